From an optimization exercise on the open Yosys and OpenROAD flow, aimed at small area, a short achievable clock period and few clock cycles per item; shortcuts taken in it are not production practice.
Where RTL was checked, it was by simulation tests only, not by an equivalence proof against the original.
Runs are listed by start time; runs that overlapped did not see each other's results, and the first one shown may already differ from the original design.
Some runs may be left out. An edit can pass the tests and still lose a function that they never use.
Function not checked in runs 4 to 7, 16, 19 and 22: the RTL went through the layout flow alone.
Power and IR drop assume default switching activity.

[run.sh]
#!/bin/bash
# synth_recipe.tcl (not shown) runs the flow's synth.tcl, then flattens the netlist and writes it again
# the make line also repeats each setting of config.mk as NAME=value (left out here)
make -C /OpenROAD-flow-scripts/flow DESIGN_CONFIG=/design/flow/config.mk WORK_HOME=/design/flow/orfs CLKGATE_MAP_FILE= SYNTH_SCRIPT=/design/flow/synth_recipe.tcl finish
[config.mk]
export PLATFORM = sky130hd
export DESIGN_NAME = link_force_sequencer
export DESIGN_NICKNAME = link_force_sequencer
export VERILOG_FILES = /design/flow/design.v
export SDC_FILE = /design/flow/constraint.sdc
export NUM_CORES = 4
export LEC_CHECK = 0
export CAP_MARGIN = 20
export CORE_MARGIN = 2
export CORE_UTILIZATION = 40
export SLEW_MARGIN = 20
[constraint.sdc]
create_clock -name core_clock -period 8.0 [get_ports {clk}]
set_input_delay 1.6000 -clock core_clock [delete_from_list [all_inputs] [get_ports {clk}]]
set_output_delay 1.6000 -clock core_clock [all_outputs]
set_load 0.01 [all_outputs]
[design.v]
package mi_pipeline_pkg;
  localparam int SIZE       = 27;
  localparam int ADDR_WIDTH = 4;
  localparam int LINK_WIDTH = 4;
  localparam int K_WIDTH    = 18;
  localparam int FRAC       = 16;
  typedef enum logic [1:0] {
    IDLE,
    RUN,
    DRAIN,
    FINISH
  } state_t;
  function automatic logic signed [63:0] sat_force(
    input logic signed [63:0] v,
    input int                 w
  );
    logic signed [63:0] hi;
    logic signed [63:0] lo;
    hi = (64'sd1 <<< (w - 1)) - 64'sd1;
    lo = -(64'sd1 <<< (w - 1));
    if (v > hi)
      sat_force = hi;
    else if (v < lo)
      sat_force = lo;
    else
      sat_force = v;
  endfunction
endpackage
module link_table #(
  parameter int LINK_WIDTH = 4,
  parameter int ADDR_WIDTH = 4,
  parameter int K_WIDTH    = 18
) (
  input  logic                      clk,
  input  logic                      rst_n,
  input  logic                      we,
  input  logic [LINK_WIDTH-1:0]     waddr,
  input  logic [ADDR_WIDTH-1:0]     wmass_a,
  input  logic [ADDR_WIDTH-1:0]     wmass_b,
  input  logic signed [K_WIDTH-1:0] wk,
  input  logic [LINK_WIDTH-1:0]     raddr,
  output logic [ADDR_WIDTH-1:0]     rmass_a,
  output logic [ADDR_WIDTH-1:0]     rmass_b,
  output logic signed [K_WIDTH-1:0] rk
);
  localparam int DEPTH = 1 << LINK_WIDTH;
  logic        [ADDR_WIDTH-1:0] a_mem [DEPTH];
  logic        [ADDR_WIDTH-1:0] b_mem [DEPTH];
  logic signed [K_WIDTH-1:0]    k_mem [DEPTH];
  always_ff @(posedge clk or negedge rst_n) begin
    if (!rst_n) begin
      for (int i = 0; i < DEPTH; i++) begin
        a_mem[i] <= '0;
        b_mem[i] <= '0;
        k_mem[i] <= '0;
      end
    end else if (we) begin
      a_mem[waddr] <= wmass_a;
      b_mem[waddr] <= wmass_b;
      k_mem[waddr] <= wk;
    end
  end
  assign rmass_a = a_mem[raddr];
  assign rmass_b = b_mem[raddr];
  assign rk      = k_mem[raddr];
endmodule
module link_force_sequencer #(
  parameter int SIZE       = mi_pipeline_pkg::SIZE,
  parameter int ADDR_WIDTH = mi_pipeline_pkg::ADDR_WIDTH,
  parameter int LINK_WIDTH = mi_pipeline_pkg::LINK_WIDTH,
  parameter int K_WIDTH    = mi_pipeline_pkg::K_WIDTH,
  parameter int FRAC       = mi_pipeline_pkg::FRAC
) (
  input  logic                      clk,
  input  logic                      rst_n,
  input  logic                      start,
  input  logic [LINK_WIDTH:0]       n_links,
  input  logic                      cfg_we,
  input  logic [LINK_WIDTH-1:0]     cfg_addr,
  input  logic [ADDR_WIDTH-1:0]     cfg_mass_a,
  input  logic [ADDR_WIDTH-1:0]     cfg_mass_b,
  input  logic signed [K_WIDTH-1:0] cfg_k,
  output logic [ADDR_WIDTH-1:0]     r_addr_q1,
  output logic [ADDR_WIDTH-1:0]     r_addr_q2,
  input  logic signed [SIZE-1:0]    q1,
  input  logic signed [SIZE-1:0]    q2,
  output logic                      out_valid,
  input  logic                      out_ready,
  output logic [ADDR_WIDTH-1:0]     out_mass_a,
  output logic [ADDR_WIDTH-1:0]     out_mass_b,
  output logic signed [SIZE-1:0]    out_force,
  output logic                      busy,
  output logic                      done
);
  localparam int PW = SIZE + K_WIDTH + 1;
  mi_pipeline_pkg::state_t state;
  mi_pipeline_pkg::state_t state_d;
  logic [LINK_WIDTH-1:0] idx;
  logic [LINK_WIDTH:0]   n_lat;
  logic                  last;
  logic                  run;
  logic                  stall;
  logic        [ADDR_WIDTH-1:0] t_a;
  logic        [ADDR_WIDTH-1:0] t_b;
  logic signed [K_WIDTH-1:0]    t_k;
  logic                         s1_valid;
  logic signed [SIZE:0]         s1_diff;
  logic signed [K_WIDTH-1:0]    s1_k;
  logic        [ADDR_WIDTH-1:0] s1_a;
  logic        [ADDR_WIDTH-1:0] s1_b;
  logic signed [SIZE:0]      diff_d;
  logic signed [PW-1:0]      prod;
  logic signed [PW-1:0]      shifted;
  logic signed [SIZE-1:0]    force_d;
  assign run   = (state == mi_pipeline_pkg::RUN);
  assign busy  = (state == mi_pipeline_pkg::RUN) || (state == mi_pipeline_pkg::DRAIN);
  assign done  = (state == mi_pipeline_pkg::FINISH);
  assign stall = out_valid & ~out_ready;
  assign last  = ({1'b0, idx} == (n_lat - 1'b1));
  link_table #(
    .LINK_WIDTH (LINK_WIDTH),
    .ADDR_WIDTH (ADDR_WIDTH),
    .K_WIDTH    (K_WIDTH)
  ) u_table (
    .clk     (clk),
    .rst_n   (rst_n),
    .we      (cfg_we & ~busy),
    .waddr   (cfg_addr),
    .wmass_a (cfg_mass_a),
    .wmass_b (cfg_mass_b),
    .wk      (cfg_k),
    .raddr   (idx),
    .rmass_a (t_a),
    .rmass_b (t_b),
    .rk      (t_k)
  );
  assign r_addr_q1 = run ? t_a : '0;
  assign r_addr_q2 = run ? t_b : '0;
  always_comb begin
    state_d = state;
    unique case (state)
      mi_pipeline_pkg::IDLE:
        if (start)
          state_d = (n_links == '0) ? mi_pipeline_pkg::FINISH : mi_pipeline_pkg::RUN;
      mi_pipeline_pkg::RUN:
        if (!stall && last)
          state_d = mi_pipeline_pkg::DRAIN;
      mi_pipeline_pkg::DRAIN:
        if (out_valid && out_ready && !s1_valid)
          state_d = mi_pipeline_pkg::FINISH;
      mi_pipeline_pkg::FINISH:
        state_d = mi_pipeline_pkg::IDLE;
      default:
        state_d = mi_pipeline_pkg::IDLE;
    endcase
  end
  always_ff @(posedge clk or negedge rst_n) begin
    if (!rst_n)
      state <= mi_pipeline_pkg::IDLE;
    else
      state <= state_d;
  end
  always_ff @(posedge clk or negedge rst_n) begin
    if (!rst_n) begin
      idx   <= '0;
      n_lat <= '0;
    end else if (state == mi_pipeline_pkg::IDLE && start) begin
      idx   <= '0;
      n_lat <= n_links;
    end else if (run && !stall && !last) begin
      idx <= idx + 1'b1;
    end
  end
  assign diff_d = {q2[SIZE-1], q2} - {q1[SIZE-1], q1};
  always_ff @(posedge clk or negedge rst_n) begin
    if (!rst_n) begin
      s1_valid <= 1'b0;
      s1_diff  <= '0;
      s1_k     <= '0;
      s1_a     <= '0;
      s1_b     <= '0;
    end else if (!stall) begin
      s1_valid <= run;
      if (run) begin
        s1_diff <= diff_d;
        s1_k    <= t_k;
        s1_a    <= t_a;
        s1_b    <= t_b;
      end
    end
  end
  assign prod    = PW'(s1_diff) * PW'(s1_k);
  assign shifted = prod >>> FRAC;
  assign force_d = SIZE'(mi_pipeline_pkg::sat_force(64'(shifted), SIZE));
  always_ff @(posedge clk or negedge rst_n) begin
    if (!rst_n) begin
      out_valid  <= 1'b0;
      out_mass_a <= '0;
      out_mass_b <= '0;
      out_force  <= '0;
    end else if (!stall) begin
      out_valid <= s1_valid;
      if (s1_valid) begin
        out_mass_a <= s1_a;
        out_mass_b <= s1_b;
        out_force  <= force_d;
      end
    end
  end
endmodule
==> results.toml, run 1 <==
[synth]
synth_warnings = 5
syn_nets = 4555
syn_inst = 3827
ys_types = 80
yosysTopAreaCellShare_pct = 31.6
seq_area_frac_synth_pct = 31.6
syn-cell-area_um2 = 41000
ys_ff_latch = 518
synth_edf_count = 0
ys_async_sr_fraction_pct = 100
avgSynthCellArea_um2 = 10.7
ys_top_cells_by_area = "dfrtp_1 (32%), fa_1 (24%), mux2_2 (12%), inv_1 (5.5%), ha_1 (4.4%)"
yosys.area.top_type = "dfrtp_1"
synth-main-ff-cell = "dfrtp_1"

[critical_path]
critPathMaxFanout = 26
critPathLaunch = "s1_diff[24]$_DFFE_PN0P_"
r2r_slack_ns = 0.58
crit_path_cell_trace = "and2_1 -> fa_1 -> fa_1 -> inv_1 -> fa_1 -> inv_1 -> fa_1 -> fa_1 -> inv_1 -> fa_1 -> inv_1 -> ha_1 -> nand2_1 -> nor4_1 -> o2111ai_1 -> a31oi_1 -> buf_4 -> o21ai_0 -> xor2_1 -> nor3_2 -> a211oi_4 -> buf_12 -> o311ai_0"
r2r-end = "out_force[4]$_DFFE_PN0P_"
cp-end-kind = "register"
reg2reg_depth = 23
critPathKind = "reg -> reg"
path_common_cell = "fa_1"
arrival_ns = 7.90
cp.depth = 23
cp.required_ns = 8.48
crit_buf_inv = 6
cpPeakStageDelay_ns = 0.94
reg2reg_from = "s1_diff[24]$_DFFE_PN0P_"
path_delay_family = "adder cells"
start_kind = "register"
crit_path_end = "out_force[4]$_DFFE_PN0P_"
slowest_stage = "dfrtp_1"

[clock_tree]
htree_levels = 2
cts_tree = "done"
cts_sinks = 518
clk_latency_ns = 0.65
cts_root_buf = "clkbuf_16"
path_clk_slew_ns = 0.06
cts_hold_buf = 0
numCtsBuffers = 56
clockBufferDepth = 3

[timing]
relSlewSlack_pct = 26.5
finClkSkew_ns = 0.0538
rsz0062_at_grt = "false"
fin_setup_tns_ns = 0
period_needed_ns = 7.42
max_clock_freq_ghz = 0.135
period_share_pct = 92.7
worstMarginPinSlew_ns = 1.10
drv_slew = 0
hold_viol = 0
setup_viol = 0

[floorplanning]
rows = 117
start_util_pct = 40.3
core_um2 = 102000
die_area_um2 = 105000
die_height_um = 324
die_w_um = 324
io_pins = 140

[placed_design]
hpwl_mm = 79.5
portBuffers = 139
place_inst = 5167
place_congestion = 0.839

[grt]
grt_pass1_wl_mm = 182
first_global_vias = 30400
antenna_found_initial = 9
grt_max_degree = 170
grt_usage_pct = 22.6
grt_overflow = 0

[routing]
drtAntennaViolNets = 0
vias = 28200
viasPerCell = 5.34
first_iter_violations = 1992
wl_per_cell_um = 21.9
drc_errors = 0
totalWireLength_mm = 116
drt_pass1_iterations = 5

[layout]
instances_no_fill = 5272
fill_cells = 9549
drive_above_1_share_pct = 16.7
area_growth_pct = 11.8
finish.net_count = 4585

[status]
status = "complete, no violations"

[job]
maxCapViolCount = 0

[min_path]
hold_class = "reg -> reg"
metrics by stage:
step,utilization (%),cell area [um2],hold slack [ns],worst slack (ns)
3_3_place_gp,43.1,43900,0.460,0.596
4_1_cts,45.0,45800,0.482,0.491
5_1_grt,45.0,45800,0.512,0.0896
2_1_floorplan,-,41000,0.440,1.04
6_report,45.0,45800,0.483,0.584
3_5_place_dp,43.1,43900,0.464,0.526
cells in the mapped netlist, types with 11 or more instances:
master,instances
inv_1,600
clkbuf_1,224
xor2_1,19
a221oi_1,47
o22a_1,18
a21o_1,20
a222oi_1,25
fa_1,489
a22oi_1,64
nand2b_1,13
a22o_1,49
o21ai_0,53
nor2b_1,11
dfrtp_1,518
nor2_1,84
o311ai_1,11
ha_1,145
nand4_1,32
xnor2_1,41
nand2_1,426
mux2_2,430
nand3_1,16
and3_1,11
a21oi_1,75
and2_1,209
nor3_1,16
o21a_1,11
layout by cell type, fill, tap and decap left out, types with 64 or more instances in the layout:
cell,n
and2_1,207
dfrtp_1,517
clkdlybuf4s50_1,138
mux2_2,430
a22oi_1,64
nand2_1,424
a21oi_1,75
nor2_1,82
fa_1,489
inv_1,600
ha_1,145
buf_4,72
final cells by class:
type	count	area [um2]	share of cell area, %
clock inverter	26	293	0.639
timing repair buffer	216	2040	4.45
multi-input combinational	2464	24900	54.4
inverter	601	2260	4.92
tap	1368	1710	3.74
sequential	518	13000	28.3
antenna	1	2.50	0.00546
clock buffer	78	1650	3.59
per-layer routing:
layer	vias to the layer above	track usage (%)	share of wire, %
li1	12500	-	-
met1	14600	31.0	45
met2	834	37.3	46
met3	181	3.65	6.4
met4	12	5.75	2.5
met5	-	0	0.064
flip-flops by register name, indices dropped and copies added, names as in the netlist:
register       count
state              2
s1_b               4
s1_valid           1
out_mass_a         4
u_table.b_mem     64
u_table.a_mem     64
out_mass_b         4
out_force         27
out_valid          1
s1_a               4
s1_k              18
s1_diff           28
n_lat              5
idx                4
u_table.k_mem    288
how the worst min path moves through the flow:
| stage | startpoint | end | cells after the start |
|---|---|---|---|
| after floorplan | s1_a[0]$_DFFE_PN0P_ | s1_a[0]$_DFFE_PN0P_ | 2 |
| after global placement | s1_a[1]$_DFFE_PN0P_ | s1_a[1]$_DFFE_PN0P_ | 2 |
| after detailed placement | s1_b[0]$_DFFE_PN0P_ | s1_b[0]$_DFFE_PN0P_ | 2 |
| after CTS | s1_b[3]$_DFFE_PN0P_ | s1_b[3]$_DFFE_PN0P_ | 2 |
| after global routing | s1_a[0]$_DFFE_PN0P_ | s1_a[0]$_DFFE_PN0P_ | 2 |
| final | s1_a[0]$_DFFE_PN0P_ | s1_a[0]$_DFFE_PN0P_ | 2 |
tightest hold or removal path, stage by stage (launching register included):
cell     delay, ns
dfrtp_1       0.35
nand2_1       0.05
nand2_1       0.05
what timing repair did:
item / in CTS / in global routing
setup buffers: 0 / 0
resized for setup: 0 / 1
endpoints found under the setup margin: 0 / 1
hold endpoints to repair: 0 / 0
logic make-up (layout without fill, tap and decap cells):
logic type | Yosys count | count (layout) | synth area share [%]
AND/OR/NAND/NOR | 849 | 849 | 9.89
buffers and inverters | 845 | 921 | 7.81
adder cells (fa/ha/maj) | 634 | 634 | 28.3
flip-flops | 518 | 518 | 31.6
AO/OA/AOI/OAI | 487 | 487 | 9.18
multiplexers | 434 | 434 | 11.9
XOR/XNOR | 60 | 60 | 1.28
other | 0 | 1 | 0
Testbench counts, summed over its fixed seeds: cycles 6,671, items 5,157.
Power of run 1 is left out: the tool's default activity adds up to more than one toggle a clock period on the data nets, which glitch-free logic cannot reach.
==> run 2: changes to the inputs <==
==> design.v (replaced) <==
package mi_pipeline_pkg;
  localparam int SIZE       = 27;
  localparam int ADDR_WIDTH = 4;
  localparam int LINK_WIDTH = 4;
  localparam int K_WIDTH    = 18;
  localparam int FRAC       = 16;
endpackage
module link_table #(
  parameter int LINK_WIDTH = 4,
  parameter int ADDR_WIDTH = 4,
  parameter int K_WIDTH    = 18
) (
  input  logic                      clk,
  input  logic                      rst_n,
  input  logic                      we,
  input  logic [LINK_WIDTH-1:0]     waddr,
  input  logic [ADDR_WIDTH-1:0]     wmass_a,
  input  logic [ADDR_WIDTH-1:0]     wmass_b,
  input  logic signed [K_WIDTH-1:0] wk,
  input  logic [LINK_WIDTH-1:0]     raddr,
  output logic [ADDR_WIDTH-1:0]     rmass_a,
  output logic [ADDR_WIDTH-1:0]     rmass_b,
  output logic signed [K_WIDTH-1:0] rk
);
  localparam int DEPTH = 1 << LINK_WIDTH;
  localparam int W     = 2 * ADDR_WIDTH + K_WIDTH;
  logic [DEPTH-1:0] vld;
  logic [W-1:0]     mem [DEPTH];
  logic [W-1:0]     rd;
  always_ff @(posedge clk or negedge rst_n) begin
    if (!rst_n)
      vld <= '0;
    else if (we)
      vld[waddr] <= 1'b1;
  end
  always_ff @(posedge clk) begin
    if (we)
      mem[waddr] <= {wmass_a, wmass_b, wk};
  end
  assign rd = vld[raddr] ? mem[raddr] : '0;
  assign {rmass_a, rmass_b, rk} = rd;
endmodule
module link_force_sequencer #(
  parameter int SIZE       = mi_pipeline_pkg::SIZE,
  parameter int ADDR_WIDTH = mi_pipeline_pkg::ADDR_WIDTH,
  parameter int LINK_WIDTH = mi_pipeline_pkg::LINK_WIDTH,
  parameter int K_WIDTH    = mi_pipeline_pkg::K_WIDTH,
  parameter int FRAC       = mi_pipeline_pkg::FRAC
) (
  input  logic                      clk,
  input  logic                      rst_n,
  input  logic                      start,
  input  logic [LINK_WIDTH:0]       n_links,
  input  logic                      cfg_we,
  input  logic [LINK_WIDTH-1:0]     cfg_addr,
  input  logic [ADDR_WIDTH-1:0]     cfg_mass_a,
  input  logic [ADDR_WIDTH-1:0]     cfg_mass_b,
  input  logic signed [K_WIDTH-1:0] cfg_k,
  output logic [ADDR_WIDTH-1:0]     r_addr_q1,
  output logic [ADDR_WIDTH-1:0]     r_addr_q2,
  input  logic signed [SIZE-1:0]    q1,
  input  logic signed [SIZE-1:0]    q2,
  output logic                      out_valid,
  input  logic                      out_ready,
  output logic [ADDR_WIDTH-1:0]     out_mass_a,
  output logic [ADDR_WIDTH-1:0]     out_mass_b,
  output logic signed [SIZE-1:0]    out_force,
  output logic                      busy,
  output logic                      done
);
  localparam int PW = SIZE + 1 + K_WIDTH;
  logic                  active;    
  logic                  zdone;     
  logic                  iss;       
  logic [LINK_WIDTH-1:0] idx;       
  logic [LINK_WIDTH-1:0] ntx;       
  logic [LINK_WIDTH-1:0] last;      
  logic                  stall;
  logic                  xfer;
  logic                  issue;
  logic                  fin;
  logic                  start_go;
  logic        [ADDR_WIDTH-1:0] t_a;
  logic        [ADDR_WIDTH-1:0] t_b;
  logic signed [K_WIDTH-1:0]    t_k;
  logic                         s1_valid;
  logic signed [SIZE:0]         s1_diff;
  logic signed [K_WIDTH-1:0]    s1_k;
  logic        [ADDR_WIDTH-1:0] s1_a;
  logic        [ADDR_WIDTH-1:0] s1_b;
  logic signed [PW-1:0]   prod;
  logic signed [SIZE-1:0] force_d;
  assign stall    = out_valid & ~out_ready;
  assign xfer     = out_valid & out_ready;
  assign fin      = xfer & (ntx == last);
  assign done     = fin | zdone;
  assign busy     = active & ~fin;
  assign start_go = start & ~active & (n_links != '0);
  assign issue    = start_go | iss;
  link_table #(
    .LINK_WIDTH (LINK_WIDTH),
    .ADDR_WIDTH (ADDR_WIDTH),
    .K_WIDTH    (K_WIDTH)
  ) u_table (
    .clk     (clk),
    .rst_n   (rst_n),
    .we      (cfg_we & ~active),
    .waddr   (cfg_addr),
    .wmass_a (cfg_mass_a),
    .wmass_b (cfg_mass_b),
    .wk      (cfg_k),
    .raddr   (idx),
    .rmass_a (t_a),
    .rmass_b (t_b),
    .rk      (t_k)
  );
  assign r_addr_q1 = t_a;
  assign r_addr_q2 = t_b;
  always_ff @(posedge clk or negedge rst_n) begin
    if (!rst_n) begin
      active   <= 1'b0;
      zdone    <= 1'b0;
      iss      <= 1'b0;
      idx      <= '0;
      ntx      <= '0;
      last     <= '0;
      s1_valid <= 1'b0;
    end else begin
      zdone <= start & ~active & (n_links == '0);
      if (start_go) begin
        active <= 1'b1;
        last   <= LINK_WIDTH'(n_links - 1'b1);
      end else if (fin) begin
        active <= 1'b0;
      end
      if (fin) begin
        ntx <= '0;
        idx <= '0;
        iss <= 1'b0;
      end else if (stall) begin
        idx      <= ntx + 1'b1;
        iss      <= (ntx != last);
        s1_valid <= 1'b0;
      end else begin
        if (xfer)
          ntx <= ntx + 1'b1;
        s1_valid <= issue;
        if (issue) begin
          idx <= idx + 1'b1;
          iss <= start_go ? (n_links > 5'd1) : (idx != last);
        end
      end
    end
  end
  always_ff @(posedge clk) begin
    s1_diff <= {q2[SIZE-1], q2} - {q1[SIZE-1], q1};
    s1_k    <= t_k;
    s1_a    <= t_a;
    s1_b    <= t_b;
  end
  assign prod = PW'(s1_diff) * PW'(s1_k);
  always_comb begin
    if (prod[PW-1:SIZE+FRAC-1] != '0 && prod[PW-1:SIZE+FRAC-1] != '1)
      force_d = prod[PW-1] ? {1'b1, {(SIZE-1){1'b0}}} : {1'b0, {(SIZE-1){1'b1}}};
    else
      force_d = prod[SIZE+FRAC-1:FRAC];
  end
  always_ff @(posedge clk or negedge rst_n) begin
    if (!rst_n)
      out_valid <= 1'b0;
    else if (!stall)
      out_valid <= s1_valid & ~fin;
  end
  always_ff @(posedge clk) begin
    if (!stall) begin
      out_mass_a <= s1_a;
      out_mass_b <= s1_b;
      out_force  <= force_d;
    end
  end
endmodule
==> run 2 against run 1 <==
Synthesized area down 4.8%. Synthesized cell count down 17%. Sequential share of layout area up 6.8 points. Routed wire length down 18%. Die area down 4.8%. First-iteration DRC count down 14%. Clock skew down 0.027 ns. Count of clock-buffer cells in the layout down 11. Critical path depth down 3. Setup slack worse by 0.23 ns. Sequential cell count up 20. Utilization up 0.55 points. Critical endpoint is now out_force[24]$_DFFE_PN_.
==> results.toml, run 2 <==
[synth]
synth_top_cells_by_count = "inv_1 (613), fa_1 (489), edfxtp_1 (451), nand2_1 (353), and2_1 (187)"
synth_edf_count = 451
ys_top_cells_by_area = "edfxtp_1 (35%), fa_1 (25%), mux4_2 (7.7%), inv_1 (5.9%), ha_1 (4.7%)"
ys_ff_latch = 538
seq_area_frac_synth_pct = 39.6
yosys.area.top_type = "edfxtp_1"
ys_async_sr_fraction_pct = 6.13
avgSynthCellArea_um2 = 12.3
yosysTopAreaCellShare_pct = 34.7
synth-main-ff-cell = "edfxtp_1"
syn-cell-area_um2 = 39000
synth_warnings = 2
syn_inst = 3159
synthMostInstantiatedCell = "inv_1"
ys_types = 66
syn_nets = 3887

[critical_path]
crit_buf_inv = 4
path_common_cell = "fa_1"
cp.required_ns = 8.34
r2r-end = "out_force[24]$_DFFE_PN_"
crit_path_end = "out_force[24]$_DFFE_PN_"
crit_path_cell_trace = "clkinvlp_4 -> buf_4 -> nor2_1 -> fa_1 -> fa_1 -> fa_1 -> fa_1 -> fa_1 -> inv_1 -> fa_1 -> inv_1 -> ha_1 -> nand2_1 -> or4_1 -> nor4_2 -> nor2_1 -> o41ai_1 -> xnor2_1 -> a21bo_2 -> a21o_1"
critPathMaxFanout = 26
slowest_stage = "dfxtp_1"
r2r_slack_ns = 0.35
reg2reg_depth = 20
arrival_ns = 7.99
reg2reg_from = "s1_k[17]$_SDFF_PN0_"
critPathLaunch = "s1_k[17]$_SDFF_PN0_"
critPathKind = "reg -> reg"
path_delay_family = "adder cells"
cp.depth = 20
cp-end-kind = "register"
start_kind = "register"
cpPeakStageDelay_ns = 0.73

[clock_tree]
clockBufferDepth = 3
cts_sinks = 538
cts_root_buf = "clkbuf_16"
clk_latency_ns = 0.61
path_clk_slew_ns = 0.06
htree_levels = 2
cts_tree = "done"
numCtsBuffers = 51
cts_hold_buf = 0

[layout]
final_core_util_pct = 45.6
largest_reg_flops = 416
regMostFlops = "u_table.mem"
finish.net_count = 4034
area_growth_pct = 13.0
layout_commonest_cell = "inv_1"
layout_common_cells = "inv_1 (612), fa_1 (489), edfxtp_1 (451)"
drive_above_1_share_pct = 10.7
largest_registers = "u_table.mem (416), s1_diff (28), out_force (27)"

[timing]
hold_slack_ns = 0.405
period_needed_ns = 7.65
finClkSkew_ns = 0.0269
period_share_pct = 95.6
drv_slew = 0
worst_slack_ns = 0.353
setup_viol = 0
rsz0062_at_grt = "false"
hold_viol = 0
worstMarginPinSlew_ns = 1.19
relSlewSlack_pct = 20.3
fin_setup_tns_ns = 0
max_clock_freq_ghz = 0.131

[routing]
viasPerCell = 5.14
drc_errors = 0
first_iter_violations = 1722
met1_length_mm = 39.9
wl_per_cell_um = 20.6
topRoutingLayerUsed = "met5"
met3_length_mm = 6.65
drt_pass1_iterations = 5
vias = 23800
drtAntennaViolNets = 0
totalWireLength_mm = 95.4
wl_met2_mm = 46.6

[min_path]
min_path_cells = 0
hold_class = "reg -> reg"

[floorplanning]
die_w_um = 316
rows = 114
die_height_um = 316
die_area_um2 = 100000
core_um2 = 96700
io_pins = 140
start_util_pct = 40.3

[grt]
grt_overflow = 0
grt_pass1_wl_mm = 149
antenna_found_initial = 3
grt_max_degree = 65
first_global_vias = 25200
grt_usage_pct = 19.8

[status]
status = "complete, no violations"

[placed_design]
portBuffers = 139
pre_cts_slack_ns = 0.0615
place_congestion = 0.856
hpwl_mm = 68.8

[job]
maxCapViolCount = 0
==> run 2: cell types whose count changed in the layout (fill, tap and decap cells not counted), moves of 24 or more <==
| cell | change |
|---|---|
| a221oi_1 | -46 |
| buf_4 | +30 |
| nand4_1 | -24 |
| mux2_2 | -427 |
| dfxtp_1 | +54 |
| nor2b_1 | +24 |
| a22o_1 | -48 |
| edfxtp_1 | +451 |
| a222oi_1 | -25 |
| mux4_2 | +134 |
| dfrtp_1 | -488 |
| a22oi_1 | -61 |
| nand2_1 | -71 |
==> run 2: timing repair <==
item	in CTS	in global routing
setup buffers	0	2
setup endpoints to repair	0	26
resized for setup	0	3
==> run 2: area by class of cell <==
class,count,area [um2]
Fill cell,8828,52600
Sequential cell,538,15500
Antenna cell,2,5.00
Multi-Input combinational cell,1859,20800
Clock inverter,29,333
Timing Repair Buffer,243,2190
Inverter,613,2300
Tap cell,1276,1600
Clock buffer,67,1390
==> run 2: worst reg2reg max path: stages, from the launching register on <==
cell and delay (ns):
dfxtp_1 0.73, clkinvlp_4 0.19, buf_4 0.23, nor2_1 0.22, fa_1 0.47, fa_1 0.46, fa_1 0.52, fa_1 0.43
fa_1 0.50, inv_1 0.05, fa_1 0.47, inv_1 0.04, ha_1 0.41, nand2_1 0.20, or4_1 0.65, nor4_2 0.29
nor2_1 0.19, o41ai_1 0.33, xnor2_1 0.33, a21bo_2 0.46, a21o_1 0.24
==> run 2: through the flow <==
stage / area, um2 / std cells
after floorplan: 39000 / 3159
after global placement: 42300 / 4527
after detailed placement: 42300 / 4527
after CTS: 44000 / 4623
after global routing: 44100 / 4626
final: 44100 / 4627
==> run 2: worst min path at each step <==
stage / startpoint / end
floorplan: s1_a[0]$_DFF_P_ / out_mass_a[0]$_DFFE_PN_
global placement: s1_b[2]$_DFF_P_ / out_mass_b[2]$_DFFE_PN_
detailed placement: s1_a[0]$_DFF_P_ / out_mass_a[0]$_DFFE_PN_
CTS: s1_a[0]$_DFF_P_ / out_mass_a[0]$_DFFE_PN_
global route: s1_a[0]$_DFF_P_ / out_mass_a[0]$_DFFE_PN_
finish: s1_a[0]$_DFF_P_ / out_mass_a[0]$_DFFE_PN_
==> run 2: cells by family (layout without fill, tap and decap cells) <==
logic type / count (synthesis) / in the layout / share of synthesized area (%)
DFF: 538 / 538 / 39.6
muxes: 140 / 140 / 7.90
and+or+nand+nor: 756 / 756 / 9.21
adders and majority gates: 634 / 634 / 29.7
AOI/OAI and AO/OA: 249 / 249 / 4.31
other: 0 / 2 / 0
xor gates and xnor gates: 80 / 80 / 1.80
buffers and inverters: 762 / 952 / 7.43
==> run 2: layer usage <==
layer	GRT usage, %	vias to the layer above
li1	-	10600
met1	26.9	12400
met2	33.0	690
met3	3.73	116
met4	4.78	2
met5	0	-
Testbench counts for the RTL of run 2, summed over its fixed seeds: cycles 5,925, items 5,157.
Power of run 2 is left out for the same reason.
==> run 3: changes to the inputs <==
--- a/design.v
+++ b/design.v
@@ -88,7 +88,17 @@
   logic signed [K_WIDTH-1:0]    s1_k;
   logic        [ADDR_WIDTH-1:0] s1_a;
   logic        [ADDR_WIDTH-1:0] s1_b;
-  logic signed [PW-1:0]   prod;
+  localparam int HW = PW - FRAC;
+  logic [HW-1:0] cs_s;
+  logic [HW-1:0] cs_c;
+  logic          cs_cl;
+  logic                         s2_valid;
+  logic [HW-1:0]                s2_s;
+  logic [HW-1:0]                s2_c;
+  logic                         s2_cl;
+  logic        [ADDR_WIDTH-1:0] s2_a;
+  logic        [ADDR_WIDTH-1:0] s2_b;
+  logic [HW-1:0]          hi;
   logic signed [SIZE-1:0] force_d;
   assign stall    = out_valid & ~out_ready;
   assign xfer     = out_valid & out_ready;
@@ -125,6 +135,7 @@
       ntx      <= '0;
       last     <= '0;
       s1_valid <= 1'b0;
+      s2_valid <= 1'b0;
     end else begin
       zdone <= start & ~active & (n_links == '0);
       if (start_go) begin
@@ -141,10 +152,12 @@
         idx      <= ntx + 1'b1;
         iss      <= (ntx != last);
         s1_valid <= 1'b0;
+        s2_valid <= 1'b0;
       end else begin
         if (xfer)
           ntx <= ntx + 1'b1;
         s1_valid <= issue;
+        s2_valid <= s1_valid;
         if (issue) begin
           idx <= idx + 1'b1;
           iss <= start_go ? (n_links > 5'd1) : (idx != last);
@@ -158,24 +171,846 @@
     s1_a    <= t_a;
     s1_b    <= t_b;
   end
-  assign prod = PW'(s1_diff) * PW'(s1_k);
+  lfs_booth_csa u_mul (
+    .diff (s1_diff),
+    .k    (s1_k),
+    .s_hi (cs_s),
+    .c_hi (cs_c),
+    .c_lo (cs_cl)
+  );
+  always_ff @(posedge clk) begin
+    s2_s  <= cs_s;
+    s2_c  <= cs_c;
+    s2_cl <= cs_cl;
+    s2_a  <= s1_a;
+    s2_b  <= s1_b;
+  end
+  assign hi = s2_s + s2_c + HW'(s2_cl);
   always_comb begin
-    if (prod[PW-1:SIZE+FRAC-1] != '0 && prod[PW-1:SIZE+FRAC-1] != '1)
-      force_d = prod[PW-1] ? {1'b1, {(SIZE-1){1'b0}}} : {1'b0, {(SIZE-1){1'b1}}};
+    if (hi[HW-1:SIZE-1] != '0 && hi[HW-1:SIZE-1] != '1)
+      force_d = hi[HW-1] ? {1'b1, {(SIZE-1){1'b0}}} : {1'b0, {(SIZE-1){1'b1}}};
     else
-      force_d = prod[SIZE+FRAC-1:FRAC];
+      force_d = hi[SIZE-1:0];
   end
   always_ff @(posedge clk or negedge rst_n) begin
     if (!rst_n)
       out_valid <= 1'b0;
     else if (!stall)
-      out_valid <= s1_valid & ~fin;
+      out_valid <= s2_valid & ~fin;
   end
   always_ff @(posedge clk) begin
     if (!stall) begin
-      out_mass_a <= s1_a;
-      out_mass_b <= s1_b;
+      out_mass_a <= s2_a;
+      out_mass_b <= s2_b;
       out_force  <= force_d;
     end
   end
 endmodule
+module lfs_booth_csa (
+  input  logic [27:0] diff,
+  input  logic [17:0] k,
+  output logic [29:0] s_hi,
+  output logic [29:0] c_hi,
+  output logic        c_lo
+);
+  logic [28:0] dx;
+  logic [8:0] one, two, neg;
+  logic [45:0] rs, rc;
+  logic [16:0] lo;
+  logic [28:0] pp0;
+  logic [28:0] pp1;
+  logic [28:0] pp2;
+  logic [28:0] pp3;
+  logic [28:0] pp4;
+  logic [28:0] pp5;
+  logic [28:0] pp6;
+  logic [28:0] pp7;
+  logic [28:0] pp8;
+  assign dx = {diff[27], diff};
+  logic [18:0] kx;
+  assign kx = {k, 1'b0};
+  always_comb begin
+    for (int j = 0; j < 9; j++) begin
+      one[j] = kx[2*j+1] ^ kx[2*j];
+      two[j] = (kx[2*j+2] & ~kx[2*j+1] & ~kx[2*j]) | (~kx[2*j+2] & kx[2*j+1] & kx[2*j]);
+      neg[j] = kx[2*j+2];
+    end
+  end
+  assign pp0 = ({29{one[0]}} & dx | {29{two[0]}} & {dx[27:0], 1'b0}) ^ {29{neg[0]}};
+  assign pp1 = ({29{one[1]}} & dx | {29{two[1]}} & {dx[27:0], 1'b0}) ^ {29{neg[1]}};
+  assign pp2 = ({29{one[2]}} & dx | {29{two[2]}} & {dx[27:0], 1'b0}) ^ {29{neg[2]}};
+  assign pp3 = ({29{one[3]}} & dx | {29{two[3]}} & {dx[27:0], 1'b0}) ^ {29{neg[3]}};
+  assign pp4 = ({29{one[4]}} & dx | {29{two[4]}} & {dx[27:0], 1'b0}) ^ {29{neg[4]}};
+  assign pp5 = ({29{one[5]}} & dx | {29{two[5]}} & {dx[27:0], 1'b0}) ^ {29{neg[5]}};
+  assign pp6 = ({29{one[6]}} & dx | {29{two[6]}} & {dx[27:0], 1'b0}) ^ {29{neg[6]}};
+  assign pp7 = ({29{one[7]}} & dx | {29{two[7]}} & {dx[27:0], 1'b0}) ^ {29{neg[7]}};
+  assign pp8 = ({29{one[8]}} & dx | {29{two[8]}} & {dx[27:0], 1'b0}) ^ {29{neg[8]}};
+  logic s1, c2;
+  logic s3, c4;
+  logic s5, c6;
+  logic s7, c8;
+  logic s9, c10;
+  logic s11, c12;
+  logic s13, c14;
+  logic s15, c16;
+  logic s17, c18;
+  logic s19, c20;
+  logic s21, c22;
+  logic s23, c24;
+  logic s25, c26;
+  logic s27, c28;
+  logic s29, c30;
+  logic s31, c32;
+  logic s33, c34;
+  logic s35, c36;
+  logic s37, c38;
+  logic s39, c40;
+  logic s41, c42;
+  logic s43, c44;
+  logic s45, c46;
+  logic s47, c48;
+  logic s49, c50;
+  logic s51, c52;
+  logic s53, c54;
+  logic s55, c56;
+  logic s57, c58;
+  logic s59, c60;
+  logic s61, c62;
+  logic s63, c64;
+  logic s65, c66;
+  logic s67, c68;
+  logic s69, c70;
+  logic s71, c72;
+  logic s73, c74;
+  logic s75, c76;
+  logic s77, c78;
+  logic s79, c80;
+  logic s81, c82;
+  logic s83, c84;
+  logic s85, c86;
+  logic s87, c88;
+  logic s89, c90;
+  logic s91, c92;
+  logic s93, c94;
+  logic s95, c96;
+  logic s97, c98;
+  logic s99, c100;
+  logic s101, c102;
+  logic s103, c104;
+  logic s105, c106;
+  logic s107, c108;
+  logic s109, c110;
+  logic s111, c112;
+  logic s113, c114;
+  logic s115, c116;
+  logic s117, c118;
+  logic s119, c120;
+  logic s121, c122;
+  logic s123, c124;
+  logic s125, c126;
+  logic s127, c128;
+  logic s129, c130;
+  logic s131, c132;
+  logic s133, c134;
+  logic s135, c136;
+  logic s137, c138;
+  logic s139, c140;
+  logic s141, c142;
+  logic s143, c144;
+  logic s145, c146;
+  logic s147, c148;
+  logic s149, c150;
+  logic s151, c152;
+  logic s153, c154;
+  logic s155, c156;
+  logic s157, c158;
+  logic s159, c160;
+  logic s161, c162;
+  logic s163, c164;
+  logic s165, c166;
+  logic s167, c168;
+  logic s169, c170;
+  logic s171, c172;
+  logic s173, c174;
+  logic s175, c176;
+  logic s177, c178;
+  logic s179, c180;
+  logic s181, c182;
+  logic s183, c184;
+  logic s185, c186;
+  logic s187, c188;
+  logic s189, c190;
+  logic s191, c192;
+  logic s193, c194;
+  logic s195, c196;
+  logic s197, c198;
+  logic s199, c200;
+  logic s201, c202;
+  logic s203, c204;
+  logic s205, c206;
+  logic s207, c208;
+  logic s209, c210;
+  logic s211, c212;
+  logic s213, c214;
+  logic s215, c216;
+  logic s217, c218;
+  logic s219, c220;
+  logic s221, c222;
+  logic s223, c224;
+  logic s225, c226;
+  logic s227, c228;
+  logic s229, c230;
+  logic s231, c232;
+  logic s233, c234;
+  logic s235, c236;
+  logic s237, c238;
+  logic s239, c240;
+  logic s241, c242;
+  logic s243, c244;
+  logic s245, c246;
+  logic s247, c248;
+  logic s249, c250;
+  logic s251, c252;
+  logic s253, c254;
+  logic s255, c256;
+  logic s257, c258;
+  logic s259, c260;
+  logic s261, c262;
+  logic s263, c264;
+  logic s265, c266;
+  logic s267, c268;
+  logic s269, c270;
+  logic s271, c272;
+  logic s273, c274;
+  logic s275, c276;
+  logic s277, c278;
+  logic s279, c280;
+  logic s281, c282;
+  logic s283, c284;
+  logic s285, c286;
+  logic s287, c288;
+  logic s289, c290;
+  logic s291, c292;
+  logic s293, c294;
+  logic s295, c296;
+  logic s297, c298;
+  logic s299, c300;
+  logic s301, c302;
+  logic s303, c304;
+  logic s305, c306;
+  logic s307, c308;
+  logic s309, c310;
+  logic s311, c312;
+  logic s313, c314;
+  logic s315, c316;
+  logic s317, c318;
+  logic s319, c320;
+  logic s321, c322;
+  logic s323, c324;
+  logic s325, c326;
+  logic s327, c328;
+  logic s329, c330;
+  logic s331, c332;
+  logic s333, c334;
+  logic s335, c336;
+  logic s337, c338;
+  logic s339, c340;
+  logic s341, c342;
+  logic s343, c344;
+  logic s345, c346;
+  logic s347, c348;
+  logic s349, c350;
+  logic s351, c352;
+  logic s353, c354;
+  logic s355, c356;
+  logic s357, c358;
+  logic s359, c360;
+  logic s361, c362;
+  logic s363, c364;
+  logic s365, c366;
+  logic s367, c368;
+  logic s369, c370;
+  logic s371, c372;
+  logic s373, c374;
+  logic s375, c376;
+  logic s377, c378;
+  logic s379, c380;
+  logic s381, c382;
+  logic s383, c384;
+  logic s385, c386;
+  logic s387, c388;
+  logic s389, c390;
+  logic s391, c392;
+  logic s393, c394;
+  logic s395, c396;
+  logic s397, c398;
+  logic s399, c400;
+  logic s401, c402;
+  logic s403, c404;
+  logic s405, c406;
+  logic s407, c408;
+  logic s409, c410;
+  logic s411, c412;
+  logic s413, c414;
+  logic s415, c416;
+  logic s417, c418;
+  logic s419, c420;
+  logic s421, c422;
+  logic s423, c424;
+  logic s425, c426;
+  logic s427, c428;
+  logic s429, c430;
+  logic s431, c432;
+  logic s433, c434;
+  logic s435, c436;
+  logic s437, c438;
+  logic s439, c440;
+  logic s441, c442;
+  logic s443, c444;
+  logic s445, c446;
+  logic s447, c448;
+  assign s1 = neg[1] ^ pp0[2] ^ pp1[0];
+  assign c2 = (neg[1] & pp0[2]) | (neg[1] & pp1[0]) | (pp0[2] & pp1[0]);
+  assign s3 = pp0[3] ^ pp1[1];
+  assign c4 = pp0[3] & pp1[1];
+  assign s5 = neg[2] ^ pp0[4] ^ pp1[2];
+  assign c6 = (neg[2] & pp0[4]) | (neg[2] & pp1[2]) | (pp0[4] & pp1[2]);
+  assign s7 = pp2[0] ^ c4;
+  assign c8 = pp2[0] & c4;
+  assign s9 = pp0[5] ^ pp1[3] ^ pp2[1];
+  assign c10 = (pp0[5] & pp1[3]) | (pp0[5] & pp2[1]) | (pp1[3] & pp2[1]);
+  assign s11 = c6 ^ c8;
+  assign c12 = c6 & c8;
+  assign s13 = neg[3] ^ pp0[6] ^ pp1[4];
+  assign c14 = (neg[3] & pp0[6]) | (neg[3] & pp1[4]) | (pp0[6] & pp1[4]);
+  assign s15 = pp2[2] ^ pp3[0] ^ c10;
+  assign c16 = (pp2[2] & pp3[0]) | (pp2[2] & c10) | (pp3[0] & c10);
+  assign s17 = s13 ^ c12;
+  assign c18 = s13 & c12;
+  assign s19 = pp0[7] ^ pp1[5] ^ pp2[3];
+  assign c20 = (pp0[7] & pp1[5]) | (pp0[7] & pp2[3]) | (pp1[5] & pp2[3]);
+  assign s21 = pp3[1] ^ c14 ^ s19;
+  assign c22 = (pp3[1] & c14) | (pp3[1] & s19) | (c14 & s19);
+  assign s23 = c16 ^ c18;
+  assign c24 = c16 & c18;
+  assign s25 = neg[4] ^ pp0[8] ^ pp1[6];
+  assign c26 = (neg[4] & pp0[8]) | (neg[4] & pp1[6]) | (pp0[8] & pp1[6]);
+  assign s27 = pp2[4] ^ pp3[2] ^ pp4[0];
+  assign c28 = (pp2[4] & pp3[2]) | (pp2[4] & pp4[0]) | (pp3[2] & pp4[0]);
+  assign s29 = c20 ^ s25 ^ s27;
+  assign c30 = (c20 & s25) | (c20 & s27) | (s25 & s27);
+  assign s31 = c22 ^ c24 ^ s29;
+  assign c32 = (c22 & c24) | (c22 & s29) | (c24 & s29);
+  assign s33 = pp0[9] ^ pp1[7] ^ pp2[5];
+  assign c34 = (pp0[9] & pp1[7]) | (pp0[9] & pp2[5]) | (pp1[7] & pp2[5]);
+  assign s35 = pp3[3] ^ pp4[1] ^ c26;
+  assign c36 = (pp3[3] & pp4[1]) | (pp3[3] & c26) | (pp4[1] & c26);
+  assign s37 = c28 ^ s33 ^ c30;
+  assign c38 = (c28 & s33) | (c28 & c30) | (s33 & c30);
+  assign s39 = s35 ^ c32 ^ s37;
+  assign c40 = (s35 & c32) | (s35 & s37) | (c32 & s37);
+  assign s41 = neg[5] ^ pp0[10] ^ pp1[8];
+  assign c42 = (neg[5] & pp0[10]) | (neg[5] & pp1[8]) | (pp0[10] & pp1[8]);
+  assign s43 = pp2[6] ^ pp3[4] ^ pp4[2];
+  assign c44 = (pp2[6] & pp3[4]) | (pp2[6] & pp4[2]) | (pp3[4] & pp4[2]);
+  assign s45 = pp5[0] ^ c34 ^ s41;
+  assign c46 = (pp5[0] & c34) | (pp5[0] & s41) | (c34 & s41);
+  assign s47 = s43 ^ c36 ^ s45;
+  assign c48 = (s43 & c36) | (s43 & s45) | (c36 & s45);
+  assign s49 = c38 ^ s47;
+  assign c50 = c38 & s47;
+  assign s51 = pp0[11] ^ pp1[9] ^ pp2[7];
+  assign c52 = (pp0[11] & pp1[9]) | (pp0[11] & pp2[7]) | (pp1[9] & pp2[7]);
+  assign s53 = pp3[5] ^ pp4[3] ^ pp5[1];
+  assign c54 = (pp3[5] & pp4[3]) | (pp3[5] & pp5[1]) | (pp4[3] & pp5[1]);
+  assign s55 = c42 ^ c44 ^ s51;
+  assign c56 = (c42 & c44) | (c42 & s51) | (c44 & s51);
+  assign s57 = s53 ^ c46 ^ s55;
+  assign c58 = (s53 & c46) | (s53 & s55) | (c46 & s55);
+  assign s59 = c48 ^ s57;
+  assign c60 = c48 & s57;
+  assign s61 = neg[6] ^ pp0[12] ^ pp1[10];
+  assign c62 = (neg[6] & pp0[12]) | (neg[6] & pp1[10]) | (pp0[12] & pp1[10]);
+  assign s63 = pp2[8] ^ pp3[6] ^ pp4[4];
+  assign c64 = (pp2[8] & pp3[6]) | (pp2[8] & pp4[4]) | (pp3[6] & pp4[4]);
+  assign s65 = pp5[2] ^ pp6[0] ^ c52;
+  assign c66 = (pp5[2] & pp6[0]) | (pp5[2] & c52) | (pp6[0] & c52);
+  assign s67 = c54 ^ s61 ^ s63;
+  assign c68 = (c54 & s61) | (c54 & s63) | (s61 & s63);
+  assign s69 = c56 ^ s65 ^ s67;
+  assign c70 = (c56 & s65) | (c56 & s67) | (s65 & s67);
+  assign s71 = c58 ^ s69;
+  assign c72 = c58 & s69;
+  assign s73 = pp0[13] ^ pp1[11] ^ pp2[9];
+  assign c74 = (pp0[13] & pp1[11]) | (pp0[13] & pp2[9]) | (pp1[11] & pp2[9]);
+  assign s75 = pp3[7] ^ pp4[5] ^ pp5[3];
+  assign c76 = (pp3[7] & pp4[5]) | (pp3[7] & pp5[3]) | (pp4[5] & pp5[3]);
+  assign s77 = pp6[1] ^ c62 ^ c64;
+  assign c78 = (pp6[1] & c62) | (pp6[1] & c64) | (c62 & c64);
+  assign s79 = s73 ^ s75 ^ c66;
+  assign c80 = (s73 & s75) | (s73 & c66) | (s75 & c66);
+  assign s81 = c68 ^ s77 ^ s79;
+  assign c82 = (c68 & s77) | (c68 & s79) | (s77 & s79);
+  assign s83 = c70 ^ c72;
+  assign c84 = c70 & c72;
+  assign s85 = neg[7] ^ pp0[14] ^ pp1[12];
+  assign c86 = (neg[7] & pp0[14]) | (neg[7] & pp1[12]) | (pp0[14] & pp1[12]);
+  assign s87 = pp2[10] ^ pp3[8] ^ pp4[6];
+  assign c88 = (pp2[10] & pp3[8]) | (pp2[10] & pp4[6]) | (pp3[8] & pp4[6]);
+  assign s89 = pp5[4] ^ pp6[2] ^ pp7[0];
+  assign c90 = (pp5[4] & pp6[2]) | (pp5[4] & pp7[0]) | (pp6[2] & pp7[0]);
+  assign s91 = c74 ^ c76 ^ s85;
+  assign c92 = (c74 & c76) | (c74 & s85) | (c76 & s85);
+  assign s93 = s87 ^ s89 ^ c78;
+  assign c94 = (s87 & s89) | (s87 & c78) | (s89 & c78);
+  assign s95 = s91 ^ c80 ^ s93;
+  assign c96 = (s91 & c80) | (s91 & s93) | (c80 & s93);
+  assign s97 = c82 ^ s95;
+  assign c98 = c82 & s95;
+  assign s99 = pp0[15] ^ pp1[13] ^ pp2[11];
+  assign c100 = (pp0[15] & pp1[13]) | (pp0[15] & pp2[11]) | (pp1[13] & pp2[11]);
+  assign s101 = pp3[9] ^ pp4[7] ^ pp5[5];
+  assign c102 = (pp3[9] & pp4[7]) | (pp3[9] & pp5[5]) | (pp4[7] & pp5[5]);
+  assign s103 = pp6[3] ^ pp7[1] ^ c86;
+  assign c104 = (pp6[3] & pp7[1]) | (pp6[3] & c86) | (pp7[1] & c86);
+  assign s105 = c88 ^ c90 ^ s99;
+  assign c106 = (c88 & c90) | (c88 & s99) | (c90 & s99);
+  assign s107 = s101 ^ c92 ^ s103;
+  assign c108 = (s101 & c92) | (s101 & s103) | (c92 & s103);
+  assign s109 = s105 ^ c94 ^ s107;
+  assign c110 = (s105 & c94) | (s105 & s107) | (c94 & s107);
+  assign s111 = c96 ^ s109;
+  assign c112 = c96 & s109;
+  assign s113 = neg[8] ^ pp0[16] ^ pp1[14];
+  assign c114 = (neg[8] & pp0[16]) | (neg[8] & pp1[14]) | (pp0[16] & pp1[14]);
+  assign s115 = pp2[12] ^ pp3[10] ^ pp4[8];
+  assign c116 = (pp2[12] & pp3[10]) | (pp2[12] & pp4[8]) | (pp3[10] & pp4[8]);
+  assign s117 = pp5[6] ^ pp6[4] ^ pp7[2];
+  assign c118 = (pp5[6] & pp6[4]) | (pp5[6] & pp7[2]) | (pp6[4] & pp7[2]);
+  assign s119 = pp8[0] ^ c100 ^ c102;
+  assign c120 = (pp8[0] & c100) | (pp8[0] & c102) | (c100 & c102);
+  assign s121 = s113 ^ s115 ^ s117;
+  assign c122 = (s113 & s115) | (s113 & s117) | (s115 & s117);
+  assign s123 = c104 ^ c106 ^ s119;
+  assign c124 = (c104 & c106) | (c104 & s119) | (c106 & s119);
+  assign s125 = s121 ^ c108 ^ s123;
+  assign c126 = (s121 & c108) | (s121 & s123) | (c108 & s123);
+  assign s127 = c110 ^ s125;
+  assign c128 = c110 & s125;
+  assign s129 = pp0[17] ^ pp1[15] ^ pp2[13];
+  assign c130 = (pp0[17] & pp1[15]) | (pp0[17] & pp2[13]) | (pp1[15] & pp2[13]);
+  assign s131 = pp3[11] ^ pp4[9] ^ pp5[7];
+  assign c132 = (pp3[11] & pp4[9]) | (pp3[11] & pp5[7]) | (pp4[9] & pp5[7]);
+  assign s133 = pp6[5] ^ pp7[3] ^ pp8[1];
+  assign c134 = (pp6[5] & pp7[3]) | (pp6[5] & pp8[1]) | (pp7[3] & pp8[1]);
+  assign s135 = c114 ^ c116 ^ c118;
+  assign c136 = (c114 & c116) | (c114 & c118) | (c116 & c118);
+  assign s137 = s129 ^ s131 ^ s133;
+  assign c138 = (s129 & s131) | (s129 & s133) | (s131 & s133);
+  assign s139 = c120 ^ c122 ^ s135;
+  assign c140 = (c120 & c122) | (c120 & s135) | (c122 & s135);
+  assign s141 = s137 ^ c124 ^ s139;
+  assign c142 = (s137 & c124) | (s137 & s139) | (c124 & s139);
+  assign s143 = c126 ^ s141;
+  assign c144 = c126 & s141;
+  assign s145 = pp0[18] ^ pp1[16] ^ pp2[14];
+  assign c146 = (pp0[18] & pp1[16]) | (pp0[18] & pp2[14]) | (pp1[16] & pp2[14]);
+  assign s147 = pp3[12] ^ pp4[10] ^ pp5[8];
+  assign c148 = (pp3[12] & pp4[10]) | (pp3[12] & pp5[8]) | (pp4[10] & pp5[8]);
+  assign s149 = pp6[6] ^ pp7[4] ^ pp8[2];
+  assign c150 = (pp6[6] & pp7[4]) | (pp6[6] & pp8[2]) | (pp7[4] & pp8[2]);
+  assign s151 = c130 ^ c132 ^ c134;
+  assign c152 = (c130 & c132) | (c130 & c134) | (c132 & c134);
+  assign s153 = s145 ^ s147 ^ s149;
+  assign c154 = (s145 & s147) | (s145 & s149) | (s147 & s149);
+  assign s155 = c136 ^ c138 ^ s151;
+  assign c156 = (c136 & c138) | (c136 & s151) | (c138 & s151);
+  assign s157 = s153 ^ c140 ^ s155;
+  assign c158 = (s153 & c140) | (s153 & s155) | (c140 & s155);
+  assign s159 = c142 ^ s157;
+  assign c160 = c142 & s157;
+  assign s161 = pp0[19] ^ pp1[17] ^ pp2[15];
+  assign c162 = (pp0[19] & pp1[17]) | (pp0[19] & pp2[15]) | (pp1[17] & pp2[15]);
+  assign s163 = pp3[13] ^ pp4[11] ^ pp5[9];
+  assign c164 = (pp3[13] & pp4[11]) | (pp3[13] & pp5[9]) | (pp4[11] & pp5[9]);
+  assign s165 = pp6[7] ^ pp7[5] ^ pp8[3];
+  assign c166 = (pp6[7] & pp7[5]) | (pp6[7] & pp8[3]) | (pp7[5] & pp8[3]);
+  assign s167 = c146 ^ c148 ^ c150;
+  assign c168 = (c146 & c148) | (c146 & c150) | (c148 & c150);
+  assign s169 = s161 ^ s163 ^ s165;
+  assign c170 = (s161 & s163) | (s161 & s165) | (s163 & s165);
+  assign s171 = c152 ^ c154 ^ s167;
+  assign c172 = (c152 & c154) | (c152 & s167) | (c154 & s167);
+  assign s173 = s169 ^ c156 ^ s171;
+  assign c174 = (s169 & c156) | (s169 & s171) | (c156 & s171);
+  assign s175 = c158 ^ s173;
+  assign c176 = c158 & s173;
+  assign s177 = pp0[20] ^ pp1[18] ^ pp2[16];
+  assign c178 = (pp0[20] & pp1[18]) | (pp0[20] & pp2[16]) | (pp1[18] & pp2[16]);
+  assign s179 = pp3[14] ^ pp4[12] ^ pp5[10];
+  assign c180 = (pp3[14] & pp4[12]) | (pp3[14] & pp5[10]) | (pp4[12] & pp5[10]);
+  assign s181 = pp6[8] ^ pp7[6] ^ pp8[4];
+  assign c182 = (pp6[8] & pp7[6]) | (pp6[8] & pp8[4]) | (pp7[6] & pp8[4]);
+  assign s183 = c162 ^ c164 ^ c166;
+  assign c184 = (c162 & c164) | (c162 & c166) | (c164 & c166);
+  assign s185 = s177 ^ s179 ^ s181;
+  assign c186 = (s177 & s179) | (s177 & s181) | (s179 & s181);
+  assign s187 = c168 ^ c170 ^ s183;
+  assign c188 = (c168 & c170) | (c168 & s183) | (c170 & s183);
+  assign s189 = s185 ^ c172 ^ s187;
+  assign c190 = (s185 & c172) | (s185 & s187) | (c172 & s187);
+  assign s191 = c174 ^ s189;
+  assign c192 = c174 & s189;
+  assign s193 = pp0[21] ^ pp1[19] ^ pp2[17];
+  assign c194 = (pp0[21] & pp1[19]) | (pp0[21] & pp2[17]) | (pp1[19] & pp2[17]);
+  assign s195 = pp3[15] ^ pp4[13] ^ pp5[11];
+  assign c196 = (pp3[15] & pp4[13]) | (pp3[15] & pp5[11]) | (pp4[13] & pp5[11]);
+  assign s197 = pp6[9] ^ pp7[7] ^ pp8[5];
+  assign c198 = (pp6[9] & pp7[7]) | (pp6[9] & pp8[5]) | (pp7[7] & pp8[5]);
+  assign s199 = c178 ^ c180 ^ c182;
+  assign c200 = (c178 & c180) | (c178 & c182) | (c180 & c182);
+  assign s201 = s193 ^ s195 ^ s197;
+  assign c202 = (s193 & s195) | (s193 & s197) | (s195 & s197);
+  assign s203 = c184 ^ c186 ^ s199;
+  assign c204 = (c184 & c186) | (c184 & s199) | (c186 & s199);
+  assign s205 = s201 ^ c188 ^ s203;
+  assign c206 = (s201 & c188) | (s201 & s203) | (c188 & s203);
+  assign s207 = c190 ^ s205;
+  assign c208 = c190 & s205;
+  assign s209 = pp0[22] ^ pp1[20] ^ pp2[18];
+  assign c210 = (pp0[22] & pp1[20]) | (pp0[22] & pp2[18]) | (pp1[20] & pp2[18]);
+  assign s211 = pp3[16] ^ pp4[14] ^ pp5[12];
+  assign c212 = (pp3[16] & pp4[14]) | (pp3[16] & pp5[12]) | (pp4[14] & pp5[12]);
+  assign s213 = pp6[10] ^ pp7[8] ^ pp8[6];
+  assign c214 = (pp6[10] & pp7[8]) | (pp6[10] & pp8[6]) | (pp7[8] & pp8[6]);
+  assign s215 = c194 ^ c196 ^ c198;
+  assign c216 = (c194 & c196) | (c194 & c198) | (c196 & c198);
+  assign s217 = s209 ^ s211 ^ s213;
+  assign c218 = (s209 & s211) | (s209 & s213) | (s211 & s213);
+  assign s219 = c200 ^ c202 ^ s215;
+  assign c220 = (c200 & c202) | (c200 & s215) | (c202 & s215);
+  assign s221 = s217 ^ c204 ^ s219;
+  assign c222 = (s217 & c204) | (s217 & s219) | (c204 & s219);
+  assign s223 = c206 ^ s221;
+  assign c224 = c206 & s221;
+  assign s225 = pp0[23] ^ pp1[21] ^ pp2[19];
+  assign c226 = (pp0[23] & pp1[21]) | (pp0[23] & pp2[19]) | (pp1[21] & pp2[19]);
+  assign s227 = pp3[17] ^ pp4[15] ^ pp5[13];
+  assign c228 = (pp3[17] & pp4[15]) | (pp3[17] & pp5[13]) | (pp4[15] & pp5[13]);
+  assign s229 = pp6[11] ^ pp7[9] ^ pp8[7];
+  assign c230 = (pp6[11] & pp7[9]) | (pp6[11] & pp8[7]) | (pp7[9] & pp8[7]);
+  assign s231 = c210 ^ c212 ^ c214;
+  assign c232 = (c210 & c212) | (c210 & c214) | (c212 & c214);
+  assign s233 = s225 ^ s227 ^ s229;
+  assign c234 = (s225 & s227) | (s225 & s229) | (s227 & s229);
+  assign s235 = c216 ^ c218 ^ s231;
+  assign c236 = (c216 & c218) | (c216 & s231) | (c218 & s231);
+  assign s237 = s233 ^ c220 ^ s235;
+  assign c238 = (s233 & c220) | (s233 & s235) | (c220 & s235);
+  assign s239 = c222 ^ s237;
+  assign c240 = c222 & s237;
+  assign s241 = pp0[24] ^ pp1[22] ^ pp2[20];
+  assign c242 = (pp0[24] & pp1[22]) | (pp0[24] & pp2[20]) | (pp1[22] & pp2[20]);
+  assign s243 = pp3[18] ^ pp4[16] ^ pp5[14];
+  assign c244 = (pp3[18] & pp4[16]) | (pp3[18] & pp5[14]) | (pp4[16] & pp5[14]);
+  assign s245 = pp6[12] ^ pp7[10] ^ pp8[8];
+  assign c246 = (pp6[12] & pp7[10]) | (pp6[12] & pp8[8]) | (pp7[10] & pp8[8]);
+  assign s247 = c226 ^ c228 ^ c230;
+  assign c248 = (c226 & c228) | (c226 & c230) | (c228 & c230);
+  assign s249 = s241 ^ s243 ^ s245;
+  assign c250 = (s241 & s243) | (s241 & s245) | (s243 & s245);
+  assign s251 = c232 ^ c234 ^ s247;
+  assign c252 = (c232 & c234) | (c232 & s247) | (c234 & s247);
+  assign s253 = s249 ^ c236 ^ s251;
+  assign c254 = (s249 & c236) | (s249 & s251) | (c236 & s251);
+  assign s255 = c238 ^ s253;
+  assign c256 = c238 & s253;
+  assign s257 = pp0[25] ^ pp1[23] ^ pp2[21];
+  assign c258 = (pp0[25] & pp1[23]) | (pp0[25] & pp2[21]) | (pp1[23] & pp2[21]);
+  assign s259 = pp3[19] ^ pp4[17] ^ pp5[15];
+  assign c260 = (pp3[19] & pp4[17]) | (pp3[19] & pp5[15]) | (pp4[17] & pp5[15]);
+  assign s261 = pp6[13] ^ pp7[11] ^ pp8[9];
+  assign c262 = (pp6[13] & pp7[11]) | (pp6[13] & pp8[9]) | (pp7[11] & pp8[9]);
+  assign s263 = c242 ^ c244 ^ c246;
+  assign c264 = (c242 & c244) | (c242 & c246) | (c244 & c246);
+  assign s265 = s257 ^ s259 ^ s261;
+  assign c266 = (s257 & s259) | (s257 & s261) | (s259 & s261);
+  assign s267 = c248 ^ c250 ^ s263;
+  assign c268 = (c248 & c250) | (c248 & s263) | (c250 & s263);
+  assign s269 = s265 ^ c252 ^ s267;
+  assign c270 = (s265 & c252) | (s265 & s267) | (c252 & s267);
+  assign s271 = c254 ^ s269;
+  assign c272 = c254 & s269;
+  assign s273 = pp0[26] ^ pp1[24] ^ pp2[22];
+  assign c274 = (pp0[26] & pp1[24]) | (pp0[26] & pp2[22]) | (pp1[24] & pp2[22]);
+  assign s275 = pp3[20] ^ pp4[18] ^ pp5[16];
+  assign c276 = (pp3[20] & pp4[18]) | (pp3[20] & pp5[16]) | (pp4[18] & pp5[16]);
+  assign s277 = pp6[14] ^ pp7[12] ^ pp8[10];
+  assign c278 = (pp6[14] & pp7[12]) | (pp6[14] & pp8[10]) | (pp7[12] & pp8[10]);
+  assign s279 = c258 ^ c260 ^ c262;
+  assign c280 = (c258 & c260) | (c258 & c262) | (c260 & c262);
+  assign s281 = s273 ^ s275 ^ s277;
+  assign c282 = (s273 & s275) | (s273 & s277) | (s275 & s277);
+  assign s283 = c264 ^ c266 ^ s279;
+  assign c284 = (c264 & c266) | (c264 & s279) | (c266 & s279);
+  assign s285 = s281 ^ c268 ^ s283;
+  assign c286 = (s281 & c268) | (s281 & s283) | (c268 & s283);
+  assign s287 = c270 ^ s285;
+  assign c288 = c270 & s285;
+  assign s289 = pp0[27] ^ pp1[25] ^ pp2[23];
+  assign c290 = (pp0[27] & pp1[25]) | (pp0[27] & pp2[23]) | (pp1[25] & pp2[23]);
+  assign s291 = pp3[21] ^ pp4[19] ^ pp5[17];
+  assign c292 = (pp3[21] & pp4[19]) | (pp3[21] & pp5[17]) | (pp4[19] & pp5[17]);
+  assign s293 = pp6[15] ^ pp7[13] ^ pp8[11];
+  assign c294 = (pp6[15] & pp7[13]) | (pp6[15] & pp8[11]) | (pp7[13] & pp8[11]);
+  assign s295 = c274 ^ c276 ^ c278;
+  assign c296 = (c274 & c276) | (c274 & c278) | (c276 & c278);
+  assign s297 = s289 ^ s291 ^ s293;
+  assign c298 = (s289 & s291) | (s289 & s293) | (s291 & s293);
+  assign s299 = c280 ^ c282 ^ s295;
+  assign c300 = (c280 & c282) | (c280 & s295) | (c282 & s295);
+  assign s301 = s297 ^ c284 ^ s299;
+  assign c302 = (s297 & c284) | (s297 & s299) | (c284 & s299);
+  assign s303 = c286 ^ s301;
+  assign c304 = c286 & s301;
+  assign s305 = 1'b1 ^ ~pp0[28] ^ pp1[26];
+  assign c306 = (1'b1 & ~pp0[28]) | (1'b1 & pp1[26]) | (~pp0[28] & pp1[26]);
+  assign s307 = pp2[24] ^ pp3[22] ^ pp4[20];
+  assign c308 = (pp2[24] & pp3[22]) | (pp2[24] & pp4[20]) | (pp3[22] & pp4[20]);
+  assign s309 = pp5[18] ^ pp6[16] ^ pp7[14];
+  assign c310 = (pp5[18] & pp6[16]) | (pp5[18] & pp7[14]) | (pp6[16] & pp7[14]);
+  assign s311 = pp8[12] ^ c290 ^ c292;
+  assign c312 = (pp8[12] & c290) | (pp8[12] & c292) | (c290 & c292);
+  assign s313 = c294 ^ s305 ^ s307;
+  assign c314 = (c294 & s305) | (c294 & s307) | (s305 & s307);
+  assign s315 = s309 ^ c296 ^ c298;
+  assign c316 = (s309 & c296) | (s309 & c298) | (c296 & c298);
+  assign s317 = s311 ^ s313 ^ c300;
+  assign c318 = (s311 & s313) | (s311 & c300) | (s313 & c300);
+  assign s319 = s315 ^ c302 ^ s317;
+  assign c320 = (s315 & c302) | (s315 & s317) | (c302 & s317);
+  assign s321 = 1'b1 ^ pp1[27] ^ pp2[25];
+  assign c322 = (1'b1 & pp1[27]) | (1'b1 & pp2[25]) | (pp1[27] & pp2[25]);
+  assign s323 = pp3[23] ^ pp4[21] ^ pp5[19];
+  assign c324 = (pp3[23] & pp4[21]) | (pp3[23] & pp5[19]) | (pp4[21] & pp5[19]);
+  assign s325 = pp6[17] ^ pp7[15] ^ pp8[13];
+  assign c326 = (pp6[17] & pp7[15]) | (pp6[17] & pp8[13]) | (pp7[15] & pp8[13]);
+  assign s327 = c306 ^ c308 ^ c310;
+  assign c328 = (c306 & c308) | (c306 & c310) | (c308 & c310);
+  assign s329 = s321 ^ s323 ^ s325;
+  assign c330 = (s321 & s323) | (s321 & s325) | (s323 & s325);
+  assign s331 = c312 ^ c314 ^ s327;
+  assign c332 = (c312 & c314) | (c312 & s327) | (c314 & s327);
+  assign s333 = s329 ^ c316 ^ s331;
+  assign c334 = (s329 & c316) | (s329 & s331) | (c316 & s331);
+  assign s335 = c318 ^ s333;
+  assign c336 = c318 & s333;
+  assign s337 = ~pp1[28] ^ pp2[26] ^ pp3[24];
+  assign c338 = (~pp1[28] & pp2[26]) | (~pp1[28] & pp3[24]) | (pp2[26] & pp3[24]);
+  assign s339 = pp4[22] ^ pp5[20] ^ pp6[18];
+  assign c340 = (pp4[22] & pp5[20]) | (pp4[22] & pp6[18]) | (pp5[20] & pp6[18]);
+  assign s341 = pp7[16] ^ pp8[14] ^ c322;
+  assign c342 = (pp7[16] & pp8[14]) | (pp7[16] & c322) | (pp8[14] & c322);
+  assign s343 = c324 ^ c326 ^ s337;
+  assign c344 = (c324 & c326) | (c324 & s337) | (c326 & s337);
+  assign s345 = s339 ^ c328 ^ c330;
+  assign c346 = (s339 & c328) | (s339 & c330) | (c328 & c330);
+  assign s347 = s341 ^ s343 ^ c332;
+  assign c348 = (s341 & s343) | (s341 & c332) | (s343 & c332);
+  assign s349 = s345 ^ c334 ^ s347;
+  assign c350 = (s345 & c334) | (s345 & s347) | (c334 & s347);
+  assign s351 = 1'b1 ^ pp2[27] ^ pp3[25];
+  assign c352 = (1'b1 & pp2[27]) | (1'b1 & pp3[25]) | (pp2[27] & pp3[25]);
+  assign s353 = pp4[23] ^ pp5[21] ^ pp6[19];
+  assign c354 = (pp4[23] & pp5[21]) | (pp4[23] & pp6[19]) | (pp5[21] & pp6[19]);
+  assign s355 = pp7[17] ^ pp8[15] ^ c338;
+  assign c356 = (pp7[17] & pp8[15]) | (pp7[17] & c338) | (pp8[15] & c338);
+  assign s357 = c340 ^ s351 ^ s353;
+  assign c358 = (c340 & s351) | (c340 & s353) | (s351 & s353);
+  assign s359 = c342 ^ c344 ^ s355;
+  assign c360 = (c342 & c344) | (c342 & s355) | (c344 & s355);
+  assign s361 = s357 ^ c346 ^ s359;
+  assign c362 = (s357 & c346) | (s357 & s359) | (c346 & s359);
+  assign s363 = c348 ^ s361;
+  assign c364 = c348 & s361;
+  assign s365 = ~pp2[28] ^ pp3[26] ^ pp4[24];
+  assign c366 = (~pp2[28] & pp3[26]) | (~pp2[28] & pp4[24]) | (pp3[26] & pp4[24]);
+  assign s367 = pp5[22] ^ pp6[20] ^ pp7[18];
+  assign c368 = (pp5[22] & pp6[20]) | (pp5[22] & pp7[18]) | (pp6[20] & pp7[18]);
+  assign s369 = pp8[16] ^ c352 ^ c354;
+  assign c370 = (pp8[16] & c352) | (pp8[16] & c354) | (c352 & c354);
+  assign s371 = s365 ^ s367 ^ c356;
+  assign c372 = (s365 & s367) | (s365 & c356) | (s367 & c356);
+  assign s373 = c358 ^ s369 ^ c360;
+  assign c374 = (c358 & s369) | (c358 & c360) | (s369 & c360);
+  assign s375 = s371 ^ c362 ^ s373;
+  assign c376 = (s371 & c362) | (s371 & s373) | (c362 & s373);
+  assign s377 = 1'b1 ^ pp3[27] ^ pp4[25];
+  assign c378 = (1'b1 & pp3[27]) | (1'b1 & pp4[25]) | (pp3[27] & pp4[25]);
+  assign s379 = pp5[23] ^ pp6[21] ^ pp7[19];
+  assign c380 = (pp5[23] & pp6[21]) | (pp5[23] & pp7[19]) | (pp6[21] & pp7[19]);
+  assign s381 = pp8[17] ^ c366 ^ c368;
+  assign c382 = (pp8[17] & c366) | (pp8[17] & c368) | (c366 & c368);
+  assign s383 = s377 ^ s379 ^ c370;
+  assign c384 = (s377 & s379) | (s377 & c370) | (s379 & c370);
+  assign s385 = s381 ^ c372 ^ s383;
+  assign c386 = (s381 & c372) | (s381 & s383) | (c372 & s383);
+  assign s387 = c374 ^ s385;
+  assign c388 = c374 & s385;
+  assign s389 = ~pp3[28] ^ pp4[26] ^ pp5[24];
+  assign c390 = (~pp3[28] & pp4[26]) | (~pp3[28] & pp5[24]) | (pp4[26] & pp5[24]);
+  assign s391 = pp6[22] ^ pp7[20] ^ pp8[18];
+  assign c392 = (pp6[22] & pp7[20]) | (pp6[22] & pp8[18]) | (pp7[20] & pp8[18]);
+  assign s393 = c378 ^ c380 ^ s389;
+  assign c394 = (c378 & c380) | (c378 & s389) | (c380 & s389);
+  assign s395 = s391 ^ c382 ^ s393;
+  assign c396 = (s391 & c382) | (s391 & s393) | (c382 & s393);
+  assign s397 = c384 ^ s395 ^ c386;
+  assign c398 = (c384 & s395) | (c384 & c386) | (s395 & c386);
+  assign s399 = 1'b1 ^ pp4[27] ^ pp5[25];
+  assign c400 = (1'b1 & pp4[27]) | (1'b1 & pp5[25]) | (pp4[27] & pp5[25]);
+  assign s401 = pp6[23] ^ pp7[21] ^ pp8[19];
+  assign c402 = (pp6[23] & pp7[21]) | (pp6[23] & pp8[19]) | (pp7[21] & pp8[19]);
+  assign s403 = c390 ^ c392 ^ s399;
+  assign c404 = (c390 & c392) | (c390 & s399) | (c392 & s399);
+  assign s405 = s401 ^ c394 ^ s403;
+  assign c406 = (s401 & c394) | (s401 & s403) | (c394 & s403);
+  assign s407 = c396 ^ s405;
+  assign c408 = c396 & s405;
+  assign s409 = ~pp4[28] ^ pp5[26] ^ pp6[24];
+  assign c410 = (~pp4[28] & pp5[26]) | (~pp4[28] & pp6[24]) | (pp5[26] & pp6[24]);
+  assign s411 = pp7[22] ^ pp8[20] ^ c400;
+  assign c412 = (pp7[22] & pp8[20]) | (pp7[22] & c400) | (pp8[20] & c400);
+  assign s413 = c402 ^ s409 ^ c404;
+  assign c414 = (c402 & s409) | (c402 & c404) | (s409 & c404);
+  assign s415 = s411 ^ c406 ^ s413;
+  assign c416 = (s411 & c406) | (s411 & s413) | (c406 & s413);
+  assign s417 = 1'b1 ^ pp5[27] ^ pp6[25];
+  assign c418 = (1'b1 & pp5[27]) | (1'b1 & pp6[25]) | (pp5[27] & pp6[25]);
+  assign s419 = pp7[23] ^ pp8[21] ^ c410;
+  assign c420 = (pp7[23] & pp8[21]) | (pp7[23] & c410) | (pp8[21] & c410);
+  assign s421 = s417 ^ c412 ^ s419;
+  assign c422 = (s417 & c412) | (s417 & s419) | (c412 & s419);
+  assign s423 = c414 ^ s421;
+  assign c424 = c414 & s421;
+  assign s425 = ~pp5[28] ^ pp6[26] ^ pp7[24];
+  assign c426 = (~pp5[28] & pp6[26]) | (~pp5[28] & pp7[24]) | (pp6[26] & pp7[24]);
+  assign s427 = pp8[22] ^ c418 ^ s425;
+  assign c428 = (pp8[22] & c418) | (pp8[22] & s425) | (c418 & s425);
+  assign s429 = c420 ^ s427 ^ c422;
+  assign c430 = (c420 & s427) | (c420 & c422) | (s427 & c422);
+  assign s431 = 1'b1 ^ pp6[27] ^ pp7[25];
+  assign c432 = (1'b1 & pp6[27]) | (1'b1 & pp7[25]) | (pp6[27] & pp7[25]);
+  assign s433 = pp8[23] ^ c426 ^ s431;
+  assign c434 = (pp8[23] & c426) | (pp8[23] & s431) | (c426 & s431);
+  assign s435 = c428 ^ s433;
+  assign c436 = c428 & s433;
+  assign s437 = ~pp6[28] ^ pp7[26] ^ pp8[24];
+  assign c438 = (~pp6[28] & pp7[26]) | (~pp6[28] & pp8[24]) | (pp7[26] & pp8[24]);
+  assign s439 = c432 ^ s437 ^ c434;
+  assign c440 = (c432 & s437) | (c432 & c434) | (s437 & c434);
+  assign s441 = 1'b1 ^ pp7[27] ^ pp8[25];
+  assign c442 = (1'b1 & pp7[27]) | (1'b1 & pp8[25]) | (pp7[27] & pp8[25]);
+  assign s443 = c438 ^ s441;
+  assign c444 = c438 & s441;
+  assign s445 = ~pp7[28] ^ pp8[26] ^ c442;
+  assign c446 = (~pp7[28] & pp8[26]) | (~pp7[28] & c442) | (pp8[26] & c442);
+  assign s447 = 1'b1 ^ pp8[27];
+  assign c448 = 1'b1 & pp8[27];
+  assign rs[0] = pp0[0];
+  assign rc[0] = neg[0];
+  assign rs[1] = pp0[1];
+  assign rc[1] = 1'b0;
+  assign rs[2] = s1;
+  assign rc[2] = 1'b0;
+  assign rs[3] = c2;
+  assign rc[3] = s3;
+  assign rs[4] = s5;
+  assign rc[4] = s7;
+  assign rs[5] = s9;
+  assign rc[5] = s11;
+  assign rs[6] = s15;
+  assign rc[6] = s17;
+  assign rs[7] = s21;
+  assign rc[7] = s23;
+  assign rs[8] = s31;
+  assign rc[8] = 1'b0;
+  assign rs[9] = s39;
+  assign rc[9] = 1'b0;
+  assign rs[10] = c40;
+  assign rc[10] = s49;
+  assign rs[11] = c50;
+  assign rc[11] = s59;
+  assign rs[12] = c60;
+  assign rc[12] = s71;
+  assign rs[13] = s81;
+  assign rc[13] = s83;
+  assign rs[14] = c84;
+  assign rc[14] = s97;
+  assign rs[15] = c98;
+  assign rc[15] = s111;
+  assign rs[16] = c112;
+  assign rc[16] = s127;
+  assign rs[17] = c128;
+  assign rc[17] = s143;
+  assign rs[18] = c144;
+  assign rc[18] = s159;
+  assign rs[19] = c160;
+  assign rc[19] = s175;
+  assign rs[20] = c176;
+  assign rc[20] = s191;
+  assign rs[21] = c192;
+  assign rc[21] = s207;
+  assign rs[22] = c208;
+  assign rc[22] = s223;
+  assign rs[23] = c224;
+  assign rc[23] = s239;
+  assign rs[24] = c240;
+  assign rc[24] = s255;
+  assign rs[25] = c256;
+  assign rc[25] = s271;
+  assign rs[26] = c272;
+  assign rc[26] = s287;
+  assign rs[27] = c288;
+  assign rc[27] = s303;
+  assign rs[28] = c304;
+  assign rc[28] = s319;
+  assign rs[29] = c320;
+  assign rc[29] = s335;
+  assign rs[30] = c336;
+  assign rc[30] = s349;
+  assign rs[31] = c350;
+  assign rc[31] = s363;
+  assign rs[32] = c364;
+  assign rc[32] = s375;
+  assign rs[33] = c376;
+  assign rc[33] = s387;
+  assign rs[34] = c388;
+  assign rc[34] = s397;
+  assign rs[35] = c398;
+  assign rc[35] = s407;
+  assign rs[36] = c408;
+  assign rc[36] = s415;
+  assign rs[37] = c416;
+  assign rc[37] = s423;
+  assign rs[38] = c424;
+  assign rc[38] = s429;
+  assign rs[39] = c430;
+  assign rc[39] = s435;
+  assign rs[40] = c436;
+  assign rc[40] = s439;
+  assign rs[41] = c440;
+  assign rc[41] = s443;
+  assign rs[42] = c444;
+  assign rc[42] = s445;
+  assign rs[43] = c446;
+  assign rc[43] = s447;
+  assign rs[44] = ~pp8[28];
+  assign rc[44] = c448;
+  assign rs[45] = 1'b1;
+  assign rc[45] = 1'b0;
+  assign lo = {1'b0, rs[15:0]} + {1'b0, rc[15:0]};
+  assign c_lo = lo[16];
+  assign s_hi = rs[45:16];
+  assign c_hi = rc[45:16];
+endmodule
==> run 3 against run 2 <==
Setup slack gained 2.0 ns. Critical endpoint is now s2_cl$_DFF_P_. Critical path depth shrank 4. Synthesized area shrank 0.97%. Synthesized cell count grew 15%. Still clean.
==> results.toml, run 3 <==
[min_path]
hold_class = "reg -> reg"

[clock_tree]
clk_latency_ns = 0.65
cts_tree = "done"
path_clk_slew_ns = 0.07
cts_sinks = 606
numCtsBuffers = 68
clockBufferDepth = 3
cts_hold_buf = 0
cts_resized = 0
cts_root_buf = "clkbuf_16"
post_cts_buffers = 0
htree_levels = 3

[synth]
yosysTopAreaCellShare_pct = 35.1
syn_inst = 3640
synth_edf_count = 451
seq_area_frac_synth_pct = 43.5
ys_top_cells_by_area = "edfxtp_1 (35%), fa_1 (9.7%), dfxtp_1 (6.3%), mux4_2 (5.9%), a21oi_1 (4.2%)"
yosys.area.top_type = "edfxtp_1"
ys_ff_latch = 606
ys_async_sr_fraction_pct = 5.61
synthMostInstantiatedCell = "edfxtp_1"
synth_top_cells_by_count = "edfxtp_1 (451), nand2_1 (357), a21oi_1 (321), clkbuf_1 (302), nor2_1 (235)"
avgSynthCellArea_um2 = 10.6
ys_types = 68
synth_warnings = 3
syn_nets = 4035
synth-main-ff-cell = "edfxtp_1"
syn-cell-area_um2 = 38600

[critical_path]
critPathLaunch = "s1_k[6]$_SDFF_PN0_"
crit_path_end = "s2_cl$_DFF_P_"
cp-end-kind = "register"
reg2reg_depth = 16
arrival_ns = 6.17
r2r-end = "s2_cl$_DFF_P_"
reg2reg_from = "s1_k[6]$_SDFF_PN0_"
critPathMaxFanout = 36
start_kind = "register"
critPathKind = "reg -> reg"
cp.required_ns = 8.51
r2r_slack_ns = 2.34

[timing]
period_share_pct = 70.7
fin_setup_tns_ns = 0
setup_viol = 0
hold_viol = 0
finClkSkew_ns = 0.0470
drv_slew = 0
period_needed_ns = 5.66
max_clock_freq_ghz = 0.177
relSlewSlack_pct = 29.0
rsz0062_at_grt = "false"
worstMarginPinSlew_ns = 1.06

[placed_design]
place_congestion = 0.870
portBuffers = 139
hpwl_mm = 68.8

[routing]
first_iter_violations = 2799
wl_per_cell_um = 21.7
vias = 28300
totalWireLength_mm = 107
drc_errors = 0
viasPerCell = 5.77
drtAntennaViolNets = 0
drt_pass1_iterations = 6

[floorplanning]
rows = 113
die_w_um = 315
io_pins = 140
core_um2 = 95300
die_height_um = 315
start_util_pct = 40.5
die_area_um2 = 99100

[grt]
gr-max-usage-layer = "met2"
use_met2_pct = 35.0
first_global_vias = 27000
grt_util_met1_pct = 29.0
grt_usage_pct = 21.3
grt_util_met3_pct = 3.68
antenna_found_initial = 3
grt_overflow = 0
grt_pass1_wl_mm = 163
grt_max_degree = 106

[layout]
area_growth_pct = 12.4
layout_common_cells = "edfxtp_1 (451), nand2_1 (356), a21oi_1 (321)"
layout_commonest_cell = "edfxtp_1"
largest_reg_flops = 416
finish.net_count = 3975
drive_above_1_share_pct = 9.66
largest_registers = "u_table.mem (416), s2_c (29), s2_s (29)"
fill_cells = 8822
regMostFlops = "u_table.mem"

[status]
status = "complete, no violations"

[job]
maxCapViolCount = 0
==> run 3: per-stage QoR <==
| stage | setup slack (ns) | cells | cell area, um2 | hold WS (ns) | utilization [%] |
|---|---|---|---|---|---|
| after global routing | 1.94 | 4899 | 43400 | 0.340 | 45.6 |
| after detailed placement | 2.45 | 4774 | 41100 | 0.314 | 43.1 |
| after floorplan | 3.36 | 3640 | 38600 | 0.310 | - |
| after CTS | 2.34 | 4898 | 43400 | 0.328 | 45.5 |
| after global placement | 2.50 | 4773 | 41100 | 0.310 | 43.1 |
| final | 2.34 | 4900 | 43400 | 0.326 | 45.6 |
==> run 3: how the worst min path moves through the flow <==
stage	to	startpoint	slack, ns	cells after the start
finish	s2_a[0]$_DFF_P_	s1_a[0]$_DFF_P_	0.33	0
global route	s2_b[3]$_DFF_P_	s1_b[3]$_DFF_P_	0.34	0
CTS	s2_a[0]$_DFF_P_	s1_a[0]$_DFF_P_	0.33	0
detailed placement	s2_b[1]$_DFF_P_	s1_b[1]$_DFF_P_	0.31	0
global placement	s2_a[3]$_DFF_P_	s1_a[3]$_DFF_P_	0.31	0
floorplan	s2_a[0]$_DFF_P_	s1_a[0]$_DFF_P_	0.31	0
==> run 3: worst max-delay path, cell delays in order (launching register included) <==
cell and delay, ns:
dfxtp_1 0.31, buf_4 0.34, clkinv_1 0.51, nor2_1 0.93, nand2_1 0.12, a21oi_1 0.15
o21ai_0 0.12, fa_1 0.53, fa_1 0.53, fa_1 0.55, inv_1 0.05, ha_1 0.19
ha_1 0.30, ha_1 0.29, a2111o_1 0.40, o21ai_0 0.07, o21ai_0 0.09
==> run 3: cells by family after synthesis <==
group | share of synthesized area, %
xor gates and xnor gates | 1.79
muxes | 7.85
and+or+nand+nor | 8.64
DFF | 43.5
buffers and inverters | 5.65
adders and majority gates | 15.2
AOI/OAI and AO/OA | 17.3
==> run 3: layer usage <==
layer  wire length (um)  share of wire [%]  vias to the layer above
met1              46000                 43                    13900
met4               2820                2.7                        6
met3               7330                6.9                      161
met2              50300                 47                     1043
met5                 34              0.032                        -
li1                   -                  -                    13100
==> run 3: area by class of cell <==
| cell class | count | area (um2) | area share (%) |
|---|---|---|---|
| clock inverter | 37 | 509 | 1.17 |
| antenna | 1 | 2.50 | 0.00576 |
| inverter | 208 | 781 | 1.80 |
| tap | 1265 | 1580 | 3.65 |
| clock buffer | 87 | 1800 | 4.15 |
| multi-input combinational | 2462 | 19800 | 45.5 |
| timing repair buffer | 234 | 2120 | 4.88 |
| sequential | 606 | 16800 | 38.8 |
Testbench counts for the RTL of run 3, summed over its fixed seeds: cycles 6,298, items 5,157.
Power of run 3 is not shown: the default activity estimate is doubtful for this run.
==> run 4: changes to the inputs <==
--- a/design.v
+++ b/design.v
@@ -85,19 +85,25 @@
   logic signed [K_WIDTH-1:0]    t_k;
   logic                         s1_valid;
   logic signed [SIZE:0]         s1_diff;
-  logic signed [K_WIDTH-1:0]    s1_k;
+  localparam int ND = K_WIDTH / 2;
+  logic [K_WIDTH:0] kx;
+  logic [ND-1:0]    b_one;
+  logic [ND-1:0]    b_two;
+  logic [ND-1:0]    b_neg;
+  logic [ND-1:0]    s1_one;
+  logic [ND-1:0]    s1_two;
+  logic [ND-1:0]    s1_neg;
   logic        [ADDR_WIDTH-1:0] s1_a;
   logic        [ADDR_WIDTH-1:0] s1_b;
   localparam int HW = PW - FRAC;
-  logic [HW-1:0] cs_s;
-  logic [HW-1:0] cs_c;
-  logic          cs_cl;
+  logic [PW-1:0] cs_s;
+  logic [PW-1:0] cs_c;
   logic                         s2_valid;
-  logic [HW-1:0]                s2_s;
-  logic [HW-1:0]                s2_c;
-  logic                         s2_cl;
+  logic [PW-1:0]                s2_s;
+  logic [PW-1:0]                s2_c;
   logic        [ADDR_WIDTH-1:0] s2_a;
   logic        [ADDR_WIDTH-1:0] s2_b;
+  logic [PW-1:0]          prod;
   logic [HW-1:0]          hi;
   logic signed [SIZE-1:0] force_d;
   assign stall    = out_valid & ~out_ready;
@@ -167,25 +173,36 @@
   end
   always_ff @(posedge clk) begin
     s1_diff <= {q2[SIZE-1], q2} - {q1[SIZE-1], q1};
-    s1_k    <= t_k;
+    s1_one  <= b_one;
+    s1_two  <= b_two;
+    s1_neg  <= b_neg;
     s1_a    <= t_a;
     s1_b    <= t_b;
   end
+  assign kx = {t_k, 1'b0};
+  always_comb begin
+    for (int j = 0; j < ND; j++) begin
+      b_one[j] = kx[2*j+1] ^ kx[2*j];
+      b_two[j] = (kx[2*j+2] & ~kx[2*j+1] & ~kx[2*j]) | (~kx[2*j+2] & kx[2*j+1] & kx[2*j]);
+      b_neg[j] = kx[2*j+2];
+    end
+  end
   lfs_booth_csa u_mul (
-    .diff (s1_diff),
-    .k    (s1_k),
-    .s_hi (cs_s),
-    .c_hi (cs_c),
-    .c_lo (cs_cl)
+    .diff  (s1_diff),
+    .b_one (s1_one),
+    .b_two (s1_two),
+    .b_neg (s1_neg),
+    .rs    (cs_s),
+    .rc    (cs_c)
   );
   always_ff @(posedge clk) begin
     s2_s  <= cs_s;
     s2_c  <= cs_c;
-    s2_cl <= cs_cl;
     s2_a  <= s1_a;
     s2_b  <= s1_b;
   end
-  assign hi = s2_s + s2_c + HW'(s2_cl);
+  assign prod = s2_s + s2_c;
+  assign hi   = prod[PW-1:FRAC];
   always_comb begin
     if (hi[HW-1:SIZE-1] != '0 && hi[HW-1:SIZE-1] != '1)
       force_d = hi[HW-1] ? {1'b1, {(SIZE-1){1'b0}}} : {1'b0, {(SIZE-1){1'b1}}};
@@ -208,15 +225,14 @@
 endmodule
 module lfs_booth_csa (
   input  logic [27:0] diff,
-  input  logic [17:0] k,
-  output logic [29:0] s_hi,
-  output logic [29:0] c_hi,
-  output logic        c_lo
+  input  logic [8:0] b_one,
+  input  logic [8:0] b_two,
+  input  logic [8:0] b_neg,
+  output logic [45:0] rs,
+  output logic [45:0] rc
 );
   logic [28:0] dx;
   logic [8:0] one, two, neg;
-  logic [45:0] rs, rc;
-  logic [16:0] lo;
   logic [28:0] pp0;
   logic [28:0] pp1;
   logic [28:0] pp2;
@@ -227,15 +243,9 @@
   logic [28:0] pp7;
   logic [28:0] pp8;
   assign dx = {diff[27], diff};
-  logic [18:0] kx;
-  assign kx = {k, 1'b0};
-  always_comb begin
-    for (int j = 0; j < 9; j++) begin
-      one[j] = kx[2*j+1] ^ kx[2*j];
-      two[j] = (kx[2*j+2] & ~kx[2*j+1] & ~kx[2*j]) | (~kx[2*j+2] & kx[2*j+1] & kx[2*j]);
-      neg[j] = kx[2*j+2];
-    end
-  end
+  assign one = b_one;
+  assign two = b_two;
+  assign neg = b_neg;
   assign pp0 = ({29{one[0]}} & dx | {29{two[0]}} & {dx[27:0], 1'b0}) ^ {29{neg[0]}};
   assign pp1 = ({29{one[1]}} & dx | {29{two[1]}} & {dx[27:0], 1'b0}) ^ {29{neg[1]}};
   assign pp2 = ({29{one[2]}} & dx | {29{two[2]}} & {dx[27:0], 1'b0}) ^ {29{neg[2]}};
@@ -1009,8 +1019,4 @@
   assign rc[44] = c448;
   assign rs[45] = 1'b1;
   assign rc[45] = 1'b0;
-  assign lo = {1'b0, rs[15:0]} + {1'b0, rc[15:0]};
-  assign c_lo = lo[16];
-  assign s_hi = rs[45:16];
-  assign c_hi = rc[45:16];
 endmodule
--- a/config.mk
+++ b/config.mk
@@ -8,4 +8,5 @@
 export CAP_MARGIN = 20
 export CORE_MARGIN = 2
 export CORE_UTILIZATION = 40
+export SETUP_SLACK_MARGIN = 3.5
 export SLEW_MARGIN = 20
==> run 4 against run 3 <==
Hold slack lost 0.0021 ns. Synthesized cell count decreased by 30%. Sequential cell count up 36. Global-route usage fell by 1.8 points. Count of clock-buffer cells in the layout fell by 2. Utilization up 1.0 points. Setup slack improved by 1.2 ns. Fmax is 27% higher. Via count shrank 25%. Register-to-register slack gained 1.5 ns. Final area decreased by 7.2%. Critical path depth fell by 10. Highest routed layer unchanged.
==> results.toml, run 4 <==
[synth]
yosys.area.top_type = "edfxtp_1"
synth_edf_count = 451
ys_ff_latch = 642
ys_async_sr_fraction_pct = 5.30
ys_types = 65
yosysTopAreaCellShare_pct = 38.9
seq_area_frac_synth_pct = 50.4
synth_warnings = 2
synth_top_cells_by_count = "edfxtp_1 (451), a22oi_1 (244), inv_1 (236), xnor2_1 (197), fa_1 (185)"
syn_inst = 2556
synth-main-ff-cell = "edfxtp_1"
synthMostInstantiatedCell = "edfxtp_1"
ys_top_cells_by_area = "edfxtp_1 (39%), fa_1 (11%), dfxtp_1 (9.0%), mux4_2 (8.6%), a22oi_1 (5.3%)"
syn_nets = 2950
syn-cell-area_um2 = 34800
avgSynthCellArea_um2 = 13.6

[grt]
antenna_found_initial = 6
grt_usage_pct = 19.5
grt_pass1_wl_mm = 134
grt_max_degree = 55
grt_overflow = 0
grt_util_met3_pct = 4.15
first_global_vias = 22300
use_met2_pct = 33.3
grt_util_met1_pct = 25.3
gr-max-usage-layer = "met2"

[timing]
setup_viol = 0
fin_setup_tns_ns = 0
finClkSkew_ns = 0.0370
worst_slack_ns = 3.55
max_clock_freq_ghz = 0.225
rsz0062_at_grt = "true"
period_needed_ns = 4.45
hold_viol = 0
period_share_pct = 55.6
relSlewSlack_pct = 24.0
worstMarginPinSlew_ns = 1.14
drv_slew = 0

[routing]
wl_per_cell_um = 22.6
vias = 21100
totalWireLength_mm = 87.6
drtAntennaViolNets = 0
drc_errors = 0
drt_pass1_iterations = 6
first_iter_violations = 1941
viasPerCell = 5.46

[critical_path]
start_kind = "register"
arrival_ns = 2.85
cp-end-kind = "output port"
critPathMaxFanout = 7
cp.required_ns = 6.40
critPathKind = "reg -> out"

[placed_design]
pre_cts_slack_ns = 2.21
place_inst = 3717
portBuffers = 139
hpwl_mm = 54.4
place_congestion = 0.847

[job]
maxCapViolCount = 0

[floorplanning]
die_area_um2 = 89400
start_util_pct = 40.3
io_pins = 140
rows = 108
die_height_um = 299
die_w_um = 299
core_um2 = 86500

[layout]
largest_reg_flops = 416
seq_area_um2 = 17600
regMostFlops = "u_table.mem"
multi_input_area_um2 = 15800
drive_above_1_share_pct = 14.1
area_growth_pct = 15.7
layout_commonest_cell = "edfxtp_1"
antenna-diode-count = 0
largest_registers = "u_table.mem (416), s2_s (45), s2_c (41)"
layout_common_cells = "edfxtp_1 (451), a22oi_1 (244), inv_1 (236)"
fill_cells = 7595
finish.net_count = 3056
instances_no_fill = 3874

[clock_tree]
path_clk_slew_ns = 0.06
clk_latency_ns = 0.65
numCtsBuffers = 71
cts_tree = "done"
htree_levels = 3
cts_sinks = 642
cts_hold_buf = 0
cts_root_buf = "clkbuf_16"
clockBufferDepth = 3

[min_path]
hold_class = "reg -> reg"

[status]
status = "complete, no violations"
-- run 4: kinds of logic (layout without fill, tap and decap cells) --
kind of cell / count (synthesis) / in the layout / share of synthesized area, %
DFF: 642 / 642 / 50.4
AOI/OAI and AO/OA: 477 / 477 / 9.57
buffers and inverters: 424 / 587 / 4.65
xor gates and xnor gates: 336 / 336 / 8.45
adders and majority gates: 300 / 300 / 14.8
and+or+nand+nor: 237 / 237 / 3.36
muxes: 140 / 140 / 8.82
-- run 4: layer usage --
layer | up-vias | routed length (um)
li1 | 9405 | -
met1 | 10800 | 35600
met2 | 770 | 43700
met3 | 138 | 6460
met5 | - | 64
met4 | 12 | 1660
-- run 4: through the flow --
step           utilization, %  instance area [um2]  hold WS [ns]
2_1_floorplan               -                34800         0.310
3_3_place_gp             43.3                37400         0.310
3_5_place_dp             43.3                37400         0.312
4_1_cts                  46.5                40200         0.323
5_1_grt                  46.6                40300         0.332
6_report                 46.6                40300         0.324
-- run 4: worst paths after layout --
path                                          to  slack (ns)                from  cells past startpoint
setup / recovery                    r_addr_q1[3]        3.55  idx[0]$_DFFE_PN0P_                      6
hold / removal                   s2_a[0]$_DFF_P_        0.32     s1_a[0]$_DFF_P_                      0
setup reg to reg                s2_c[32]$_DFF_P_        3.83   s1_neg[2]$_DFF_P_                     11
hold reg to reg                  s2_a[0]$_DFF_P_        0.32     s1_a[0]$_DFF_P_                      0
max in group asynchronous     idx[0]$_DFFE_PN0P_        6.27               rst_n                      2
min in group asynchronous  out_valid$_DFFE_PN0N_        1.39               rst_n                      2
-- run 4: cell type report --
type                    count  area share (%)
repair buffers            220            5.52
well taps                1155            3.59
multi-input cells        1490            39.1
clock inverters            45            1.35
flip-flops and latches    642            43.6
clock buffers              85            4.61
inverters                 237            2.22
-- run 4: what timing repair did --
action	4_1_cts	5_1_grt
resized for setup	44	16
cloned	4	1
hold endpoints to repair	0	0
pin swaps	1	2
endpoints found under the setup margin	16	14
setup buffers	20	2
-- run 4: worst max-delay path, cell delays in order (launching register included) --
cell      delay (ns)
dfrtp_4         0.55
buf_12          0.14
buf_16          0.11
mux4_2          0.50
mux4_2          0.54
nor2b_2         0.21
clkbuf_2        0.15
Power of run 4 is not shown: the default activity estimate is doubtful for this run.
==> run 5: changes to the inputs <==
--- a/config.mk
+++ b/config.mk
@@ -8,5 +8,5 @@
 export CAP_MARGIN = 20
 export CORE_MARGIN = 2
 export CORE_UTILIZATION = 40
-export SETUP_SLACK_MARGIN = 3.5
+export SETUP_SLACK_MARGIN = 4.2
 export SLEW_MARGIN = 20
==> run 5 against run 4 <==
Clock skew up 0.0098 ns. Setup slack better by 0.10 ns. Still clean. Via count up 0.44%. Highest routed layer unchanged. First-iteration DRC count down 18%.
==> results.toml, run 5 <==
[synth]
yosysTopAreaCellShare_pct = 38.9
seq_area_frac_synth_pct = 50.4
ys_async_sr_fraction_pct = 5.30
synth_top_cells_by_count = "edfxtp_1 (451), a22oi_1 (244), inv_1 (236), xnor2_1 (197), fa_1 (185)"
synth-main-ff-cell = "edfxtp_1"
syn_inst = 2556
yosys.area.top_type = "edfxtp_1"
avgSynthCellArea_um2 = 13.6
syn_nets = 2950
synth_warnings = 2
ys_types = 65
synth_edf_count = 451
ys_top_cells_by_area = "edfxtp_1 (39%), fa_1 (11%), dfxtp_1 (9.0%), mux4_2 (8.6%), a22oi_1 (5.3%)"
ys_ff_latch = 642
syn-cell-area_um2 = 34800
synthMostInstantiatedCell = "edfxtp_1"

[routing]
drt_pass1_iterations = 6
viasPerCell = 5.48
first_iter_violations = 1594
drc_errors = 0
wl_per_cell_um = 22.4
vias = 21200
drtAntennaViolNets = 0
totalWireLength_mm = 86.8

[critical_path]
crit_buf_inv = 4
critPathMaxFanout = 6
cp-end-kind = "output port"
critPathKind = "reg -> out"
cpPeakStageDelay_ns = 0.53
cp.required_ns = 6.40
slowest_stage = "dfrtp_4"
arrival_ns = 2.75
path_delay_family = "multiplexers"
start_kind = "register"
crit_path_cell_trace = "buf_6 -> buf_16 -> buf_4 -> mux4_2 -> mux4_2 -> nor2b_4 -> buf_6"

[floorplanning]
core_um2 = 86500
start_util_pct = 40.3
io_pins = 140
die_area_um2 = 89400
die_height_um = 299
rows = 108
die_w_um = 299

[timing]
rsz0062_at_grt = "true"
period_share_pct = 54.3
hold_slack_ns = 0.326
hold_viol = 0
setup_viol = 0
finClkSkew_ns = 0.0468
worst_slack_ns = 3.65
fin_setup_tns_ns = 0
drv_slew = 0
worstMarginPinSlew_ns = 0.994
period_needed_ns = 4.35
max_clock_freq_ghz = 0.230
relSlewSlack_pct = 33.7

[layout]
regMostFlops = "u_table.mem"
drive_above_1_share_pct = 16.2
finish.net_count = 3059
fill_cells = 7682
layout_common_cells = "edfxtp_1 (451), a22oi_1 (244), inv_1 (233)"
largest_registers = "u_table.mem (416), s2_s (45), s2_c (41)"
area_growth_pct = 16.5
largest_reg_flops = 416
layout_commonest_cell = "edfxtp_1"

[placed_design]
portBuffers = 139
hpwl_mm = 54.6
pre_cts_slack_ns = 3.00
place_congestion = 0.880

[min_path]
hold_class = "reg -> reg"

[status]
status = "complete, no violations"

[clock_tree]
cts_tree = "done"
clockBufferDepth = 3
htree_levels = 3
cts_root_buf = "clkbuf_16"
numCtsBuffers = 71
clk_latency_ns = 0.64
path_clk_slew_ns = 0.06
cts_sinks = 642
cts_hold_buf = 0

[grt]
grt_pass1_wl_mm = 134
first_global_vias = 22400
grt_overflow = 0
grt_max_degree = 65
antenna_found_initial = 5
grt_usage_pct = 19.5

[job]
maxCapViolCount = 0
-- run 5: cell counts after synthesis --
Identical to the previous run, type by type.
-- run 5: worst register-to-register path, stage by stage, from the launching register on --
cell     delay (ns)
dfxtp_1        0.31
buf_4          0.29
inv_4          0.24
xnor2_1        0.22
fa_1           0.47
fa_1           0.52
fa_1           0.49
fa_1           0.54
inv_1          0.05
fa_1           0.41
-- run 5: worst paths after layout --
kind | start | end | slack (ns) | cells after the start
max | idx[0]$_DFFE_PN0P_ | r_addr_q2[3] | 3.65 | 7
min | s1_b[0]$_DFF_P_ | s2_b[0]$_DFF_P_ | 0.33 | 0
max reg2reg | s1_neg[8]$_DFF_P_ | s2_c[28]$_DFF_P_ | 4.37 | 9
min reg2reg | s1_b[0]$_DFF_P_ | s2_b[0]$_DFF_P_ | 0.33 | 0
max in group asynchronous | rst_n | idx[1]$_DFFE_PN0P_ | 6.26 | 2
min in group asynchronous | rst_n | zdone$_DFF_PN0_ | 1.39 | 2
-- run 5: final cells by class --
type,instances,area [um2],share of cell area [%]
clock inverter,36,384,0.947
antenna,2,5.00,0.0123
clock buffer,93,1870,4.61
sequential,642,17600,43.4
tap,1155,1450,3.56
multi-input combinational,1491,16100,39.7
timing repair buffer,222,2210,5.46
inverter,237,910,2.24
-- run 5: cells by family after synthesis --
family / count (synthesis) / synth area share, %
muxes: 140 / 8.82
buffers and inverters: 424 / 4.65
adders and majority gates: 300 / 14.8
xor gates and xnor gates: 336 / 8.45
DFF: 642 / 50.4
and+or+nand+nor: 237 / 3.36
AOI/OAI and AO/OA: 477 / 9.57
-- run 5: layer usage --
layer	global-route usage, %	wire length (um)	part of all wire [%]	vias up
li1	-	-	-	9422
met1	25.2	35800	41	10900
met2	33.3	43400	50	720
met3	3.89	5280	6.1	152
met4	6.10	2270	2.6	6
met5	0	39	0.045	-
-- run 5: metrics by stage --
step	cell area [um2]	utilization [%]	cells
after CTS	40300	46.6	3870
final	40500	46.9	3878
after floorplan	34900	-	2556
after detailed placement	37500	43.3	3708
after global placement	37500	43.3	3708
after global routing	40500	46.9	3878
-- run 5: timing repair --
action                     in CTS  in global routing
setup endpoints to repair     163                160
gates cloned                    2                  0
gates resized for setup       130                 39
pin swaps                      18                 11
setup buffers                  31                  6
Power of run 5 is not shown: the default activity estimate is doubtful for this run.
==> run 6: changes to the inputs <==
--- a/design.v
+++ b/design.v
@@ -4,29 +4,30 @@
   localparam int LINK_WIDTH = 4;
   localparam int K_WIDTH    = 18;
   localparam int FRAC       = 16;
+  localparam int CS_LO      = 8;
 endpackage
 module link_table #(
   parameter int LINK_WIDTH = 4,
   parameter int ADDR_WIDTH = 4,
   parameter int K_WIDTH    = 18
 ) (
-  input  logic                      clk,
-  input  logic                      rst_n,
-  input  logic                      we,
-  input  logic [LINK_WIDTH-1:0]     waddr,
-  input  logic [ADDR_WIDTH-1:0]     wmass_a,
-  input  logic [ADDR_WIDTH-1:0]     wmass_b,
-  input  logic signed [K_WIDTH-1:0] wk,
-  input  logic [LINK_WIDTH-1:0]     raddr,
-  output logic [ADDR_WIDTH-1:0]     rmass_a,
-  output logic [ADDR_WIDTH-1:0]     rmass_b,
-  output logic signed [K_WIDTH-1:0] rk
+  input  logic                        clk,
+  input  logic                        rst_n,
+  input  logic                        we,
+  input  logic [LINK_WIDTH-1:0]       waddr,
+  input  logic [ADDR_WIDTH-1:0]       wmass_a,
+  input  logic [ADDR_WIDTH-1:0]       wmass_b,
+  input  logic signed [K_WIDTH-1:0]   wk,
+  input  logic [LINK_WIDTH-1:0]       raddr,
+  output logic                        rvalid,
+  output logic signed [K_WIDTH-1:0]   rk,
+  input  logic [LINK_WIDTH-1:0]       paddr,
+  output logic [2*ADDR_WIDTH-1:0]     pmass
 );
   localparam int DEPTH = 1 << LINK_WIDTH;
-  localparam int W     = 2 * ADDR_WIDTH + K_WIDTH;
-  logic [DEPTH-1:0] vld;
-  logic [W-1:0]     mem [DEPTH];
-  logic [W-1:0]     rd;
+  logic [DEPTH-1:0]        vld;
+  logic [2*ADDR_WIDTH-1:0] m_mem [DEPTH];
+  logic [K_WIDTH-1:0]      k_mem [DEPTH];
   always_ff @(posedge clk or negedge rst_n) begin
     if (!rst_n)
       vld <= '0;
@@ -34,11 +35,14 @@
       vld[waddr] <= 1'b1;
   end
   always_ff @(posedge clk) begin
-    if (we)
-      mem[waddr] <= {wmass_a, wmass_b, wk};
+    if (we) begin
+      m_mem[waddr] <= {wmass_a, wmass_b};
+      k_mem[waddr] <= wk;
+    end
   end
-  assign rd = vld[raddr] ? mem[raddr] : '0;
-  assign {rmass_a, rmass_b, rk} = rd;
+  assign rvalid = vld[raddr];
+  assign rk     = vld[raddr] ? k_mem[raddr] : '0;
+  assign pmass  = m_mem[paddr];
 endmodule
 module link_force_sequencer #(
   parameter int SIZE       = mi_pipeline_pkg::SIZE,
@@ -68,11 +72,15 @@
   output logic                      busy,
   output logic                      done
 );
-  localparam int PW = SIZE + 1 + K_WIDTH;
+  localparam int PW = SIZE + 1 + K_WIDTH;   
+  localparam int HW = PW - FRAC;            
+  localparam int ND = K_WIDTH / 2;          
+  localparam int LO = mi_pipeline_pkg::CS_LO;
   logic                  active;    
   logic                  zdone;     
   logic                  iss;       
   logic [LINK_WIDTH-1:0] idx;       
+  logic [LINK_WIDTH-1:0] idx_d;
   logic [LINK_WIDTH-1:0] ntx;       
   logic [LINK_WIDTH-1:0] last;      
   logic                  stall;
@@ -80,32 +88,32 @@
   logic                  issue;
   logic                  fin;
   logic                  start_go;
-  logic        [ADDR_WIDTH-1:0] t_a;
-  logic        [ADDR_WIDTH-1:0] t_b;
-  logic signed [K_WIDTH-1:0]    t_k;
-  logic                         s1_valid;
-  logic signed [SIZE:0]         s1_diff;
-  localparam int ND = K_WIDTH / 2;
+  logic                  we;
+  logic                         t_valid;
+  logic        [K_WIDTH-1:0]    t_k;
+  logic [2*ADDR_WIDTH-1:0]      t_m;
+  logic [2*ADDR_WIDTH-1:0]      pm;       
   logic [K_WIDTH:0] kx;
   logic [ND-1:0]    b_one;
   logic [ND-1:0]    b_two;
   logic [ND-1:0]    b_neg;
-  logic [ND-1:0]    s1_one;
-  logic [ND-1:0]    s1_two;
-  logic [ND-1:0]    s1_neg;
-  logic        [ADDR_WIDTH-1:0] s1_a;
-  logic        [ADDR_WIDTH-1:0] s1_b;
-  localparam int HW = PW - FRAC;
-  logic [PW-1:0] cs_s;
-  logic [PW-1:0] cs_c;
+  logic                         s1_valid;
+  logic        [SIZE:0]         s1_diff;
+  logic [ND-1:0]                s1_one;
+  logic [ND-1:0]                s1_two;
+  logic [ND-1:0]                s1_neg;
+  logic [2*ADDR_WIDTH-1:0]      s1_m;
+  logic [PW-1:LO] cs_s;
+  logic [PW-1:LO] cs_c;
+  logic           cs_cl;
   logic                         s2_valid;
-  logic [PW-1:0]                s2_s;
-  logic [PW-1:0]                s2_c;
-  logic        [ADDR_WIDTH-1:0] s2_a;
-  logic        [ADDR_WIDTH-1:0] s2_b;
-  logic [PW-1:0]          prod;
+  logic [PW-1:LO]               s2_s;
+  logic [PW-1:LO]               s2_c;
+  logic                         s2_cl;
+  logic [2*ADDR_WIDTH-1:0]      s2_m;
+  logic [PW-1:LO]         prod;
   logic [HW-1:0]          hi;
-  logic signed [SIZE-1:0] force_d;
+  logic [SIZE-1:0]        force_d;
   assign stall    = out_valid & ~out_ready;
   assign xfer     = out_valid & out_ready;
   assign fin      = xfer & (ntx == last);
@@ -113,6 +121,17 @@
   assign busy     = active & ~fin;
   assign start_go = start & ~active & (n_links != '0);
   assign issue    = start_go | iss;
+  assign we       = cfg_we & ~active;
+  always_comb begin
+    if (fin)
+      idx_d = '0;
+    else if (stall)
+      idx_d = ntx + 1'b1;
+    else if (issue)
+      idx_d = idx + 1'b1;
+    else
+      idx_d = idx;
+  end
   link_table #(
     .LINK_WIDTH (LINK_WIDTH),
     .ADDR_WIDTH (ADDR_WIDTH),
@@ -120,18 +139,24 @@
   ) u_table (
     .clk     (clk),
     .rst_n   (rst_n),
-    .we      (cfg_we & ~active),
+    .we      (we),
     .waddr   (cfg_addr),
     .wmass_a (cfg_mass_a),
     .wmass_b (cfg_mass_b),
     .wk      (cfg_k),
     .raddr   (idx),
-    .rmass_a (t_a),
-    .rmass_b (t_b),
-    .rk      (t_k)
+    .rvalid  (t_valid),
+    .rk      (t_k),
+    .paddr   (idx_d),
+    .pmass   (t_m)
   );
-  assign r_addr_q1 = t_a;
-  assign r_addr_q2 = t_b;
+  always_ff @(posedge clk) begin
+    if (we && cfg_addr == idx_d)
+      pm <= {cfg_mass_a, cfg_mass_b};
+    else
+      pm <= t_m;
+  end
+  assign {r_addr_q1, r_addr_q2} = pm;
   always_ff @(posedge clk or negedge rst_n) begin
     if (!rst_n) begin
       active   <= 1'b0;
@@ -144,6 +169,7 @@
       s2_valid <= 1'b0;
     end else begin
       zdone <= start & ~active & (n_links == '0);
+      idx   <= idx_d;
       if (start_go) begin
         active <= 1'b1;
         last   <= LINK_WIDTH'(n_links - 1'b1);
@@ -152,10 +178,8 @@
       end
       if (fin) begin
         ntx <= '0;
-        idx <= '0;
         iss <= 1'b0;
       end else if (stall) begin
-        idx      <= ntx + 1'b1;
         iss      <= (ntx != last);
         s1_valid <= 1'b0;
         s2_valid <= 1'b0;
@@ -164,21 +188,11 @@
           ntx <= ntx + 1'b1;
         s1_valid <= issue;
         s2_valid <= s1_valid;
-        if (issue) begin
-          idx <= idx + 1'b1;
+        if (issue)
           iss <= start_go ? (n_links > 5'd1) : (idx != last);
-        end
       end
     end
   end
-  always_ff @(posedge clk) begin
-    s1_diff <= {q2[SIZE-1], q2} - {q1[SIZE-1], q1};
-    s1_one  <= b_one;
-    s1_two  <= b_two;
-    s1_neg  <= b_neg;
-    s1_a    <= t_a;
-    s1_b    <= t_b;
-  end
   assign kx = {t_k, 1'b0};
   always_comb begin
     for (int j = 0; j < ND; j++) begin
@@ -187,21 +201,29 @@
       b_neg[j] = kx[2*j+2];
     end
   end
+  always_ff @(posedge clk) begin
+    s1_diff <= {q2[SIZE-1], q2} - {q1[SIZE-1], q1};
+    s1_one  <= b_one;
+    s1_two  <= b_two;
+    s1_neg  <= b_neg;
+    s1_m    <= t_valid ? pm : '0;
+  end
   lfs_booth_csa u_mul (
     .diff  (s1_diff),
     .b_one (s1_one),
     .b_two (s1_two),
     .b_neg (s1_neg),
-    .rs    (cs_s),
-    .rc    (cs_c)
+    .s_hi  (cs_s),
+    .c_hi  (cs_c),
+    .c_lo  (cs_cl)
   );
   always_ff @(posedge clk) begin
     s2_s  <= cs_s;
     s2_c  <= cs_c;
-    s2_a  <= s1_a;
-    s2_b  <= s1_b;
+    s2_cl <= cs_cl;
+    s2_m  <= s1_m;
   end
-  assign prod = s2_s + s2_c;
+  assign prod = s2_s + s2_c + (PW-LO)'(s2_cl);
   assign hi   = prod[PW-1:FRAC];
   always_comb begin
     if (hi[HW-1:SIZE-1] != '0 && hi[HW-1:SIZE-1] != '1)
@@ -217,9 +239,8 @@
   end
   always_ff @(posedge clk) begin
     if (!stall) begin
-      out_mass_a <= s2_a;
-      out_mass_b <= s2_b;
-      out_force  <= force_d;
+      {out_mass_a, out_mass_b} <= s2_m;
+      out_force                <= force_d;
     end
   end
 endmodule
@@ -228,11 +249,14 @@
   input  logic [8:0] b_one,
   input  logic [8:0] b_two,
   input  logic [8:0] b_neg,
-  output logic [45:0] rs,
-  output logic [45:0] rc
+  output logic [37:0] s_hi,
+  output logic [37:0] c_hi,
+  output logic        c_lo
 );
   logic [28:0] dx;
   logic [8:0] one, two, neg;
+  logic [45:0] rs, rc;
+  logic [8:0] lo;
   logic [28:0] pp0;
   logic [28:0] pp1;
   logic [28:0] pp2;
@@ -1019,4 +1043,8 @@
   assign rc[44] = c448;
   assign rs[45] = 1'b1;
   assign rc[45] = 1'b0;
+  assign lo = {1'b0, rs[7:0]} + {1'b0, rc[7:0]};
+  assign c_lo = lo[8];
+  assign s_hi = rs[45:8];
+  assign c_hi = rc[45:8];
 endmodule
--- a/config.mk
+++ b/config.mk
@@ -8,5 +8,5 @@
 export CAP_MARGIN = 20
 export CORE_MARGIN = 2
 export CORE_UTILIZATION = 40
-export SETUP_SLACK_MARGIN = 4.2
+export SETUP_SLACK_MARGIN = 4.4
 export SLEW_MARGIN = 20
==> run 6 against run 5 <==
Final cell count rose by 1.9%. First-iteration DRC count increased by 15%. Hold slack better by 0.0019 ns. Critical path depth shrank 2. Setup slack better by 0.26 ns. Fmax rose by 6.3%. Utilization increased by 0.68 points. Final area is 1.8% higher. Routed wire length grew 4.5%. Highest routed layer unchanged.
==> results.toml, run 6 <==
[status]
status = "complete, no violations"

[critical_path]
critPathKind = "reg -> out"
arrival_ns = 2.49
r2r_slack_ns = 4.45
cp-end-kind = "output port"
critPathMaxFanout = 8
cp.required_ns = 6.40
reg2reg_from = "s1_neg[8]$_DFF_P_"
start_kind = "register"
r2r-end = "s2_c[24]$_DFF_P_"
reg2reg_depth = 11

[placed_design]
place_inst = 3766
place_congestion = 0.866
hpwl_mm = 54.5
pre_cts_slack_ns = 3.04
portBuffers = 139

[clock_tree]
cts_sinks = 633
path_clk_slew_ns = 0.06
htree_levels = 3
cts_tree = "done"
numCtsBuffers = 70
clockBufferDepth = 3
clk_latency_ns = 0.63
cts_root_buf = "clkbuf_16"

[synth]
avgSynthCellArea_um2 = 13.4
synth_warnings = 2
ys_types = 74
syn-cell-area_um2 = 35000
yosysTopAreaCellShare_pct = 38.7
syn_nets = 3002
syn_inst = 2608
synth_top_cells_by_count = "edfxtp_1 (451), inv_1 (247), a22oi_1 (243), fa_1 (185), xnor2_1 (176)"
synth-main-ff-cell = "edfxtp_1"
ys_top_cells_by_area = "edfxtp_1 (39%), fa_1 (11%), dfxtp_1 (8.5%), mux4_2 (8.2%), a22oi_1 (5.2%)"
synth_edf_count = 451
synthMostInstantiatedCell = "edfxtp_1"
yosys.area.top_type = "edfxtp_1"
ys_ff_latch = 633
seq_area_frac_synth_pct = 49.6
ys_async_sr_fraction_pct = 5.37

[routing]
totalWireLength_mm = 90.7
drt_pass1_iterations = 5
vias = 21900
first_iter_violations = 1841
wl_per_cell_um = 23.0
drtAntennaViolNets = 0
drc_errors = 0
viasPerCell = 5.54

[layout]
layout_commonest_cell = "edfxtp_1"
drive_above_1_share_pct = 17.3
largest_reg_flops = 288
finish.net_count = 3130
largest_registers = "u_table.k_mem (288), u_table.m_mem (128), s2_s (37)"
layout_common_cells = "edfxtp_1 (451), inv_1 (246), a22oi_1 (237)"
regMostFlops = "u_table.k_mem"
area_growth_pct = 17.9
instances_no_fill = 3951

[grt]
grt_usage_pct = 19.6
antenna_found_initial = 5
grt_overflow = 0
grt_max_degree = 76
grt_pass1_wl_mm = 136
first_global_vias = 22800

[floorplanning]
die_height_um = 300
core_um2 = 86800
rows = 108
die_w_um = 300
start_util_pct = 40.3
io_pins = 140
die_area_um2 = 89900

[timing]
setup_viol = 0
relSlewSlack_pct = 33.3
max_clock_freq_ghz = 0.245
rsz0062_at_grt = "true"
worstMarginPinSlew_ns = 0.993
hold_viol = 0
finClkSkew_ns = 0.0261
fin_setup_tns_ns = 0
drv_slew = 0
worst_slack_ns = 3.91
period_share_pct = 51.1
period_needed_ns = 4.09

[min_path]
min_to = "s2_m[3]$_DFF_P_"
hold_class = "reg -> reg"
min_path_cells = 0
hold_start = "s1_m[3]$_SDFF_PN0_"

[job]
maxCapViolCount = 0
[run 6: changes by cell type after synthesis, moves of 8 or more]
cell	change
and2_1	+8
a21o_1	-10
o21ai_0	-17
inv_1	+11
xnor2_1	-21
nand2_1	+13
a21oi_2	+20
nor2b_1	-8
xor2_1	+15
a21oi_1	+15
nand3_1	+8
dfxtp_1	-9
[run 6: worst max path at each step]
stage | start | endpoint | slack, ns | depth (start not counted)
finish | register | r_addr_q2[3] | 3.91 | 5
global route | register | r_addr_q2[3] | 3.83 | 5
CTS | register | r_addr_q2[0] | 3.85 | 5
detailed placement | q1[1] | s1_diff[25]$_DFF_P_ | 3.04 | 12
global placement | q1[1] | s1_diff[25]$_DFF_P_ | 3.06 | 12
floorplan | out_ready | done | 4.30 | 3
[run 6: cells by family after synthesis]
family,after synthesis,share of synthesized area [%]
DFF,633,49.6
AOI/OAI and AO/OA,501,10.2
buffers and inverters,435,4.79
xor gates and xnor gates,331,8.30
adders and majority gates,300,14.7
and+or+nand+nor,263,3.67
muxes,145,8.75
[run 6: repair_timing]
action                                  4_1_cts  5_1_grt
gates cloned                                  2        9
resized for setup                           157      103
endpoints found under the setup margin       76       96
hold buffers                                  0        0
pin swaps                                    14       14
setup buffers                                22       20
[run 6: per-stage QoR]
step / cell area, um2 / hold WS, ns / utilization, %
after floorplan: 35100 / 0.310 / -
after detailed placement: 37500 / 0.315 / 43.3
final: 41300 / 0.328 / 47.6
after global placement: 37500 / 0.312 / 43.3
after global routing: 41300 / 0.331 / 47.6
after CTS: 40500 / 0.328 / 46.7
[run 6: routing by layer]
layer / wire (um) / track usage, %
met4: 3150 / 6.90
met5: 46 / 0
met1: 36400 / 25.1
met3: 6450 / 3.99
met2: 44700 / 33.2
[run 6: final cells by class]
type	instances	area (um2)
Clock inverter	29	374
Clock buffer	101	1960
Timing Repair Buffer	243	2760
Antenna cell	2	5.00
Fill cell	7524	45500
Sequential cell	633	17500
Tap cell	1155	1450
Inverter	247	931
Multi-Input combinational cell	1541	16300
[run 6: critical path: stages, from the launching register on]
cell     delay (ns)
dfxtp_4        0.42
buf_12         0.13
buf_16         0.13
mux4_2         0.51
mux4_2         0.52
buf_6          0.15
Power of run 6 is not shown: the default activity estimate is doubtful for this run.
==> run 7: changes to the inputs <==
==> flow/run.sh (new file) <==
#!/bin/bash
# The standard layout (standard.sh), with the port buffers that
# buffer_ports inserts made sky130_fd_sc_hd__buf_2 cells.
set -euo pipefail
bash standard.sh "BUFFER_PORTS_ARGS=-buffer_cell sky130_fd_sc_hd__buf_2" finish > standard_make.log 2>&1
==> standard.sh (new file) <==
#!/bin/bash
# synth_recipe.tcl (not shown) runs the flow's synth.tcl, then flattens the netlist and writes it again
# the make line also repeats each setting of config.mk as NAME=value (left out here)
make -C /OpenROAD-flow-scripts/flow DESIGN_CONFIG=/design/flow/config.mk WORK_HOME=/design/flow/orfs CLKGATE_MAP_FILE= SYNTH_SCRIPT=/design/flow/synth_recipe.tcl "${@:-finish}"
removed: run.sh
==> run 7 against run 6 <==
Utilization is 1.3 points lower. Register-to-register slack hardly changed. Hold slack worse by 0.0063 ns. Count of clock-buffer cells in the layout is 11 lower. Sequential cell count stayed put. Synthesized cell count stayed put. Critical path depth stayed put. Via count is 0.88% lower. Routed wire length is 3.0% lower. Synthesized area stayed put. Highest routed layer unchanged.
==> results.toml, run 7 <==
[status]
status = "complete, no violations"

[synth]
synthMostInstantiatedCell = "edfxtp_1"
yosys.area.top_type = "edfxtp_1"
seq_area_frac_synth_pct = 49.6
ys_types = 74
syn-cell-area_um2 = 35000
yosysTopAreaCellShare_pct = 38.7
synth_warnings = 2
synth_top_cells_by_count = "edfxtp_1 (451), inv_1 (247), a22oi_1 (243), fa_1 (185), xnor2_1 (176)"
syn_nets = 3002
avgSynthCellArea_um2 = 13.4
ys_top_cells_by_area = "edfxtp_1 (39%), fa_1 (11%), dfxtp_1 (8.5%), mux4_2 (8.2%), a22oi_1 (5.2%)"
synth-main-ff-cell = "edfxtp_1"
synth_edf_count = 451
syn_inst = 2608
ys_ff_latch = 633
ys_async_sr_fraction_pct = 5.37

[grt]
grt_usage_pct = 19.2
grt_max_degree = 77
grt_pass1_wl_mm = 132
grt_overflow = 0
antenna_found_initial = 8
first_global_vias = 22300

[timing]
fin_setup_tns_ns = 0
period_needed_ns = 4.10
max_clock_freq_ghz = 0.244
hold_viol = 0
setup_viol = 0
worstMarginPinSlew_ns = 0.943
finClkSkew_ns = 0.0266
rsz0062_at_grt = "true"
period_share_pct = 51.3
drv_slew = 0
relSlewSlack_pct = 37.1

[critical_path]
arrival_ns = 2.50
cp.required_ns = 6.40
start_kind = "register"
critPathMaxFanout = 8
cp-end-kind = "output port"
critPathKind = "reg -> out"

[placed_design]
hpwl_mm = 54.6
portBuffers = 139
place_congestion = 0.861
place_inst = 3761

[clock_tree]
path_clk_slew_ns = 0.06
cts_sinks = 633
cts_hold_buf = 0
clockBufferDepth = 3
cts_root_buf = "clkbuf_16"
clk_latency_ns = 0.64
htree_levels = 3
numCtsBuffers = 71
cts_tree = "done"

[routing]
drc_errors = 0
wl_per_cell_um = 22.4
drt_pass1_iterations = 6
first_iter_violations = 1787
totalWireLength_mm = 88.0
drtAntennaViolNets = 0
vias = 21700
viasPerCell = 5.54

[layout]
drive_above_1_share_pct = 20.5
layout_commonest_cell = "edfxtp_1"
area_growth_pct = 14.6
finish.net_count = 3102
instances_no_fill = 3921
largest_registers = "u_table.k_mem (288), u_table.m_mem (128), s2_s (37)"
seq_area_um2 = 17500
fill_cells = 7668
multi_input_area_um2 = 16100
layout_common_cells = "edfxtp_1 (451), inv_1 (246), a22oi_1 (241)"
regMostFlops = "u_table.k_mem"
largest_reg_flops = 288

[job]
maxCapViolCount = 0

[floorplanning]
die_height_um = 300
start_util_pct = 40.3
die_w_um = 300
io_pins = 140
die_area_um2 = 89900
rows = 108
core_um2 = 86800

[min_path]
hold_class = "reg -> reg"
## run 7: cell counts after synthesis
No cell type changed its count.
## run 7: logic make-up (layout without fill, tap and decap cells)
| logic type | after synthesis | after routing | share of synthesized area (%) |
|---|---|---|---|
| mux | 145 | 145 | 8.75 |
| compound gates | 501 | 502 | 10.2 |
| xor+xnor | 331 | 331 | 8.30 |
| other cells | 0 | 1 | 0 |
| buf+inv | 435 | 591 | 4.79 |
| fa+ha+maj | 300 | 300 | 14.7 |
| simple gates | 263 | 263 | 3.67 |
| flops | 633 | 633 | 49.6 |
## run 7: critical path, stage by stage (launching register included)
cell	delay (ns)
dfxtp_4	0.40
buf_6	0.11
buf_12	0.13
mux4_2	0.51
mux4_2	0.56
buf_6	0.16
## run 7: through the flow
stage                     utilization [%]  worst slack [ns]  area [um2]  hold WS (ns)
after floorplan                         -              4.30       35100         0.310
after global placement               42.4              3.51       36800         0.314
after detailed placement             42.4              3.50       36800         0.319
after CTS                            45.7              3.86       39700         0.315
after global routing                 46.2              3.83       40100         0.336
final                                46.2              3.90       40100         0.321
## run 7: what timing repair did
| item | in CTS | in global routing |
|---|---|---|
| setup endpoints to repair | 70 | 58 |
| resized for setup | 88 | 62 |
| pin swaps | 3 | 5 |
| setup buffers | 12 | 10 |
| cloned | 4 | 3 |
## run 7: per-layer routing
metal  GRT usage [%]  vias up  routed length, um
met3            3.83      189               6060
li1                -     9586                  -
met2            32.6      845              43500
met4            6.54       12               2830
met5               0        -                 66
met1            24.4    11100              35500
## run 7: worst paths after layout
check / from / endpoint / slack, ns / cells past startpoint
setup / recovery: register / r_addr_q2[0] / 3.90 / 5
setup reg to reg: s1_two[4]$_DFF_P_ / s2_s[23]$_DFF_P_ / 4.46 / 9
hold reg to reg: s1_m[6]$_SDFF_PN0_ / s2_m[6]$_DFF_P_ / 0.32 / 0
hold / removal: s1_m[6]$_SDFF_PN0_ / s2_m[6]$_DFF_P_ / 0.32 / 0
max in group asynchronous: rst_n / idx[1]$_DFF_PN0_ / 6.34 / 1
min in group asynchronous: rst_n / last[2]$_DFFE_PN0P_ / 1.06 / 1
## run 7: cell type report
class / instances / share of cell area (%)
Inverter: 247 / 2.32
Sequential cell: 633 / 43.6
Clock buffer: 90 / 4.92
Tap cell: 1155 / 3.60
Multi-Input combinational cell: 1541 / 40.1
Timing Repair Buffer: 214 / 4.39
Clock inverter: 40 / 1.00
Antenna cell: 1 / 0.00624
Power of run 7 is not shown: the default activity estimate is doubtful for this run.
==> run 8: changes to the inputs <==
--- a/design.v
+++ b/design.v
@@ -25,24 +25,38 @@
   output logic [2*ADDR_WIDTH-1:0]     pmass
 );
   localparam int DEPTH = 1 << LINK_WIDTH;
-  logic [DEPTH-1:0]        vld;
-  logic [2*ADDR_WIDTH-1:0] m_mem [DEPTH];
-  logic [K_WIDTH-1:0]      k_mem [DEPTH];
+  localparam int MW    = 2 * ADDR_WIDTH;
+  logic [DEPTH-1:0]              vld;
+  logic [DEPTH-1:0][MW-1:0]      m_ent;
+  logic [DEPTH-1:0][K_WIDTH-1:0] k_ent;
+  logic [DEPTH-1:0]              rsel;
+  logic [DEPTH-1:0]              psel;
   always_ff @(posedge clk or negedge rst_n) begin
     if (!rst_n)
       vld <= '0;
     else if (we)
       vld[waddr] <= 1'b1;
   end
-  always_ff @(posedge clk) begin
-    if (we) begin
-      m_mem[waddr] <= {wmass_a, wmass_b};
-      k_mem[waddr] <= wk;
+  for (genvar e = 0; e < DEPTH; e++) begin : g_ent
+    always_ff @(posedge clk) begin
+      if (we && waddr == e) begin
+        m_ent[e] <= {wmass_a, wmass_b};
+        k_ent[e] <= wk;
+      end
+    end
+    assign rsel[e] = (raddr == e);
+    assign psel[e] = (paddr == e);
+  end
+  always_comb begin
+    rvalid = 1'b0;
+    rk     = '0;
+    pmass  = '0;
+    for (int e = 0; e < DEPTH; e++) begin
+      rvalid = rvalid | (rsel[e] & vld[e]);
+      rk     = rk | ({K_WIDTH{rsel[e] & vld[e]}} & k_ent[e]);
+      pmass  = pmass | ({MW{psel[e]}} & m_ent[e]);
     end
   end
-  assign rvalid = vld[raddr];
-  assign rk     = vld[raddr] ? k_mem[raddr] : '0;
-  assign pmass  = m_mem[paddr];
 endmodule
 module link_force_sequencer #(
   parameter int SIZE       = mi_pipeline_pkg::SIZE,
@@ -83,6 +97,7 @@
   logic [LINK_WIDTH-1:0] idx_d;
   logic [LINK_WIDTH-1:0] ntx;       
   logic [LINK_WIDTH-1:0] last;      
+  logic                  olast;     
   logic                  stall;
   logic                  xfer;
   logic                  issue;
@@ -116,7 +131,7 @@
   logic [SIZE-1:0]        force_d;
   assign stall    = out_valid & ~out_ready;
   assign xfer     = out_valid & out_ready;
-  assign fin      = xfer & (ntx == last);
+  assign fin      = out_ready & olast;
   assign done     = fin | zdone;
   assign busy     = active & ~fin;
   assign start_go = start & ~active & (n_links != '0);
@@ -165,6 +180,7 @@
       idx      <= '0;
       ntx      <= '0;
       last     <= '0;
+      olast    <= 1'b0;
       s1_valid <= 1'b0;
       s2_valid <= 1'b0;
     end else begin
@@ -176,6 +192,8 @@
       end else if (fin) begin
         active <= 1'b0;
       end
+      if (!stall)
+        olast <= s2_valid & ~fin & ((out_valid ? ntx + 1'b1 : ntx) == last);
       if (fin) begin
         ntx <= '0;
         iss <= 1'b0;
==> run 8 against run 7 <==
Still clean. Count of clock-buffer cells in the layout shrank 3. Register-to-register slack better by 0.03 ns. Global-route usage rose by 3.5 points. Die area is 2.1% lower. Final cell count up 4.8%. Via count rose by 10%.
==> results.toml, run 8 <==
[placed_design]
portBuffers = 139
hpwl_mm = 62.6
place_area_um2 = 36300
place_congestion = 0.889

[clock_tree]
htree_levels = 3
cts_hold_buf = 0
numCtsBuffers = 71
path_clk_slew_ns = 0.07
clockBufferDepth = 3
cts_sinks = 638
clk_latency_ns = 0.63
cts_tree = "done"
cts_root_buf = "clkbuf_16"

[synth]
ys_top_cells_by_area = "edfxtp_1 (40%), fa_1 (11%), dfxtp_1 (8.9%), a22oi_1 (7.5%), xor2_1 (5.5%)"
synthMuxAreaShare_pct = 0.391
ys_types = 79
synthAdderAreaFrac_pct = 15.1
synth_edf_count = 451
synthSimpleGateAreaFrac_pct = 5.62
syn-cell-area_um2 = 34300
syn_nets = 3158
ys_async_sr_fraction_pct = 5.49
synthMostInstantiatedCell = "edfxtp_1"
synth-main-ff-cell = "edfxtp_1"
seq_area_frac_synth_pct = 51.0
synth_compound_area_share_pct = 14.9
synth_comb_area_leader = "adder cells"
synth_warnings = 2
avgSynthCellArea_um2 = 12.4
yosysTopAreaCellShare_pct = 39.5
syn_inst = 2761
ys_ff_latch = 638
synth_top_cells_by_count = "edfxtp_1 (451), a22oi_1 (342), xor2_1 (216), inv_1 (199), fa_1 (185)"
yosys.area.top_type = "edfxtp_1"
synth_xor_area_share_pct = 8.51

[timing]
fin_setup_tns_ns = 0
relSlewSlack_pct = 43.3
hold_viol = 0
max_clock_freq_ghz = 0.263
rsz0062_at_grt = "true"
period_share_pct = 47.6
finClkSkew_ns = 0.0314
worstMarginPinSlew_ns = 0.851
period_needed_ns = 3.81
drv_slew = 0
setup_viol = 0

[critical_path]
reg2reg_depth = 8
cp.required_ns = 8.50
critPathMaxFanout = 7
cp-end-kind = "register"
arrival_ns = 4.31
r2r_slack_ns = 4.49
r2r-end = "s2_c[16]$_DFF_P_"
critPathKind = "in -> reg"
start_kind = "primary input"
reg2reg_from = "s1_diff[6]$_DFF_P_"

[floorplanning]
start_util_pct = 40.3
die_w_um = 297
core_um2 = 85000
rows = 107
die_height_um = 297
die_area_um2 = 88000
io_pins = 140

[layout]
fill_cells = 7438
drive_above_1_share_pct = 17.9
finish.net_count = 3304
largest_registers = "u_table.k_ent (288), u_table.m_ent (128), s2_s (37)"
area_growth_pct = 17.3
layout_commonest_cell = "edfxtp_1"
final_area_um2 = 40200
largest_reg_flops = 288
regMostFlops = "u_table.k_ent"
layout_common_cells = "edfxtp_1 (451), a22oi_1 (325), xor2_1 (216)"

[grt]
grt_util_met1_pct = 29.8
antenna_found_initial = 7
use_met2_pct = 38.2
gr-max-usage-layer = "met2"
grt_util_met3_pct = 4.17
grt_max_degree = 36
grt_overflow = 0
first_global_vias = 24100
grt_usage_pct = 22.6
grt_pass1_wl_mm = 150

[routing]
vias = 23900
drt_pass1_iterations = 6
drc_errors = 0
first_iter_violations = 2654
viasPerCell = 5.82
drtAntennaViolNets = 0
totalWireLength_mm = 102
wl_per_cell_um = 24.7

[min_path]
hold_start = "s1_m[4]$_SDFF_PN0_"
min_to = "s2_m[4]$_DFF_P_"
min_path_cells = 0
hold_class = "reg -> reg"

[status]
status = "complete, no violations"

[job]
maxCapViolCount = 0
-- run 8: cell types whose count changed in the layout (fill, tap and decap cells not counted), sizes merged, moves of 22 or more --
cell,change
nand3,+35
o21ai,+22
inv,-42
buf,+48
a22o,+42
xor2,+61
xnor2,-59
nor2,+34
a22oi,+99
a21oi,-28
mux4,-128
a221oi,+40
-- run 8: worst max-delay path by stage --
stage,depth (start not counted),slack (ns),from,end
3_5_place_dp,11,2.42,out_ready,pm[0]$_DFF_P_
3_3_place_gp,11,2.48,out_ready,pm[0]$_DFF_P_
2_1_floorplan,13,3.97,n_links[1],pm[7]$_DFF_P_
5_1_grt,15,4.15,n_links[1],pm[5]$_DFF_P_
4_1_cts,11,4.27,s2_s[7]$_DFF_P_,out_force[16]$_DFFE_PN_
6_report,15,4.19,n_links[1],pm[5]$_DFF_P_
-- run 8: cells by family (layout without fill, tap and decap cells) --
logic type	Yosys count	count (layout)
AOI/OAI and AO/OA	697	699
DFF	638	638
buffers and inverters	399	598
and+or+nand+nor	378	378
xor gates and xnor gates	333	333
adders and majority gates	303	303
muxes	13	13
other	0	2
-- run 8: timing repair --
action,CTS,global route
setup buffers,26,34
endpoints found under the setup margin,104,198
gates resized for setup,126,102
gates cloned,4,5
pin swaps,15,35
-- run 8: layout make-up --
class	instances	area (um2)	share of cell area, %
clock buffer	87	1910	4.76
timing repair buffer	265	2150	5.36
multi-input combinational	1726	15900	39.5
inverter	203	813	2.02
tap	1144	1430	3.56
clock inverter	41	388	0.965
sequential	638	17600	43.7
antenna	2	5.00	0.0125
timing repair inverter	2	17.5	0.0436
-- run 8: critical path: stages --
cell and delay, ns:
buf_12 0.12, inv_16 0.05, ha_4 0.12, or4b_4 0.52, a211oi_4 0.27, a211oi_4 0.09, buf_6 0.14, o21ai_4 0.17
buf_4 0.18, nor3_4 0.05, buf_12 0.15, a22oi_2 0.17, nand4_1 0.23, a311oi_2 0.34, a21oi_1 0.12
-- run 8: routing by layer --
layer  vias to the layer above  share of wire [%]
met3                       261                8.2
li1                      10400                  -
met1                     12100                 40
met5                         -              0.066
met2                      1189                 48
met4                        10                3.2
-- run 8: stage by stage --
| step | setup WS [ns] | hold WS (ns) | util, % | std cells |
|---|---|---|---|---|
| floorplan | 3.97 | 0.310 | - | 2761 |
| global placement | 2.48 | 0.311 | 42.6 | 3909 |
| detailed placement | 2.42 | 0.312 | 42.6 | 3909 |
| CTS | 4.27 | 0.328 | 46.2 | 4067 |
| global route | 4.15 | 0.338 | 47.3 | 4107 |
| finish | 4.19 | 0.328 | 47.3 | 4108 |
Testbench counts for the RTL of run 8, summed over its fixed seeds: cycles 6,298, items 5,157.
Power of run 8 is not shown: the default activity estimate is doubtful for this run.
==> run 9: changes to the inputs <==
--- a/design.v
+++ b/design.v
@@ -22,7 +22,8 @@
   output logic                        rvalid,
   output logic signed [K_WIDTH-1:0]   rk,
   input  logic [LINK_WIDTH-1:0]       paddr,
-  output logic [2*ADDR_WIDTH-1:0]     pmass
+  output logic [2*ADDR_WIDTH-1:0]     pmass,
+  output logic [2*ADDR_WIDTH-1:0]     pmass0
 );
   localparam int DEPTH = 1 << LINK_WIDTH;
   localparam int MW    = 2 * ADDR_WIDTH;
@@ -47,6 +48,7 @@
     assign rsel[e] = (raddr == e);
     assign psel[e] = (paddr == e);
   end
+  assign pmass0 = m_ent[0];
   always_comb begin
     rvalid = 1'b0;
     rk     = '0;
@@ -95,6 +97,8 @@
   logic                  iss;       
   logic [LINK_WIDTH-1:0] idx;       
   logic [LINK_WIDTH-1:0] idx_d;
+  logic [LINK_WIDTH-1:0] pidx;
+  logic                  rsm;       
   logic [LINK_WIDTH-1:0] ntx;       
   logic [LINK_WIDTH-1:0] last;      
   logic                  olast;     
@@ -107,6 +111,7 @@
   logic                         t_valid;
   logic        [K_WIDTH-1:0]    t_k;
   logic [2*ADDR_WIDTH-1:0]      t_m;
+  logic [2*ADDR_WIDTH-1:0]      t_m0;
   logic [2*ADDR_WIDTH-1:0]      pm;       
   logic [K_WIDTH:0] kx;
   logic [ND-1:0]    b_one;
@@ -135,7 +140,7 @@
   assign done     = fin | zdone;
   assign busy     = active & ~fin;
   assign start_go = start & ~active & (n_links != '0);
-  assign issue    = start_go | iss;
+  assign issue    = start_go | (iss & ~rsm);
   assign we       = cfg_we & ~active;
   always_comb begin
     if (fin)
@@ -147,6 +152,7 @@
     else
       idx_d = idx;
   end
+  assign pidx = active ? (iss & ~rsm ? idx + 1'b1 : idx) : LINK_WIDTH'(1);
   link_table #(
     .LINK_WIDTH (LINK_WIDTH),
     .ADDR_WIDTH (ADDR_WIDTH),
@@ -162,12 +168,15 @@
     .raddr   (idx),
     .rvalid  (t_valid),
     .rk      (t_k),
-    .paddr   (idx_d),
-    .pmass   (t_m)
+    .paddr   (pidx),
+    .pmass   (t_m),
+    .pmass0  (t_m0)
   );
   always_ff @(posedge clk) begin
     if (we && cfg_addr == idx_d)
       pm <= {cfg_mass_a, cfg_mass_b};
+    else if (idx_d == '0)
+      pm <= t_m0;
     else
       pm <= t_m;
   end
@@ -181,11 +190,13 @@
       ntx      <= '0;
       last     <= '0;
       olast    <= 1'b0;
+      rsm      <= 1'b0;
       s1_valid <= 1'b0;
       s2_valid <= 1'b0;
     end else begin
       zdone <= start & ~active & (n_links == '0);
       idx   <= idx_d;
+      rsm   <= stall;
       if (start_go) begin
         active <= 1'b1;
         last   <= LINK_WIDTH'(n_links - 1'b1);
--- a/config.mk
+++ b/config.mk
@@ -7,6 +7,7 @@
 export LEC_CHECK = 0
 export CAP_MARGIN = 20
 export CORE_MARGIN = 2
-export CORE_UTILIZATION = 40
-export SETUP_SLACK_MARGIN = 4.4
+export CORE_UTILIZATION = 60
+export CTS_BUF_LIST = sky130_fd_sc_hd__clkbuf_8
+export SETUP_SLACK_MARGIN = 4.5
 export SLEW_MARGIN = 20
==> run 9 against run 8 <==
Still clean. Largest cell class unchanged. Fmax up 5.1%. Register-to-register slack worse by 0.04 ns. Global-route usage up 8.9 points. First-iteration DRC count up 3.6%. Setup slack better by 0.18 ns. Final cell count down 6.7%. Highest routed layer unchanged. Utilization up 23 points. Count of clock-buffer cells in the layout up 23. Via count up 2.8%. Routed wire length down 1.8%. Critical path depth down 11. Sequential cell count up 1.
==> results.toml, run 9 <==
[routing]
first_iter_violations = 2750
totalWireLength_mm = 99.9
drtAntennaViolNets = 0
viasPerCell = 6.41
wl_per_cell_um = 26.1
drc_errors = 0
drt_pass1_iterations = 7
vias = 24600

[synth]
syn_inst = 2792
syn_nets = 3189
seq_area_frac_synth_pct = 50.4
synth_edf_count = 451
ys_top_cells_by_area = "edfxtp_1 (39%), fa_1 (11%), dfxtp_1 (8.8%), a22oi_1 (7.7%), xor2_1 (5.5%)"
ys_ff_latch = 639
yosys.area.top_type = "edfxtp_1"
ys_types = 90
synthMostInstantiatedCell = "edfxtp_1"
ys_async_sr_fraction_pct = 5.63
synth_top_cells_by_count = "edfxtp_1 (451), a22oi_1 (358), xor2_1 (218), inv_1 (199), fa_1 (185)"
synth-main-ff-cell = "edfxtp_1"
synth_warnings = 2
syn-cell-area_um2 = 34700
avgSynthCellArea_um2 = 12.4
yosysTopAreaCellShare_pct = 39.0

[timing]
hold_viol = 0
relSlewSlack_pct = 36.2
fin_setup_tns_ns = 0
rsz0062_at_grt = "true"
worst_slack_ns = 4.38
finClkSkew_ns = 0.0615
drv_slew = 0
setup_viol = 0
worstMarginPinSlew_ns = 0.957
period_needed_ns = 3.62
period_share_pct = 45.3
max_clock_freq_ghz = 0.276

[critical_path]
reg2reg_depth = 9
critPathKind = "in -> out"
cp.required_ns = 6.40
r2r_slack_ns = 4.45
reg2reg_from = "s1_one[1]$_DFF_P_"
crit_path_end = "busy"
cp-end-kind = "output port"
r2r-end = "s2_c[19]$_DFF_P_"
critPathMaxFanout = 3
arrival_ns = 2.02
start_kind = "primary input"
critPathLaunch = "out_ready"

[grt]
grt_overflow = 0
antenna_found_initial = 4
grt_util_met1_pct = 39.4
grt_usage_pct = 31.5
use_met2_pct = 54.1
first_global_vias = 24300
grt_pass1_wl_mm = 142
grt_max_degree = 50
grt_util_met3_pct = 5.56
gr-max-usage-layer = "met2"

[floorplanning]
core_um2 = 57500
die_area_um2 = 59800
die_height_um = 244
start_util_pct = 60.4
rows = 88
io_pins = 140
die_w_um = 244

[layout]
area_growth_pct = 16.8
largest_reg_flops = 288
regMostFlops = "u_table.k_ent"
layout_commonest_cell = "edfxtp_1"
layout_common_cells = "edfxtp_1 (451), a22oi_1 (304), inv_1 (220)"
drive_above_1_share_pct = 22.5
finish.net_count = 3384
largest_registers = "u_table.k_ent (288), u_table.m_ent (128), s2_s (37)"
final_core_util_pct = 70.5

[clock_tree]
htree_levels = 3
cts_tree = "done"
clockBufferDepth = 3
numCtsBuffers = 101
cts_sinks = 639
path_clk_slew_ns = 0.06
clk_latency_ns = 0.74
cts_root_buf = "clkbuf_8"

[min_path]
hold_class = "reg -> reg"

[placed_design]
hpwl_mm = 55.8
portBuffers = 139
place_congestion = 0.875
pre_cts_slack_ns = 3.27

[job]
maxCapViolCount = 0

[status]
status = "complete, no violations"
## run 9: worst max-delay path: stages
cell and delay (ns):
buf_12 0.08, nand2_8 0.05, and2_4 0.18, buf_6 0.11
## run 9: cells by family (layout without fill, tap and decap cells)
kind of cell,after synthesis,in the layout,synth area share [%]
adder cells (fa/ha/maj),303,303,14.9
multiplexers,5,5,0.151
buffers and inverters,412,685,4.69
AND/OR/NAND/NOR,375,376,5.79
XOR/XNOR,338,338,8.53
AO/OA/AOI/OAI,720,721,15.5
flip-flops,639,639,50.4
other,0,2,0
## run 9: timing repair
item | CTS | global route
pin swaps | 12 | 71
endpoints found under the setup margin | 87 | 68
hold endpoints to repair | 0 | 0
setup buffers | 21 | 66
hold buffers | 0 | 0
gates cloned | 4 | 16
resized for setup | 129 | 165
## run 9: area by class of cell
cell class                 instances  area [um2]
tap                              765         957
timing repair buffer             303        2760
sequential                       639       17600
multi-input combinational       1743       16400
antenna                            2        5.00
clock inverter                    73         443
fill                            4108       17000
inverter                         199         811
clock buffer                     110        1510
## run 9: worst min path at each step
stage / endpoint / slack (ns) / cells after the start / start
floorplan: s2_m[0]$_DFF_P_ / 0.31 / 0 / s1_m[0]$_SDFF_PN0_
global placement: s2_m[1]$_DFF_P_ / 0.31 / 0 / s1_m[1]$_SDFF_PN0_
detailed placement: s2_m[2]$_DFF_P_ / 0.31 / 0 / s1_m[2]$_SDFF_PN0_
CTS: s2_m[2]$_DFF_P_ / 0.33 / 0 / s1_m[2]$_SDFF_PN0_
global route: s2_m[0]$_DFF_P_ / 0.34 / 0 / s1_m[0]$_SDFF_PN0_
finish: s2_m[2]$_DFF_P_ / 0.33 / 0 / s1_m[2]$_SDFF_PN0_
## run 9: per-layer routing
metal  vias to the layer above  part of all wire, %
met5                         -                0.027
met4                         4                  5.2
met3                       381                  9.0
met2                      1350                   50
met1                     12200                   36
li1                      10600                    -
## run 9: per-stage QoR
step	hold WS, ns	std cells	instance area [um2]
2_1_floorplan	0.310	2792	35100
3_3_place_gp	0.310	3542	36200
3_5_place_dp	0.312	3542	36200
4_1_cts	0.326	3750	38900
5_1_grt	0.339	3834	40500
6_report	0.327	3834	40500
Testbench counts for the RTL of run 9, summed over its fixed seeds: cycles 6,298, items 5,157.
Power of run 9 is not shown: the default activity estimate is doubtful for this run.
==> run 10: changes to the inputs <==
--- a/design.v
+++ b/design.v
@@ -22,8 +22,7 @@
   output logic                        rvalid,
   output logic signed [K_WIDTH-1:0]   rk,
   input  logic [LINK_WIDTH-1:0]       paddr,
-  output logic [2*ADDR_WIDTH-1:0]     pmass,
-  output logic [2*ADDR_WIDTH-1:0]     pmass0
+  output logic [2*ADDR_WIDTH-1:0]     pmass
 );
   localparam int DEPTH = 1 << LINK_WIDTH;
   localparam int MW    = 2 * ADDR_WIDTH;
@@ -48,7 +47,6 @@
     assign rsel[e] = (raddr == e);
     assign psel[e] = (paddr == e);
   end
-  assign pmass0 = m_ent[0];
   always_comb begin
     rvalid = 1'b0;
     rk     = '0;
@@ -97,8 +95,6 @@
   logic                  iss;       
   logic [LINK_WIDTH-1:0] idx;       
   logic [LINK_WIDTH-1:0] idx_d;
-  logic [LINK_WIDTH-1:0] pidx;
-  logic                  rsm;       
   logic [LINK_WIDTH-1:0] ntx;       
   logic [LINK_WIDTH-1:0] last;      
   logic                  olast;     
@@ -111,7 +107,6 @@
   logic                         t_valid;
   logic        [K_WIDTH-1:0]    t_k;
   logic [2*ADDR_WIDTH-1:0]      t_m;
-  logic [2*ADDR_WIDTH-1:0]      t_m0;
   logic [2*ADDR_WIDTH-1:0]      pm;       
   logic [K_WIDTH:0] kx;
   logic [ND-1:0]    b_one;
@@ -140,7 +135,7 @@
   assign done     = fin | zdone;
   assign busy     = active & ~fin;
   assign start_go = start & ~active & (n_links != '0);
-  assign issue    = start_go | (iss & ~rsm);
+  assign issue    = start_go | iss;
   assign we       = cfg_we & ~active;
   always_comb begin
     if (fin)
@@ -152,7 +147,6 @@
     else
       idx_d = idx;
   end
-  assign pidx = active ? (iss & ~rsm ? idx + 1'b1 : idx) : LINK_WIDTH'(1);
   link_table #(
     .LINK_WIDTH (LINK_WIDTH),
     .ADDR_WIDTH (ADDR_WIDTH),
@@ -168,15 +162,12 @@
     .raddr   (idx),
     .rvalid  (t_valid),
     .rk      (t_k),
-    .paddr   (pidx),
-    .pmass   (t_m),
-    .pmass0  (t_m0)
+    .paddr   (idx_d),
+    .pmass   (t_m)
   );
   always_ff @(posedge clk) begin
     if (we && cfg_addr == idx_d)
       pm <= {cfg_mass_a, cfg_mass_b};
-    else if (idx_d == '0)
-      pm <= t_m0;
     else
       pm <= t_m;
   end
@@ -190,13 +181,11 @@
       ntx      <= '0;
       last     <= '0;
       olast    <= 1'b0;
-      rsm      <= 1'b0;
       s1_valid <= 1'b0;
       s2_valid <= 1'b0;
     end else begin
       zdone <= start & ~active & (n_links == '0);
       idx   <= idx_d;
-      rsm   <= stall;
       if (start_go) begin
         active <= 1'b1;
         last   <= LINK_WIDTH'(n_links - 1'b1);
==> run 10 against run 9 <==
Still clean. Routed wire length is 1.4% lower. Die area is 1.2% lower. Utilization increased by 0.45 points.
==> results.toml, run 10 <==
[status]
status = "complete, no violations"

[critical_path]
reg2reg_from = "s1_diff[14]$_DFF_P_"
cp.depth = 14
reg2reg_depth = 9
crit_path_cell_trace = "buf_12 -> inv_16 -> ha_4 -> or4b_4 -> nand2_1 -> o22ai_1 -> or3_4 -> clkinv_8 -> nor2_4 -> buf_4 -> a32oi_1 -> nand4_1 -> a311oi_2 -> a21oi_1"
critPathMaxFanout = 7
path_delay_family = "simple AND/OR/NAND/NOR gates"
start_kind = "primary input"
crit_path_end = "pm[1]$_DFF_P_"
cpPeakStageDelay_ns = 0.52
r2r_slack_ns = 4.50
critPathKind = "in -> reg"
slowest_stage = "or4b_4"
cp-end-kind = "register"
arrival_ns = 4.21
cp.required_ns = 8.58
critPathLaunch = "n_links[1]"
r2r-end = "s2_c[10]$_DFF_P_"
crit_buf_inv = 4

[floorplanning]
core_um2 = 56400
die_w_um = 243
die_area_um2 = 59000
rows = 87
start_util_pct = 60.8
io_pins = 140
die_height_um = 243

[synth]
synthMostInstantiatedCell = "edfxtp_1"
yosys.area.top_type = "edfxtp_1"
ys_top_cells_by_area = "edfxtp_1 (40%), fa_1 (11%), dfxtp_1 (8.9%), a22oi_1 (7.5%), xor2_1 (5.5%)"
ys_async_sr_fraction_pct = 5.49
synth_edf_count = 451
yosysTopAreaCellShare_pct = 39.5
syn_nets = 3158
synth_comb_area_leader = "adder cells"
synthMuxAreaShare_pct = 0.391
synth_xor_area_share_pct = 8.51
ys_types = 79
syn_inst = 2761
ys_ff_latch = 638
synth_top_cells_by_count = "edfxtp_1 (451), a22oi_1 (342), xor2_1 (216), inv_1 (199), fa_1 (185)"
synthAdderAreaFrac_pct = 15.1
synth_warnings = 2
seq_area_frac_synth_pct = 51.0
avgSynthCellArea_um2 = 12.4
synth_compound_area_share_pct = 14.9
syn-cell-area_um2 = 34300
synthSimpleGateAreaFrac_pct = 5.62
synth-main-ff-cell = "edfxtp_1"

[timing]
fin_setup_tns_ns = 0
worst_slack_ns = 4.37
worstMarginPinSlew_ns = 1.07
hold_viol = 0
max_clock_freq_ghz = 0.275
period_needed_ns = 3.63
relSlewSlack_pct = 28.7
drv_slew = 0
finClkSkew_ns = 0.0391
period_share_pct = 45.4
rsz0062_at_grt = "true"
setup_viol = 0

[layout]
fill_cells = 3976
regMostFlops = "u_table.k_ent"
seq_area_um2 = 17600
area_growth_pct = 16.7
finish.net_count = 3350
multi_input_area_um2 = 16100
largest_registers = "u_table.k_ent (288), u_table.m_ent (128), s2_s (37)"
layout_common_cells = "edfxtp_1 (451), a22oi_1 (303), inv_1 (224)"
drive_above_1_share_pct = 20.9
final_core_util_pct = 70.9
largest_reg_flops = 288
layout_commonest_cell = "edfxtp_1"

[job]
maxCapViolCount = 0

[grt]
grt_overflow = 0
grt_usage_pct = 32.3
first_global_vias = 24500
grt_util_met1_pct = 40.4
gr-max-usage-layer = "met2"
grt_pass1_wl_mm = 144
grt_max_degree = 36
grt_util_met3_pct = 5.53
use_met2_pct = 54.8
antenna_found_initial = 4

[routing]
totalWireLength_mm = 98.4
vias = 24200
drt_pass1_iterations = 6
viasPerCell = 6.40
drc_errors = 0
wl_per_cell_um = 26.0
first_iter_violations = 2357
drtAntennaViolNets = 0

[clock_tree]
path_clk_slew_ns = 0.06
numCtsBuffers = 101
htree_levels = 3
clk_latency_ns = 0.73
cts_root_buf = "clkbuf_8"
cts_tree = "done"
cts_hold_buf = 0
cts_sinks = 638
clockBufferDepth = 3

[min_path]
hold_class = "reg -> reg"

[placed_design]
portBuffers = 139
hpwl_mm = 57.1
place_congestion = 0.886
pre_cts_slack_ns = 2.44
## run 10: metrics by stage
stage | std cells | hold WS (ns) | area [um2]
after floorplan | 2761 | 0.310 | 34600
after global placement | 3516 | 0.311 | 35800
after detailed placement | 3516 | 0.318 | 35800
after CTS | 3735 | 0.333 | 38900
after global routing | 3786 | 0.337 | 40000
final | 3786 | 0.328 | 40000
## run 10: layer usage
layer	share of wire, %	wire (um)
met5	0.036	35
met4	5.4	5320
met3	8.3	8130
met2	49	48700
met1	37	36300
## run 10: cell type report
class | count | area share [%]
antenna | 1 | 0.00626
clock buffer | 103 | 3.54
clock inverter | 76 | 1.61
inverter | 203 | 2.03
multi-input combinational | 1725 | 40.2
sequential | 638 | 44.0
tap | 756 | 2.37
timing repair buffer | 283 | 6.15
timing repair inverter | 1 | 0.0219
## run 10: worst register-to-register path, cell delays in order (launching register included)
cell and delay, ns:
dfxtp_4 0.40, buf_4 0.21, a22oi_1 0.23, xor2_1 0.26
fa_1 0.50, fa_1 0.40, fa_1 0.49, fa_1 0.55
inv_1 0.05, ha_1 0.27
## run 10: timing repair
action | 4_1_cts | 5_1_grt
gates resized for setup | 177 | 121
pin swaps | 23 | 78
setup buffers | 34 | 40
setup endpoints to repair | 86 | 61
cloned | 6 | 9
## run 10: cell families after synthesis
family,Yosys count
compound gates,697
xor+xnor,333
fa+ha+maj,303
buf+inv,399
flops,638
mux,13
simple gates,378
## run 10: worst min path at each step
stage,end,cells past startpoint,from,slack [ns]
2_1_floorplan,s2_m[0]$_DFF_P_,0,s1_m[0]$_SDFF_PN0_,0.31
3_3_place_gp,s2_m[0]$_DFF_P_,0,s1_m[0]$_SDFF_PN0_,0.31
3_5_place_dp,s2_m[5]$_DFF_P_,0,s1_m[5]$_SDFF_PN0_,0.32
4_1_cts,s2_m[3]$_DFF_P_,0,s1_m[3]$_SDFF_PN0_,0.33
5_1_grt,s2_m[3]$_DFF_P_,0,s1_m[3]$_SDFF_PN0_,0.34
6_report,s2_m[3]$_DFF_P_,0,s1_m[3]$_SDFF_PN0_,0.33
Testbench counts for the RTL of run 10, summed over its fixed seeds: cycles 6,298, items 5,157.
Power of run 10 is not shown: the default activity estimate is doubtful for this run.
==> run 11: changes to the inputs <==
--- a/design.v
+++ b/design.v
@@ -22,7 +22,8 @@
   output logic                        rvalid,
   output logic signed [K_WIDTH-1:0]   rk,
   input  logic [LINK_WIDTH-1:0]       paddr,
-  output logic [2*ADDR_WIDTH-1:0]     pmass
+  output logic [2*ADDR_WIDTH-1:0]     pmass,
+  output logic [2*ADDR_WIDTH-1:0]     pmass0
 );
   localparam int DEPTH = 1 << LINK_WIDTH;
   localparam int MW    = 2 * ADDR_WIDTH;
@@ -47,6 +48,7 @@
     assign rsel[e] = (raddr == e);
     assign psel[e] = (paddr == e);
   end
+  assign pmass0 = m_ent[0];
   always_comb begin
     rvalid = 1'b0;
     rk     = '0;
@@ -95,6 +97,8 @@
   logic                  iss;       
   logic [LINK_WIDTH-1:0] idx;       
   logic [LINK_WIDTH-1:0] idx_d;
+  logic [LINK_WIDTH-1:0] pidx;
+  logic                  rsm;       
   logic [LINK_WIDTH-1:0] ntx;       
   logic [LINK_WIDTH-1:0] last;      
   logic                  olast;     
@@ -107,6 +111,7 @@
   logic                         t_valid;
   logic        [K_WIDTH-1:0]    t_k;
   logic [2*ADDR_WIDTH-1:0]      t_m;
+  logic [2*ADDR_WIDTH-1:0]      t_m0;
   logic [2*ADDR_WIDTH-1:0]      pm;       
   logic [K_WIDTH:0] kx;
   logic [ND-1:0]    b_one;
@@ -135,7 +140,7 @@
   assign done     = fin | zdone;
   assign busy     = active & ~fin;
   assign start_go = start & ~active & (n_links != '0);
-  assign issue    = start_go | iss;
+  assign issue    = start_go | (iss & ~rsm);
   assign we       = cfg_we & ~active;
   always_comb begin
     if (fin)
@@ -147,6 +152,7 @@
     else
       idx_d = idx;
   end
+  assign pidx = active ? (iss & ~rsm ? idx + 1'b1 : idx) : LINK_WIDTH'(1);
   link_table #(
     .LINK_WIDTH (LINK_WIDTH),
     .ADDR_WIDTH (ADDR_WIDTH),
@@ -162,12 +168,15 @@
     .raddr   (idx),
     .rvalid  (t_valid),
     .rk      (t_k),
-    .paddr   (idx_d),
-    .pmass   (t_m)
+    .paddr   (pidx),
+    .pmass   (t_m),
+    .pmass0  (t_m0)
   );
   always_ff @(posedge clk) begin
     if (we && cfg_addr == idx_d)
       pm <= {cfg_mass_a, cfg_mass_b};
+    else if (idx_d == '0)
+      pm <= t_m0;
     else
       pm <= t_m;
   end
@@ -181,11 +190,13 @@
       ntx      <= '0;
       last     <= '0;
       olast    <= 1'b0;
+      rsm      <= 1'b0;
       s1_valid <= 1'b0;
       s2_valid <= 1'b0;
     end else begin
       zdone <= start & ~active & (n_links == '0);
       idx   <= idx_d;
+      rsm   <= stall;
       if (start_go) begin
         active <= 1'b1;
         last   <= LINK_WIDTH'(n_links - 1'b1);
--- a/config.mk
+++ b/config.mk
@@ -5,6 +5,7 @@
 export SDC_FILE = /design/flow/constraint.sdc
 export NUM_CORES = 4
 export LEC_CHECK = 0
+export ABC_AREA = 1
 export CAP_MARGIN = 20
 export CORE_MARGIN = 2
 export CORE_UTILIZATION = 60
==> run 11 against run 10 <==
Still clean on timing, DRC and antenna. Count of clock-buffer cells in the layout rose by 14. First-iteration DRC count is 38% higher. Register-to-register slack lost 0.02 ns. Global-route usage rose by 1.7 points. Utilization decreased by 0.70 points. Sequential cell count increased by 1. Critical endpoint is now done. Largest cell class unchanged.
==> results.toml, run 11 <==
[clock_tree]
clockBufferDepth = 3
htree_levels = 3
numCtsBuffers = 101
cts_tree = "done"
cts_sinks = 639
path_clk_slew_ns = 0.06
cts_root_buf = "clkbuf_8"
clk_latency_ns = 0.73

[routing]
drtAntennaViolNets = 0
drc_errors = 0
totalWireLength_mm = 110
wl_per_cell_um = 23.2
first_iter_violations = 3242
vias = 28200
drt_pass1_iterations = 19
viasPerCell = 5.95

[critical_path]
start_kind = "primary input"
cpPeakStageDelay_ns = 0.22
cp-end-kind = "output port"
arrival_ns = 2.15
path_delay_family = "simple AND/OR/NAND/NOR gates"
crit_buf_inv = 3
r2r_slack_ns = 4.48
critPathKind = "in -> out"
slowest_stage = "or2_4"
cp.required_ns = 6.40
critPathMaxFanout = 3
crit_path_cell_trace = "buf_12 -> nand2_8 -> inv_8 -> or2_4 -> buf_6"

[placed_design]
place_congestion = 0.940
hpwl_mm = 68.8
portBuffers = 139
place_area_um2 = 37700

[synth]
avgSynthCellArea_um2 = 10.1
yosys.area.top_type = "edfxtp_1"
yosysTopAreaCellShare_pct = 37.4
syn_nets = 3973
seq_area_frac_synth_pct = 48.3
ys_types = 60
synth_warnings = 2
syn_inst = 3576
ys_top_cells_by_area = "edfxtp_1 (37%), fa_1 (10%), dfxtp_1 (8.4%), nand2_1 (7.9%), xor2_1 (7.3%)"
ys_async_sr_fraction_pct = 5.63
ys_ff_latch = 639
synth_edf_count = 451
syn-cell-area_um2 = 36200
synth_top_cells_by_count = "nand2_1 (758), edfxtp_1 (451), inv_1 (398), xor2_1 (300), o22ai_1 (241)"
synth-main-ff-cell = "edfxtp_1"
synthMostInstantiatedCell = "nand2_1"

[layout]
drive_above_1_share_pct = 18.5
largest_registers = "u_table.k_ent (288), u_table.m_ent (128), s2_s (37)"
final_area_um2 = 42200
layout_commonest_cell = "nand2_1"
multi_input_area_um2 = 17100
finish.net_count = 4270
seq_area_um2 = 17600
largest_reg_flops = 288
fill_cells = 4457
area_growth_pct = 16.4
regMostFlops = "u_table.k_ent"
final_core_util_pct = 70.2
layout_common_cells = "nand2_1 (757), edfxtp_1 (451), inv_1 (429)"

[grt]
grt_max_degree = 50
grt_usage_pct = 34.1
grt_overflow = 0
grt_pass1_wl_mm = 160
first_global_vias = 27200
antenna_found_initial = 4

[status]
status = "complete, no violations"

[timing]
hold_slack_ns = 0.316
period_share_pct = 46.8
worstMarginPinSlew_ns = 1.21
max_clock_freq_ghz = 0.267
setup_viol = 0
drv_slew = 0
finClkSkew_ns = 0.0401
period_needed_ns = 3.75
rsz0062_at_grt = "true"
fin_setup_tns_ns = 0
relSlewSlack_pct = 19.4
hold_viol = 0

[floorplanning]
die_area_um2 = 62300
die_w_um = 250
io_pins = 140
core_um2 = 60000
die_height_um = 250
rows = 90
start_util_pct = 60.3

[job]
maxCapViolCount = 0

[min_path]
hold_class = "reg -> reg"
## run 11: cell types whose count changed in the layout (fill, tap and decap cells not counted), sizes merged, moves of 25 or more
cell	delta
xor2	+84
and3	-26
a22oi	-342
nand4	+35
clkinv	+38
nand3	+62
nor2	+144
nor2b	-25
inv	+235
xnor2	-93
o22ai	+239
a21o	-27
nand2	+691
## run 11: path summary, 6_finish.rpt
path                               startpoint                    endpoint  cells after the start
hold / removal             s1_m[5]$_SDFF_PN0_             s2_m[5]$_DFF_P_                      0
hold reg to reg            s1_m[5]$_SDFF_PN0_             s2_m[5]$_DFF_P_                      0
setup reg to reg            s1_one[4]$_DFF_P_             s2_c[8]$_DFF_P_                     10
setup / recovery                    out_ready                        done                      5
min in group asynchronous               rst_n  u_table.vld[1]$_DFFE_PN0P_                      1
max in group asynchronous               rst_n  u_table.vld[9]$_DFFE_PN0P_                      1
## run 11: cell type report
class / count / area share (%)
sequential: 639 / 41.7
multi-input combinational: 2359 / 40.6
timing repair buffer: 288 / 5.12
inverter: 462 / 4.84
clock buffer: 117 / 3.82
tap: 782 / 2.32
clock inverter: 72 / 1.23
timing repair inverter: 22 / 0.327
antenna: 2 / 0.0119
## run 11: metal layers
metal / up-vias / track usage [%] / wire, um
met5: - / 0 / 86
met4: 8 / 16.5 / 6150
met3: 456 / 8.35 / 11900
met2: 1715 / 55.1 / 51400
met1: 13400 / 43.1 / 40400
li1: 12600 / - / -
## run 11: kinds of logic after synthesis
family | Yosys count | synth area share (%)
buffers and inverters | 578 | 6.19
adder cells (fa/ha/maj) | 303 | 14.3
AND/OR/NAND/NOR | 1227 | 14.4
XOR/XNOR | 324 | 7.84
multiplexers | 2 | 0.0587
flip-flops | 639 | 48.3
AO/OA/AOI/OAI | 503 | 8.86
## run 11: repair_timing
item,CTS,global route
gates resized for setup,180,144
setup buffers,41,67
gates cloned,16,10
pin swaps,17,67
setup endpoints to repair,71,42
hold buffers,0,0
## run 11: worst reg2reg max path: stages (launching register included)
cell and delay (ns):
dfxtp_4 0.44, clkinv_8 0.13, buf_4 0.16, o22ai_1 0.21
xor2_1 0.12, fa_1 0.44, fa_2 0.58, fa_1 0.43
fa_1 0.63, inv_2 0.07, ha_4 0.21
## run 11: stage by stage
step	cells	setup WS, ns
2_1_floorplan	3576	4.44
3_3_place_gp	4417	3.54
3_5_place_dp	4418	3.37
4_1_cts	4664	4.25
5_1_grt	4742	4.24
6_report	4743	4.25
Testbench counts for the RTL of run 11, summed over its fixed seeds: cycles 6,298, items 5,157.
Power of run 11 is not shown: the default activity estimate is doubtful for this run.
==> run 12: changes to the inputs <==
==> config.mk (replaced) <==
export PLATFORM = sky130hd
export DESIGN_NAME = link_force_sequencer
export DESIGN_NICKNAME = link_force_sequencer
export VERILOG_FILES = /design/flow/design.v
export SDC_FILE = /design/flow/constraint.sdc
export NUM_CORES = 4
export LEC_CHECK = 0
export CAP_MARGIN = 20
export CORE_MARGIN = 2
export CORE_UTILIZATION = 60
export CTS_BUF_LIST = sky130_fd_sc_hd__clkbuf_16
export CTS_CLUSTER_DIAMETER = 80
export CTS_CLUSTER_SIZE = 30
export SETUP_SLACK_MARGIN = 4.4
export SLEW_MARGIN = 20
==> run 12 against run 11 <==
Critical path depth decreased by 1. Non-clock buffer count is 64 lower. Sequential share of layout area grew 4.4 points. Synthesized cell count shrank 22%. Sequential cell count did not move. Final area down 9.4%.
==> results.toml, run 12 <==
[floorplanning]
die_w_um = 244
rows = 88
core_um2 = 57500
io_pins = 140
die_area_um2 = 59800
die_height_um = 244
start_util_pct = 60.4

[min_path]
hold_class = "reg -> reg"

[placed_design]
place_inst = 3540
hpwl_mm = 55.7
place_congestion = 0.847
portBuffers = 139

[critical_path]
critPathKind = "in -> out"
cpPeakStageDelay_ns = 0.18
critPathMaxFanout = 3
cp.required_ns = 6.40
slowest_stage = "and2_4"
cp-end-kind = "output port"
arrival_ns = 2.03
crit_path_cell_trace = "buf_12 -> nand2_8 -> and2_4 -> buf_6"
start_kind = "primary input"

[layout]
largest_reg_flops = 288
layout_commonest_cell = "edfxtp_1"
final_core_util_pct = 66.4
drive_above_1_share_pct = 14.1
layout_common_cells = "edfxtp_1 (451), a22oi_1 (348), xor2_1 (217)"
instances_no_fill = 3629
regMostFlops = "u_table.k_ent"
fill_cells = 4356
area_growth_pct = 10.1
largest_registers = "u_table.k_ent (288), u_table.m_ent (128), s2_s (37)"
finish.net_count = 3235

[clock_tree]
clockBufferDepth = 3
clk_latency_ns = 0.66
path_clk_slew_ns = 0.10
cts_hold_buf = 0
numCtsBuffers = 31
cts_sinks = 639
cts_root_buf = "clkbuf_16"
htree_levels = 1
cts_tree = "done"

[grt]
first_global_vias = 23500
antenna_found_initial = 4
grt_usage_pct = 30.7
grt_pass1_wl_mm = 140
grt_max_degree = 50
grt_overflow = 0

[synth]
synth_edf_count = 451
synth_warnings = 2
ys_async_sr_fraction_pct = 5.63
avgSynthCellArea_um2 = 12.4
synthMuxAreaShare_pct = 0.151
synthSimpleGateAreaFrac_pct = 5.79
synthAdderAreaFrac_pct = 14.9
ys_types = 90
yosys.area.top_type = "edfxtp_1"
ys_top_cells_by_area = "edfxtp_1 (39%), fa_1 (11%), dfxtp_1 (8.8%), a22oi_1 (7.7%), xor2_1 (5.5%)"
syn_inst = 2792
synth_compound_area_share_pct = 15.5
synth-main-ff-cell = "edfxtp_1"
synth_top_cells_by_count = "edfxtp_1 (451), a22oi_1 (358), xor2_1 (218), inv_1 (199), fa_1 (185)"
syn_nets = 3189
synth_comb_area_leader = "compound AO/OA/AOI/OAI gates"
synth_xor_area_share_pct = 8.53
synthMostInstantiatedCell = "edfxtp_1"
seq_area_frac_synth_pct = 50.4
ys_ff_latch = 639
syn-cell-area_um2 = 34700
yosysTopAreaCellShare_pct = 39.0

[timing]
rsz0062_at_grt = "true"
finClkSkew_ns = 0.0187
period_share_pct = 45.4
hold_viol = 0
drv_slew = 0
hold_slack_ns = 0.330
max_clock_freq_ghz = 0.275
fin_setup_tns_ns = 0
worstMarginPinSlew_ns = 0.857
setup_viol = 0
period_needed_ns = 3.63
relSlewSlack_pct = 42.1

[routing]
met1_length_mm = 35.4
first_iter_violations = 2450
met3_length_mm = 6.90
vias = 23500
drtAntennaViolNets = 0
totalWireLength_mm = 93.5
wl_per_cell_um = 25.8
wl_met2_mm = 48.0
viasPerCell = 6.47
drc_errors = 0
drt_pass1_iterations = 6
topRoutingLayerUsed = "met5"

[status]
status = "complete, no violations"

[job]
maxCapViolCount = 0
-- run 12: cells by family after synthesis --
| logic type | count (synthesis) |
|---|---|
| AOI/OAI and AO/OA | 720 |
| buffers and inverters | 412 |
| adders and majority gates | 303 |
| xor gates and xnor gates | 338 |
| muxes | 5 |
| and+or+nand+nor | 375 |
| DFF | 639 |
-- run 12: final timing paths --
kind / start / to / slack (ns) / depth (start not counted)
worst min register to register: s1_m[7]$_SDFF_PN0_ / s2_m[7]$_DFF_P_ / 0.33 / 0
max in group asynchronous: rst_n / u_table.vld[10]$_DFFE_PN0P_ / 6.42 / 1
min in group asynchronous: rst_n / u_table.vld[6]$_DFFE_PN0P_ / 1.04 / 1
worst max-delay path: out_ready / busy / 4.37 / 4
worst max register to register: s1_two[3]$_DFF_P_ / s2_c[21]$_DFF_P_ / 4.45 / 11
worst min-delay path: s1_m[7]$_SDFF_PN0_ / s2_m[7]$_DFF_P_ / 0.33 / 0
-- run 12: per-layer routing --
metal	up-vias	GRT usage, %
li1	10200	-
met1	11900	38.6
met2	1063	54.5
met3	224	4.37
met4	6	10.3
met5	-	0
-- run 12: cell type report --
type / count / area, um2 / area share, %
flip-flops and latches: 639 / 17600 / 46.1
well taps: 765 / 957 / 2.51
multi-input cells: 1743 / 15900 / 41.6
clock inverters: 27 / 333 / 0.872
clock buffers: 31 / 776 / 2.03
inverters: 199 / 747 / 1.96
repair buffers: 224 / 1880 / 4.92
diodes: 1 / 2.50 / 0.00655
-- run 12: timing repair --
item                                    CTS  global route
pin swaps                                 1            13
endpoints found under the setup margin   87            56
gates resized for setup                 107            43
setup buffers                             7            12
cloned                                    4             7
-- run 12: stage by stage --
| stage | instance area (um2) | worst slack, ns |
|---|---|---|
| after floorplan | 34900 | 4.32 |
| after global placement | 36100 | 3.52 |
| after detailed placement | 36100 | 3.29 |
| after CTS | 37700 | 4.37 |
| after global routing | 38200 | 4.35 |
| final | 38200 | 4.37 |
-- run 12: critical path: cells and delay by family --
kind	cells	cell delay, ns
AND/OR/NAND/NOR	2	0.23
buffers and inverters	2	0.20
Power of run 12 is not shown: the default activity estimate is doubtful for this run.
==> run 13: changes to the inputs <==
--- a/config.mk
+++ b/config.mk
@@ -11,5 +11,5 @@
 export CTS_BUF_LIST = sky130_fd_sc_hd__clkbuf_16
 export CTS_CLUSTER_DIAMETER = 80
 export CTS_CLUSTER_SIZE = 30
-export SETUP_SLACK_MARGIN = 4.4
+export SETUP_SLACK_MARGIN = 4.3
 export SLEW_MARGIN = 20
==> run 13 against run 12 <==
Sequential share of layout area grew 0.69 points. First-iteration DRC count shrank 12%. Synthesized area is the same. Utilization shrank 1.2 points. Non-clock buffer count shrank 16. Routed wire length shrank 3.7%. Die area is the same. Highest routed layer unchanged.
==> results.toml, run 13 <==
[timing]
period_needed_ns = 3.68
setup_viol = 0
hold_viol = 0
relSlewSlack_pct = 31.0
drv_slew = 0
rsz0062_at_grt = "true"
period_share_pct = 46.0
worst_slack_ns = 4.32
finClkSkew_ns = 0.0361
max_clock_freq_ghz = 0.272
hold_slack_ns = 0.337
fin_setup_tns_ns = 0
worstMarginPinSlew_ns = 1.03

[synth]
ys_types = 90
synthMuxAreaShare_pct = 0.151
yosysTopAreaCellShare_pct = 39.0
synth_top_cells_by_count = "edfxtp_1 (451), a22oi_1 (358), xor2_1 (218), inv_1 (199), fa_1 (185)"
synth_xor_area_share_pct = 8.53
synth_warnings = 2
synth-main-ff-cell = "edfxtp_1"
synthMostInstantiatedCell = "edfxtp_1"
synth_compound_area_share_pct = 15.5
avgSynthCellArea_um2 = 12.4
syn_nets = 3189
syn_inst = 2792
synth_edf_count = 451
synth_comb_area_leader = "compound AO/OA/AOI/OAI gates"
ys_async_sr_fraction_pct = 5.63
ys_top_cells_by_area = "edfxtp_1 (39%), fa_1 (11%), dfxtp_1 (8.8%), a22oi_1 (7.7%), xor2_1 (5.5%)"
synthAdderAreaFrac_pct = 14.9
seq_area_frac_synth_pct = 50.4
yosys.area.top_type = "edfxtp_1"
synthSimpleGateAreaFrac_pct = 5.79
ys_ff_latch = 639
syn-cell-area_um2 = 34700

[placed_design]
portBuffers = 139
place_congestion = 0.892
hpwl_mm = 54.8
place_area_um2 = 36000
pre_cts_slack_ns = 3.46

[critical_path]
cp.required_ns = 6.40
critPathMaxFanout = 6
cpPeakStageDelay_ns = 0.18
slowest_stage = "and2_4"
crit_path_cell_trace = "buf_12 -> nand2_8 -> and2_4 -> buf_2"
start_kind = "primary input"
crit_buf_inv = 2
path_delay_family = "simple AND/OR/NAND/NOR gates"
cp-end-kind = "output port"
critPathKind = "in -> out"
arrival_ns = 2.08

[routing]
viasPerCell = 6.38
first_iter_violations = 2157
drt_pass1_iterations = 7
drc_errors = 0
totalWireLength_mm = 90.0
wl_per_cell_um = 24.9
vias = 23100
drtAntennaViolNets = 0

[layout]
final_area_um2 = 37500
finish.net_count = 3223
drive_above_1_share_pct = 12.4
largest_registers = "u_table.k_ent (288), u_table.m_ent (128), s2_s (37)"
layout_common_cells = "edfxtp_1 (451), a22oi_1 (358), xor2_1 (218)"
regMostFlops = "u_table.k_ent"
area_growth_pct = 8.16
layout_commonest_cell = "edfxtp_1"
fill_cells = 4394
largest_reg_flops = 288

[clock_tree]
cts_root_buf = "clkbuf_16"
numCtsBuffers = 35
cts_hold_buf = 0
cts_sinks = 639
path_clk_slew_ns = 0.10
clk_latency_ns = 0.60
clockBufferDepth = 3
cts_tree = "done"
htree_levels = 2

[grt]
grt_pass1_wl_mm = 137
grt_usage_pct = 30.1
antenna_found_initial = 4
grt_overflow = 0
first_global_vias = 23400
grt_max_degree = 50

[floorplanning]
rows = 88
start_util_pct = 60.4
die_height_um = 244
io_pins = 140
die_w_um = 244
die_area_um2 = 59800
core_um2 = 57500

[job]
maxCapViolCount = 0

[status]
status = "complete, no violations"

[min_path]
hold_class = "reg -> reg"
-- run 13: cell counts after synthesis --
No cell type changed its count.
-- run 13: logic make-up (layout without fill, tap and decap cells) --
kind of cell    after synthesis  after routing
compound gates              720            721
xor+xnor                    338            338
fa+ha+maj                   303            303
buf+inv                     412            466
flops                       639            639
mux                           5              5
other cells                   0              1
simple gates                375            376
-- run 13: final cells by class --
cell class | count | area, um2 | share of cell area [%]
antenna | 1 | 2.50 | 0.00667
clock buffer | 35 | 876 | 2.33
clock inverter | 24 | 292 | 0.777
inverter | 199 | 747 | 1.99
multi-input combinational | 1743 | 15700 | 41.9
sequential | 639 | 17600 | 46.8
tap | 765 | 957 | 2.55
timing repair buffer | 208 | 1360 | 3.64
-- run 13: repair_timing --
action	CTS	global route
setup endpoints to repair	76	58
setup buffers	0	7
cloned	1	1
pin swaps	1	3
gates resized for setup	37	47
-- run 13: per-stage QoR --
step	std cells	util, %
5_1_grt	3614	65.3
6_report	3614	65.3
3_3_place_gp	3545	62.6
2_1_floorplan	2792	-
4_1_cts	3605	64.8
3_5_place_dp	3545	62.6
-- run 13: path summary, 6_finish.rpt --
check                                   start                    end  slack [ns]  depth (start not counted)
setup / recovery                    out_ready                   busy        4.32                          4
hold / removal             s1_m[4]$_SDFF_PN0_        s2_m[4]$_DFF_P_        0.34                          0
setup reg to reg            s1_neg[2]$_DFF_P_       s2_c[20]$_DFF_P_        4.37                          7
hold reg to reg            s1_m[4]$_SDFF_PN0_        s2_m[4]$_DFF_P_        0.34                          0
max in group asynchronous               rst_n  out_valid$_DFFE_PN0N_        6.37                          1
min in group asynchronous               rst_n        zdone$_DFF_PN0_        1.09                          1
-- run 13: routing by layer --
metal / vias to the layer above / share of wire (%) / track usage, %
met1: 11600 / 37 / 37.7
met2: 1006 / 51 / 52.4
met3: 251 / 7.4 / 4.65
met4: 6 / 4.0 / 12.4
li1: 10200 / - / -
met5: - / 0.044 / 0
Power of run 13 is not shown: the default activity estimate is doubtful for this run.
==> run 14: changes to the inputs <==
==> flow/run.sh (replaced) <==
#!/bin/bash
# The standard layout (standard.sh), with the port buffers that
# buffer_ports inserts made sky130_fd_sc_hd__buf_1 cells.
set -euo pipefail
bash standard.sh "BUFFER_PORTS_ARGS=-buffer_cell sky130_fd_sc_hd__buf_1" finish > standard_make.log 2>&1
==> run 14 against run 13 <==
Clock skew is 0.0026 ns higher. Count of clock-buffer cells in the layout is the same. Sequential share of layout area is 0.18 points higher. Final area is 0.41% lower. Synthesized cell count unchanged. Register-to-register slack got worse by 0.05 ns. Sequential cell count stayed put. Setup slack worse by 0.0078 ns. Fmax down 0.21%. Critical path depth unchanged. Non-clock buffer count is 4 lower. Largest cell class unchanged.
==> results.toml, run 14 <==
[routing]
viasPerCell = 6.41
drtAntennaViolNets = 0
drt_pass1_iterations = 6
totalWireLength_mm = 91.1
vias = 23200
first_iter_violations = 2265
drc_errors = 0
wl_per_cell_um = 25.2

[floorplanning]
die_w_um = 244
rows = 88
core_um2 = 57500
die_height_um = 244
start_util_pct = 60.4
io_pins = 140
die_area_um2 = 59800

[critical_path]
critPathKind = "in -> out"
critPathLaunch = "out_ready"
crit_path_cell_trace = "buf_8 -> nand2_8 -> and2_4 -> buf_2"
start_kind = "primary input"
r2r_slack_ns = 4.32
slowest_stage = "and2_4"
cpPeakStageDelay_ns = 0.17
reg2reg_depth = 9
cp-end-kind = "output port"
r2r-end = "s2_c[23]$_DFF_P_"
critPathMaxFanout = 10
reg2reg_from = "s1_diff[23]$_DFF_P_"
arrival_ns = 2.08
cp.required_ns = 6.40

[synth]
synth_top_cells_by_count = "edfxtp_1 (451), a22oi_1 (358), xor2_1 (218), inv_1 (199), fa_1 (185)"
seq_area_frac_synth_pct = 50.4
synth-main-ff-cell = "edfxtp_1"
synth_warnings = 2
syn_inst = 2792
syn-cell-area_um2 = 34700
ys_async_sr_fraction_pct = 5.63
yosys.area.top_type = "edfxtp_1"
ys_top_cells_by_area = "edfxtp_1 (39%), fa_1 (11%), dfxtp_1 (8.8%), a22oi_1 (7.7%), xor2_1 (5.5%)"
yosysTopAreaCellShare_pct = 39.0
ys_types = 90
ys_ff_latch = 639
syn_nets = 3189
synthMostInstantiatedCell = "edfxtp_1"
synth_edf_count = 451
avgSynthCellArea_um2 = 12.4

[placed_design]
portBuffers = 139
place_inst = 3544
pre_cts_slack_ns = 3.26
place_congestion = 0.873
hpwl_mm = 55.2

[timing]
setup_viol = 0
worstMarginPinSlew_ns = 1.03
period_share_pct = 46.1
max_clock_freq_ghz = 0.271
fin_setup_tns_ns = 0
relSlewSlack_pct = 31.5
worst_slack_ns = 4.32
hold_viol = 0
rsz0062_at_grt = "true"
period_needed_ns = 3.68
finClkSkew_ns = 0.0387
drv_slew = 0

[job]
maxCapViolCount = 0

[layout]
layout_commonest_cell = "edfxtp_1"
instances_no_fill = 3613
drive_above_1_share_pct = 7.59
finish.net_count = 3218
regMostFlops = "u_table.k_ent"
area_growth_pct = 7.71
largest_reg_flops = 288
layout_common_cells = "edfxtp_1 (451), a22oi_1 (357), xor2_1 (218)"
final_core_util_pct = 65.0
largest_registers = "u_table.k_ent (288), u_table.m_ent (128), s2_s (37)"

[clock_tree]
cts_sinks = 639
cts_tree = "done"
path_clk_slew_ns = 0.11
cts_hold_buf = 0
clockBufferDepth = 3
cts_root_buf = "clkbuf_16"
htree_levels = 2
numCtsBuffers = 35
clk_latency_ns = 0.60

[grt]
grt_usage_pct = 30.2
grt_overflow = 0
antenna_found_initial = 2
grt_pass1_wl_mm = 137
first_global_vias = 23300
grt_max_degree = 50
grt_util_met3_pct = 4.52
gr-max-usage-layer = "met2"
use_met2_pct = 53.5
grt_util_met1_pct = 37.6

[min_path]
min_to = "s2_m[0]$_DFF_P_"
hold_start = "s1_m[0]$_SDFF_PN0_"
hold_class = "reg -> reg"
min_path_cells = 0

[status]
status = "complete, no violations"
[run 14: cell counts after synthesis]
No cell type changed its count.
[run 14: worst max-delay path by stage]
| stage | slack [ns] | end |
|---|---|---|
| 2_1_floorplan | 4.26 | pm[0]$_DFF_P_ |
| 3_3_place_gp | 3.48 | pm[0]$_DFF_P_ |
| 3_5_place_dp | 3.26 | pm[1]$_DFF_P_ |
| 4_1_cts | 4.30 | s2_c[20]$_DFF_P_ |
| 5_1_grt | 4.26 | s2_c[20]$_DFF_P_ |
| 6_report | 4.32 | busy |
[run 14: cells by family after synthesis]
family          count (synthesis)  synth area share [%]
mux                             5                 0.151
compound gates                720                  15.5
xor+xnor                      338                  8.53
simple gates                  375                  5.79
fa+ha+maj                     303                  14.9
flops                         639                  50.4
buf+inv                       412                  4.69
[run 14: timing repair]
action / 4_1_cts / 5_1_grt
gates resized for setup: 39 / 42
cloned: 1 / 0
pin swaps: 1 / 2
setup buffers: 1 / 3
endpoints found under the setup margin: 75 / 54
[run 14: cell type report]
type | instances | area, um2
antenna | 1 | 2.50
clock buffer | 35 | 876
clock inverter | 28 | 324
fill | 4446 | 20100
inverter | 199 | 747
multi-input combinational | 1742 | 15700
sequential | 639 | 17600
tap | 765 | 957
timing repair buffer | 204 | 1160
[run 14: critical path, delay by kind of cell]
| kind | cells | cell delay (ns) |
|---|---|---|
| buffers and inverters | 2 | 0.25 |
| AND/OR/NAND/NOR | 2 | 0.23 |
[run 14: routing by layer]
layer | vias up | share of wire (%) | wire length (um)
li1 | 10200 | - | -
met1 | 11700 | 38 | 34500
met2 | 1011 | 51 | 46800
met3 | 223 | 7.2 | 6540
met4 | 4 | 3.6 | 3240
met5 | - | 0.030 | 27
[run 14: per-stage QoR]
step	area [um2]	hold slack [ns]
after global placement	35800	0.311
after CTS	37100	0.337
after floorplan	34800	0.310
after detailed placement	35800	0.312
final	37400	0.338
after global routing	37400	0.349
Power of run 14 is not shown: the default activity estimate is doubtful for this run.
==> run 15: changes to the inputs <==
==> flow/run.sh (replaced) <==
#!/bin/bash
# The standard layout (standard.sh), with the port buffers that
# buffer_ports inserts made sky130_fd_sc_hd__buf_2 cells.
set -euo pipefail
bash standard.sh "BUFFER_PORTS_ARGS=-buffer_cell sky130_fd_sc_hd__buf_2" finish > standard_make.log 2>&1
--- a/config.mk
+++ b/config.mk
@@ -5,11 +5,11 @@
 export SDC_FILE = /design/flow/constraint.sdc
 export NUM_CORES = 4
 export LEC_CHECK = 0
-export CAP_MARGIN = 20
+export CAP_MARGIN = 5
 export CORE_MARGIN = 2
 export CORE_UTILIZATION = 60
 export CTS_BUF_LIST = sky130_fd_sc_hd__clkbuf_16
 export CTS_CLUSTER_DIAMETER = 80
 export CTS_CLUSTER_SIZE = 30
 export SETUP_SLACK_MARGIN = 4.3
-export SLEW_MARGIN = 20
+export SLEW_MARGIN = 5
==> run 15 against run 14 <==
Still clean. Sequential share of layout area fell by 0.18 points. Final area increased by 0.42%. Clock skew fell by 0.0026 ns. Synthesized area is the same. Utilization increased by 0.27 points. Final cell count is essentially flat.
==> results.toml, run 15 <==
[status]
status = "complete, no violations"

[layout]
layout_commonest_cell = "edfxtp_1"
fill_cells = 4394
largest_registers = "u_table.k_ent (288), u_table.m_ent (128), s2_s (37)"
area_growth_pct = 8.16
finish.net_count = 3223
largest_reg_flops = 288
drive_above_1_share_pct = 12.4
final_core_util_pct = 65.3
regMostFlops = "u_table.k_ent"
layout_common_cells = "edfxtp_1 (451), a22oi_1 (358), xor2_1 (218)"

[placed_design]
portBuffers = 139
hpwl_mm = 54.8
place_congestion = 0.892

[routing]
wl_per_cell_um = 24.9
drc_errors = 0
drt_pass1_iterations = 7
first_iter_violations = 2157
totalWireLength_mm = 90.0
vias = 23100
viasPerCell = 6.38
drtAntennaViolNets = 0

[grt]
first_global_vias = 23400
grt_overflow = 0
grt_pass1_wl_mm = 137
antenna_found_initial = 4
grt_max_degree = 50
grt_usage_pct = 30.1

[synth]
ys_top_cells_by_area = "edfxtp_1 (39%), fa_1 (11%), dfxtp_1 (8.8%), a22oi_1 (7.7%), xor2_1 (5.5%)"
yosysTopAreaCellShare_pct = 39.0
syn-cell-area_um2 = 34700
ys_ff_latch = 639
synth-main-ff-cell = "edfxtp_1"
syn_inst = 2792
ys_types = 90
yosys.area.top_type = "edfxtp_1"
synthMostInstantiatedCell = "edfxtp_1"
ys_async_sr_fraction_pct = 5.63
avgSynthCellArea_um2 = 12.4
seq_area_frac_synth_pct = 50.4
synth_top_cells_by_count = "edfxtp_1 (451), a22oi_1 (358), xor2_1 (218), inv_1 (199), fa_1 (185)"
syn_nets = 3189
synth_edf_count = 451
synth_warnings = 2

[job]
maxCapViolCount = 0

[timing]
setup_viol = 0
rsz0062_at_grt = "true"
hold_viol = 0
max_clock_freq_ghz = 0.272
finClkSkew_ns = 0.0361
period_share_pct = 46.0
worstMarginPinSlew_ns = 1.03
period_needed_ns = 3.68
fin_setup_tns_ns = 0
relSlewSlack_pct = 31.0
drv_slew = 0

[floorplanning]
start_util_pct = 60.4
die_w_um = 244
die_area_um2 = 59800
rows = 88
core_um2 = 57500
die_height_um = 244
io_pins = 140

[clock_tree]
cts_sinks = 639
cts_root_buf = "clkbuf_16"
clk_latency_ns = 0.60
clockBufferDepth = 3
cts_tree = "done"
path_clk_slew_ns = 0.10
htree_levels = 2
numCtsBuffers = 35

[critical_path]
critPathMaxFanout = 6
arrival_ns = 2.08
cpPeakStageDelay_ns = 0.18
crit_buf_inv = 2
critPathKind = "in -> out"
start_kind = "primary input"
path_delay_family = "simple AND/OR/NAND/NOR gates"
cp-end-kind = "output port"
slowest_stage = "and2_4"
crit_path_cell_trace = "buf_12 -> nand2_8 -> and2_4 -> buf_2"
cp.required_ns = 6.40

[min_path]
hold_class = "reg -> reg"
==> run 15: cell counts after synthesis <==
No cell type changed its count.
==> run 15: final timing paths <==
check                                   start                     to  slack [ns]  depth (start not counted)
max                                 out_ready                   busy        4.32                          4
min                        s1_m[4]$_SDFF_PN0_        s2_m[4]$_DFF_P_        0.34                          0
max reg2reg                 s1_neg[2]$_DFF_P_       s2_c[20]$_DFF_P_        4.37                          7
min reg2reg                s1_m[4]$_SDFF_PN0_        s2_m[4]$_DFF_P_        0.34                          0
max in group asynchronous               rst_n  out_valid$_DFFE_PN0N_        6.37                          1
min in group asynchronous               rst_n        zdone$_DFF_PN0_        1.09                          1
==> run 15: timing repair <==
item / 4_1_cts / 5_1_grt
setup endpoints to repair: 76 / 58
gates resized for setup: 37 / 47
pin swaps: 1 / 3
gates cloned: 1 / 1
setup buffers: 0 / 7
hold buffers: 0 / 0
==> run 15: per-layer routing <==
layer  up-vias  GRT usage, %  wire [um]
li1      10200             -          -
met1     11600          37.7      33600
met2      1006          52.4      46200
met3       251          4.65       6690
met4         6          12.4       3560
met5         -             0         40
==> run 15: kinds of logic (layout without fill, tap and decap cells) <==
family / count (synthesis) / in the layout / synth area share, %
mux: 5 / 5 / 0.151
fa+ha+maj: 303 / 303 / 14.9
flops: 639 / 639 / 50.4
buf+inv: 412 / 466 / 4.69
compound gates: 720 / 721 / 15.5
xor+xnor: 338 / 338 / 8.53
other cells: 0 / 1 / 0
simple gates: 375 / 376 / 5.79
==> run 15: area by class of cell <==
class,instances,area [um2],share of cell area [%]
flip-flops and latches,639,17600,46.8
multi-input cells,1743,15700,41.9
repair buffers,208,1360,3.64
well taps,765,957,2.55
clock buffers,35,876,2.33
inverters,199,747,1.99
clock inverters,24,292,0.777
diodes,1,2.50,0.00667
==> run 15: per-stage QoR <==
stage	hold slack, ns	std cells	area (um2)	worst slack (ns)
2_1_floorplan	0.310	2792	34800	4.26
4_1_cts	0.337	3605	37300	4.30
3_3_place_gp	0.311	3545	36000	3.63
6_report	0.337	3614	37500	4.32
5_1_grt	0.348	3614	37500	4.24
3_5_place_dp	0.312	3545	36000	3.46
Power of run 15 is not shown: the default activity estimate is doubtful for this run.
==> run 16: changes to the inputs <==
--- a/design.v
+++ b/design.v
@@ -119,9 +119,7 @@
   logic [ND-1:0]    b_neg;
   logic                         s1_valid;
   logic        [SIZE:0]         s1_diff;
-  logic [ND-1:0]                s1_one;
-  logic [ND-1:0]                s1_two;
-  logic [ND-1:0]                s1_neg;
+  logic [K_WIDTH-1:0]           s1_k;
   logic [2*ADDR_WIDTH-1:0]      s1_m;
   logic [PW-1:LO] cs_s;
   logic [PW-1:LO] cs_c;
@@ -222,7 +220,7 @@
       end
     end
   end
-  assign kx = {t_k, 1'b0};
+  assign kx = {s1_k, 1'b0};
   always_comb begin
     for (int j = 0; j < ND; j++) begin
       b_one[j] = kx[2*j+1] ^ kx[2*j];
@@ -232,16 +230,14 @@
   end
   always_ff @(posedge clk) begin
     s1_diff <= {q2[SIZE-1], q2} - {q1[SIZE-1], q1};
-    s1_one  <= b_one;
-    s1_two  <= b_two;
-    s1_neg  <= b_neg;
+    s1_k    <= t_k;
     s1_m    <= t_valid ? pm : '0;
   end
   lfs_booth_csa u_mul (
     .diff  (s1_diff),
-    .b_one (s1_one),
-    .b_two (s1_two),
-    .b_neg (s1_neg),
+    .b_one (b_one),
+    .b_two (b_two),
+    .b_neg (b_neg),
     .s_hi  (cs_s),
     .c_hi  (cs_c),
     .c_lo  (cs_cl)
--- a/config.mk
+++ b/config.mk
@@ -5,11 +5,11 @@
 export SDC_FILE = /design/flow/constraint.sdc
 export NUM_CORES = 4
 export LEC_CHECK = 0
-export CAP_MARGIN = 5
+export CAP_MARGIN = 20
 export CORE_MARGIN = 2
 export CORE_UTILIZATION = 60
 export CTS_BUF_LIST = sky130_fd_sc_hd__clkbuf_16
 export CTS_CLUSTER_DIAMETER = 80
 export CTS_CLUSTER_SIZE = 30
 export SETUP_SLACK_MARGIN = 4.3
-export SLEW_MARGIN = 5
+export SLEW_MARGIN = 20
==> run 16 against run 15 <==
Critical path depth grew 7. Die area rose by 13%. Routed wire length rose by 47%. Critical endpoint is now s2_c[11]$_DFF_P_.
==> results.toml, run 16 <==
[status]
status = "complete, no violations"

[routing]
vias = 33200
drtAntennaViolNets = 0
met1_length_mm = 47.3
drc_errors = 0
met3_length_mm = 13.9
viasPerCell = 6.99
wl_per_cell_um = 27.8
wl_met2_mm = 61.5
drt_pass1_iterations = 6
totalWireLength_mm = 132
first_iter_violations = 4864
topRoutingLayerUsed = "met5"

[clock_tree]
cts_sinks = 630
cts_tree = "done"
path_clk_slew_ns = 0.10
cts_hold_buf = 0
htree_levels = 1
clk_latency_ns = 0.68
cts_root_buf = "clkbuf_16"
clockBufferDepth = 3
numCtsBuffers = 31

[critical_path]
reg2reg_depth = 11
cp-end-kind = "register"
critPathLaunch = "s1_diff[16]$_DFF_P_"
r2r-end = "s2_c[11]$_DFF_P_"
arrival_ns = 4.41
reg2reg_from = "s1_diff[16]$_DFF_P_"
r2r_slack_ns = 4.15
cp.required_ns = 8.56
critPathKind = "reg -> reg"
critPathMaxFanout = 36
start_kind = "register"
crit_path_end = "s2_c[11]$_DFF_P_"

[grt]
grt_usage_pct = 37.4
first_global_vias = 31400
grt_overflow = 0
antenna_found_initial = 7
grt_pass1_wl_mm = 192
grt_max_degree = 55

[layout]
largest_registers = "u_table.k_ent (288), u_table.m_ent (128), s2_s (37)"
drive_above_1_share_pct = 21.5
largest_reg_flops = 288
finish.net_count = 4270
layout_common_cells = "edfxtp_1 (451), nand2_1 (316), a21oi_1 (263)"
area_growth_pct = 17.7
fill_cells = 4612
layout_commonest_cell = "edfxtp_1"
regMostFlops = "u_table.k_ent"

[synth]
synth_top_cells_by_count = "edfxtp_1 (451), nand2_1 (321), clkbuf_1 (303), a21oi_1 (280), inv_1 (201)"
ys_top_cells_by_area = "edfxtp_1 (35%), fa_1 (9.5%), dfxtp_1 (7.3%), ha_1 (3.8%), a21oi_1 (3.6%)"
syn-cell-area_um2 = 39200
seq_area_frac_synth_pct = 44.2
ys_ff_latch = 630
yosysTopAreaCellShare_pct = 34.6
synth_warnings = 2
yosys.area.top_type = "edfxtp_1"
syn_nets = 4197
ys_async_sr_fraction_pct = 5.71
ys_types = 84
syn_inst = 3800
synth_edf_count = 451
synthMostInstantiatedCell = "edfxtp_1"
synth-main-ff-cell = "edfxtp_1"
avgSynthCellArea_um2 = 10.3

[timing]
drv_slew = 0
period_share_pct = 48.2
finClkSkew_ns = 0.0253
max_clock_freq_ghz = 0.260
relSlewSlack_pct = 20.6
hold_viol = 0
rsz0062_at_grt = "true"
setup_viol = 0
fin_setup_tns_ns = 0
period_needed_ns = 3.85
worstMarginPinSlew_ns = 1.18
hold_slack_ns = 0.335

[floorplanning]
rows = 93
core_um2 = 64500
die_area_um2 = 67400
start_util_pct = 60.8
die_w_um = 260
die_height_um = 260
io_pins = 140

[pwr]
leakage_nw = 17.2
combPwrFrac_pct = 60.9
power.switching_mw = 7.36
power_density_nw_per_um2 = 357
seqPwrFrac_pct = 27.2
vdd_drop_max_v = 0.000263
p_clk_share_pct = 11.9
swShare_pct = 44.6
p_int_mw = 9.13

[placed_design]
hpwl_mm = 74.2
place_congestion = 0.902
portBuffers = 139

[min_path]
hold_start = "s1_m[2]$_SDFF_PN0_"
hold_class = "reg -> reg"

[job]
maxCapViolCount = 0
[run 16: cell type report]
class	count	area [um2]	share of cell area, %
sequential	630	17400	37.7
timing repair inverter	2	15.0	0.0326
clock buffer	31	776	1.68
tap	855	1070	2.32
clock inverter	27	339	0.735
timing repair buffer	405	4370	9.47
antenna	2	5.00	0.0109
multi-input combinational	2599	21300	46.3
inverter	204	816	1.77
[run 16: repair_timing]
item	4_1_cts	5_1_grt
gates cloned	32	16
setup endpoints to repair	97	85
setup buffers	96	42
gates resized for setup	300	261
pin swaps	50	81
[run 16: logic make-up after synthesis]
family / count (synthesis) / share of synthesized area [%]
mux: 19 / 0.520
buf+inv: 582 / 5.66
xor+xnor: 111 / 2.48
compound gates: 1237 / 21.8
flops: 630 / 44.2
simple gates: 819 / 9.66
fa+ha+maj: 402 / 15.7
[run 16: metrics by stage]
| step | power [mW] | utilization [%] | area (um2) | setup WS (ns) | instances |
|---|---|---|---|---|---|
| final | 16.5 | 71.5 | 46100 | 4.15 | 4755 |
| after detailed placement | 12.8 | 62.8 | 40500 | 3.03 | 4508 |
| after floorplan | 10.5 | - | 39500 | 4.30 | 3800 |
| after global placement | 12.5 | 62.7 | 40400 | 3.23 | 4507 |
| after CTS | 15.6 | 69.0 | 44500 | 4.18 | 4694 |
| after global routing | 17.6 | 71.5 | 46100 | 4.11 | 4754 |
[run 16: per-layer routing]
metal	GRT usage (%)	up-vias
met5	0	-
met4	21.1	8
met3	6.83	610
met2	60.9	2207
met1	47.4	16200
li1	-	14200
[run 16: worst min path at each step]
stage,end,cells after the start
2_1_floorplan,s2_m[0]$_DFF_P_,0
3_3_place_gp,s2_m[7]$_DFF_P_,0
3_5_place_dp,s2_m[5]$_DFF_P_,0
4_1_cts,s2_m[5]$_DFF_P_,0
5_1_grt,s2_m[6]$_DFF_P_,0
6_report,s2_m[2]$_DFF_P_,0
[run 16: critical path, cell delays in order, from the launching register on]
cell and delay (ns):
dfxtp_1 0.36, buf_8 0.26, nor2b_1 0.29, nand2_1 0.12, o311a_1 0.16, o22ai_2 0.22
fa_1 0.53, fa_1 0.41, fa_1 0.51, fa_1 0.55, inv_1 0.04, ha_1 0.28
[run 16: power by group through the flow]
stage | clock [mW] | combinational (mW) | sequential, mW
after floorplan | 0 | 6.08 | 4.38
after detailed placement | 0 | 8.19 | 4.60
after global routing | 2.09 | 10.9 | 4.51
after global placement | 0 | 7.90 | 4.60
after CTS | 1.98 | 9.20 | 4.46
final | 1.96 | 10.0 | 4.48
==> run 17: changes to the inputs <==
--- a/design.v
+++ b/design.v
@@ -119,7 +119,9 @@
   logic [ND-1:0]    b_neg;
   logic                         s1_valid;
   logic        [SIZE:0]         s1_diff;
-  logic [K_WIDTH-1:0]           s1_k;
+  logic [ND-1:0]                s1_one;
+  logic [ND-1:0]                s1_two;
+  logic [ND-1:0]                s1_neg;
   logic [2*ADDR_WIDTH-1:0]      s1_m;
   logic [PW-1:LO] cs_s;
   logic [PW-1:LO] cs_c;
@@ -220,7 +222,7 @@
       end
     end
   end
-  assign kx = {s1_k, 1'b0};
+  assign kx = {t_k, 1'b0};
   always_comb begin
     for (int j = 0; j < ND; j++) begin
       b_one[j] = kx[2*j+1] ^ kx[2*j];
@@ -230,14 +232,16 @@
   end
   always_ff @(posedge clk) begin
     s1_diff <= {q2[SIZE-1], q2} - {q1[SIZE-1], q1};
-    s1_k    <= t_k;
+    s1_one  <= b_one;
+    s1_two  <= b_two;
+    s1_neg  <= b_neg;
     s1_m    <= t_valid ? pm : '0;
   end
   lfs_booth_csa u_mul (
     .diff  (s1_diff),
-    .b_one (b_one),
-    .b_two (b_two),
-    .b_neg (b_neg),
+    .b_one (s1_one),
+    .b_two (s1_two),
+    .b_neg (s1_neg),
     .s_hi  (cs_s),
     .c_hi  (cs_c),
     .c_lo  (cs_cl)
--- a/config.mk
+++ b/config.mk
@@ -7,9 +7,9 @@
 export LEC_CHECK = 0
 export CAP_MARGIN = 20
 export CORE_MARGIN = 2
-export CORE_UTILIZATION = 60
+export CORE_UTILIZATION = 72
 export CTS_BUF_LIST = sky130_fd_sc_hd__clkbuf_16
 export CTS_CLUSTER_DIAMETER = 80
 export CTS_CLUSTER_SIZE = 30
-export SETUP_SLACK_MARGIN = 4.3
+export SETUP_SLACK_MARGIN = 4.4
 export SLEW_MARGIN = 20
==> run 17 against run 16 <==
Synthesized cell count fell by 27%. Critical endpoint is now busy. Clock skew grew 0.0064 ns. Setup slack improved by 0.22 ns. Non-clock buffer count decreased by 184. Highest routed layer unchanged. Still clean on timing, DRC and antenna.
==> results.toml, run 17 <==
[floorplanning]
io_pins = 140
die_height_um = 223
die_area_um2 = 49900
rows = 80
core_um2 = 47600
start_util_pct = 72.8
die_w_um = 223

[synth]
syn-cell-area_um2 = 34700
yosys.area.top_type = "edfxtp_1"
avgSynthCellArea_um2 = 12.4
ys_types = 90
ys_ff_latch = 639
syn_nets = 3189
ys_async_sr_fraction_pct = 5.63
synth_warnings = 2
yosysTopAreaCellShare_pct = 39.0
synthMostInstantiatedCell = "edfxtp_1"
ys_top_cells_by_area = "edfxtp_1 (39%), fa_1 (11%), dfxtp_1 (8.8%), a22oi_1 (7.7%), xor2_1 (5.5%)"
syn_inst = 2792
synth_edf_count = 451
synth-main-ff-cell = "edfxtp_1"
synth_top_cells_by_count = "edfxtp_1 (451), a22oi_1 (358), xor2_1 (218), inv_1 (199), fa_1 (185)"
seq_area_frac_synth_pct = 50.4

[critical_path]
crit_buf_inv = 2
reg2reg_depth = 11
cpPeakStageDelay_ns = 0.18
slowest_stage = "and2_4"
r2r_slack_ns = 4.42
critPathKind = "in -> out"
r2r-end = "s2_c[21]$_DFF_P_"
path_delay_family = "simple AND/OR/NAND/NOR gates"
start_kind = "primary input"
cp-end-kind = "output port"
arrival_ns = 2.03
cp.required_ns = 6.40
crit_path_cell_trace = "buf_12 -> nand2_8 -> and2_4 -> buf_6"
critPathMaxFanout = 3
reg2reg_from = "s1_two[4]$_DFF_P_"

[status]
status = "complete, no violations"

[clock_tree]
clockBufferDepth = 3
cts_sinks = 639
htree_levels = 1
clk_latency_ns = 0.67
cts_tree = "done"
cts_hold_buf = 0
numCtsBuffers = 31
cts_root_buf = "clkbuf_16"
path_clk_slew_ns = 0.10

[layout]
layout_common_cells = "edfxtp_1 (451), a22oi_1 (353), xor2_1 (217)"
largest_reg_flops = 288
layout_commonest_cell = "edfxtp_1"
regMostFlops = "u_table.k_ent"
area_growth_pct = 8.74
drive_above_1_share_pct = 13.5
largest_registers = "u_table.k_ent (288), u_table.m_ent (128), s2_s (37)"
finish.net_count = 3232

[routing]
totalWireLength_mm = 90.1
topRoutingLayerUsed = "met5"
viasPerCell = 6.86
wl_met2_mm = 45.3
wl_per_cell_um = 25.9
drt_pass1_iterations = 7
met1_length_mm = 31.7
first_iter_violations = 3055
drc_errors = 0
vias = 23900
met3_length_mm = 8.79
drtAntennaViolNets = 0

[grt]
grt_usage_pct = 35.4
antenna_found_initial = 4
grt_overflow = 0
first_global_vias = 24100
grt_pass1_wl_mm = 135
grt_max_degree = 50

[timing]
max_clock_freq_ghz = 0.275
setup_viol = 0
worstMarginPinSlew_ns = 1.14
relSlewSlack_pct = 23.8
fin_setup_tns_ns = 0
hold_viol = 0
drv_slew = 0
period_share_pct = 45.4
finClkSkew_ns = 0.0317
period_needed_ns = 3.63
rsz0062_at_grt = "true"

[min_path]
min_path_cells = 0
hold_start = "s1_m[3]$_SDFF_PN0_"
min_to = "s2_m[3]$_DFF_P_"
hold_class = "reg -> reg"

[placed_design]
place_congestion = 0.929
portBuffers = 139
hpwl_mm = 54.3

[job]
maxCapViolCount = 0
-- run 17: worst max-delay path by stage --
stage | from | end | cells past startpoint
after global routing | s1_two[3]$_DFF_P_ | s2_c[21]$_DFF_P_ | 11
after floorplan | out_ready | busy | 4
after detailed placement | out_ready | pm[0]$_DFF_P_ | 9
after CTS | s1_diff[11]$_DFF_P_ | s2_c[20]$_DFF_P_ | 8
after global placement | out_ready | pm[0]$_DFF_P_ | 9
final | out_ready | busy | 4
-- run 17: what timing repair did --
action / 4_1_cts / 5_1_grt
setup buffers: 5 / 18
pin swaps: 2 / 6
gates resized for setup: 69 / 65
endpoints found under the setup margin: 79 / 60
gates cloned: 1 / 4
-- run 17: cell families after synthesis --
group                    share of synthesized area [%]
flip-flops                                        50.4
adder cells (fa/ha/maj)                           14.9
AO/OA/AOI/OAI                                     15.5
buffers and inverters                             4.69
XOR/XNOR                                          8.53
AND/OR/NAND/NOR                                   5.79
multiplexers                                     0.151
-- run 17: metrics by stage --
| step | instance area, um2 | worst slack, ns | hold WS, ns | util [%] | cells |
|---|---|---|---|---|---|
| 6_report | 37700 | 4.37 | 0.338 | 79.2 | 3477 |
| 5_1_grt | 37700 | 4.32 | 0.343 | 79.2 | 3477 |
| 4_1_cts | 37200 | 4.32 | 0.339 | 78.1 | 3453 |
| 3_5_place_dp | 35900 | 3.26 | 0.314 | 75.3 | 3389 |
| 3_3_place_gp | 35900 | 3.57 | 0.310 | 75.3 | 3389 |
| 2_1_floorplan | 34900 | 4.32 | 0.310 | - | 2792 |
-- run 17: layer usage --
metal  vias up  global-route usage (%)
li1      10200                       -
met1     11800                    43.9
met2      1505                    61.1
met3       343                    5.91
met4         4                    16.4
met5         -                       0
-- run 17: final cells by class --
type                            count  area [um2]
Inverter                          199         747
Clock buffer                       31         776
Fill cell                        2870        9930
Sequential cell                   639       17600
Tap cell                          615         769
Antenna cell                        2        5.00
Timing Repair Buffer              221        1660
Multi-Input combinational cell   1743       15900
Clock inverter                     27         308
Testbench counts for the RTL of run 17, summed over its fixed seeds: cycles 6,298, items 5,157.
Power of run 17 is not shown: the default activity estimate is doubtful for this run.
==> run 18: changes to the inputs <==
--- a/config.mk
+++ b/config.mk
@@ -11,5 +11,5 @@
 export CTS_BUF_LIST = sky130_fd_sc_hd__clkbuf_16
 export CTS_CLUSTER_DIAMETER = 80
 export CTS_CLUSTER_SIZE = 30
-export SETUP_SLACK_MARGIN = 4.4
+export SETUP_SLACK_MARGIN = 4.3
 export SLEW_MARGIN = 20
==> run 18 against run 17 <==
Non-clock buffer count shrank 21. Hold slack lost 0.0017 ns. Highest routed layer unchanged. Critical endpoint unchanged. Clock skew shrank 0.00091 ns. Global-route usage shrank 0.20 points. Register-to-register slack lost 0.07 ns. Setup slack lost 0.046 ns. Final cell count shrank 0.60%.
==> results.toml, run 18 <==
[grt]
grt_usage_pct = 35.2
grt_overflow = 0
grt_pass1_wl_mm = 134
antenna_found_initial = 4
first_global_vias = 24000
grt_max_degree = 50

[layout]
largest_registers = "u_table.k_ent (288), u_table.m_ent (128), s2_s (37)"
regMostFlops = "u_table.k_ent"
finish.net_count = 3210
area_growth_pct = 6.82
layout_common_cells = "edfxtp_1 (451), a22oi_1 (358), xor2_1 (218)"
drive_above_1_share_pct = 11.8
largest_reg_flops = 288
layout_commonest_cell = "edfxtp_1"
fill_cells = 2884

[synth]
synth_warnings = 2
yosysTopAreaCellShare_pct = 39.0
synth-main-ff-cell = "edfxtp_1"
seq_area_frac_synth_pct = 50.4
ys_async_sr_fraction_pct = 5.63
avgSynthCellArea_um2 = 12.4
ys_top_cells_by_area = "edfxtp_1 (39%), fa_1 (11%), dfxtp_1 (8.8%), a22oi_1 (7.7%), xor2_1 (5.5%)"
synth_edf_count = 451
syn_nets = 3189
ys_types = 90
synth_top_cells_by_count = "edfxtp_1 (451), a22oi_1 (358), xor2_1 (218), inv_1 (199), fa_1 (185)"
syn-cell-area_um2 = 34700
syn_inst = 2792
synthMostInstantiatedCell = "edfxtp_1"
yosys.area.top_type = "edfxtp_1"
ys_ff_latch = 639

[critical_path]
critPathMaxFanout = 10
cp-end-kind = "output port"
start_kind = "primary input"
critPathKind = "in -> out"
arrival_ns = 2.08
cp.required_ns = 6.40

[clock_tree]
clockBufferDepth = 3
numCtsBuffers = 31
htree_levels = 1
cts_hold_buf = 0
clk_latency_ns = 0.65
cts_tree = "done"
path_clk_slew_ns = 0.10
cts_root_buf = "clkbuf_16"
cts_sinks = 639

[job]
maxCapViolCount = 0

[timing]
fin_setup_tns_ns = 0
max_clock_freq_ghz = 0.272
drv_slew = 0
hold_viol = 0
worstMarginPinSlew_ns = 1.16
rsz0062_at_grt = "true"
period_share_pct = 46.0
relSlewSlack_pct = 22.7
finClkSkew_ns = 0.0308
setup_viol = 0
period_needed_ns = 3.68

[floorplanning]
die_height_um = 223
die_w_um = 223
die_area_um2 = 49900
rows = 80
io_pins = 140
core_um2 = 47600
start_util_pct = 72.8

[placed_design]
place_congestion = 0.906
portBuffers = 139
hpwl_mm = 53.9

[routing]
viasPerCell = 6.81
drc_errors = 0
wl_per_cell_um = 25.3
drt_pass1_iterations = 6
drtAntennaViolNets = 0
totalWireLength_mm = 87.6
first_iter_violations = 2561
vias = 23500

[status]
status = "complete, no violations"

[min_path]
hold_class = "reg -> reg"
run 18: per-stage QoR:
step | hold slack [ns] | instances | instance area [um2] | setup WS (ns) | util (%)
after global routing | 0.342 | 3455 | 37100 | 4.25 | 77.8
after global placement | 0.310 | 3390 | 35800 | 3.30 | 75.1
after floorplan | 0.310 | 2792 | 34800 | 4.26 | -
after detailed placement | 0.312 | 3390 | 35800 | 2.98 | 75.1
after CTS | 0.337 | 3449 | 36900 | 4.30 | 77.4
final | 0.337 | 3456 | 37100 | 4.32 | 77.8
run 18: worst paths after layout:
| check | startpoint | end | slack [ns] | cells past startpoint |
|---|---|---|---|---|
| max reg2reg | s1_diff[9]$_DFF_P_ | s2_c[20]$_DFF_P_ | 4.35 | 8 |
| min in group asynchronous | rst_n | u_table.vld[4]$_DFFE_PN0P_ | 1.05 | 1 |
| max | out_ready | busy | 4.32 | 4 |
| max in group asynchronous | rst_n | u_table.vld[10]$_DFFE_PN0P_ | 6.39 | 1 |
| min reg2reg | s1_m[7]$_SDFF_PN0_ | s2_m[7]$_DFF_P_ | 0.34 | 0 |
| min | s1_m[7]$_SDFF_PN0_ | s2_m[7]$_DFF_P_ | 0.34 | 0 |
run 18: final cells by class:
class	count	area (um2)	share of cell area [%]
flip-flops and latches	639	17600	47.4
multi-input cells	1742	15700	42.4
repair buffers	200	1260	3.41
clock buffers	32	801	2.16
well taps	615	769	2.08
inverters	199	747	2.02
clock inverters	26	210	0.567
diodes	3	7.51	0.0203
run 18: per-layer routing:
| metal | track usage, % | share of wire, % |
|---|---|---|
| met1 | 43.8 | 35 |
| met5 | 0 | 0.014 |
| met4 | 18.4 | 5.5 |
| met2 | 60.1 | 50 |
| met3 | 5.22 | 8.9 |
run 18: logic make-up (layout without fill, tap and decap cells):
family	after synthesis	count (layout)	synth area share, %
AOI/OAI and AO/OA	720	721	15.5
DFF	639	639	50.4
buffers and inverters	412	457	4.69
and+or+nand+nor	375	375	5.79
xor gates and xnor gates	338	338	8.53
adders and majority gates	303	303	14.9
muxes	5	5	0.151
other	0	3	0
run 18: repair_timing:
| action | CTS | global route |
|---|---|---|
| gates cloned | 1 | 0 |
| pin swaps | 2 | 2 |
| setup endpoints to repair | 78 | 35 |
| gates resized for setup | 39 | 34 |
| setup buffers | 0 | 4 |
run 18: critical path, cell delays in order:
cell     delay [ns]
buf_12         0.10
nand2_8        0.06
and2_4         0.18
buf_2          0.13
Power of run 18 is not shown: the default activity estimate is doubtful for this run.
==> run 19: changes to the inputs <==
--- a/design.v
+++ b/design.v
@@ -11,27 +11,23 @@
   parameter int ADDR_WIDTH = 4,
   parameter int K_WIDTH    = 18
 ) (
-  input  logic                        clk,
-  input  logic                        rst_n,
-  input  logic                        we,
-  input  logic [LINK_WIDTH-1:0]       waddr,
-  input  logic [ADDR_WIDTH-1:0]       wmass_a,
-  input  logic [ADDR_WIDTH-1:0]       wmass_b,
-  input  logic signed [K_WIDTH-1:0]   wk,
-  input  logic [LINK_WIDTH-1:0]       raddr,
-  output logic                        rvalid,
-  output logic signed [K_WIDTH-1:0]   rk,
-  input  logic [LINK_WIDTH-1:0]       paddr,
-  output logic [2*ADDR_WIDTH-1:0]     pmass,
-  output logic [2*ADDR_WIDTH-1:0]     pmass0
+  input  logic                          clk,
+  input  logic                          rst_n,
+  input  logic                          we,
+  input  logic [LINK_WIDTH-1:0]         waddr,
+  input  logic [ADDR_WIDTH-1:0]         wmass_a,
+  input  logic [ADDR_WIDTH-1:0]         wmass_b,
+  input  logic signed [K_WIDTH-1:0]     wk,
+  input  logic [(1 << LINK_WIDTH)-1:0]  rsel,
+  output logic                          rvalid,
+  output logic signed [K_WIDTH-1:0]     rk,
+  output logic [2*ADDR_WIDTH-1:0]       rmass
 );
   localparam int DEPTH = 1 << LINK_WIDTH;
   localparam int MW    = 2 * ADDR_WIDTH;
   logic [DEPTH-1:0]              vld;
   logic [DEPTH-1:0][MW-1:0]      m_ent;
   logic [DEPTH-1:0][K_WIDTH-1:0] k_ent;
-  logic [DEPTH-1:0]              rsel;
-  logic [DEPTH-1:0]              psel;
   always_ff @(posedge clk or negedge rst_n) begin
     if (!rst_n)
       vld <= '0;
@@ -45,18 +41,15 @@
         k_ent[e] <= wk;
       end
     end
-    assign rsel[e] = (raddr == e);
-    assign psel[e] = (paddr == e);
   end
-  assign pmass0 = m_ent[0];
   always_comb begin
     rvalid = 1'b0;
     rk     = '0;
-    pmass  = '0;
+    rmass  = '0;
     for (int e = 0; e < DEPTH; e++) begin
       rvalid = rvalid | (rsel[e] & vld[e]);
       rk     = rk | ({K_WIDTH{rsel[e] & vld[e]}} & k_ent[e]);
-      pmass  = pmass | ({MW{psel[e]}} & m_ent[e]);
+      rmass  = rmass | ({MW{rsel[e]}} & m_ent[e]);
     end
   end
 endmodule
@@ -97,8 +90,7 @@
   logic                  iss;       
   logic [LINK_WIDTH-1:0] idx;       
   logic [LINK_WIDTH-1:0] idx_d;
-  logic [LINK_WIDTH-1:0] pidx;
-  logic                  rsm;       
+  logic [(1 << LINK_WIDTH)-1:0] isel;   
   logic [LINK_WIDTH-1:0] ntx;       
   logic [LINK_WIDTH-1:0] last;      
   logic                  olast;     
@@ -110,9 +102,7 @@
   logic                  we;
   logic                         t_valid;
   logic        [K_WIDTH-1:0]    t_k;
-  logic [2*ADDR_WIDTH-1:0]      t_m;
-  logic [2*ADDR_WIDTH-1:0]      t_m0;
-  logic [2*ADDR_WIDTH-1:0]      pm;       
+  logic [2*ADDR_WIDTH-1:0]      t_m;      
   logic [K_WIDTH:0] kx;
   logic [ND-1:0]    b_one;
   logic [ND-1:0]    b_two;
@@ -140,7 +130,7 @@
   assign done     = fin | zdone;
   assign busy     = active & ~fin;
   assign start_go = start & ~active & (n_links != '0);
-  assign issue    = start_go | (iss & ~rsm);
+  assign issue    = start_go | iss;
   assign we       = cfg_we & ~active;
   always_comb begin
     if (fin)
@@ -152,7 +142,6 @@
     else
       idx_d = idx;
   end
-  assign pidx = active ? (iss & ~rsm ? idx + 1'b1 : idx) : LINK_WIDTH'(1);
   link_table #(
     .LINK_WIDTH (LINK_WIDTH),
     .ADDR_WIDTH (ADDR_WIDTH),
@@ -165,38 +154,29 @@
     .wmass_a (cfg_mass_a),
     .wmass_b (cfg_mass_b),
     .wk      (cfg_k),
-    .raddr   (idx),
+    .rsel    (isel),
     .rvalid  (t_valid),
     .rk      (t_k),
-    .paddr   (pidx),
-    .pmass   (t_m),
-    .pmass0  (t_m0)
+    .rmass   (t_m)
   );
-  always_ff @(posedge clk) begin
-    if (we && cfg_addr == idx_d)
-      pm <= {cfg_mass_a, cfg_mass_b};
-    else if (idx_d == '0)
-      pm <= t_m0;
-    else
-      pm <= t_m;
-  end
-  assign {r_addr_q1, r_addr_q2} = pm;
+  assign {r_addr_q1, r_addr_q2} = t_m;
   always_ff @(posedge clk or negedge rst_n) begin
     if (!rst_n) begin
       active   <= 1'b0;
       zdone    <= 1'b0;
       iss      <= 1'b0;
       idx      <= '0;
+      isel     <= '0;
       ntx      <= '0;
       last     <= '0;
       olast    <= 1'b0;
-      rsm      <= 1'b0;
       s1_valid <= 1'b0;
       s2_valid <= 1'b0;
     end else begin
       zdone <= start & ~active & (n_links == '0);
       idx   <= idx_d;
-      rsm   <= stall;
+      for (int e = 0; e < (1 << LINK_WIDTH); e++)
+        isel[e] <= (idx_d == e);
       if (start_go) begin
         active <= 1'b1;
         last   <= LINK_WIDTH'(n_links - 1'b1);
@@ -235,7 +215,7 @@
     s1_one  <= b_one;
     s1_two  <= b_two;
     s1_neg  <= b_neg;
-    s1_m    <= t_valid ? pm : '0;
+    s1_m    <= t_valid ? t_m : '0;
   end
   lfs_booth_csa u_mul (
     .diff  (s1_diff),
==> run 19 against run 18 <==
Routed wire length is 2.6% higher. Hold slack improved by 0.00089 ns. Global-route usage increased by 1.0 points. Final area up 0.46%. Critical path depth rose by 2. First-iteration DRC count rose by 6.5%. Non-clock buffer count increased by 15. Synthesized cell count increased by 1.1%. Final cell count up 1.5%. Highest routed layer unchanged. Clock skew up 0.0033 ns. Count of clock-buffer cells in the layout down 1. Sequential cell count is 7 higher.
==> results.toml, run 19 <==
[status]
status = "complete, no violations"

[floorplanning]
core_um2 = 47400
rows = 80
die_w_um = 222
start_util_pct = 72.4
io_pins = 140
die_height_um = 222
die_area_um2 = 49500

[synth]
avgSynthCellArea_um2 = 12.2
synthMostInstantiatedCell = "edfxtp_1"
synth_edf_count = 451
synth_top_cells_by_count = "edfxtp_1 (451), a22oi_1 (417), inv_1 (266), fa_1 (185), xnor2_1 (175)"
syn_inst = 2822
ys_async_sr_fraction_pct = 7.89
synth_warnings = 2
yosysTopAreaCellShare_pct = 39.4
ys_top_cells_by_area = "edfxtp_1 (39%), fa_1 (11%), a22oi_1 (9.1%), dfxtp_1 (8.4%), xnor2_1 (4.5%)"
ys_types = 65
syn-cell-area_um2 = 34300
seq_area_frac_synth_pct = 51.5
synth-main-ff-cell = "edfxtp_1"
syn_nets = 3216
ys_ff_latch = 646
yosys.area.top_type = "edfxtp_1"

[critical_path]
cp.required_ns = 6.40
critPathKind = "reg -> out"
r2r_slack_ns = 4.35
cp-end-kind = "output port"
arrival_ns = 2.11
start_kind = "register"
critPathMaxFanout = 6

[routing]
totalWireLength_mm = 89.9
vias = 23600
viasPerCell = 6.74
drt_pass1_iterations = 6
wl_per_cell_um = 25.6
drc_errors = 0
drtAntennaViolNets = 0
first_iter_violations = 2727

[grt]
grt_pass1_wl_mm = 136
antenna_found_initial = 3
grt_usage_pct = 36.2
first_global_vias = 23900
grt_max_degree = 52
grt_overflow = 0

[clock_tree]
path_clk_slew_ns = 0.10
cts_root_buf = "clkbuf_16"
cts_sinks = 646
numCtsBuffers = 31
cts_tree = "done"
clockBufferDepth = 3
clk_latency_ns = 0.66
htree_levels = 1
cts_hold_buf = 0

[layout]
drive_above_1_share_pct = 12.6
largest_reg_flops = 288
area_growth_pct = 8.37
finish.net_count = 3261
layout_commonest_cell = "edfxtp_1"
layout_common_cells = "edfxtp_1 (451), a22oi_1 (416), inv_1 (278)"
regMostFlops = "u_table.k_ent"
largest_registers = "u_table.k_ent (288), u_table.m_ent (128), s2_s (37)"
final_area_um2 = 37200

[timing]
worstMarginPinSlew_ns = 1.01
relSlewSlack_pct = 32.0
finClkSkew_ns = 0.0341
drv_slew = 0
period_share_pct = 46.3
max_clock_freq_ghz = 0.270
rsz0062_at_grt = "true"
fin_setup_tns_ns = 0
hold_viol = 0
setup_viol = 0
period_needed_ns = 3.71

[min_path]
hold_class = "reg -> reg"

[placed_design]
portBuffers = 139
hpwl_mm = 53.8
place_area_um2 = 35600
place_congestion = 0.901

[job]
maxCapViolCount = 0
-- run 19: cell types whose count changed in the layout (fill, tap and decap cells not counted), sizes merged, moves of 15 or more --
cell / change
xor2: -64
inv: +62
a22oi: +59
xnor2: +55
nand2: +42
nand3: -33
nor2: +32
a22o: -27
a221oi: -25
and3: -23
nor2b: -20
buf: +15
dfrtp: +15
-- run 19: logic make-up (layout without fill, tap and decap cells) --
logic type | after synthesis | count (layout) | synth area share [%]
simple gates | 364 | 364 | 5.05
xor+xnor | 329 | 329 | 8.39
buf+inv | 472 | 540 | 5.23
compound gates | 708 | 710 | 14.7
other cells | 0 | 2 | 0
flops | 646 | 646 | 51.5
mux | 3 | 3 | 0.0874
fa+ha+maj | 300 | 300 | 15.0
-- run 19: worst max-delay path, stage by stage, from the launching register on --
cell and delay [ns]:
dfrtp_2 0.48, buf_4 0.18, a22oi_1 0.16, nand2_1 0.13
nor4_4 0.32, inv_1 0.07, buf_2 0.14
-- run 19: final timing paths --
check                                   start           endpoint  cells after the start
max in group asynchronous               rst_n  isel[2]$_DFF_PN0_                      1
max reg2reg                 s1_one[3]$_DFF_P_   s2_c[23]$_DFF_P_                     11
min                        s1_m[7]$_SDFF_PN0_    s2_m[7]$_DFF_P_                      0
max                         isel[7]$_DFF_PN0_       r_addr_q1[1]                      6
min in group asynchronous               rst_n  olast$_DFFE_PN0N_                      1
min reg2reg                s1_m[7]$_SDFF_PN0_    s2_m[7]$_DFF_P_                      0
-- run 19: routing by layer --
layer	track usage [%]	share of wire, %	up-vias
li1	-	-	10100
met1	45.6	35	11700
met2	61.3	50	1489
met3	5.78	9.8	307
met4	18.6	5.0	2
met5	0	0.014	-
-- run 19: final cells by class --
| cell class | instances | area (um2) |
|---|---|---|
| clock inverter | 27 | 300 |
| tap | 615 | 769 |
| sequential | 646 | 17800 |
| clock buffer | 31 | 776 |
| timing repair inverter | 1 | 7.51 |
| timing repair buffer | 215 | 1440 |
| fill | 2914 | 10200 |
| multi-input combinational | 1706 | 15100 |
| inverter | 266 | 1000 |
| antenna | 2 | 5.00 |
-- run 19: per-stage QoR --
| stage | cells | util, % | hold WS [ns] | setup slack (ns) |
|---|---|---|---|---|
| 3_5_place_dp | 3430 | 75.0 | 0.313 | 3.65 |
| 2_1_floorplan | 2822 | - | 0.310 | 4.30 |
| 5_1_grt | 3509 | 78.5 | 0.346 | 4.22 |
| 3_3_place_gp | 3430 | 75.0 | 0.310 | 3.78 |
| 4_1_cts | 3494 | 77.6 | 0.338 | 4.30 |
| 6_report | 3509 | 78.5 | 0.338 | 4.29 |
-- run 19: timing repair --
| action | CTS | global route |
|---|---|---|
| endpoints found under the setup margin | 78 | 69 |
| setup buffers | 4 | 12 |
| resized for setup | 69 | 64 |
| cloned | 2 | 1 |
| pin swaps | 0 | 3 |
Power of run 19 is not shown: the default activity estimate is doubtful for this run.
==> run 20: changes to the inputs <==
==> design.v: back to that of run 9 <==
--- a/config.mk
+++ b/config.mk
@@ -7,9 +7,10 @@
 export LEC_CHECK = 0
 export CAP_MARGIN = 20
 export CORE_MARGIN = 2
-export CORE_UTILIZATION = 72
+export CORE_UTILIZATION = 80
 export CTS_BUF_LIST = sky130_fd_sc_hd__clkbuf_16
 export CTS_CLUSTER_DIAMETER = 80
 export CTS_CLUSTER_SIZE = 30
+export PLACE_DENSITY = 0.9
 export SETUP_SLACK_MARGIN = 4.3
 export SLEW_MARGIN = 20
==> run 20 against run 19 <==
Critical path depth rose by 2. Still clean on timing, DRC and antenna. First-iteration DRC count increased by 31%. Count of clock-buffer cells in the layout stayed put. Sequential cell count down 7. Synthesized area increased by 0.99%. Routed wire length is 2.8% higher. Utilization up 8.0 points. Fmax is 0.75% higher. Final cell count decreased by 2.4%. Die area is 9.0% lower. Hold slack gained 0.00083 ns. Global-route usage up 4.8 points.
==> results.toml, run 20 <==
[status]
status = "complete, no violations"

[floorplanning]
die_area_um2 = 45000
io_pins = 140
die_height_um = 212
rows = 76
die_w_um = 212
core_um2 = 43000
start_util_pct = 80.7

[critical_path]
path_common_cell = "fa_1"
arrival_ns = 4.20
crit_path_cell_trace = "a22oi_1 -> xor2_1 -> fa_1 -> fa_1 -> fa_1 -> fa_1 -> inv_1 -> fa_1"
start_kind = "register"
cpPeakStageDelay_ns = 0.68
critPathLaunch = "s1_diff[8]$_DFF_P_"
cp-end-kind = "register"
slowest_stage = "dfxtp_2"
path_delay_family = "adder cells"
reg2reg_depth = 8
r2r_slack_ns = 4.32
cp.depth = 8
r2r-end = "s2_c[20]$_DFF_P_"
critPathKind = "reg -> reg"
critPathMaxFanout = 18
cp.required_ns = 8.52
reg2reg_from = "s1_diff[8]$_DFF_P_"
crit_path_end = "s2_c[20]$_DFF_P_"
crit_buf_inv = 1

[synth]
syn-cell-area_um2 = 34700
ys_async_sr_fraction_pct = 5.63
seq_area_frac_synth_pct = 50.4
synth_warnings = 2
synth_edf_count = 451
syn_inst = 2792
yosysTopAreaCellShare_pct = 39.0
synthMostInstantiatedCell = "edfxtp_1"
yosys.area.top_type = "edfxtp_1"
synth_top_cells_by_count = "edfxtp_1 (451), a22oi_1 (358), xor2_1 (218), inv_1 (199), fa_1 (185)"
ys_top_cells_by_area = "edfxtp_1 (39%), fa_1 (11%), dfxtp_1 (8.8%), a22oi_1 (7.7%), xor2_1 (5.5%)"
ys_ff_latch = 639
syn_nets = 3189
synth-main-ff-cell = "edfxtp_1"
avgSynthCellArea_um2 = 12.4
ys_types = 90

[clock_tree]
htree_levels = 1
cts_sinks = 639
path_clk_slew_ns = 0.11
numCtsBuffers = 31
cts_root_buf = "clkbuf_16"
clk_latency_ns = 0.67
cts_tree = "done"
cts_hold_buf = 0
clockBufferDepth = 3

[layout]
fill_cells = 2037
instances_no_fill = 3425
regMostFlops = "u_table.k_ent"
drive_above_1_share_pct = 12.4
largest_reg_flops = 288
largest_registers = "u_table.k_ent (288), u_table.m_ent (128), s2_s (37)"
finish.net_count = 3207
area_growth_pct = 7.15
layout_commonest_cell = "edfxtp_1"
layout_common_cells = "edfxtp_1 (451), a22oi_1 (354), xor2_1 (216)"

[timing]
max_clock_freq_ghz = 0.272
finClkSkew_ns = 0.0345
worstMarginPinSlew_ns = 1.15
setup_viol = 0
relSlewSlack_pct = 23.3
fin_setup_tns_ns = 0
drv_slew = 0
period_share_pct = 46.0
period_needed_ns = 3.68
hold_viol = 0
rsz0062_at_grt = "true"

[routing]
first_iter_violations = 3568
drc_errors = 0
wl_per_cell_um = 27.0
met3_length_mm = 11.2
drtAntennaViolNets = 0
met1_length_mm = 29.8
totalWireLength_mm = 92.3
wl_met2_mm = 45.5
drt_pass1_iterations = 8
viasPerCell = 7.17
vias = 24600
topRoutingLayerUsed = "met5"

[grt]
first_global_vias = 24700
grt_max_degree = 50
grt_overflow = 0
antenna_found_initial = 7
grt_pass1_wl_mm = 138
grt_usage_pct = 41.0

[min_path]
hold_class = "reg -> reg"

[placed_design]
place_inst = 3355
portBuffers = 139
place_congestion = 0.912
hpwl_mm = 56.3

[job]
maxCapViolCount = 0
## run 20: cell types whose count changed in the layout (fill, tap and decap cells not counted), moves of 24 or more
cell,change
inv_1,-68
a22oi_1,-62
xor2_1,+62
xnor2_1,-54
nand2_1,-42
nand3_1,+33
a22o_1,+27
a221oi_1,+24
## run 20: final cells by class
cell class / count / area [um2] / share of cell area [%]
diodes: 5 / 12.5 / 0.0337
inverters: 199 / 747 / 2.01
multi-input cells: 1742 / 15700 / 42.4
clock buffers: 31 / 776 / 2.09
flip-flops and latches: 639 / 17600 / 47.3
clock inverters: 27 / 330 / 0.889
well taps: 585 / 732 / 1.97
repair buffers: 197 / 1240 / 3.34
## run 20: timing repair
action | 4_1_cts | 5_1_grt
hold endpoints to repair | 0 | 0
resized for setup | 46 | 52
setup endpoints to repair | 82 | 63
setup buffers | 1 | 5
gates cloned | 1 | 0
pin swaps | 1 | 4
## run 20: worst register-to-register path: cells and delay by family (launching register included)
family,cells,cell delay (ns)
fa+ha+maj,5,2.40
flops,1,0.68
compound gates,1,0.21
xor+xnor,1,0.20
buf+inv,1,0.06
## run 20: how the worst min path moves through the flow
stage | startpoint | end | slack (ns) | cells past startpoint
after floorplan | s1_m[0]$_SDFF_PN0_ | s2_m[0]$_DFF_P_ | 0.31 | 0
after global placement | s1_m[2]$_SDFF_PN0_ | s2_m[2]$_DFF_P_ | 0.31 | 0
after detailed placement | s1_m[6]$_SDFF_PN0_ | s2_m[6]$_DFF_P_ | 0.31 | 0
after CTS | s1_m[6]$_SDFF_PN0_ | s2_m[6]$_DFF_P_ | 0.34 | 0
after global routing | s1_m[2]$_SDFF_PN0_ | s2_m[2]$_DFF_P_ | 0.35 | 0
final | s1_m[6]$_SDFF_PN0_ | s2_m[6]$_DFF_P_ | 0.34 | 0
## run 20: kinds of logic after synthesis
kind of cell | Yosys count | synth area share [%]
AOI/OAI and AO/OA | 720 | 15.5
DFF | 639 | 50.4
and+or+nand+nor | 375 | 5.79
xor gates and xnor gates | 338 | 8.53
muxes | 5 | 0.151
buffers and inverters | 412 | 4.69
adders and majority gates | 303 | 14.9
## run 20: metrics by stage
| stage | utilization [%] | cell area (um2) | hold slack, ns | setup WS (ns) |
|---|---|---|---|---|
| final | 86.5 | 37200 | 0.338 | 4.32 |
| after global routing | 86.5 | 37200 | 0.350 | 4.19 |
| after CTS | 85.9 | 36900 | 0.337 | 4.30 |
| after detailed placement | 83.0 | 35700 | 0.312 | 2.99 |
| after global placement | 83.0 | 35700 | 0.310 | 3.30 |
| after floorplan | - | 34800 | 0.310 | 4.26 |
## run 20: layer usage
metal	up-vias	global-route usage, %
met2	1980	67.3
met4	4	25.4
met3	528	10.2
met1	11900	49.3
li1	10200	-
met5	-	0
Testbench counts for the RTL of run 20, summed over its fixed seeds: cycles 6,298, items 5,157.
Power of run 20 is not shown: the default activity estimate is doubtful for this run.
==> run 21: changes to the inputs <==
--- a/config.mk
+++ b/config.mk
@@ -7,10 +7,10 @@
 export LEC_CHECK = 0
 export CAP_MARGIN = 20
 export CORE_MARGIN = 2
-export CORE_UTILIZATION = 80
+export CORE_UTILIZATION = 72
 export CTS_BUF_LIST = sky130_fd_sc_hd__clkbuf_16
 export CTS_CLUSTER_DIAMETER = 80
 export CTS_CLUSTER_SIZE = 30
-export PLACE_DENSITY = 0.9
+export PLACE_DENSITY = 0.85
 export SETUP_SLACK_MARGIN = 4.3
 export SLEW_MARGIN = 20
==> run 21 against run 20 <==
Synthesized cell count is the same. Final cell count increased by 1.1%. Sequential cell count is the same. Clock skew increased by 0.029 ns. Count of clock-buffer cells in the layout grew 3. Routed wire length down 2.5%. Setup slack better by 0.011 ns. Largest cell class unchanged. Highest routed layer unchanged.
==> results.toml, run 21 <==
[clock_tree]
htree_levels = 2
path_clk_slew_ns = 0.10
clk_latency_ns = 0.62
numCtsBuffers = 34
cts_sinks = 639
cts_hold_buf = 0
cts_root_buf = "clkbuf_16"
cts_tree = "done"
clockBufferDepth = 3

[critical_path]
cp-end-kind = "register"
critPathKind = "reg -> reg"
arrival_ns = 4.12
start_kind = "register"
reg2reg_from = "s1_diff[25]$_DFF_P_"
critPathMaxFanout = 18
cp.required_ns = 8.45
critPathLaunch = "s1_diff[25]$_DFF_P_"

[synth]
ys_types = 90
synth-main-ff-cell = "edfxtp_1"
synth_edf_count = 451
syn_nets = 3189
ys_ff_latch = 639
yosys.area.top_type = "edfxtp_1"
syn-cell-area_um2 = 34700
synth_warnings = 2
synthMostInstantiatedCell = "edfxtp_1"
syn_inst = 2792
seq_area_frac_synth_pct = 50.4
avgSynthCellArea_um2 = 12.4
ys_async_sr_fraction_pct = 5.63
yosysTopAreaCellShare_pct = 39.0
synth_top_cells_by_count = "edfxtp_1 (451), a22oi_1 (358), xor2_1 (218), inv_1 (199), fa_1 (185)"
ys_top_cells_by_area = "edfxtp_1 (39%), fa_1 (11%), dfxtp_1 (8.8%), a22oi_1 (7.7%), xor2_1 (5.5%)"

[timing]
hold_viol = 0
rsz0062_at_grt = "true"
period_needed_ns = 3.67
drv_slew = 0
period_share_pct = 45.9
finClkSkew_ns = 0.0632
worstMarginPinSlew_ns = 1.20
setup_viol = 0
fin_setup_tns_ns = 0
max_clock_freq_ghz = 0.273
relSlewSlack_pct = 19.7

[layout]
seq_area_um2 = 17600
layout_commonest_cell = "edfxtp_1"
regMostFlops = "u_table.k_ent"
largest_reg_flops = 288
fill_cells = 2799
drive_above_1_share_pct = 12.3
largest_registers = "u_table.k_ent (288), u_table.m_ent (128), s2_s (37)"
layout_common_cells = "edfxtp_1 (451), a22oi_1 (358), xor2_1 (218)"
multi_input_area_um2 = 15700
instances_no_fill = 3462
finish.net_count = 3215
area_growth_pct = 7.60

[routing]
drc_errors = 0
totalWireLength_mm = 90.0
first_iter_violations = 3322
wl_per_cell_um = 26.0
drtAntennaViolNets = 0
drt_pass1_iterations = 7
vias = 24300
viasPerCell = 7.01

[grt]
grt_usage_pct = 36.0
antenna_found_initial = 6
grt_max_degree = 50
grt_pass1_wl_mm = 137
first_global_vias = 24500
grt_overflow = 0

[min_path]
hold_start = "s1_m[5]$_SDFF_PN0_"
hold_class = "reg -> reg"

[floorplanning]
die_w_um = 223
die_height_um = 223
io_pins = 140
core_um2 = 47600
rows = 80
start_util_pct = 72.8
die_area_um2 = 49900

[placed_design]
place_congestion = 0.915
hpwl_mm = 55.2
place_inst = 3390
portBuffers = 139

[status]
status = "complete, no violations"

[job]
maxCapViolCount = 0
-- run 21: cell counts after synthesis --
Identical to the previous run, type by type.
-- run 21: metal layers --
metal	up-vias	part of all wire [%]	routed length [um]	GRT usage, %
li1	10200	-	-	-
met1	11900	34	30300	43.5
met2	1721	49	44300	59.6
met3	452	11	9600	8.11
met4	6	6.3	5680	21.3
met5	-	0.046	41	0
-- run 21: kinds of logic after synthesis --
group / count (synthesis) / share of synthesized area [%]
and+or+nand+nor: 375 / 5.79
AOI/OAI and AO/OA: 720 / 15.5
muxes: 5 / 0.151
adders and majority gates: 303 / 14.9
buffers and inverters: 412 / 4.69
DFF: 639 / 50.4
xor gates and xnor gates: 338 / 8.53
-- run 21: what timing repair did --
action | CTS | global route
setup buffers | 2 | 4
gates resized for setup | 48 | 42
pin swaps | 2 | 6
cloned | 1 | 0
endpoints found under the setup margin | 75 | 47
-- run 21: path summary, 6_finish.rpt --
path	slack, ns	endpoint	depth (start not counted)
worst max-delay path	4.33	s2_c[23]$_DFF_P_	9
worst min-delay path	0.34	s2_m[5]$_DFF_P_	0
worst max register to register	4.33	s2_c[23]$_DFF_P_	9
worst min register to register	0.34	s2_m[5]$_DFF_P_	0
max in group asynchronous	6.36	olast$_DFFE_PN0N_	1
min in group asynchronous	1.08	last[1]$_DFFE_PN0P_	1
-- run 21: area by class of cell --
| cell class | count | area share (%) |
|---|---|---|
| Antenna cell | 4 | 0.0268 |
| Multi-Input combinational cell | 1742 | 42.2 |
| Clock inverter | 27 | 0.945 |
| Sequential cell | 639 | 47.1 |
| Timing Repair Buffer | 202 | 3.46 |
| Clock buffer | 34 | 2.28 |
| Tap cell | 615 | 2.06 |
| Inverter | 199 | 2.00 |
-- run 21: critical path, stage by stage (launching register included) --
cell and delay (ns):
dfxtp_2 0.65, a22oi_1 0.15, xnor2_1 0.23, fa_1 0.48, fa_1 0.44, inv_1 0.09, fa_1 0.45, fa_1 0.63
inv_1 0.09, ha_1 0.32
-- run 21: metrics by stage --
step / setup slack, ns / cell area (um2) / hold WS [ns] / utilization (%)
4_1_cts: 4.30 / 37100 / 0.339 / 77.9
2_1_floorplan: 4.26 / 34800 / 0.310 / -
3_5_place_dp: 2.97 / 35800 / 0.312 / 75.1
6_report: 4.33 / 37300 / 0.337 / 78.3
5_1_grt: 4.23 / 37300 / 0.345 / 78.3
3_3_place_gp: 3.23 / 35800 / 0.310 / 75.1
Power of run 21 is not shown: the default activity estimate is doubtful for this run.
==> run 22: changes to the inputs <==
==> design.v (replaced) <==
package mi_pipeline_pkg;
  localparam int SIZE       = 27;
  localparam int ADDR_WIDTH = 4;
  localparam int LINK_WIDTH = 4;
  localparam int K_WIDTH    = 18;
  localparam int FRAC       = 16;
  localparam int CS_LO      = 8;
endpackage
module link_table #(
  parameter int LINK_WIDTH = 4,
  parameter int ADDR_WIDTH = 4,
  parameter int K_WIDTH    = 18
) (
  input  logic                        clk,
  input  logic                        rst_n,
  input  logic                        we,
  input  logic [LINK_WIDTH-1:0]       waddr,
  input  logic [ADDR_WIDTH-1:0]       wmass_a,
  input  logic [ADDR_WIDTH-1:0]       wmass_b,
  input  logic signed [K_WIDTH-1:0]   wk,
  input  logic [LINK_WIDTH-1:0]       raddr,
  output logic                        rvalid,
  output logic signed [K_WIDTH-1:0]   rk,
  input  logic [LINK_WIDTH-1:0]       paddr,
  output logic [2*ADDR_WIDTH-1:0]     pmass,
  output logic [2*ADDR_WIDTH-1:0]     pmass0
);
  localparam int DEPTH = 1 << LINK_WIDTH;
  localparam int MW    = 2 * ADDR_WIDTH;
  logic [DEPTH-1:0]              vld;
  logic [DEPTH-1:0][MW-1:0]      m_ent;
  logic [DEPTH-1:0][K_WIDTH-1:0] k_ent;
  logic [DEPTH-1:0]              rsel;
  logic [DEPTH-1:0]              psel;
  always_ff @(posedge clk or negedge rst_n) begin
    if (!rst_n)
      vld <= '0;
    else if (we)
      vld[waddr] <= 1'b1;
  end
  for (genvar e = 0; e < DEPTH; e++) begin : g_ent
    always_ff @(posedge clk) begin
      if (we && waddr == e) begin
        m_ent[e] <= {wmass_a, wmass_b};
        k_ent[e] <= wk;
      end
    end
    assign rsel[e] = (raddr == e);
    assign psel[e] = (paddr == e);
  end
  assign pmass0 = m_ent[0];
  always_comb begin
    rvalid = 1'b0;
    rk     = '0;
    pmass  = '0;
    for (int e = 0; e < DEPTH; e++) begin
      rvalid = rvalid | (rsel[e] & vld[e]);
      rk     = rk | ({K_WIDTH{rsel[e] & vld[e]}} & k_ent[e]);
      pmass  = pmass | ({MW{psel[e]}} & m_ent[e]);
    end
  end
endmodule
module link_force_sequencer #(
  parameter int SIZE       = mi_pipeline_pkg::SIZE,
  parameter int ADDR_WIDTH = mi_pipeline_pkg::ADDR_WIDTH,
  parameter int LINK_WIDTH = mi_pipeline_pkg::LINK_WIDTH,
  parameter int K_WIDTH    = mi_pipeline_pkg::K_WIDTH,
  parameter int FRAC       = mi_pipeline_pkg::FRAC
) (
  input  logic                      clk,
  input  logic                      rst_n,
  input  logic                      start,
  input  logic [LINK_WIDTH:0]       n_links,
  input  logic                      cfg_we,
  input  logic [LINK_WIDTH-1:0]     cfg_addr,
  input  logic [ADDR_WIDTH-1:0]     cfg_mass_a,
  input  logic [ADDR_WIDTH-1:0]     cfg_mass_b,
  input  logic signed [K_WIDTH-1:0] cfg_k,
  output logic [ADDR_WIDTH-1:0]     r_addr_q1,
  output logic [ADDR_WIDTH-1:0]     r_addr_q2,
  input  logic signed [SIZE-1:0]    q1,
  input  logic signed [SIZE-1:0]    q2,
  output logic                      out_valid,
  input  logic                      out_ready,
  output logic [ADDR_WIDTH-1:0]     out_mass_a,
  output logic [ADDR_WIDTH-1:0]     out_mass_b,
  output logic signed [SIZE-1:0]    out_force,
  output logic                      busy,
  output logic                      done
);
  localparam int PW = SIZE + 1 + K_WIDTH;   
  localparam int HW = PW - FRAC;            
  localparam int ND = K_WIDTH / 2;          
  localparam int LO = mi_pipeline_pkg::CS_LO;
  logic                  active;    
  logic                  zdone;     
  logic                  iss;       
  logic [LINK_WIDTH-1:0] idx;       
  logic [LINK_WIDTH-1:0] idx_d;
  logic [LINK_WIDTH-1:0] pidx;
  logic                  rsm;       
  logic [LINK_WIDTH-1:0] ntx;       
  logic [LINK_WIDTH-1:0] last;      
  logic                  olast;     
  logic                  stall;
  logic                  xfer;
  logic                  issue;
  logic                  fin;
  logic                  start_go;
  logic                  we;
  logic                         t_valid;
  logic        [K_WIDTH-1:0]    t_k;
  logic [2*ADDR_WIDTH-1:0]      t_m;
  logic [2*ADDR_WIDTH-1:0]      t_m0;
  logic [2*ADDR_WIDTH-1:0]      pm;       
  logic [K_WIDTH:0] kx;
  logic [ND-1:0]    b_one;
  logic [ND-1:0]    b_two;
  logic [ND-1:0]    b_neg;
  logic                         s1_valid;
  logic        [SIZE:0]         s1_diff;
  logic [ND-1:0]                s1_one;
  logic [ND-1:0]                s1_two;
  logic [ND-1:0]                s1_neg;
  logic [2*ADDR_WIDTH-1:0]      s1_m;
  logic [PW-1:LO] cs_s;
  logic [PW-1:LO] cs_c;
  logic           cs_cl;
  logic                         s2_valid;
  logic [PW-1:LO]               s2_s;
  logic [PW-1:LO]               s2_c;
  logic                         s2_cl;
  logic [2*ADDR_WIDTH-1:0]      s2_m;
  logic [PW-1:LO]         prod;
  logic [HW-1:0]          hi;
  logic [SIZE-1:0]        force_d;
  assign stall    = out_valid & ~out_ready;
  assign xfer     = out_valid & out_ready;
  assign fin      = out_ready & olast;
  assign done     = fin | zdone;
  assign busy     = active & ~fin;
  assign start_go = start & ~active & (n_links != '0);
  assign issue    = start_go | (iss & ~rsm);
  assign we       = cfg_we & ~active;
  always_comb begin
    if (fin)
      idx_d = '0;
    else if (stall)
      idx_d = ntx + 1'b1;
    else if (issue)
      idx_d = idx + 1'b1;
    else
      idx_d = idx;
  end
  assign pidx = active ? (iss & ~rsm ? idx + 1'b1 : idx) : LINK_WIDTH'(1);
  link_table #(
    .LINK_WIDTH (LINK_WIDTH),
    .ADDR_WIDTH (ADDR_WIDTH),
    .K_WIDTH    (K_WIDTH)
  ) u_table (
    .clk     (clk),
    .rst_n   (rst_n),
    .we      (we),
    .waddr   (cfg_addr),
    .wmass_a (cfg_mass_a),
    .wmass_b (cfg_mass_b),
    .wk      (cfg_k),
    .raddr   (idx),
    .rvalid  (t_valid),
    .rk      (t_k),
    .paddr   (pidx),
    .pmass   (t_m),
    .pmass0  (t_m0)
  );
  always_ff @(posedge clk) begin
    if (we && cfg_addr == idx_d)
      pm <= {cfg_mass_a, cfg_mass_b};
    else if (idx_d == '0)
      pm <= t_m0;
    else
      pm <= t_m;
  end
  assign {r_addr_q1, r_addr_q2} = pm;
  always_ff @(posedge clk or negedge rst_n) begin
    if (!rst_n) begin
      active   <= 1'b0;
      zdone    <= 1'b0;
      iss      <= 1'b0;
      idx      <= '0;
      ntx      <= '0;
      last     <= '0;
      olast    <= 1'b0;
      rsm      <= 1'b0;
      s1_valid <= 1'b0;
      s2_valid <= 1'b0;
    end else begin
      zdone <= start & ~active & (n_links == '0);
      idx   <= idx_d;
      rsm   <= stall;
      if (start_go) begin
        active <= 1'b1;
        last   <= LINK_WIDTH'(n_links - 1'b1);
      end else if (fin) begin
        active <= 1'b0;
      end
      if (!stall)
        olast <= s2_valid & ~fin & ((out_valid ? ntx + 1'b1 : ntx) == last);
      if (fin) begin
        ntx <= '0;
        iss <= 1'b0;
      end else if (stall) begin
        iss      <= (ntx != last);
        s1_valid <= 1'b0;
        s2_valid <= 1'b0;
      end else begin
        if (xfer)
          ntx <= ntx + 1'b1;
        s1_valid <= issue;
        s2_valid <= s1_valid;
        if (issue)
          iss <= start_go ? (n_links > 5'd1) : (idx != last);
      end
    end
  end
  assign kx = {t_k, 1'b0};
  always_comb begin
    for (int j = 0; j < ND; j++) begin
      b_one[j] = kx[2*j+1] ^ kx[2*j];
      b_two[j] = (kx[2*j+2] & ~kx[2*j+1] & ~kx[2*j]) | (~kx[2*j+2] & kx[2*j+1] & kx[2*j]);
      b_neg[j] = kx[2*j+2];
    end
  end
  always_ff @(posedge clk) begin
    s1_diff <= {q2[SIZE-1], q2} - {q1[SIZE-1], q1};
    s1_one  <= b_one;
    s1_two  <= b_two;
    s1_neg  <= b_neg;
    s1_m    <= t_valid ? pm : '0;
  end
  lfs_booth_csa u_mul (
    .diff  (s1_diff),
    .b_one (s1_one),
    .b_two (s1_two),
    .b_neg (s1_neg),
    .s_hi  (cs_s),
    .c_hi  (cs_c),
    .c_lo  (cs_cl)
  );
  always_ff @(posedge clk) begin
    s2_s  <= cs_s;
    s2_c  <= cs_c;
    s2_cl <= cs_cl;
    s2_m  <= s1_m;
  end
  assign prod = s2_s + s2_c + (PW-LO)'(s2_cl);
  assign hi   = prod[PW-1:FRAC];
  always_comb begin
    if (hi[HW-1:SIZE-1] != '0 && hi[HW-1:SIZE-1] != '1)
      force_d = hi[HW-1] ? {1'b1, {(SIZE-1){1'b0}}} : {1'b0, {(SIZE-1){1'b1}}};
    else
      force_d = hi[SIZE-1:0];
  end
  always_ff @(posedge clk or negedge rst_n) begin
    if (!rst_n)
      out_valid <= 1'b0;
    else if (!stall)
      out_valid <= s2_valid & ~fin;
  end
  always_ff @(posedge clk) begin
    if (!stall) begin
      {out_mass_a, out_mass_b} <= s2_m;
      out_force                <= force_d;
    end
  end
endmodule
module lfs_booth_csa (
  input  logic [27:0] diff,
  input  logic [8:0] b_one,
  input  logic [8:0] b_two,
  input  logic [8:0] b_neg,
  output logic [37:0] s_hi,
  output logic [37:0] c_hi,
  output logic        c_lo
);
  logic [28:0] dx;
  logic [8:0] one, two, neg;
  logic [45:0] rs, rc;
  logic [8:0] lo;
  logic [28:0] pp0;
  logic [28:0] pp1;
  logic [28:0] pp2;
  logic [28:0] pp3;
  logic [28:0] pp4;
  logic [28:0] pp5;
  logic [28:0] pp6;
  logic [28:0] pp7;
  logic [28:0] pp8;
  assign dx = {diff[27], diff};
  assign one = b_one;
  assign two = b_two;
  assign neg = b_neg;
  assign pp0 = ({29{one[0]}} & dx | {29{two[0]}} & {dx[27:0], 1'b0}) ^ {29{neg[0]}};
  assign pp1 = ({29{one[1]}} & dx | {29{two[1]}} & {dx[27:0], 1'b0}) ^ {29{neg[1]}};
  assign pp2 = ({29{one[2]}} & dx | {29{two[2]}} & {dx[27:0], 1'b0}) ^ {29{neg[2]}};
  assign pp3 = ({29{one[3]}} & dx | {29{two[3]}} & {dx[27:0], 1'b0}) ^ {29{neg[3]}};
  assign pp4 = ({29{one[4]}} & dx | {29{two[4]}} & {dx[27:0], 1'b0}) ^ {29{neg[4]}};
  assign pp5 = ({29{one[5]}} & dx | {29{two[5]}} & {dx[27:0], 1'b0}) ^ {29{neg[5]}};
  assign pp6 = ({29{one[6]}} & dx | {29{two[6]}} & {dx[27:0], 1'b0}) ^ {29{neg[6]}};
  assign pp7 = ({29{one[7]}} & dx | {29{two[7]}} & {dx[27:0], 1'b0}) ^ {29{neg[7]}};
  assign pp8 = ({29{one[8]}} & dx | {29{two[8]}} & {dx[27:0], 1'b0}) ^ {29{neg[8]}};
  logic s1, c2;
  logic s3, c4;
  logic s5, c6;
  logic s7, c8;
  logic s9, c10;
  logic s11, c12;
  logic s13, c14;
  logic s15, c16;
  logic s17, c18;
  logic s19, c20;
  logic s21, c22;
  logic s23, c24;
  logic s25, c26;
  logic s27, c28;
  logic s29, c30;
  logic s31, c32;
  logic s33, c34;
  logic s35, c36;
  logic s37, c38;
  logic s39, c40;
  logic s41, c42;
  logic s43, c44;
  logic s45, c46;
  logic s47, c48;
  logic s49, c50;
  logic s51, c52;
  logic s53, c54;
  logic s55, c56;
  logic s57, c58;
  logic s59, c60;
  logic s61, c62;
  logic s63, c64;
  logic s65, c66;
  logic s67, c68;
  logic s69, c70;
  logic s71, c72;
  logic s73, c74;
  logic s75, c76;
  logic s77, c78;
  logic s79, c80;
  logic s81, c82;
  logic s83, c84;
  logic s85, c86;
  logic s87, c88;
  logic s89, c90;
  logic s91, c92;
  logic s93, c94;
  logic s95, c96;
  logic s97, c98;
  logic s99, c100;
  logic s101, c102;
  logic s103, c104;
  logic s105, c106;
  logic s107, c108;
  logic s109, c110;
  logic s111, c112;
  logic s113, c114;
  logic s115, c116;
  logic s117, c118;
  logic s119, c120;
  logic s121, c122;
  logic s123, c124;
  logic s125, c126;
  logic s127, c128;
  logic s129, c130;
  logic s131, c132;
  logic s133, c134;
  logic s135, c136;
  logic s137, c138;
  logic s139, c140;
  logic s141, c142;
  logic s143, c144;
  logic s145, c146;
  logic s147, c148;
  logic s149, c150;
  logic s151, c152;
  logic s153, c154;
  logic s155, c156;
  logic s157, c158;
  logic s159, c160;
  logic s161, c162;
  logic s163, c164;
  logic s165, c166;
  logic s167, c168;
  logic s169, c170;
  logic s171, c172;
  logic s173, c174;
  logic s175, c176;
  logic s177, c178;
  logic s179, c180;
  logic s181, c182;
  logic s183, c184;
  logic s185, c186;
  logic s187, c188;
  logic s189, c190;
  logic s191, c192;
  logic s193, c194;
  logic s195, c196;
  logic s197, c198;
  logic s199, c200;
  logic s201, c202;
  logic s203, c204;
  logic s205, c206;
  logic s207, c208;
  logic s209, c210;
  logic s211, c212;
  logic s213, c214;
  logic s215, c216;
  logic s217, c218;
  logic s219, c220;
  logic s221, c222;
  logic s223, c224;
  logic s225, c226;
  logic s227, c228;
  logic s229, c230;
  logic s231, c232;
  logic s233, c234;
  logic s235, c236;
  logic s237, c238;
  logic s239, c240;
  logic s241, c242;
  logic s243, c244;
  logic s245, c246;
  logic s247, c248;
  logic s249, c250;
  logic s251, c252;
  logic s253, c254;
  logic s255, c256;
  logic s257, c258;
  logic s259, c260;
  logic s261, c262;
  logic s263, c264;
  logic s265, c266;
  logic s267, c268;
  logic s269, c270;
  logic s271, c272;
  logic s273, c274;
  logic s275, c276;
  logic s277, c278;
  logic s279, c280;
  logic s281, c282;
  logic s283, c284;
  logic s285, c286;
  logic s287, c288;
  logic s289, c290;
  logic s291, c292;
  logic s293, c294;
  logic s295, c296;
  logic s297, c298;
  logic s299, c300;
  logic s301, c302;
  logic s303, c304;
  logic s305, c306;
  logic s307, c308;
  logic s309, c310;
  logic s311, c312;
  logic s313, c314;
  logic s315, c316;
  logic s317, c318;
  logic s319, c320;
  logic s321, c322;
  logic s323, c324;
  logic s325, c326;
  logic s327, c328;
  logic s329, c330;
  logic s331, c332;
  logic s333, c334;
  logic s335, c336;
  logic s337, c338;
  logic s339, c340;
  logic s341, c342;
  logic s343, c344;
  logic s345, c346;
  logic s347, c348;
  logic s349, c350;
  logic s351, c352;
  logic s353, c354;
  logic s355, c356;
  logic s357, c358;
  logic s359, c360;
  logic s361, c362;
  logic s363, c364;
  logic s365, c366;
  logic s367, c368;
  logic s369, c370;
  logic s371, c372;
  logic s373, c374;
  logic s375, c376;
  logic s377, c378;
  logic s379, c380;
  logic s381, c382;
  logic s383, c384;
  logic s385, c386;
  logic s387, c388;
  logic s389, c390;
  logic s391, c392;
  logic s393, c394;
  logic s395, c396;
  logic s397, c398;
  logic s399, c400;
  logic s401, c402;
  logic s403, c404;
  logic s405, c406;
  logic s407, c408;
  logic s409, c410;
  logic s411, c412;
  logic s413, c414;
  logic s415, c416;
  logic s417, c418;
  logic s419, c420;
  logic s421, c422;
  logic s423, c424;
  logic s425, c426;
  logic s427, c428;
  logic s429, c430;
  logic s431, c432;
  logic s433, c434;
  logic s435, c436;
  logic s437, c438;
  logic s439, c440;
  logic s441, c442;
  logic s443, c444;
  logic s445, c446;
  logic s447, c448;
  assign {c2, s1} = {neg[1]} + {pp0[2]} + {pp1[0]};
  assign s3 = pp0[3] ^ pp1[1];
  assign c4 = pp0[3] & pp1[1];
  assign {c6, s5} = {neg[2]} + {pp0[4]} + {pp1[2]};
  assign s7 = pp2[0] ^ c4;
  assign c8 = pp2[0] & c4;
  assign {c10, s9} = {pp0[5]} + {pp1[3]} + {pp2[1]};
  assign s11 = c6 ^ c8;
  assign c12 = c6 & c8;
  assign {c14, s13} = {neg[3]} + {pp0[6]} + {pp1[4]};
  assign {c16, s15} = {pp2[2]} + {pp3[0]} + {c10};
  assign s17 = s13 ^ c12;
  assign c18 = s13 & c12;
  assign {c20, s19} = {pp0[7]} + {pp1[5]} + {pp2[3]};
  assign {c22, s21} = {pp3[1]} + {c14} + {s19};
  assign s23 = c16 ^ c18;
  assign c24 = c16 & c18;
  assign {c26, s25} = {neg[4]} + {pp0[8]} + {pp1[6]};
  assign {c28, s27} = {pp2[4]} + {pp3[2]} + {pp4[0]};
  assign {c30, s29} = {c20} + {s25} + {s27};
  assign {c32, s31} = {c22} + {c24} + {s29};
  assign {c34, s33} = {pp0[9]} + {pp1[7]} + {pp2[5]};
  assign {c36, s35} = {pp3[3]} + {pp4[1]} + {c26};
  assign {c38, s37} = {c28} + {s33} + {c30};
  assign {c40, s39} = {s35} + {c32} + {s37};
  assign {c42, s41} = {neg[5]} + {pp0[10]} + {pp1[8]};
  assign {c44, s43} = {pp2[6]} + {pp3[4]} + {pp4[2]};
  assign {c46, s45} = {pp5[0]} + {c34} + {s41};
  assign {c48, s47} = {s43} + {c36} + {s45};
  assign s49 = c38 ^ s47;
  assign c50 = c38 & s47;
  assign {c52, s51} = {pp0[11]} + {pp1[9]} + {pp2[7]};
  assign {c54, s53} = {pp3[5]} + {pp4[3]} + {pp5[1]};
  assign {c56, s55} = {c42} + {c44} + {s51};
  assign {c58, s57} = {s53} + {c46} + {s55};
  assign s59 = c48 ^ s57;
  assign c60 = c48 & s57;
  assign {c62, s61} = {neg[6]} + {pp0[12]} + {pp1[10]};
  assign {c64, s63} = {pp2[8]} + {pp3[6]} + {pp4[4]};
  assign {c66, s65} = {pp5[2]} + {pp6[0]} + {c52};
  assign {c68, s67} = {c54} + {s61} + {s63};
  assign {c70, s69} = {c56} + {s65} + {s67};
  assign s71 = c58 ^ s69;
  assign c72 = c58 & s69;
  assign {c74, s73} = {pp0[13]} + {pp1[11]} + {pp2[9]};
  assign {c76, s75} = {pp3[7]} + {pp4[5]} + {pp5[3]};
  assign {c78, s77} = {pp6[1]} + {c62} + {c64};
  assign {c80, s79} = {s73} + {s75} + {c66};
  assign {c82, s81} = {c68} + {s77} + {s79};
  assign s83 = c70 ^ c72;
  assign c84 = c70 & c72;
  assign {c86, s85} = {neg[7]} + {pp0[14]} + {pp1[12]};
  assign {c88, s87} = {pp2[10]} + {pp3[8]} + {pp4[6]};
  assign {c90, s89} = {pp5[4]} + {pp6[2]} + {pp7[0]};
  assign {c92, s91} = {c74} + {c76} + {s85};
  assign {c94, s93} = {s87} + {s89} + {c78};
  assign {c96, s95} = {s91} + {c80} + {s93};
  assign s97 = c82 ^ s95;
  assign c98 = c82 & s95;
  assign {c100, s99} = {pp0[15]} + {pp1[13]} + {pp2[11]};
  assign {c102, s101} = {pp3[9]} + {pp4[7]} + {pp5[5]};
  assign {c104, s103} = {pp6[3]} + {pp7[1]} + {c86};
  assign {c106, s105} = {c88} + {c90} + {s99};
  assign {c108, s107} = {s101} + {c92} + {s103};
  assign {c110, s109} = {s105} + {c94} + {s107};
  assign s111 = c96 ^ s109;
  assign c112 = c96 & s109;
  assign {c114, s113} = {neg[8]} + {pp0[16]} + {pp1[14]};
  assign {c116, s115} = {pp2[12]} + {pp3[10]} + {pp4[8]};
  assign {c118, s117} = {pp5[6]} + {pp6[4]} + {pp7[2]};
  assign {c120, s119} = {pp8[0]} + {c100} + {c102};
  assign {c122, s121} = {s113} + {s115} + {s117};
  assign {c124, s123} = {c104} + {c106} + {s119};
  assign {c126, s125} = {s121} + {c108} + {s123};
  assign s127 = c110 ^ s125;
  assign c128 = c110 & s125;
  assign {c130, s129} = {pp0[17]} + {pp1[15]} + {pp2[13]};
  assign {c132, s131} = {pp3[11]} + {pp4[9]} + {pp5[7]};
  assign {c134, s133} = {pp6[5]} + {pp7[3]} + {pp8[1]};
  assign {c136, s135} = {c114} + {c116} + {c118};
  assign {c138, s137} = {s129} + {s131} + {s133};
  assign {c140, s139} = {c120} + {c122} + {s135};
  assign {c142, s141} = {s137} + {c124} + {s139};
  assign s143 = c126 ^ s141;
  assign c144 = c126 & s141;
  assign {c146, s145} = {pp0[18]} + {pp1[16]} + {pp2[14]};
  assign {c148, s147} = {pp3[12]} + {pp4[10]} + {pp5[8]};
  assign {c150, s149} = {pp6[6]} + {pp7[4]} + {pp8[2]};
  assign {c152, s151} = {c130} + {c132} + {c134};
  assign {c154, s153} = {s145} + {s147} + {s149};
  assign {c156, s155} = {c136} + {c138} + {s151};
  assign {c158, s157} = {s153} + {c140} + {s155};
  assign s159 = c142 ^ s157;
  assign c160 = c142 & s157;
  assign {c162, s161} = {pp0[19]} + {pp1[17]} + {pp2[15]};
  assign {c164, s163} = {pp3[13]} + {pp4[11]} + {pp5[9]};
  assign {c166, s165} = {pp6[7]} + {pp7[5]} + {pp8[3]};
  assign {c168, s167} = {c146} + {c148} + {c150};
  assign {c170, s169} = {s161} + {s163} + {s165};
  assign {c172, s171} = {c152} + {c154} + {s167};
  assign {c174, s173} = {s169} + {c156} + {s171};
  assign s175 = c158 ^ s173;
  assign c176 = c158 & s173;
  assign {c178, s177} = {pp0[20]} + {pp1[18]} + {pp2[16]};
  assign {c180, s179} = {pp3[14]} + {pp4[12]} + {pp5[10]};
  assign {c182, s181} = {pp6[8]} + {pp7[6]} + {pp8[4]};
  assign {c184, s183} = {c162} + {c164} + {c166};
  assign {c186, s185} = {s177} + {s179} + {s181};
  assign {c188, s187} = {c168} + {c170} + {s183};
  assign {c190, s189} = {s185} + {c172} + {s187};
  assign s191 = c174 ^ s189;
  assign c192 = c174 & s189;
  assign {c194, s193} = {pp0[21]} + {pp1[19]} + {pp2[17]};
  assign {c196, s195} = {pp3[15]} + {pp4[13]} + {pp5[11]};
  assign {c198, s197} = {pp6[9]} + {pp7[7]} + {pp8[5]};
  assign {c200, s199} = {c178} + {c180} + {c182};
  assign {c202, s201} = {s193} + {s195} + {s197};
  assign {c204, s203} = {c184} + {c186} + {s199};
  assign {c206, s205} = {s201} + {c188} + {s203};
  assign s207 = c190 ^ s205;
  assign c208 = c190 & s205;
  assign {c210, s209} = {pp0[22]} + {pp1[20]} + {pp2[18]};
  assign {c212, s211} = {pp3[16]} + {pp4[14]} + {pp5[12]};
  assign {c214, s213} = {pp6[10]} + {pp7[8]} + {pp8[6]};
  assign {c216, s215} = {c194} + {c196} + {c198};
  assign {c218, s217} = {s209} + {s211} + {s213};
  assign {c220, s219} = {c200} + {c202} + {s215};
  assign {c222, s221} = {s217} + {c204} + {s219};
  assign s223 = c206 ^ s221;
  assign c224 = c206 & s221;
  assign {c226, s225} = {pp0[23]} + {pp1[21]} + {pp2[19]};
  assign {c228, s227} = {pp3[17]} + {pp4[15]} + {pp5[13]};
  assign {c230, s229} = {pp6[11]} + {pp7[9]} + {pp8[7]};
  assign {c232, s231} = {c210} + {c212} + {c214};
  assign {c234, s233} = {s225} + {s227} + {s229};
  assign {c236, s235} = {c216} + {c218} + {s231};
  assign {c238, s237} = {s233} + {c220} + {s235};
  assign s239 = c222 ^ s237;
  assign c240 = c222 & s237;
  assign {c242, s241} = {pp0[24]} + {pp1[22]} + {pp2[20]};
  assign {c244, s243} = {pp3[18]} + {pp4[16]} + {pp5[14]};
  assign {c246, s245} = {pp6[12]} + {pp7[10]} + {pp8[8]};
  assign {c248, s247} = {c226} + {c228} + {c230};
  assign {c250, s249} = {s241} + {s243} + {s245};
  assign {c252, s251} = {c232} + {c234} + {s247};
  assign {c254, s253} = {s249} + {c236} + {s251};
  assign s255 = c238 ^ s253;
  assign c256 = c238 & s253;
  assign {c258, s257} = {pp0[25]} + {pp1[23]} + {pp2[21]};
  assign {c260, s259} = {pp3[19]} + {pp4[17]} + {pp5[15]};
  assign {c262, s261} = {pp6[13]} + {pp7[11]} + {pp8[9]};
  assign {c264, s263} = {c242} + {c244} + {c246};
  assign {c266, s265} = {s257} + {s259} + {s261};
  assign {c268, s267} = {c248} + {c250} + {s263};
  assign {c270, s269} = {s265} + {c252} + {s267};
  assign s271 = c254 ^ s269;
  assign c272 = c254 & s269;
  assign {c274, s273} = {pp0[26]} + {pp1[24]} + {pp2[22]};
  assign {c276, s275} = {pp3[20]} + {pp4[18]} + {pp5[16]};
  assign {c278, s277} = {pp6[14]} + {pp7[12]} + {pp8[10]};
  assign {c280, s279} = {c258} + {c260} + {c262};
  assign {c282, s281} = {s273} + {s275} + {s277};
  assign {c284, s283} = {c264} + {c266} + {s279};
  assign {c286, s285} = {s281} + {c268} + {s283};
  assign s287 = c270 ^ s285;
  assign c288 = c270 & s285;
  assign {c290, s289} = {pp0[27]} + {pp1[25]} + {pp2[23]};
  assign {c292, s291} = {pp3[21]} + {pp4[19]} + {pp5[17]};
  assign {c294, s293} = {pp6[15]} + {pp7[13]} + {pp8[11]};
  assign {c296, s295} = {c274} + {c276} + {c278};
  assign {c298, s297} = {s289} + {s291} + {s293};
  assign {c300, s299} = {c280} + {c282} + {s295};
  assign {c302, s301} = {s297} + {c284} + {s299};
  assign s303 = c286 ^ s301;
  assign c304 = c286 & s301;
  assign {c306, s305} = {1'b1} + {~pp0[28]} + {pp1[26]};
  assign {c308, s307} = {pp2[24]} + {pp3[22]} + {pp4[20]};
  assign {c310, s309} = {pp5[18]} + {pp6[16]} + {pp7[14]};
  assign {c312, s311} = {pp8[12]} + {c290} + {c292};
  assign {c314, s313} = {c294} + {s305} + {s307};
  assign {c316, s315} = {s309} + {c296} + {c298};
  assign {c318, s317} = {s311} + {s313} + {c300};
  assign {c320, s319} = {s315} + {c302} + {s317};
  assign {c322, s321} = {1'b1} + {pp1[27]} + {pp2[25]};
  assign {c324, s323} = {pp3[23]} + {pp4[21]} + {pp5[19]};
  assign {c326, s325} = {pp6[17]} + {pp7[15]} + {pp8[13]};
  assign {c328, s327} = {c306} + {c308} + {c310};
  assign {c330, s329} = {s321} + {s323} + {s325};
  assign {c332, s331} = {c312} + {c314} + {s327};
  assign {c334, s333} = {s329} + {c316} + {s331};
  assign s335 = c318 ^ s333;
  assign c336 = c318 & s333;
  assign {c338, s337} = {~pp1[28]} + {pp2[26]} + {pp3[24]};
  assign {c340, s339} = {pp4[22]} + {pp5[20]} + {pp6[18]};
  assign {c342, s341} = {pp7[16]} + {pp8[14]} + {c322};
  assign {c344, s343} = {c324} + {c326} + {s337};
  assign {c346, s345} = {s339} + {c328} + {c330};
  assign {c348, s347} = {s341} + {s343} + {c332};
  assign {c350, s349} = {s345} + {c334} + {s347};
  assign {c352, s351} = {1'b1} + {pp2[27]} + {pp3[25]};
  assign {c354, s353} = {pp4[23]} + {pp5[21]} + {pp6[19]};
  assign {c356, s355} = {pp7[17]} + {pp8[15]} + {c338};
  assign {c358, s357} = {c340} + {s351} + {s353};
  assign {c360, s359} = {c342} + {c344} + {s355};
  assign {c362, s361} = {s357} + {c346} + {s359};
  assign s363 = c348 ^ s361;
  assign c364 = c348 & s361;
  assign {c366, s365} = {~pp2[28]} + {pp3[26]} + {pp4[24]};
  assign {c368, s367} = {pp5[22]} + {pp6[20]} + {pp7[18]};
  assign {c370, s369} = {pp8[16]} + {c352} + {c354};
  assign {c372, s371} = {s365} + {s367} + {c356};
  assign {c374, s373} = {c358} + {s369} + {c360};
  assign {c376, s375} = {s371} + {c362} + {s373};
  assign {c378, s377} = {1'b1} + {pp3[27]} + {pp4[25]};
  assign {c380, s379} = {pp5[23]} + {pp6[21]} + {pp7[19]};
  assign {c382, s381} = {pp8[17]} + {c366} + {c368};
  assign {c384, s383} = {s377} + {s379} + {c370};
  assign {c386, s385} = {s381} + {c372} + {s383};
  assign s387 = c374 ^ s385;
  assign c388 = c374 & s385;
  assign {c390, s389} = {~pp3[28]} + {pp4[26]} + {pp5[24]};
  assign {c392, s391} = {pp6[22]} + {pp7[20]} + {pp8[18]};
  assign {c394, s393} = {c378} + {c380} + {s389};
  assign {c396, s395} = {s391} + {c382} + {s393};
  assign {c398, s397} = {c384} + {s395} + {c386};
  assign {c400, s399} = {1'b1} + {pp4[27]} + {pp5[25]};
  assign {c402, s401} = {pp6[23]} + {pp7[21]} + {pp8[19]};
  assign {c404, s403} = {c390} + {c392} + {s399};
  assign {c406, s405} = {s401} + {c394} + {s403};
  assign s407 = c396 ^ s405;
  assign c408 = c396 & s405;
  assign {c410, s409} = {~pp4[28]} + {pp5[26]} + {pp6[24]};
  assign {c412, s411} = {pp7[22]} + {pp8[20]} + {c400};
  assign {c414, s413} = {c402} + {s409} + {c404};
  assign {c416, s415} = {s411} + {c406} + {s413};
  assign {c418, s417} = {1'b1} + {pp5[27]} + {pp6[25]};
  assign {c420, s419} = {pp7[23]} + {pp8[21]} + {c410};
  assign {c422, s421} = {s417} + {c412} + {s419};
  assign s423 = c414 ^ s421;
  assign c424 = c414 & s421;
  assign {c426, s425} = {~pp5[28]} + {pp6[26]} + {pp7[24]};
  assign {c428, s427} = {pp8[22]} + {c418} + {s425};
  assign {c430, s429} = {c420} + {s427} + {c422};
  assign {c432, s431} = {1'b1} + {pp6[27]} + {pp7[25]};
  assign {c434, s433} = {pp8[23]} + {c426} + {s431};
  assign s435 = c428 ^ s433;
  assign c436 = c428 & s433;
  assign {c438, s437} = {~pp6[28]} + {pp7[26]} + {pp8[24]};
  assign {c440, s439} = {c432} + {s437} + {c434};
  assign {c442, s441} = {1'b1} + {pp7[27]} + {pp8[25]};
  assign s443 = c438 ^ s441;
  assign c444 = c438 & s441;
  assign {c446, s445} = {~pp7[28]} + {pp8[26]} + {c442};
  assign s447 = 1'b1 ^ pp8[27];
  assign c448 = 1'b1 & pp8[27];
  assign rs[0] = pp0[0];
  assign rc[0] = neg[0];
  assign rs[1] = pp0[1];
  assign rc[1] = 1'b0;
  assign rs[2] = s1;
  assign rc[2] = 1'b0;
  assign rs[3] = c2;
  assign rc[3] = s3;
  assign rs[4] = s5;
  assign rc[4] = s7;
  assign rs[5] = s9;
  assign rc[5] = s11;
  assign rs[6] = s15;
  assign rc[6] = s17;
  assign rs[7] = s21;
  assign rc[7] = s23;
  assign rs[8] = s31;
  assign rc[8] = 1'b0;
  assign rs[9] = s39;
  assign rc[9] = 1'b0;
  assign rs[10] = c40;
  assign rc[10] = s49;
  assign rs[11] = c50;
  assign rc[11] = s59;
  assign rs[12] = c60;
  assign rc[12] = s71;
  assign rs[13] = s81;
  assign rc[13] = s83;
  assign rs[14] = c84;
  assign rc[14] = s97;
  assign rs[15] = c98;
  assign rc[15] = s111;
  assign rs[16] = c112;
  assign rc[16] = s127;
  assign rs[17] = c128;
  assign rc[17] = s143;
  assign rs[18] = c144;
  assign rc[18] = s159;
  assign rs[19] = c160;
  assign rc[19] = s175;
  assign rs[20] = c176;
  assign rc[20] = s191;
  assign rs[21] = c192;
  assign rc[21] = s207;
  assign rs[22] = c208;
  assign rc[22] = s223;
  assign rs[23] = c224;
  assign rc[23] = s239;
  assign rs[24] = c240;
  assign rc[24] = s255;
  assign rs[25] = c256;
  assign rc[25] = s271;
  assign rs[26] = c272;
  assign rc[26] = s287;
  assign rs[27] = c288;
  assign rc[27] = s303;
  assign rs[28] = c304;
  assign rc[28] = s319;
  assign rs[29] = c320;
  assign rc[29] = s335;
  assign rs[30] = c336;
  assign rc[30] = s349;
  assign rs[31] = c350;
  assign rc[31] = s363;
  assign rs[32] = c364;
  assign rc[32] = s375;
  assign rs[33] = c376;
  assign rc[33] = s387;
  assign rs[34] = c388;
  assign rc[34] = s397;
  assign rs[35] = c398;
  assign rc[35] = s407;
  assign rs[36] = c408;
  assign rc[36] = s415;
  assign rs[37] = c416;
  assign rc[37] = s423;
  assign rs[38] = c424;
  assign rc[38] = s429;
  assign rs[39] = c430;
  assign rc[39] = s435;
  assign rs[40] = c436;
  assign rc[40] = s439;
  assign rs[41] = c440;
  assign rc[41] = s443;
  assign rs[42] = c444;
  assign rc[42] = s445;
  assign rs[43] = c446;
  assign rc[43] = s447;
  assign rs[44] = ~pp8[28];
  assign rc[44] = c448;
  assign rs[45] = 1'b1;
  assign rc[45] = 1'b0;
  assign lo = {1'b0, rs[7:0]} + {1'b0, rc[7:0]};
  assign c_lo = lo[8];
  assign s_hi = rs[45:8];
  assign c_hi = rc[45:8];
endmodule
--- a/config.mk
+++ b/config.mk
@@ -11,6 +11,5 @@
 export CTS_BUF_LIST = sky130_fd_sc_hd__clkbuf_16
 export CTS_CLUSTER_DIAMETER = 80
 export CTS_CLUSTER_SIZE = 30
-export PLACE_DENSITY = 0.85
 export SETUP_SLACK_MARGIN = 4.3
 export SLEW_MARGIN = 20
==> run 22 against run 21 <==
Utilization down 0.27 points. Hold slack improved by 0.0026 ns. Via count fell by 3.8%. Register-to-register slack better by 0.02 ns. Final area down 0.76%.
==> results.toml, run 22 <==
[grt]
antenna_found_initial = 2
grt_max_degree = 52
first_global_vias = 23500
grt_pass1_wl_mm = 135
grt_overflow = 0
grt_usage_pct = 35.7

[synth]
syn-cell-area_um2 = 34300
yosysTopAreaCellShare_pct = 39.4
synth_edf_count = 451
ys_top_cells_by_area = "edfxtp_1 (39%), fa_1 (11%), dfxtp_1 (8.9%), a22oi_1 (7.5%), xor2_1 (6.4%)"
synth_warnings = 2
synthMostInstantiatedCell = "edfxtp_1"
synth-main-ff-cell = "edfxtp_1"
syn_nets = 3123
synth_top_cells_by_count = "edfxtp_1 (451), a22oi_1 (345), xor2_1 (252), fa_1 (185), inv_1 (161)"
ys_types = 89
ys_async_sr_fraction_pct = 5.63
seq_area_frac_synth_pct = 50.9
ys_ff_latch = 639
syn_inst = 2726
avgSynthCellArea_um2 = 12.6
yosys.area.top_type = "edfxtp_1"

[floorplanning]
rows = 80
die_height_um = 222
core_um2 = 47400
die_area_um2 = 49500
die_w_um = 222
io_pins = 140
start_util_pct = 72.4

[layout]
largest_registers = "u_table.k_ent (288), u_table.m_ent (128), s2_s (37)"
finish.net_count = 3158
area_growth_pct = 7.84
largest_reg_flops = 288
drive_above_1_share_pct = 13.3
layout_common_cells = "edfxtp_1 (451), a22oi_1 (343), xor2_1 (251)"
layout_commonest_cell = "edfxtp_1"
regMostFlops = "u_table.k_ent"

[critical_path]
reg2reg_from = "s1_diff[11]$_DFF_P_"
critPathKind = "in -> out"
crit_path_end = "busy"
r2r-end = "s2_c[7]$_DFF_P_"
arrival_ns = 2.08
start_kind = "primary input"
cp.required_ns = 6.40
critPathLaunch = "out_ready"
critPathMaxFanout = 12
reg2reg_depth = 9
cp-end-kind = "output port"
r2r_slack_ns = 4.35

[min_path]
hold_class = "reg -> reg"
min_path_cells = 0

[placed_design]
hpwl_mm = 54.5
portBuffers = 139
place_congestion = 0.900

[timing]
finClkSkew_ns = 0.0713
max_clock_freq_ghz = 0.272
period_share_pct = 46.0
worstMarginPinSlew_ns = 1.21
setup_viol = 0
rsz0062_at_grt = "true"
period_needed_ns = 3.68
fin_setup_tns_ns = 0
hold_viol = 0
relSlewSlack_pct = 18.9
drv_slew = 0

[clock_tree]
htree_levels = 1
path_clk_slew_ns = 0.11
cts_sinks = 639
numCtsBuffers = 30
cts_tree = "done"
clockBufferDepth = 3
clk_latency_ns = 0.68
cts_root_buf = "clkbuf_16"

[routing]
totalWireLength_mm = 88.7
viasPerCell = 6.87
drc_errors = 0
wl_per_cell_um = 26.1
drtAntennaViolNets = 0
vias = 23400
first_iter_violations = 2881
drt_pass1_iterations = 9

[status]
status = "complete, no violations"

[job]
maxCapViolCount = 0
==> run 22: how the worst min path moves through the flow <==
stage | from | to | slack, ns
global route | s1_m[6]$_SDFF_PN0_ | s2_m[6]$_DFF_P_ | 0.35
global placement | s1_m[7]$_SDFF_PN0_ | s2_m[7]$_DFF_P_ | 0.31
CTS | s1_m[0]$_SDFF_PN0_ | s2_m[0]$_DFF_P_ | 0.34
finish | s1_m[7]$_SDFF_PN0_ | s2_m[7]$_DFF_P_ | 0.34
floorplan | s1_m[0]$_SDFF_PN0_ | s2_m[0]$_DFF_P_ | 0.31
detailed placement | s1_m[1]$_SDFF_PN0_ | s2_m[1]$_DFF_P_ | 0.31
==> run 22: repair_timing <==
| item | CTS | global route |
|---|---|---|
| resized for setup | 54 | 61 |
| endpoints found under the setup margin | 51 | 28 |
| pin swaps | 0 | 3 |
| hold buffers | 0 | 0 |
| setup buffers | 0 | 3 |
| gates cloned | 0 | 0 |
==> run 22: metal layers <==
layer	share of wire (%)	global-route usage [%]	wire length, um
met5	0.064	0.684	57
met4	5.2	17.8	4580
met3	10	6.94	9110
met2	49	59.1	43300
met1	36	45.4	31700
==> run 22: cell type report <==
cell class              count  area (um2)
clock inverters            25         219
well taps                 615         769
fillers                  2916       10400
repair buffers            200        1380
clock buffers              31         776
flip-flops and latches    639       17600
multi-input cells        1728       15700
diodes                      1        2.50
inverters                 162         623
==> run 22: cells by family (layout without fill, tap and decap cells) <==
logic type               Yosys count  in the layout  synth area share (%)
XOR/XNOR                         340            340                  8.69
adder cells (fa/ha/maj)          303            303                  15.1
flip-flops                       639            639                  50.9
multiplexers                      20             20                 0.667
AND/OR/NAND/NOR                  367            367                  5.56
AO/OA/AOI/OAI                    698            698                  15.0
other                              0              1                     0
buffers and inverters            359            418                  4.05
==> run 22: metrics by stage <==
stage / setup WS [ns] / utilization [%] / std cells / hold WS (ns) / cell area [um2]
6_report: 4.32 / 78.1 / 3401 / 0.340 / 37000
5_1_grt: 4.28 / 78.1 / 3401 / 0.352 / 37000
4_1_cts: 4.30 / 77.5 / 3397 / 0.341 / 36800
3_5_place_dp: 3.50 / 75.1 / 3341 / 0.313 / 35700
3_3_place_gp: 3.69 / 75.1 / 3340 / 0.311 / 35600
2_1_floorplan: 4.26 / - / 2726 / 0.310 / 34500
==> run 22: worst max-delay path, stage by stage <==
cell,delay [ns]
buf_8,0.13
a21oi_1,0.17
buf_2,0.17
Power of run 22 is not shown: the default activity estimate is doubtful for this run.

## afterwards: timing with drivers on the ports
How much do the figures lean on ideal ports? The routed layouts below were timed once more, with nothing changed but the port constraints. Step 1: set_driving_cell puts a clkbuf_16 on clk and a buf_2 on each other input, an assumption about the parent block. Step 2, shift: input delay + t, output delay - t, t = (earliest + latest rising clock arrival at the registers) / 2. This alone moves slack from input paths to output paths. Slacks: no drivers / after step 1 / after step 2; pairs: no drivers / after step 1.
run	shift t [ns]	setup slack, ns	worst hold slack (ns)
run 1	0.686	0.584 / 0.584 / 0.584	0.483 / 0.483 / 0.483
run 2	0.651	0.353 / 0.353 / 0.353	0.405 / 0.405 / 0.405
run 3	0.698	2.341 / 2.341 / 2.341	0.326 / 0.326 / 0.326
run 4	0.685	3.551 / 3.488 / 3.051	0.324 / 0.324 / 0.324
run 5	0.680	3.654 / 3.590 / 3.600	0.326 / 0.326 / 0.326
run 6	0.683	3.911 / 3.849 / 3.776	0.328 / 0.328 / 0.328
run 7	0.686	3.900 / 3.835 / 3.852	0.321 / 0.321 / 0.321
run 8	0.677	4.192 / 4.202 / 3.524	0.328 / 0.328 / 0.328
run 9	0.770	4.376 / 4.315 / 3.924	0.327 / 0.327 / 0.327
run 10	0.772	4.366 / 4.309 / 3.610	0.328 / 0.328 / 0.328
run 11	0.780	4.253 / 4.189 / 3.959	0.316 / 0.316 / 0.316
run 12	0.723	4.366 / 4.303 / 3.953	0.330 / 0.330 / 0.330
run 13	0.651	4.323 / 4.263 / 3.855	0.337 / 0.337 / 0.337
run 14	0.639	4.315 / 4.267 / 3.824	0.338 / 0.338 / 0.338
run 15	0.651	4.323 / 4.263 / 3.855	0.337 / 0.337 / 0.337
run 16	0.735	4.147 / 4.147 / 3.747	0.335 / 0.335 / 0.335
run 17	0.716	4.369 / 4.303 / 3.874	0.338 / 0.338 / 0.338
run 18	0.697	4.323 / 4.260 / 3.805	0.337 / 0.337 / 0.337
run 19	0.700	4.292 / 4.230 / 3.836	0.338 / 0.338 / 0.338
run 20	0.715	4.320 / 4.277 / 3.728	0.338 / 0.338 / 0.338
run 21	0.651	4.330 / 4.278 / 3.829	0.337 / 0.337 / 0.337
run 22	0.707	4.322 / 4.281 / 3.782	0.340 / 0.340 / 0.340
After both steps every run listed still meets setup and hold. The setup slack of run 10, which loses most, moves by -0.057 ns with the drivers and by -0.756 ns with both steps.
